What follows belongs to an exercise in optimizing a design on an open flow for small area and a short achievable clock period; a production flow would make more cautious choices.
Only simulation tests tie the RTL to the original design; equivalence was not proved.
Order is by start time. A run may have started before the one above it ended, and the first run may already hold edits.
Not every run is shown, and edits may drop behaviour that the tests do not exercise.
Power is estimated from default activity; no workload was simulated.

## flow/run.sh

```bash
#!/bin/bash
# synth_recipe.tcl (not shown) runs the flow's synth.tcl, then flattens the netlist and writes it again
# the make line also repeats each setting of config.mk as NAME=value (left out here)
make -C /OpenROAD-flow-scripts/flow DESIGN_CONFIG=/design/flow/config.mk WORK_HOME=/design/flow/orfs CLKGATE_MAP_FILE= SYNTH_SCRIPT=/design/flow/synth_recipe.tcl finish
```

## flow/config.mk

```make
export PLATFORM = sky130hd
export DESIGN_NAME = debug_top
export DESIGN_NICKNAME = debug_top
export VERILOG_FILES = /design/flow/design.v
export SDC_FILE = /design/flow/constraint.sdc
export NUM_CORES = 4
export LEC_CHECK = 0
export CAP_MARGIN = 20
export CORE_MARGIN = 2
export CORE_UTILIZATION = 40
export SLEW_MARGIN = 20
```

## flow/constraint.sdc

```tcl
create_clock -name core_clock -period 5.5 [get_ports {clk}]
set_input_delay 1.1000 -clock core_clock [delete_from_list [all_inputs] [get_ports {clk}]]
set_output_delay 1.1000 -clock core_clock [all_outputs]
set_load 0.01 [all_outputs]
```

## flow/design.v

```verilog
package debug_pkg;
    localparam int xlen = 32;
    localparam int gpr_count = 32;
    localparam logic [7:0] cmdtype_access_reg = 8'd0;
    typedef logic [15:0] regno_t;
    localparam regno_t gpr_first = 16'h1000;
    localparam regno_t gpr_last  = 16'h101F;
    localparam regno_t csr_dcsr  = 16'h07B0;
    localparam regno_t csr_dpc   = 16'h07B1;
    localparam int dcsr_step_bit    = 2;
    localparam int dcsr_cause_lsb   = 6;
    localparam int dcsr_cause_msb   = 8;
    localparam int dcsr_ebreakm_bit = 15;
    localparam logic [xlen-1:0] dcsr_reset_val = 32'h4000_0000;
    localparam logic [xlen-1:0] gpr_reset_step = 32'h0101_0101;
    localparam logic [xlen-1:0] pc_incr        = 32'd4;
    typedef enum logic [1:0] {
        st_run,
        st_halted,
        st_resuming,
        st_abs_reg
    } seq_state_t;
    typedef enum logic [2:0] {
        cause_none    = 3'd0,
        cause_ebreak  = 3'd1,
        cause_trigger = 3'd2,
        cause_haltreq = 3'd3,
        cause_step    = 3'd4
    } cause_t;
    typedef struct packed {
        logic [7:0] cmdtype;
        logic       transfer;
        logic       write;
        regno_t     regno;
    } cmd_t;
    typedef struct packed {
        logic            halt_req;
        logic            resume_req;
        logic            exec;
        cmd_t            command;
        logic [xlen-1:0] data;
    } dm_req_t;
    typedef struct packed {
        logic            halted;
        logic            done;
        logic            exception;
        logic            haltresume;
        logic [xlen-1:0] data;
    } dm_rsp_t;
    typedef struct packed {
        seq_state_t state;
        logic       write_pc;
        logic       write_pc_ne;
        logic       abstract_done;
        logic       abstract_write;
    } ctrl_sig_t;
    typedef struct packed {
        logic [xlen-1:0] dcsr;
        logic [xlen-1:0] dpc;
    } csr_view_t;
    function automatic logic is_gpr(input regno_t regno);
        is_gpr = ((regno >= gpr_first) && (regno <= gpr_last));
    endfunction
    function automatic logic is_valid_csr(input regno_t regno);
        is_valid_csr = ((regno == csr_dcsr) || (regno == csr_dpc));
    endfunction
endpackage
`timescale 1ns/1ps
import debug_pkg::*;
module d_ctl (
    input  logic            clk,
    input  logic            rst_n,
    input  logic            eb,
    input  logic            trig,
    input  logic [debug_pkg::xlen-1:0] pc_reg,
    input  logic [debug_pkg::xlen-1:0] pc_next,
    input  debug_pkg::ctrl_sig_t       ctrl,
    input  debug_pkg::csr_view_t       csrs,
    input  debug_pkg::dm_req_t         dm_req,
    output logic            debug,
    output logic            halted,
    output logic            step_en,
    output logic            reg_error,
    output logic            done,
    output debug_pkg::cause_t          dcsr_cause,
    output logic [debug_pkg::xlen-1:0] dpc_in,
    output logic            dpc_write
);
    logic   running;
    logic   ctrl_halted;
    logic   ctrl_resuming;
    logic   ctrl_abs;
    logic   ebreak;
    logic   instruction_end;
    logic   trigger_cause;
    logic   ebreak_cause;
    logic   halt_cause;
    logic   step_cause;
    logic   halt_any;
    logic   debug_reg;
    logic   halted_reg;
    debug_pkg::cause_t cause_reg;
    debug_pkg::cause_t cause_next;
    logic   aar;
    assign running       = ctrl.state == st_run;
    assign ctrl_halted   = ctrl.state == st_halted;
    assign ctrl_resuming = ctrl.state == st_resuming;
    assign ctrl_abs      = ctrl.state == st_abs_reg;
    assign instruction_end = ctrl.write_pc;
    assign ebreak          = eb && ctrl.write_pc;
    assign trigger_cause = trig && running;
    assign ebreak_cause  = ebreak && csrs.dcsr[dcsr_ebreakm_bit];
    assign halt_cause    = dm_req.halt_req && running;
    assign step_cause    = step_en && instruction_end;
    assign halt_any      = trigger_cause || ebreak_cause || halt_cause || step_cause;
    always_ff @(posedge clk) begin
        if (!rst_n) begin
            debug_reg  <= 1'b0;
            halted_reg <= 1'b0;
        end else begin
            debug_reg  <= debug;
            halted_reg <= halted;
        end
    end
    assign debug  = (debug_reg || halt_any) && !dm_req.resume_req;
    assign halted = (halted_reg || (debug_reg && ctrl_halted)) && !ctrl_resuming;
    assign step_en   = csrs.dcsr[dcsr_step_bit];
    assign dpc_write = debug && !debug_reg;
    assign done      = ctrl.abstract_done;
    always_comb begin
        if (trigger_cause) begin
            cause_next = cause_trigger;
        end else if (ebreak_cause) begin
            cause_next = cause_ebreak;
        end else if (halt_cause) begin
            cause_next = cause_haltreq;
        end else if (step_cause) begin
            cause_next = cause_step;
        end else begin
            cause_next = cause_none;
        end
    end
    always_comb begin
        if (trigger_cause || ebreak_cause) begin
            dpc_in = pc_reg;
        end else if (halt_cause) begin
            dpc_in = ctrl.write_pc_ne ? pc_next : pc_reg;
        end else if (step_cause) begin
            dpc_in = pc_next;
        end else begin
            dpc_in = '0;
        end
    end
    always_ff @(posedge clk) begin
        if (!rst_n) begin
            cause_reg <= cause_none;
        end else if (dpc_write) begin
            cause_reg <= cause_next;
        end
    end
    assign dcsr_cause = cause_reg;
    assign aar = dm_req.command.cmdtype == cmdtype_access_reg;
    assign reg_error = aar && ctrl_abs && dm_req.command.transfer
                       && !(debug_pkg::is_gpr(dm_req.command.regno)
                            || debug_pkg::is_valid_csr(dm_req.command.regno));
endmodule
`timescale 1ns/1ps
import debug_pkg::*;
module debug_csrs (
    input  logic            clk,
    input  logic            rst_n,
    input  debug_pkg::cause_t          dcsr_cause,
    input  logic [debug_pkg::xlen-1:0] dpc_in,
    input  logic            dpc_write,
    input  logic            abs_csr_write,
    input  debug_pkg::regno_t          abs_regno,
    input  logic [debug_pkg::xlen-1:0] abs_data,
    output debug_pkg::csr_view_t       csrs
);
    logic            step_reg;
    logic            ebreakm_reg;
    logic [xlen-1:0] dpc_reg;
    logic            dcsr_sel;
    logic            dpc_sel;
    assign dcsr_sel = abs_csr_write && (abs_regno == csr_dcsr);
    assign dpc_sel  = abs_csr_write && (abs_regno == csr_dpc);
    always_ff @(posedge clk) begin
        if (!rst_n) begin
            step_reg    <= 1'b0;
            ebreakm_reg <= 1'b0;
        end else if (dcsr_sel) begin
            step_reg    <= abs_data[dcsr_step_bit];
            ebreakm_reg <= abs_data[dcsr_ebreakm_bit];
        end
    end
    always_ff @(posedge clk) begin
        if (dpc_write) begin
            dpc_reg <= dpc_in;
        end else if (dpc_sel) begin
            dpc_reg <= abs_data;
        end
    end
    always_comb begin
        csrs.dcsr                                 = dcsr_reset_val;
        csrs.dcsr[dcsr_step_bit]                  = step_reg;
        csrs.dcsr[dcsr_ebreakm_bit]               = ebreakm_reg;
        csrs.dcsr[dcsr_cause_msb:dcsr_cause_lsb]  = dcsr_cause;
        csrs.dpc                                  = dpc_reg;
    end
endmodule
`timescale 1ns/1ps
import debug_pkg::*;
module core_ctl_seq (
    input  logic            clk,
    input  logic            rst_n,
    input  logic            eb,
    input  logic            debug,
    input  debug_pkg::dm_req_t         dm_req,
    input  logic            reg_error,
    input  debug_pkg::csr_view_t       csrs,
    output debug_pkg::ctrl_sig_t       ctrl,
    output logic [debug_pkg::xlen-1:0] pc_reg,
    output logic [debug_pkg::xlen-1:0] pc_next,
    output logic            abs_csr_write,
    output debug_pkg::regno_t          abs_regno,
    output logic [debug_pkg::xlen-1:0] abs_data,
    output logic [debug_pkg::xlen-1:0] rd_data
);
    debug_pkg::seq_state_t      state;
    logic [xlen-1:0] gpr [gpr_count];
    logic            cmd_is_gpr;
    logic [4:0]      gpr_idx;
    logic            xfer_ok;
    assign cmd_is_gpr = debug_pkg::is_gpr(dm_req.command.regno);
    assign gpr_idx    = dm_req.command.regno[4:0];
    assign ctrl.state          = state;
    assign ctrl.write_pc       = state == st_run;
    assign ctrl.write_pc_ne    = ctrl.write_pc && !eb;
    assign ctrl.abstract_done  = state == st_abs_reg;
    assign ctrl.abstract_write = ctrl.abstract_done
                                 && (dm_req.command.cmdtype == cmdtype_access_reg)
                                 && dm_req.command.transfer && dm_req.command.write;
    assign xfer_ok       = ctrl.abstract_write && !reg_error;
    assign abs_csr_write = xfer_ok && !cmd_is_gpr;
    assign abs_regno     = dm_req.command.regno;
    assign abs_data      = dm_req.data;
    assign pc_next = pc_reg + pc_incr;
    always_ff @(posedge clk) begin
        if (!rst_n) begin
            state  <= st_run;
            pc_reg <= '0;
        end else begin
            case (state)
                st_run: begin
                    if (debug) begin
                        state <= st_halted;
                    end else begin
                        pc_reg <= pc_next;
                    end
                end
                st_halted: begin
                    if (dm_req.resume_req) begin
                        state <= st_resuming;
                    end else if (dm_req.exec) begin
                        state <= st_abs_reg;
                    end
                end
                st_abs_reg: begin
                    state <= st_halted;
                end
                default: begin
                    pc_reg <= csrs.dpc;
                    state  <= st_run;
                end
            endcase
        end
    end
    always_ff @(posedge clk) begin
        if (!rst_n) begin
            for (int i = 0; i < gpr_count; i++) begin
                gpr[i] <= xlen'(i) * gpr_reset_step;
            end
        end else if (xfer_ok && cmd_is_gpr && (gpr_idx != 5'd0)) begin
            gpr[gpr_idx] <= dm_req.data;
        end
    end
    always_comb begin
        if (cmd_is_gpr) begin
            rd_data = (gpr_idx == 5'd0) ? '0 : gpr[gpr_idx];
        end else if (dm_req.command.regno == csr_dcsr) begin
            rd_data = csrs.dcsr;
        end else if (dm_req.command.regno == csr_dpc) begin
            rd_data = csrs.dpc;
        end else begin
            rd_data = '0;
        end
    end
endmodule
`timescale 1ns/1ps
import debug_pkg::*;
module debug_top (
    input  logic            clk,
    input  logic            rst_n,
    input  logic [60:0]     dm_req,
    input  logic            trig,
    input  logic            eb,
    output logic [35:0]     dm_rsp,
    output logic            debug,
    output logic            halted,
    output logic            step_en,
    output logic [31:0]     pc
);
    debug_pkg::dm_req_t         dm_req_s;
    debug_pkg::dm_rsp_t         dm_rsp_s;
    debug_pkg::ctrl_sig_t       ctrl;
    debug_pkg::csr_view_t       csrs;
    logic [xlen-1:0] pc_reg;
    logic [xlen-1:0] pc_next;
    debug_pkg::cause_t          dcsr_cause;
    logic [xlen-1:0] dpc_in;
    logic            dpc_write;
    logic            reg_error;
    logic            done;
    logic            abs_csr_write;
    debug_pkg::regno_t          abs_regno;
    logic [xlen-1:0] abs_data;
    logic [xlen-1:0] rd_data;
    d_ctl u_ctl (
        .clk        (clk),
        .rst_n      (rst_n),
        .eb         (eb),
        .trig       (trig),
        .pc_reg     (pc_reg),
        .pc_next    (pc_next),
        .ctrl       (ctrl),
        .csrs       (csrs),
        .dm_req     (dm_req_s),
        .debug      (debug),
        .halted     (halted),
        .step_en    (step_en),
        .reg_error  (reg_error),
        .done       (done),
        .dcsr_cause (dcsr_cause),
        .dpc_in     (dpc_in),
        .dpc_write  (dpc_write)
    );
    debug_csrs u_csrs (
        .clk           (clk),
        .rst_n         (rst_n),
        .dcsr_cause    (dcsr_cause),
        .dpc_in        (dpc_in),
        .dpc_write     (dpc_write),
        .abs_csr_write (abs_csr_write),
        .abs_regno     (abs_regno),
        .abs_data      (abs_data),
        .csrs          (csrs)
    );
    core_ctl_seq u_seq (
        .clk           (clk),
        .rst_n         (rst_n),
        .eb            (eb),
        .debug         (debug),
        .dm_req        (dm_req_s),
        .reg_error     (reg_error),
        .csrs          (csrs),
        .ctrl          (ctrl),
        .pc_reg        (pc_reg),
        .pc_next       (pc_next),
        .abs_csr_write (abs_csr_write),
        .abs_regno     (abs_regno),
        .abs_data      (abs_data),
        .rd_data       (rd_data)
    );
    assign dm_req_s = dm_req;
    assign dm_rsp   = dm_rsp_s;
    assign pc       = pc_reg;
    assign dm_rsp_s.halted     = halted;
    assign dm_rsp_s.done       = done;
    assign dm_rsp_s.exception  = reg_error;
    assign dm_rsp_s.haltresume = 1'b0;
    assign dm_rsp_s.data       = rd_data;
endmodule
```

==> flow_summary.ini, run 1 <==
[outcome]
outcome = no timing/DRC/antenna violations

[power_and_ir_drop]
peakVddDrop_uv = 401
leakage_uw = 0.0200
totalPowerFinal_uw = 19900
power.density_mw_per_mm2 = 341

[synth]
synth_edf_count = 1056
async_reset_ff_frac = 0
synth.distinct_cells = 70
synthFlopType = edfxtp_1
syn_inst = 4106
synth-seq-cells = 1097
yosysWarnings = 3
syn_area_mm2 = 0.0499
synth_seq_area_share = 0.652
avgSynthCellArea_um2 = 12.1

[min_path]
min-delay-path-class = reg -> reg

[placement]
place_ws_ns = -0.156
routabilityCongestion = 0.901
io_buffers = 134
hpwl_um = 113000
dp.cells = 5764

[die]
die_h_um = 357
io_pins = 136
die_w_um = 357
core_mm2 = 0.124
start_util = 0.403
rows = 129
dieArea_mm2 = 0.128

[worst_setup_path]
cp.required_ns = 4.40
worstPathMaxFanout = 32
cp-start-kind = primary input
critPathTopFamily = buffers and inverters
critical_path_class = in -> out
max_stage_delay_ns = 0.65
cp-end-kind = primary output
slowest_stage = or4_2
worstPathArrival_ns = 4.23
path_cells = dlygate4sd2_1 -> buf_4 -> or4_2 -> buf_12 -> o22ai_1 -> nor4_1 -> a21oi_2 -> buf_4 -> a221o_1 -> clkdlybuf4s50_1
crit_top_cell = buf_4
cp_num_buf_inv = 5

[flow_run]
cap_violations = 0

[final_layout]
multi_input_area_mm2 = 0.0165
n_fill_cell = 11000
ff_latch_area_mm2 = 0.0325
nets = 4307
area_growth_pct = 17.3
stdcell_count = 5966
final_common_cell = edfxtp_1
largest_reg_flops = 1024
utilization = 0.473
drive_above_1_share = 0.114
final_cell_mix = edfxtp_1 (1056), nor2_1 (658), mux2i_1 (515)

[drt]
ant_nets = 0
wl_met3_um = 22700
via_per_inst = 6.23
drc_errors = 0
wire_per_inst_um = 31.7
dr.pass1.iters = 8
vias = 37200
wl_met2_um = 86800
wl_um = 189000
top_layer = met4
wl_met1_um = 70900
drt_iter0_markers = 5389

[global_routing]
grt_max_degree = 105
grt_pass1_vias = 35300
grt.overflow.total = 0
antenna_found_initial = 14
grt_use_total = 0.292
grt_pass1_wl_um = 265000

[clocking]
cts.sinks = 1097
cts_max_level = 3
tritoncts = done
cts-root-buf = clkbuf_16
cts.path.max_buffers = 3
cts_made_buffers = 108
clkTransAtPathRegs_ns = 0.07
clock_latency_ns = 0.70
cts_setup_buffers = 0

[sta]
period_share = 0.969
final_max_slew_viol_count = 0
fin_setup_tns_ns = 0
slew_headroom = 0.250
fin_ws_ns = 0.170
final-setup-viol-count = 0
fmax_ghz = 0.188
finalHoldViolCount = 0
skew_ns = 0.0204
rsz0062_at_grt = false
worst_slew_pin_slew_ns = 1.12
period_minus_slack_ns = 5.33
[logic make-up (layout without fill, tap and decap cells)]
kind of cell    Yosys count  count (layout)  synth area share
flops                  1097            1097             0.652
simple gates           1547            1547             0.143
fa+ha+maj                 5               5           0.00125
compound gates          534             534            0.0664
other cells               1              40         0.0000752
buf+inv                 400             584            0.0318
xor+xnor                  4               4          0.000703
mux                     518             518             0.104
[power by group]
part / internal (uW) / switching (uW) / total (uW)
Sequential: 9490 / 289 / 9780
Clock: 4330 / 3280 / 7610
Combinational: 846 / 1700 / 2550
[metrics by stage]
step           area, um^2  hold WS (ns)
3_3_place_gp        54900         0.489
6_report            58500         0.506
2_1_floorplan       50000         0.432
4_1_cts             58500         0.512
5_1_grt             58500         0.520
3_5_place_dp        54900         0.493
[final cells by class]
type | instances | area share
clock buffers | 129 | 0.0479
flip-flops and latches | 1097 | 0.556
multi-input cells | 2641 | 0.281
repair buffers | 377 | 0.0659
diodes | 7 | 0.000299
inverters | 12 | 0.000791
well taps | 1637 | 0.0350
clock inverters | 66 | 0.0126
[synth_stat cells (9+ instances only)]
cell / instances / share of area
nand2b_1: 12 / 0.0015
nand3_1: 29 / 0.0029
o22ai_1: 261 / 0.033
nand4_1: 12 / 0.0015
buf_2: 34 / 0.0034
nor3_1: 24 / 0.0024
a31oi_1: 24 / 0.0030
a21o_1: 33 / 0.0050
clkbuf_1: 322 / 0.024
and3_1: 132 / 0.017
inv_1: 10 / 0.00075
nand4b_1: 9 / 0.0016
a21oi_1: 85 / 0.0085
nor2b_1: 10 / 0.0013
mux2i_1: 515 / 0.10
nor4_1: 78 / 0.0098
buf_1: 24 / 0.0018
o21ai_0: 75 / 0.0075
dfxtp_1: 41 / 0.016
edfxtp_1: 1056 / 0.64
nand2_1: 395 / 0.030
or2_2: 10 / 0.0013
or3_1: 132 / 0.017
nor2_1: 659 / 0.050
[tightest hold or removal path, stage by stage (launching register included)]
cell	delay (ns)
dfxtp_1	0.31
a21oi_1	0.04
nor3_1	0.11
[final timing paths]
kind	startpoint	end	slack, ns	depth (start not counted)
worst max-delay path	dm_req[34]	dm_rsp[8]	0.17	10
worst min-delay path	u_ctl.halted_reg$_SDFF_PN0_	u_ctl.halted_reg$_SDFF_PN0_	0.51	2
worst max register to register	u_seq.state[1]$_SDFFE_PN0P_	u_seq.gpr[30][30]$_SDFFCE_PN0P_	1.88	9
worst min register to register	u_ctl.halted_reg$_SDFF_PN0_	u_ctl.halted_reg$_SDFF_PN0_	0.51	2
[repair_timing]
action / CTS / global route
pin swaps: 0 / 1
cloned: 0 / 0
gates resized for setup: 6 / 4
hold buffers: 0 / 0
endpoints found under the setup margin: 7 / 4
[metal layers]
metal,track usage,up-vias
li1,-,15500
met1,0.395,18500
met2,0.461,2728
met3,0.0529,459
met4,0.126,0
met5,0,-
==> inputs of run 2 (changes only) <==
==> flow/design.v (replaced) <==
package debug_pkg;
    localparam int xlen = 32;
    localparam int gpr_count = 32;
    localparam logic [7:0] cmdtype_access_reg = 8'd0;
    typedef logic [15:0] regno_t;
    localparam regno_t gpr_first = 16'h1000;
    localparam regno_t gpr_last  = 16'h101F;
    localparam regno_t csr_dcsr  = 16'h07B0;
    localparam regno_t csr_dpc   = 16'h07B1;
    localparam int dcsr_step_bit    = 2;
    localparam int dcsr_cause_lsb   = 6;
    localparam int dcsr_cause_msb   = 8;
    localparam int dcsr_ebreakm_bit = 15;
    localparam logic [xlen-1:0] dcsr_reset_val = 32'h4000_0000;
    localparam logic [xlen-1:0] gpr_reset_step = 32'h0101_0101;
    localparam logic [xlen-1:0] pc_incr        = 32'd4;
    typedef enum logic [1:0] {
        st_run,
        st_halted,
        st_resuming,
        st_abs_reg
    } seq_state_t;
    typedef enum logic [2:0] {
        cause_none    = 3'd0,
        cause_ebreak  = 3'd1,
        cause_trigger = 3'd2,
        cause_haltreq = 3'd3,
        cause_step    = 3'd4
    } cause_t;
    typedef struct packed {
        logic [7:0] cmdtype;
        logic       transfer;
        logic       write;
        regno_t     regno;
    } cmd_t;
    typedef struct packed {
        logic            halt_req;
        logic            resume_req;
        logic            exec;
        cmd_t            command;
        logic [xlen-1:0] data;
    } dm_req_t;
    typedef struct packed {
        logic            halted;
        logic            done;
        logic            exception;
        logic            haltresume;
        logic [xlen-1:0] data;
    } dm_rsp_t;
    typedef struct packed {
        seq_state_t state;
        logic       write_pc;
        logic       write_pc_ne;
        logic       abstract_done;
        logic       abstract_write;
    } ctrl_sig_t;
    typedef struct packed {
        logic [xlen-1:0] dcsr;
        logic [xlen-1:0] dpc;
    } csr_view_t;
    function automatic logic is_gpr(input regno_t regno);
        is_gpr = ((regno >= gpr_first) && (regno <= gpr_last));
    endfunction
    function automatic logic is_valid_csr(input regno_t regno);
        is_valid_csr = ((regno == csr_dcsr) || (regno == csr_dpc));
    endfunction
endpackage
`timescale 1ns/1ps
module debug_top (
    input  logic            clk,
    input  logic            rst_n,
    input  logic [60:0]     dm_req,
    input  logic            trig,
    input  logic            eb,
    output logic [35:0]     dm_rsp,
    output logic            debug,
    output logic            halted,
    output logic            step_en,
    output logic [31:0]     pc
);
    logic        halt_req, resume_req, exec, transfer, wr;
    logic [7:0]  cmdtype;
    logic [15:0] regno;
    logic [31:0] data;
    assign halt_req   = dm_req[60];
    assign resume_req = dm_req[59];
    assign exec       = dm_req[58];
    assign cmdtype    = dm_req[57:50];
    assign transfer   = dm_req[49];
    assign wr         = dm_req[48];
    assign regno      = dm_req[47:32];
    assign data       = dm_req[31:0];
    logic s_run, s_halt, s_res, s_abs;
    logic debug_q, halted_q;
    logic a_q, e_q;
    logic step_q, ebm_q;
    logic [2:0]  cause_q;
    logic [31:0] dpc_q, pc_q;
    logic [31:0] pc_next;
    logic [4:0] idx_q;
    logic gsel_q, dcsr_q, dpc_q_sel;
    logic wg_q, wd_q, wp_q, exc_q;
    logic [31:0] gpr [1:31];
    logic entry, ns_run, ns_halt, ns_res, ns_abs;
    logic step_n, ebm_n;
    logic is_gpr, is_dcsr, is_dpc, aar;
    logic use_pc;
    logic [2:0] cause_n;
    assign debug = !resume_req && (a_q || (s_run && (trig || halt_req)) || (e_q && eb));
    assign entry = debug && !debug_q;
    assign ns_abs  = rst_n && s_halt && !resume_req && exec;
    assign ns_res  = rst_n && s_halt && resume_req;
    assign ns_halt = rst_n && ((s_run && debug) || s_abs || (s_halt && !resume_req && !exec));
    assign ns_run  = !rst_n || s_res || (s_run && !debug);
    assign step_n = !rst_n ? 1'b0 : (wd_q ? data[2]  : step_q);
    assign ebm_n  = !rst_n ? 1'b0 : (wd_q ? data[15] : ebm_q);
    assign is_gpr  = regno[15:5] == 11'h080;
    assign is_dcsr = regno == 16'h07B0;
    assign is_dpc  = regno == 16'h07B1;
    assign aar     = ns_abs && (cmdtype == 8'd0) && transfer;
    assign pc_next = pc_q + 32'd4;
    always_comb begin
        if (trig)                 cause_n = 3'd2;
        else if (eb && ebm_q)     cause_n = 3'd1;
        else if (halt_req)        cause_n = 3'd3;
        else                      cause_n = 3'd4;
    end
    assign use_pc = trig || (eb && (ebm_q || halt_req));
    always_ff @(posedge clk) begin
        s_run    <= ns_run;
        s_halt   <= ns_halt;
        s_res    <= ns_res;
        s_abs    <= ns_abs;
        debug_q  <= rst_n && debug;
        halted_q <= rst_n && (halted_q || (debug && ns_halt)) && !ns_res;
        a_q      <= rst_n && (debug || (ns_run && step_n));
        e_q      <= rst_n && ns_run && ebm_n;
        step_q   <= step_n;
        ebm_q    <= ebm_n;
        idx_q     <= regno[4:0];
        gsel_q    <= is_gpr;
        dcsr_q    <= is_dcsr;
        dpc_q_sel <= is_dpc;
        wg_q      <= aar && wr && is_gpr;
        wd_q      <= aar && wr && is_dcsr;
        wp_q      <= aar && wr && is_dpc;
        exc_q     <= aar && !(is_gpr || is_dcsr || is_dpc);
    end
    always_ff @(posedge clk) begin
        if (!rst_n) begin
            cause_q <= 3'd0;
        end else if (entry) begin
            cause_q <= cause_n;
        end
    end
    always_ff @(posedge clk) begin
        if (!rst_n) begin
            pc_q <= 32'd0;
        end else if (s_run && !debug) begin
            pc_q <= pc_next;
        end else if (s_res) begin
            pc_q <= dpc_q;
        end
    end
    always_ff @(posedge clk) begin
        if (entry) begin
            dpc_q <= use_pc ? pc_q : pc_next;
        end else if (wp_q) begin
            dpc_q <= data;
        end
    end
    logic [31:0] gd0, gd1;
    assign gd0 = data & {32{rst_n}};
    assign gd1 = data | {32{!rst_n}};
    always_ff @(posedge clk) begin
        for (int i = 1; i < 32; i++) begin
            if (!rst_n || (wg_q && (idx_q == 5'(i)))) begin
                for (int b = 0; b < 32; b++) begin
                    gpr[i][b] <= ((b % 8) < 5 && ((i >> (b % 8)) & 1) != 0) ? gd1[b] : gd0[b];
                end
            end
        end
    end
    logic [31:0] rd;
    always_comb begin
        rd = '0;
        for (int i = 1; i < 32; i++) begin
            rd = rd | ({32{gsel_q && (idx_q == 5'(i))}} & gpr[i]);
        end
        rd = rd | ({32{dcsr_q}} & {1'b0, 1'b1, 14'd0, ebm_q, 6'd0, cause_q, 3'd0, step_q, 2'd0});
        rd = rd | ({32{dpc_q_sel}} & dpc_q);
    end
    assign halted  = halted_q;
    assign step_en = step_q;
    assign pc      = pc_q;
    assign dm_rsp  = {halted_q, s_abs, exc_q, 1'b0, rd};
endmodule
==> run 2 against run 1 <==
  * Sequential share of layout area up 9.4 points
  * Still clean on timing, DRC and antenna
  * Total power decreased by 11%
  * Final area fell by 16%
  * Largest power group unchanged
  * Global-route usage down 0.24 points
  * Worst hold slack got worse by 0.035 ns
  * Setup slack worse by 0.095 ns
  * Combinational power down 69%
  * Non-clock buffer count fell by 131
  * Fmax is 1.8% lower
  * Routed wire length decreased by 16%
  * Critical endpoint is now dm_rsp[27]
==> flow_summary.ini, run 2 <==
[die]
rows = 119
die_h_um = 329
dieArea_mm2 = 0.108
core_mm2 = 0.105
io_pins = 136
start_util = 0.402
die_w_um = 329

[final_layout]
multi_input_area_mm2 = 0.00963
drive_above_1_share = 0.127
utilization = 0.468
final_cell_mix = edfxtp_1 (1024), a22oi_1 (343), and3_1 (163)
regMostFlops = gpr
nets = 2871
largest_reg_flops = 992
ff_latch_area_mm2 = 0.0319
n_fill_cell = 8928
final_common_cell = edfxtp_1
area_growth_pct = 16.5

[global_routing]
antenna_found_initial = 8
grt_max_degree = 49
grt_pass1_vias = 27200
grt_pass1_wl_um = 217000
grt_use_total = 0.289
grt.overflow.total = 0

[placement]
hpwl_um = 93700
routabilityCongestion = 0.894
io_buffers = 134

[sta]
period_share = 0.986
fmax_ghz = 0.184
final-setup-viol-count = 0
rsz0062_at_grt = false
skew_ns = 0.0250
final_max_slew_viol_count = 0
fin_setup_tns_ns = 0
period_minus_slack_ns = 5.43
slew_headroom = 0.123
finalHoldViolCount = 0
worst_slew_pin_slew_ns = 1.30

[flow_run]
cap_violations = 0

[synth]
yosysMostFrequentCell = edfxtp_1
synth_top_area_cell = edfxtp_1
synth_edf_count = 1024
yosysWarnings = 2
async_reset_ff_frac = 0
synth_area_leaders = edfxtp_1 (73%), a22oi_1 (6.1%), dfxtp_1 (2.7%), and3_1 (2.4%), nand3_1 (1.8%)
synth_common_cells = edfxtp_1 (1024), a22oi_1 (343), and3_1 (163)
synthFlopType = edfxtp_1
avgSynthCellArea_um2 = 15.9
synth.distinct_cells = 75
synth_seq_area_share = 0.757
synth-seq-cells = 1081
synth_top_area_frac = 0.730
syn_inst = 2642
syn_area_mm2 = 0.0421

[power_and_ir_drop]
peakVddDrop_uv = 266
power.density_mw_per_mm2 = 363
leakage_uw = 0.0166

[clocking]
clkTransAtPathRegs_ns = 0.06
tritoncts = done
cts_setup_buffers = 0
cts_max_level = 3
cts-root-buf = clkbuf_16
cts.sinks = 1081
clock_latency_ns = 0.69
cts.path.max_buffers = 3
cts_made_buffers = 109

[drt]
wl_um = 159000
drt_iter0_markers = 5237
via_per_inst = 6.64
vias = 28500
wire_per_inst_um = 36.9
dr.pass1.iters = 5
ant_nets = 0
drc_errors = 0

[worst_setup_path]
path_cells = and2_4 -> and2_1 -> buf_4 -> a2111oi_1 -> nand3_1 -> or4_1 -> clkdlybuf4s50_1
critical_path_class = reg -> out
cp.required_ns = 4.40
cp-end-kind = primary output
slowest_stage = and2_1
worstPathArrival_ns = 4.33
max_stage_delay_ns = 0.61
cp-start-kind = register
worstPathMaxFanout = 31

[min_path]
min-delay-path-class = reg -> reg

[outcome]
outcome = no timing/DRC/antenna violations
-- run 2: cell count changes in the layout (fill, tap and decap cells not counted), moves of 45 or more --
cell / previous run / this run
nor2_1: 658 / 41
mux2i_1: 515 / 3
a22oi_1: 3 / 343
nand2_1: 392 / 87
o22ai_1: 261 / 1
or3_1: 131 / 6
nand3_1: 28 / 150
buf_4: 189 / 101
nand4_1: 12 / 84
nor4_1: 76 / 16
a21oi_1: 79 / 28
buf_12: 55 / 9
and2_1: 4 / 49
-- run 2: cell type report --
| type | instances | share of cell area |
|---|---|---|
| Multi-Input combinational cell | 1361 | 0.196 |
| Clock buffer | 143 | 0.0595 |
| Timing Repair Buffer | 246 | 0.0473 |
| Inverter | 6 | 0.000459 |
| Sequential cell | 1081 | 0.650 |
| Tap cell | 1391 | 0.0355 |
| Antenna cell | 5 | 0.000255 |
| Clock inverter | 63 | 0.0108 |
-- run 2: final timing paths --
check	from	end	slack [ns]	cells after the start
max	idx_q[4]$_DFF_P_	dm_rsp[27]	0.07	7
min	cause_q[0]$_SDFFE_PN0P_	cause_q[0]$_SDFFE_PN0P_	0.47	2
max reg2reg	idx_q[3]$_DFF_P_	gpr[11][22]$_DFFE_PP_	2.21	3
min reg2reg	cause_q[0]$_SDFFE_PN0P_	cause_q[0]$_SDFFE_PN0P_	0.47	2
-- run 2: layer usage --
metal  GRT usage  routed length (um)  up-vias
met1       0.394               58800    14600
met4       0.117                7330        0
met2       0.442               71100     2370
met3      0.0763               21500      411
li1            -                   -    11100
met5           0                   0        -
-- run 2: worst max-delay path, delay by kind of cell (launching register included) --
| family | cells | cell delay (ns) |
|---|---|---|
| AOI/OAI and AO/OA | 1 | 0.46 |
| buffers and inverters | 2 | 0.90 |
| DFF | 1 | 0.47 |
| and+or+nand+nor | 4 | 1.79 |
-- run 2: repair_timing --
item / 4_1_cts / 5_1_grt
endpoints found under the setup margin: 2 / 3
resized for setup: 2 / 3
hold buffers: 0 / 0
-- run 2: stage by stage --
| stage | std cells | total power, uW | hold slack [ns] | area (um^2) | setup slack (ns) |
|---|---|---|---|---|---|
| 6_report | 4296 | 17800 | 0.471 | 49100 | 0.0747 |
| 5_1_grt | 4291 | 18200 | 0.497 | 49100 | 0.0113 |
| 4_1_cts | 4291 | 17800 | 0.473 | 49100 | 0.0255 |
| 3_5_place_dp | 4085 | 10700 | 0.466 | 45600 | 0.643 |
| 3_3_place_gp | 4082 | 10600 | 0.451 | 45500 | 0.507 |
| 2_1_floorplan | 2642 | 10200 | 0.431 | 42100 | 1.95 |
-- run 2: logic make-up after synthesis --
family / count (synthesis) / synth area share
adder cells (fa/ha/maj): 1 / 0.000297
AND/OR/NAND/NOR: 739 / 0.102
buffers and inverters: 200 / 0.0249
multiplexers: 5 / 0.00125
AO/OA/AOI/OAI: 589 / 0.109
flip-flops: 1081 / 0.757
XOR/XNOR: 26 / 0.00540
other: 1 / 0.0000890
-- run 2: where the power goes --
group	total, uW	switching (uW)	internal, uW
Sequential	9730	177	9560
Clock	7280	3160	4110
Combinational	799	647	152
Total	17800	3990	13800
==> inputs of run 3 (changes only) <==
--- a/flow/config.mk
+++ b/flow/config.mk
@@ -10,2 +10,3 @@
 export CORE_UTILIZATION = 40
+export SETUP_SLACK_MARGIN = 2.6
 export SLEW_MARGIN = 20
==> run 3 against run 2 <==
  * Still clean
  * Fmax rose by 18%
  * Clock power rose by 2%
  * Synthesized area did not move
  * Clock skew rose by 0.018 ns
  * Non-clock buffer count rose by 362
  * Largest cell class unchanged
  * Highest routed layer is now met5
==> flow_summary.ini, run 3 <==
[worst_setup_path]
critical_path_class = reg -> out
rr_worst_depth = 5
path_cells = buf_6 -> nor2b_4 -> buf_6 -> and2_4 -> a222oi_1 -> nand4_1 -> or4_4 -> buf_6
regToRegStartpoint = idx_q[1]$_DFF_P_
crit_top_cell = buf_6
cp-end-kind = primary output
critPathCapture = dm_rsp[7]
rrSetupSlack_ns = 2.38
cp-start-kind = register
worstPathMaxFanout = 6
timing.rr.end = gpr[18][11]$_DFFE_PP_
max_stage_delay_ns = 0.91
slowest_stage = a222oi_1
startpoint = idx_q[4]$_DFF_P_
worstPathArrival_ns = 3.51
cp.required_ns = 4.40

[clocking]
cts.path.max_buffers = 3
clock_latency_ns = 0.73
clkTransAtPathRegs_ns = 0.07
tritoncts = done
cts_made_buffers = 109
cts.sinks = 1081
cts_max_level = 3
cts-root-buf = clkbuf_16

[final_layout]
final_common_cell = edfxtp_1
regMostFlops = gpr
drive_above_1_share = 0.319
final_cell_mix = edfxtp_1 (1024), buf_4 (302), a22oi_1 (251)
largest_reg_flops = 992
n_fill_cell = 8231
area_growth_pct = 30.8
nets = 3258

[power_and_ir_drop]
totalPowerFinal_uw = 18100
leakage_uw = 0.0193
peakVddDrop_uv = 283
power.density_mw_per_mm2 = 329

[placement]
io_buffers = 134
routabilityCongestion = 0.889
hpwl_um = 91000

[drt]
dr.pass1.iters = 7
via_per_inst = 6.84
wire_per_inst_um = 39.8
vias = 32000
ant_nets = 0
drt_iter0_markers = 5755
wl_um = 187000
drc_errors = 0

[sta]
final-setup-viol-count = 0
finalHoldViolCount = 0
fin_setup_tns_ns = 0
fmax_ghz = 0.217
rsz0062_at_grt = true
period_share = 0.837
final_max_slew_viol_count = 0
period_minus_slack_ns = 4.61
skew_ns = 0.0427
slew_headroom = 0.263
worst_slew_pin_slew_ns = 1.11
holdWs_ns = 0.508

[global_routing]
grt_pass1_wl_um = 244000
antenna_found_initial = 14
grt_use_total = 0.331
grt.overflow.total = 0
grt_max_degree = 47
grt_pass1_vias = 29600

[synth]
syn_area_mm2 = 0.0421
synthFlopType = edfxtp_1
synth_top_area_cell = edfxtp_1
async_reset_ff_frac = 0
avgSynthCellArea_um2 = 15.9
synth_top_area_frac = 0.730
yosysWarnings = 2
synth_seq_area_share = 0.757
synth_edf_count = 1024
yosysMostFrequentCell = edfxtp_1
syn_inst = 2642
synth-seq-cells = 1081
synth_common_cells = edfxtp_1 (1024), a22oi_1 (343), and3_1 (163)
synth.distinct_cells = 75
synth_area_leaders = edfxtp_1 (73%), a22oi_1 (6.1%), dfxtp_1 (2.7%), and3_1 (2.4%), nand3_1 (1.8%)

[flow_run]
cap_violations = 0

[die]
start_util = 0.402
die_h_um = 329
rows = 119
die_w_um = 329
io_pins = 136
core_mm2 = 0.105
dieArea_mm2 = 0.108

[min_path]
min-delay-path-class = reg -> reg
min-delay-start = s_halt$_DFF_P_

[outcome]
outcome = no timing/DRC/antenna violations
==> run 3: kinds of logic (layout without fill, tap and decap cells) <==
logic type / count (synthesis) / in the layout / synth area share
AO/OA/AOI/OAI: 589 / 589 / 0.109
XOR/XNOR: 26 / 26 / 0.00540
adder cells (fa/ha/maj): 1 / 1 / 0.000297
buffers and inverters: 200 / 817 / 0.0249
flip-flops: 1081 / 1081 / 0.757
multiplexers: 5 / 5 / 0.00125
other: 1 / 10 / 0.0000890
AND/OR/NAND/NOR: 739 / 764 / 0.102
==> run 3: power breakdown <==
| part | internal [uW] | total, uW | switching (uW) | leakage, uW |
|---|---|---|---|---|
| combinational | 238 | 973 | 735 | 0.00732 |
| clock | 4160 | 7410 | 3250 | 0.00171 |
| sequential | 9560 | 9770 | 209 | 0.0103 |
==> run 3: critical path: cells and delay by family, from the launching register on <==
family	cells	cell delay, ns
buf+inv	3	0.41
simple gates	4	1.10
flops	1	0.36
compound gates	1	0.91
==> run 3: layer usage <==
layer / global-route usage / vias to the layer above / share of wire
met5: 0.000887 / - / 0.00031
met4: 0.184 / 8 / 0.077
met3: 0.138 / 891 / 0.18
met2: 0.476 / 3416 / 0.41
met1: 0.423 / 15800 / 0.33
li1: - / 11900 / -
==> run 3: final cells by class <==
type | count | area, um^2 | area share
diodes | 9 | 22.5 | 0.000409
clock buffers | 131 | 2850 | 0.0518
clock inverters | 72 | 648 | 0.0118
inverters | 6 | 22.5 | 0.000409
multi-input cells | 1386 | 11500 | 0.208
flip-flops and latches | 1081 | 31900 | 0.580
well taps | 1391 | 1740 | 0.0316
repair buffers | 608 | 6420 | 0.117
==> run 3: worst min path at each step <==
stage / end / depth (start not counted)
floorplan: cause_q[0]$_SDFFE_PN0P_ / 2
global placement: halted_q$_DFF_P_ / 1
detailed placement: halted_q$_DFF_P_ / 1
CTS: halted_q$_DFF_P_ / 1
global route: pc_q[0]$_SDFFE_PN0P_ / 2
finish: halted_q$_DFF_P_ / 1
==> run 3: per-stage QoR <==
step           area (um^2)  std cells   util  worst slack, ns
6_report             55100       4684  0.526            0.894
5_1_grt              55100       4676  0.526            0.995
4_1_cts              53000       4533  0.506            0.949
3_5_place_dp         46000       4061  0.439            0.706
3_3_place_gp         46000       4061  0.438            0.718
2_1_floorplan        43300       2642      -             1.95
==> run 3: repair_timing <==
item	in CTS	in global routing
gates resized for setup	346	215
setup buffers	237	134
pin swaps	107	139
hold buffers	0	0
setup endpoints to repair	469	605
cloned	32	7
==> inputs of run 4 (changes only) <==
--- a/flow/design.v
+++ b/flow/design.v
@@ -100,3 +100,2 @@
     logic [4:0] idx_q;
-    logic gsel_q, dcsr_q, dpc_q_sel;
     logic wg_q, wd_q, wp_q, exc_q;
@@ -140,5 +139,2 @@
         idx_q     <= regno[4:0];
-        gsel_q    <= is_gpr;
-        dcsr_q    <= is_dcsr;
-        dpc_q_sel <= is_dpc;
         wg_q      <= aar && wr && is_gpr;
@@ -183,3 +179,3 @@
     end
-    logic [31:0] rd;
+    logic [31:0] rd, rd_q;
     always_comb begin
@@ -187,6 +183,9 @@
         for (int i = 1; i < 32; i++) begin
-            rd = rd | ({32{gsel_q && (idx_q == 5'(i))}} & gpr[i]);
+            rd = rd | ({32{is_gpr && (regno[4:0] == 5'(i))}} & gpr[i]);
         end
-        rd = rd | ({32{dcsr_q}} & {1'b0, 1'b1, 14'd0, ebm_q, 6'd0, cause_q, 3'd0, step_q, 2'd0});
-        rd = rd | ({32{dpc_q_sel}} & dpc_q);
+        rd = rd | ({32{is_dcsr}} & {1'b0, 1'b1, 14'd0, ebm_q, 6'd0, cause_q, 3'd0, step_q, 2'd0});
+        rd = rd | ({32{is_dpc}} & dpc_q);
+    end
+    always_ff @(posedge clk) begin
+        rd_q <= rd;
     end
@@ -195,3 +194,3 @@
     assign pc      = pc_q;
-    assign dm_rsp  = {halted_q, s_abs, exc_q, 1'b0, rd};
+    assign dm_rsp  = {halted_q, s_abs, exc_q, 1'b0, rd_q};
 endmodule
==> run 4 against run 3 <==
  * Sequential power is 2% higher
  * Total power is 4.4% higher
  * Worst hold slack worse by 0.035 ns
  * Setup slack better by 1.6 ns
  * Via count is 3.0% lower
  * Non-clock buffer count is 287 lower
  * First-iteration DRC count is 4.6% lower
  * Register-to-register slack better by 0.16 ns
  * Synthesized area is 3.8% higher
  * Sequential share of layout area is 4.3 points higher
  * Critical path type is now in -> reg
  * Critical endpoint is now rd_q[5]$_DFF_P_
  * Highest routed layer unchanged
==> flow_summary.ini, run 4 <==
[outcome]
outcome = no timing/DRC/antenna violations

[global_routing]
grt_pass1_wl_um = 241000
grt_use_total = 0.311
grt_max_degree = 64
antenna_found_initial = 8
grt.overflow.total = 0
grt_pass1_vias = 29700

[clocking]
cts.path.max_buffers = 3
cts_made_buffers = 113
clkTransAtPathRegs_ns = 0.06
tritoncts = done
cts_max_level = 3
cts.sinks = 1110
cts-root-buf = clkbuf_16
clock_latency_ns = 0.71

[synth]
synthFlopType = edfxtp_1
synth.distinct_cells = 75
synth-seq-cells = 1110
yosysWarnings = 2
synth_seq_area_share = 0.743
avgSynthCellArea_um2 = 15.4
synth_top_area_cell = edfxtp_1
yosysMostFrequentCell = edfxtp_1
synth_edf_count = 1024
synth_area_leaders = edfxtp_1 (70%), dfxtp_1 (3.9%), a22oi_1 (2.5%), mux2i_1 (1.7%), nand3_1 (1.4%)
syn_area_mm2 = 0.0437
async_reset_ff_frac = 0
synth_common_cells = edfxtp_1 (1024), nor2_1 (153), a22oi_1 (145)
synth_top_area_frac = 0.703
syn_inst = 2834

[die]
core_mm2 = 0.109
start_util = 0.402
rows = 121
die_w_um = 335
dieArea_mm2 = 0.112
io_pins = 136
die_h_um = 335

[flow_run]
cap_violations = 0

[worst_setup_path]
cp.required_ns = 6.08
path_cells = buf_12 -> buf_16 -> clkinvlp_4 -> buf_4 -> nand2_2 -> nor2_1 -> buf_4 -> a221oi_1 -> nand4_1 -> or3_1
worstPathArrival_ns = 3.55
cp_num_buf_inv = 5
max_stage_delay_ns = 0.45
critPathTopFamily = buffers and inverters
cp-end-kind = register
critical_path_class = in -> reg
slowest_stage = or3_1
worstPathMaxFanout = 22
crit_cells = 10
cp-start-kind = primary input
rr_worst_depth = 3
crit_top_cell = buf_4

[final_layout]
area_growth_pct = 19.5
final_common_cell = edfxtp_1
final_cell_mix = edfxtp_1 (1024), buf_4 (150), nor2_1 (145)
drive_above_1_share = 0.183
nets = 3138
regMostFlops = gpr
largest_reg_flops = 992
stdcell_count = 4588

[drt]
dr.pass1.iters = 6
wire_per_inst_um = 38.6
ant_nets = 0
drt_iter0_markers = 5488
drc_errors = 0
wl_um = 177000
via_per_inst = 6.77
vias = 31100

[placement]
routabilityCongestion = 0.918
place_ws_ns = 1.18
dp.cells = 4324
io_buffers = 134
hpwl_um = 104000

[power_and_ir_drop]
p_seq_frac = 0.525
power.density_mw_per_mm2 = 363
p_int_uw = 14500
leakage_uw = 0.0173
p_sw_uw = 4430
switching_share = 0.234
totalPowerFinal_uw = 18900
clkPwrFrac = 0.411
peakVddDrop_uv = 285
p_comb_frac = 0.064

[sta]
skew_ns = 0.0264
rsz0062_at_grt = true
fin_ws_ns = 2.53
period_share = 0.541
holdWs_ns = 0.473
slew_headroom = 0.264
finalHoldViolCount = 0
period_minus_slack_ns = 2.97
fmax_ghz = 0.336
final_max_slew_viol_count = 0
fin_setup_tns_ns = 0
worst_slew_pin_slew_ns = 1.10
final-setup-viol-count = 0

[min_path]
min-delay-path-class = reg -> reg
hold_depth = 2
[run 4: repair_timing]
item / CTS / global route
setup endpoints to repair: 130 / 42
hold buffers: 0 / 0
resized for setup: 117 / 32
setup buffers: 41 / 3
pin swaps: 17 / 6
cloned: 3 / 0
[run 4: through the flow]
step | util | area, um^2
6_report | 0.480 | 52200
4_1_cts | 0.479 | 52100
3_5_place_dp | 0.438 | 47600
5_1_grt | 0.480 | 52200
3_3_place_gp | 0.438 | 47600
2_1_floorplan | - | 43900
[run 4: logic make-up (layout without fill, tap and decap cells)]
kind of cell    Yosys count  after routing  share of synthesized area
compound gates          645            645                      0.106
xor+xnor                 28             28                    0.00561
other cells               1              5                  0.0000858
flops                  1110           1110                      0.743
fa+ha+maj                 1              1                   0.000286
simple gates            722            722                     0.0901
buf+inv                 207            543                     0.0213
mux                     120            120                     0.0335
[run 4: tightest hold or removal path, cell delays in order, from the launching register on]
cell      delay (ns)
edfxtp_1        0.32
nand2_1         0.04
nand4_1         0.07
[run 4: layer usage]
layer  track usage  vias to the layer above  share of wire
li1              -                    11900              -
met3        0.0944                      607           0.15
met4         0.179                        6          0.066
met2         0.467                     2871           0.44
met5             0                        -        0.00020
met1         0.401                    15600           0.35
[run 4: path summary, 6_finish.rpt]
| kind | start | to | slack (ns) |
|---|---|---|---|
| hold reg to reg | gpr[1][14]$_DFFE_PP_ | rd_q[14]$_DFF_P_ | 0.47 |
| setup reg to reg | idx_q[2]$_DFF_P_ | gpr[28][28]$_DFFE_PP_ | 2.54 |
| hold / removal | gpr[1][14]$_DFFE_PP_ | rd_q[14]$_DFF_P_ | 0.47 |
| setup / recovery | dm_req[36] | rd_q[5]$_DFF_P_ | 2.53 |
[run 4: power groups by stage]
| stage | clock, uW | sequential, uW | combinational (uW) |
|---|---|---|---|
| 6_report | 7790 | 9940 | 1220 |
| 5_1_grt | 8100 | 9980 | 1230 |
| 4_1_cts | 7780 | 9940 | 1170 |
| 3_5_place_dp | 0 | 10100 | 1140 |
| 3_3_place_gp | 0 | 10100 | 1120 |
| 2_1_floorplan | 0 | 10100 | 544 |
[run 4: layout make-up]
type,instances,area [um^2]
Sequential cell,1110,32500
Timing Repair Buffer,321,3130
Antenna cell,4,10.0
Clock inverter,63,644
Fill cell,9225,56500
Multi-Input combinational cell,1517,11000
Tap cell,1414,1770
Clock buffer,150,3100
Inverter,9,37.5
==> inputs of run 5 (changes only) <==
--- a/flow/design.v
+++ b/flow/design.v
@@ -179,10 +179,22 @@
     end
-    logic [31:0] rd, rd_q;
+    logic [31:0] rd, rd_q, rm;
+    logic [31:0] rsel;
+    logic [32*32-1:0] rin;
+    logic sel_dcsr;
     always_comb begin
-        rd = '0;
+        rsel[0] = !regno[12] && regno[0];
+        rin[31:0] = dpc_q;
         for (int i = 1; i < 32; i++) begin
-            rd = rd | ({32{is_gpr && (regno[4:0] == 5'(i))}} & gpr[i]);
-        end
-        rd = rd | ({32{is_dcsr}} & {1'b0, 1'b1, 14'd0, ebm_q, 6'd0, cause_q, 3'd0, step_q, 2'd0});
-        rd = rd | ({32{is_dpc}} & dpc_q);
+            rsel[i] = regno[12] && (regno[4:0] == 5'(i));
+            rin[i*32 +: 32] = gpr[i];
+        end
+    end
+    assign sel_dcsr = !regno[12] && !regno[0];
+    rd_mux u_rd (.sel(rsel), .din(rin), .q(rm));
+    always_comb begin
+        rd = rm;
+        rd[30] = rm[30] | sel_dcsr;
+        rd[15] = rm[15] | (sel_dcsr & ebm_q);
+        rd[8:6] = rm[8:6] | ({3{sel_dcsr}} & cause_q);
+        rd[2] = rm[2] | (sel_dcsr & step_q);
     end
@@ -196 +208,26 @@
 endmodule
+module rd_mux (
+    input  logic [31:0]       sel,
+    input  logic [32*32-1:0]  din,
+    output logic [31:0]       q
+);
+    for (genvar b = 0; b < 32; b++) begin : g_bit
+        logic [10:0] n;
+        for (genvar k = 0; k < 10; k++) begin : g_grp
+            aoi222 u_g (
+                .a1(sel[3*k]),   .a2(din[(3*k)*32 + b]),
+                .b1(sel[3*k+1]), .b2(din[(3*k+1)*32 + b]),
+                .c1(sel[3*k+2]), .c2(din[(3*k+2)*32 + b]),
+                .y(n[k])
+            );
+        end
+        assign n[10] = !((sel[30] && din[30*32 + b]) || (sel[31] && din[31*32 + b]));
+        assign q[b] = !(&n);
+    end
+endmodule
+module aoi222 (
+    input  logic a1, a2, b1, b2, c1, c2,
+    output logic y
+);
+    assign y = !((a1 && a2) || (b1 && b2) || (c1 && c2));
+endmodule
--- a/flow/config.mk
+++ b/flow/config.mk
@@ -10,3 +10,5 @@
 export CORE_UTILIZATION = 40
-export SETUP_SLACK_MARGIN = 2.6
+export SETUP_SLACK_MARGIN = 2.8
 export SLEW_MARGIN = 20
+export SYNTH_HIERARCHICAL = 1
+export SYNTH_MINIMUM_KEEP_SIZE = 0
==> run 5 against run 4 <==
  * Still clean
  * Final cell count shrank 14%
  * Global-route usage fell by 6.4 points
  * Worst hold slack improved by 0.015 ns
  * Non-clock buffer count fell by 39
  * Sequential power about the same
  * Clock power is 3.3% lower
  * Combinational power decreased by 14%
  * Via count down 18%
  * Count of clock-buffer cells in the layout is 2 higher
  * Critical path type is now in -> out
  * Largest cell class unchanged
==> flow_summary.ini, run 5 <==
[global_routing]
grt_pass1_vias = 24400
grt_pass1_wl_um = 182000
grt_use_total = 0.247
grt_max_degree = 68
grt.overflow.total = 0
antenna_found_initial = 6

[die]
die_w_um = 322
start_util = 0.404
io_pins = 136
core_mm2 = 0.100
rows = 116
dieArea_mm2 = 0.104
die_h_um = 322

[final_layout]
final_common_cell = edfxtp_1
drive_above_1_share = 0.191
nets = 2604
multi_input_area_mm2 = 0.00843
ff_latch_area_mm2 = 0.0325
final_cell_mix = edfxtp_1 (1024), a222oi_1 (320), buf_4 (115)
n_fill_cell = 8157
largest_reg_flops = 992
utilization = 0.489
area_growth_pct = 21.1
regMostFlops = gpr
stdcell_area_mm2 = 0.0490

[sta]
period_share = 0.508
rsz0062_at_grt = true
worst_slew_pin_slew_ns = 1.25
finalHoldViolCount = 0
fmax_ghz = 0.358
slew_headroom = 0.166
final_max_slew_viol_count = 0
fin_ws_ns = 2.70
final-setup-viol-count = 0
fin_setup_tns_ns = 0
skew_ns = 0.0316
period_minus_slack_ns = 2.80

[synth]
synth.distinct_cells = 70
synth_seq_area_share = 0.802
synth_edf_count = 1024
synth_top_area_cell = edfxtp_1
syn_inst = 2204
yosysWarnings = 8
avgSynthCellArea_um2 = 18.4
async_reset_ff_frac = 0
syn_area_mm2 = 0.0405
synth-seq-cells = 1110
synth_area_leaders = edfxtp_1 (76%), a222oi_1 (7.9%), dfxtp_1 (4.3%), nand4_1 (1.2%), or4_4 (0.86%)
synth_top_area_frac = 0.760
synthFlopType = edfxtp_1
yosysMostFrequentCell = edfxtp_1
synth_common_cells = edfxtp_1 (1024), a222oi_1 (320), nor2_1 (91)

[outcome]
outcome = no timing/DRC/antenna violations

[clocking]
clkTransAtPathRegs_ns = 0.06
ctsHoldBuffers = 0
cts.path.max_buffers = 3
tritoncts = done
cts_max_level = 3
clock_latency_ns = 0.69
cts-root-buf = clkbuf_16
cts.sinks = 1110
cts_made_buffers = 108

[worst_setup_path]
worstPathArrival_ns = 1.70
worstPathMaxFanout = 5
critical_path_class = in -> out
cp.required_ns = 4.40
cp-end-kind = primary output
cp-start-kind = primary input

[drt]
via_per_inst = 6.48
wire_per_inst_um = 33.5
dr.pass1.iters = 9
wl_um = 132000
drc_errors = 0
ant_nets = 0
drt_iter0_markers = 4668
vias = 25500

[placement]
io_buffers = 134
place_ws_ns = 1.08
routabilityCongestion = 0.839
hpwl_um = 75700
placed_cell_area_mm2 = 0.0445

[power_and_ir_drop]
power.density_mw_per_mm2 = 380
leakage_uw = 0.0163
peakVddDrop_uv = 216

[flow_run]
cap_violations = 0

[min_path]
min-delay-path-class = reg -> reg
-- run 5: layout make-up --
class | instances | area share
clock inverters | 52 | 0.0125
flip-flops and latches | 1110 | 0.664
multi-input cells | 1029 | 0.172
diodes | 3 | 0.000153
repair buffers | 282 | 0.0562
clock buffers | 152 | 0.0614
well taps | 1298 | 0.0331
inverters | 7 | 0.000536
-- run 5: critical path, stage by stage --
cell      delay, ns
clkbuf_4       0.17
a21oi_4        0.08
a21oi_4        0.18
clkbuf_2       0.16
-- run 5: per-module statistics from Yosys (local to each module, per instance) --
module	area, um^2	cells
debug_top	36000	1718
rd_mux	1230	166
aoi222	10.0	1
-- run 5: cells by family after synthesis --
| logic type | Yosys count | synth area share |
|---|---|---|
| compound gates | 532 | 0.113 |
| xor+xnor | 30 | 0.00649 |
| fa+ha+maj | 1 | 0.000309 |
| buf+inv | 75 | 0.0111 |
| flops | 1110 | 0.802 |
| mux | 6 | 0.00155 |
| other cells | 1 | 0.0000927 |
| simple gates | 449 | 0.0649 |
-- run 5: power by group --
part           switching (uW)  total, uW  internal [uW]
combinational             742       1050            311
clock                    3110       7530           4430
sequential                202      10000           9810
-- run 5: path summary, 6_finish.rpt --
path	from	to	slack [ns]	depth (start not counted)
max	eb	debug	2.70	4
min	pc_q[0]$_SDFFE_PN0P_	pc_q[0]$_SDFFE_PN0P_	0.49	2
max reg2reg	idx_q[4]$_DFF_P_	gpr[30][19]$_DFFE_PP_	2.91	3
min reg2reg	pc_q[0]$_SDFFE_PN0P_	pc_q[0]$_SDFFE_PN0P_	0.49	2
-- run 5: layer usage --
layer / vias to the layer above / wire length (um) / global-route usage / part of all wire
met2: 1798 / 61600 / 0.396 / 0.47
met1: 13100 / 50000 / 0.337 / 0.38
met5: - / 0 / 0 / 0
met4: 0 / 4310 / 0.0836 / 0.033
li1: 10300 / - / - / -
met3: 229 / 15800 / 0.0509 / 0.12
-- run 5: per-stage QoR --
stage	hold WS, ns	total power (uW)	std cells
global placement	0.470	11200	3637
CTS	0.491	18700	3914
global route	0.505	19100	3930
detailed placement	0.479	11200	3648
floorplan	0.418	10600	2204
finish	0.488	18600	3933
-- run 5: timing repair --
item | 4_1_cts | 5_1_grt
endpoints found under the setup margin | 188 | 31
setup buffers | 54 | 12
resized for setup | 202 | 30
pin swaps | 37 | 32
gates cloned | 8 | 4
==> inputs of run 6 (changes only) <==
--- a/flow/design.v
+++ b/flow/design.v
@@ -107,8 +107,19 @@
     logic [2:0] cause_n;
-    assign debug = !resume_req && (a_q || (s_run && (trig || halt_req)) || (e_q && eb));
-    assign entry = debug && !debug_q;
+    logic debug_i;
+    assign debug_i = !resume_req && (a_q || (s_run && (trig || halt_req)) || (e_q && eb));
+    assign entry   = debug_i && !debug_q;
+    dbg_port u_dbg (
+        .resume_req (resume_req),
+        .halt_req   (halt_req),
+        .trig       (trig),
+        .eb         (eb),
+        .a_q        (a_q),
+        .s_run      (s_run),
+        .e_q        (e_q),
+        .debug      (debug)
+    );
     assign ns_abs  = rst_n && s_halt && !resume_req && exec;
     assign ns_res  = rst_n && s_halt && resume_req;
-    assign ns_halt = rst_n && ((s_run && debug) || s_abs || (s_halt && !resume_req && !exec));
-    assign ns_run  = !rst_n || s_res || (s_run && !debug);
+    assign ns_halt = rst_n && ((s_run && debug_i) || s_abs || (s_halt && !resume_req && !exec));
+    assign ns_run  = !rst_n || s_res || (s_run && !debug_i);
     assign step_n = !rst_n ? 1'b0 : (wd_q ? data[2]  : step_q);
@@ -132,5 +143,5 @@
         s_abs    <= ns_abs;
-        debug_q  <= rst_n && debug;
-        halted_q <= rst_n && (halted_q || (debug && ns_halt)) && !ns_res;
-        a_q      <= rst_n && (debug || (ns_run && step_n));
+        debug_q  <= rst_n && debug_i;
+        halted_q <= rst_n && (halted_q || (debug_i && ns_halt)) && !ns_res;
+        a_q      <= rst_n && (debug_i || (ns_run && step_n));
         e_q      <= rst_n && ns_run && ebm_n;
@@ -154,3 +165,3 @@
             pc_q <= 32'd0;
-        end else if (s_run && !debug) begin
+        end else if (s_run && !debug_i) begin
             pc_q <= pc_next;
@@ -179,3 +190,3 @@
     end
-    logic [31:0] rd, rd_q, rm;
+    logic [31:0] rdn, rdn_q;
     logic [31:0] rsel;
@@ -192,12 +203,11 @@
     assign sel_dcsr = !regno[12] && !regno[0];
-    rd_mux u_rd (.sel(rsel), .din(rin), .q(rm));
-    always_comb begin
-        rd = rm;
-        rd[30] = rm[30] | sel_dcsr;
-        rd[15] = rm[15] | (sel_dcsr & ebm_q);
-        rd[8:6] = rm[8:6] | ({3{sel_dcsr}} & cause_q);
-        rd[2] = rm[2] | (sel_dcsr & step_q);
-    end
-    always_ff @(posedge clk) begin
-        rd_q <= rd;
+    rd_mux u_rd (
+        .sel  (rsel),
+        .din  (rin),
+        .dsel (sel_dcsr),
+        .dcsr ({1'b0, 1'b1, 14'd0, ebm_q, 6'd0, cause_q, 3'd0, step_q, 2'd0}),
+        .qn   (rdn)
+    );
+    always_ff @(posedge clk) begin
+        rdn_q <= rdn;
     end
@@ -206,3 +216,3 @@
     assign pc      = pc_q;
-    assign dm_rsp  = {halted_q, s_abs, exc_q, 1'b0, rd_q};
+    assign dm_rsp  = {halted_q, s_abs, exc_q, 1'b0, ~rdn_q};
 endmodule
@@ -211,6 +221,10 @@
     input  logic [32*32-1:0]  din,
-    output logic [31:0]       q
-);
+    input  logic              dsel,
+    input  logic [31:0]       dcsr,
+    output logic [31:0]       qn
+);
+    localparam logic [31:0] dcsr_bits = 32'h4000_81C4;
     for (genvar b = 0; b < 32; b++) begin : g_bit
         logic [10:0] n;
+        logic [2:0]  p;
         for (genvar k = 0; k < 10; k++) begin : g_grp
@@ -223,5 +237,29 @@
         end
-        assign n[10] = !((sel[30] && din[30*32 + b]) || (sel[31] && din[31*32 + b]));
-        assign q[b] = !(&n);
-    end
+        if (dcsr_bits[b]) begin : g_d
+            aoi222 u_g (
+                .a1(sel[30]), .a2(din[30*32 + b]),
+                .b1(sel[31]), .b2(din[31*32 + b]),
+                .c1(dsel),    .c2(dcsr[b]),
+                .y(n[10])
+            );
+        end else begin : g_nd
+            assign n[10] = !((sel[30] && din[30*32 + b]) || (sel[31] && din[31*32 + b]));
+        end
+        assign p[0] = !(&n[3:0]);
+        assign p[1] = !(&n[7:4]);
+        assign p[2] = !(&n[10:8]);
+        assign qn[b] = !(|p);
+    end
+endmodule
+module dbg_port (
+    input  logic resume_req,
+    input  logic halt_req,
+    input  logic trig,
+    input  logic eb,
+    input  logic a_q,
+    input  logic s_run,
+    input  logic e_q,
+    output logic debug
+);
+    assign debug = !resume_req && (a_q || (s_run && (trig || halt_req)) || (e_q && eb));
 endmodule
--- a/flow/config.mk
+++ b/flow/config.mk
@@ -10,3 +10,3 @@
 export CORE_UTILIZATION = 40
-export SETUP_SLACK_MARGIN = 2.8
+export SETUP_SLACK_MARGIN = 2.9
 export SLEW_MARGIN = 20
==> run 6 against run 5 <==
  * Still clean
  * Clock skew is 0.0094 ns lower
  * Worst hold slack worse by 0.0043 ns
  * Count of clock-buffer cells in the layout is 2 lower
  * Fmax is 0.24% higher
  * Flip-flop and latch count stayed put
  * Critical path type unchanged
  * Critical endpoint unchanged
  * Largest cell class unchanged
  * Largest power group unchanged
  * Highest routed layer is now met5
==> flow_summary.ini, run 6 <==
[synth]
syn_area_mm2 = 0.0405
synth_common_cells = edfxtp_1 (1024), a222oi_1 (326), nor2_1 (101)
synth_area_leaders = edfxtp_1 (76%), a222oi_1 (8.1%), dfxtp_1 (4.3%), nand4_1 (1.3%), nor2_1 (0.94%)
yosysWarnings = 8
synth_edf_count = 1024
synth-seq-cells = 1110
synth.distinct_cells = 70
synth_seq_area_share = 0.802
yosysMostFrequentCell = edfxtp_1
synth_top_area_cell = edfxtp_1
synthFlopType = edfxtp_1
synth_top_area_frac = 0.759
async_reset_ff_frac = 0
avgSynthCellArea_um2 = 18.2
syn_inst = 2221

[sta]
rsz0062_at_grt = true
skew_ns = 0.0223
period_share = 0.507
final_max_slew_viol_count = 0
slew_headroom = 0.303
finalHoldViolCount = 0
fin_ws_ns = 2.71
final-setup-viol-count = 0
fin_setup_tns_ns = 0
fmax_ghz = 0.358
period_minus_slack_ns = 2.79
worst_slew_pin_slew_ns = 1.05

[clocking]
cts.sinks = 1110
cts.path.max_buffers = 3
clkTransAtPathRegs_ns = 0.06
cts_made_buffers = 109
clock_latency_ns = 0.71
tritoncts = done
ctsHoldBuffers = 0
cts-root-buf = clkbuf_16
cts_max_level = 3

[power_and_ir_drop]
p_comb_frac = 0.057
p_sw_uw = 4150
clkPwrFrac = 0.404
leakage_uw = 0.0164
p_int_uw = 14400
p_seq_frac = 0.538
peakVddDrop_uv = 276
power.density_mw_per_mm2 = 378
switching_share = 0.223

[worst_setup_path]
worstPathMaxFanout = 6
cp.required_ns = 4.40
cp-end-kind = primary output
max_stage_delay_ns = 0.24
worstPathArrival_ns = 1.69
critPathTopFamily = buffers and inverters
cp_num_buf_inv = 2
cp-start-kind = primary input
path_cells = clkdlybuf4s15_2 -> a21oi_2 -> a21oi_1 -> buf_2
critical_path_class = in -> out
slowest_stage = clkdlybuf4s15_2

[min_path]
min-delay-path-class = reg -> reg

[outcome]
outcome = no timing/DRC/antenna violations

[global_routing]
grt_max_degree = 68
grt_use_total = 0.265
grt_pass1_wl_um = 192000
antenna_found_initial = 3
grt.overflow.total = 0
grt_pass1_vias = 25400

[final_layout]
n_fill_cell = 8218
diodes = 0
final_common_cell = edfxtp_1
nets = 2637
area_growth_pct = 21.3
regMostFlops = gpr
drive_above_1_share = 0.197
largest_reg_flops = 992
final_cell_mix = edfxtp_1 (1024), a222oi_1 (326), buf_4 (126)

[drt]
drc_errors = 0
wl_um = 140000
dr.pass1.iters = 9
drt_iter0_markers = 4992
ant_nets = 0
vias = 26200
wire_per_inst_um = 34.7
via_per_inst = 6.51

[die]
rows = 116
die_w_um = 322
io_pins = 136
die_h_um = 322
core_mm2 = 0.100
dieArea_mm2 = 0.104
start_util = 0.404

[placement]
place_ws_ns = 1.16
io_buffers = 134
hpwl_um = 80700
routabilityCongestion = 0.835

[flow_run]
cap_violations = 0
-- run 6: cell types whose count changed in the layout (fill, tap and decap cells not counted), moves of 9 or more --
| cell | change |
|---|---|
| nor4_2 | +20 |
| nor2_1 | +11 |
| nand2_1 | -15 |
| buf_4 | +11 |
| clkinv_2 | +9 |
| dfxtp_2 | -9 |
| or4_4 | -31 |
| inv_1 | +31 |
-- run 6: timing repair --
action                     CTS  global route
setup endpoints to repair  542           212
pin swaps                   43            16
gates cloned                 3             0
setup buffers               68            12
gates resized for setup    195            44
-- run 6: logic make-up (layout without fill, tap and decap cells) --
logic type,Yosys count,in the layout,synth area share
xor+xnor,33,33,0.00714
fa+ha+maj,1,1,0.000309
compound gates,510,510,0.110
buf+inv,103,541,0.0132
simple gates,454,457,0.0658
mux,8,8,0.00207
flops,1110,1110,0.802
other cells,2,2,0.000185
-- run 6: worst min-delay path, delay by kind of cell, from the launching register on --
kind / cells / cell delay [ns]
AOI/OAI and AO/OA: 1 / 0.06
DFF: 1 / 0.31
and+or+nand+nor: 1 / 0.07
-- run 6: Yosys stat by module (local to each module, per instance) --
module / times used / cells inside / flip-flops and latches
rd_mux: 1 / 160 / 0
dbg_port: 1 / 3 / 0
debug_top: 1 / 1732 / 1110
aoi222: 326 / 1 / 0
-- run 6: final timing paths --
check / startpoint / endpoint / slack [ns] / cells after the start
max: eb / debug / 2.71 / 4
min: cause_q[2]$_SDFFE_PN0P_ / cause_q[2]$_SDFFE_PN0P_ / 0.48 / 2
max reg2reg: idx_q[1]$_DFF_P_ / gpr[9][31]$_DFFE_PP_ / 2.93 / 4
min reg2reg: cause_q[2]$_SDFFE_PN0P_ / cause_q[2]$_SDFFE_PN0P_ / 0.48 / 2
-- run 6: final cells by class --
type	count	area, um^2	area share
clock buffer	150	3030	0.0617
clock inverter	52	583	0.0119
inverter	40	154	0.00313
multi-input combinational	1011	8300	0.169
sequential	1110	32500	0.662
tap	1357	1700	0.0345
timing repair buffer	299	2840	0.0577
-- run 6: metrics by stage --
| step | utilization | instance area [um^2] | power [uW] | std cells | hold WS, ns |
|---|---|---|---|---|---|
| final | 0.490 | 49100 | 18600 | 4019 | 0.484 |
| after global routing | 0.490 | 49100 | 19000 | 4019 | 0.512 |
| after CTS | 0.488 | 49000 | 18600 | 4006 | 0.478 |
| after detailed placement | 0.444 | 44500 | 11200 | 3733 | 0.467 |
| after global placement | 0.444 | 44500 | 11200 | 3733 | 0.469 |
| after floorplan | - | 40800 | 10600 | 2221 | 0.446 |
-- run 6: layer usage --
metal | up-vias | track usage | share of wire
li1 | 10400 | - | -
met1 | 13400 | 0.351 | 0.37
met2 | 1981 | 0.415 | 0.46
met3 | 345 | 0.0780 | 0.13
met4 | 2 | 0.101 | 0.043
met5 | - | 0 | 0.000050
-- run 6: power groups by stage --
stage | clock network [uW] | logic [uW] | registers, uW
final | 7510 | 1060 | 10000
after global routing | 7880 | 1110 | 10000
after floorplan | 0 | 472 | 10100
after CTS | 7570 | 1040 | 10000
after detailed placement | 0 | 1020 | 10200
after global placement | 0 | 1000 | 10200
==> inputs of run 7 (changes only) <==
--- a/flow/config.mk
+++ b/flow/config.mk
@@ -10,2 +10,5 @@
 export CORE_UTILIZATION = 40
+export CTS_BUF_LIST = sky130_fd_sc_hd__clkbuf_16
+export CTS_CLUSTER_DIAMETER = 100
+export CTS_CLUSTER_SIZE = 30
 export SETUP_SLACK_MARGIN = 2.9
==> run 7 against run 6 <==
  * Worst hold slack improved by 0.0043 ns
  * Still clean on timing, DRC and antenna
  * Global-route usage decreased by 0.36 points
  * Register-to-register slack got worse by 0.05 ns
  * Count of clock-buffer cells in the layout decreased by 106
  * Routed wire length decreased by 0.87%
  * Setup slack improved by 0.15 ns
==> flow_summary.ini, run 7 <==
[die]
die_h_um = 322
dieArea_mm2 = 0.104
die_w_um = 322
core_mm2 = 0.100
start_util = 0.404
rows = 116
io_pins = 136

[power_and_ir_drop]
p_sw_uw = 3470
leakage_uw = 0.0155
p_comb_frac = 0.071
clkPwrFrac = 0.268
totalPowerFinal_uw = 15100
p_seq_frac = 0.661
power.density_mw_per_mm2 = 321
switching_share = 0.230
p_int_uw = 11600
peakVddDrop_uv = 213

[min_path]
min-delay-path-class = reg -> reg
min-delay-start = cause_q[2]$_SDFFE_PN0P_

[placement]
place_ws_ns = 1.16
dp.cells = 3733
hpwl_um = 80700
routabilityCongestion = 0.835
io_buffers = 134

[synth]
yosysWarnings = 8
synth_common_cells = edfxtp_1 (1024), a222oi_1 (326), nor2_1 (101)
yosysMostFrequentCell = edfxtp_1
synth_top_area_cell = edfxtp_1
syn_area_mm2 = 0.0405
synth-seq-cells = 1110
synthFlopType = edfxtp_1
async_reset_ff_frac = 0
synth.distinct_cells = 70
synth_edf_count = 1024
avgSynthCellArea_um2 = 18.2
synth_top_area_frac = 0.759
syn_inst = 2221
synth_area_leaders = edfxtp_1 (76%), a222oi_1 (8.1%), dfxtp_1 (4.3%), nand4_1 (1.3%), nor2_1 (0.94%)
synth_seq_area_share = 0.802

[sta]
fin_setup_tns_ns = 0
finalHoldViolCount = 0
final_max_slew_viol_count = 0
period_minus_slack_ns = 2.64
fmax_ghz = 0.380
slew_headroom = 0.287
final-setup-viol-count = 0
fin_ws_ns = 2.86
worst_slew_pin_slew_ns = 1.07
period_share = 0.479
skew_ns = 0.0466
rsz0062_at_grt = true

[final_layout]
final_cell_mix = edfxtp_1 (1024), a222oi_1 (326), buf_4 (156)
final_common_cell = edfxtp_1
drive_above_1_share = 0.172
area_growth_pct = 16.2
multi_input_area_mm2 = 0.00832
stdcell_count = 3924
ff_latch_area_mm2 = 0.0326
n_fill_cell = 8398
nets = 2595
largest_reg_flops = 992
regMostFlops = gpr

[drt]
vias = 25600
wire_per_inst_um = 35.3
dr.pass1.iters = 10
drt_iter0_markers = 4971
wl_um = 138000
via_per_inst = 6.51
drc_errors = 0
ant_nets = 0

[global_routing]
grt_pass1_wl_um = 190000
grt.overflow.total = 0
grt_max_degree = 68
antenna_found_initial = 2
grt_use_total = 0.262
grt_pass1_vias = 24800

[worst_setup_path]
critPathCapture = debug
rrSetupSlack_ns = 2.88
cp.required_ns = 4.40
timing.rr.end = gpr[9][16]$_DFFE_PP_
startpoint = eb
cp-start-kind = primary input
cp_num_buf_inv = 2
path_cells = buf_8 -> a21oi_4 -> a21oi_2 -> buf_2
max_stage_delay_ns = 0.14
regToRegStartpoint = idx_q[1]$_DFF_P_
critical_path_class = in -> out
cp-end-kind = primary output
worstPathArrival_ns = 1.54
critPathTopFamily = buffers and inverters
worstPathMaxFanout = 2
slowest_stage = a21oi_4
rr_worst_depth = 4
crit_cells = 4

[clocking]
clock_latency_ns = 0.66
cts.path.max_buffers = 3
ctsHoldBuffers = 0
tritoncts = done
cts-root-buf = clkbuf_16
cts_made_buffers = 43
clkTransAtPathRegs_ns = 0.11
cts.sinks = 1110
cts_max_level = 2

[outcome]
outcome = no timing/DRC/antenna violations

[flow_run]
cap_violations = 0
==> run 7: changes by cell type in the layout (fill, tap and decap cells not counted), moves of 13 or more <==
cell | previous run | this run
clkbuf_16 | 109 | 44
inv_1 | 38 | 69
buf_4 | 126 | 156
clkbuf_1 | 26 | 0
clkinv_2 | 19 | 0
clkbuf_8 | 15 | 2
==> run 7: modules after synthesis, one instance, submodules excluded <==
module     cells  area (um^2)
rd_mux       160         1140
debug_top   1732        36100
aoi222         1         10.0
dbg_port       3         15.0
==> run 7: cell families (layout without fill, tap and decap cells) <==
family                   count (synthesis)  after routing  share of synthesized area
flip-flops                            1110           1110                      0.802
AO/OA/AOI/OAI                          510            510                      0.110
AND/OR/NAND/NOR                        454            457                     0.0658
buffers and inverters                  103            443                     0.0132
XOR/XNOR                                33             33                    0.00714
multiplexers                             8              8                    0.00207
other                                    2              5                   0.000185
adder cells (fa/ha/maj)                  1              1                   0.000309
==> run 7: area by class of cell <==
cell class                 instances  share of cell area
tap                             1357              0.0361
antenna                            3            0.000160
sequential                      1110               0.692
clock buffer                      44              0.0234
timing repair buffer             323              0.0635
inverter                          40             0.00327
multi-input combinational       1011               0.177
clock inverter                    36             0.00426
==> run 7: timing repair <==
item | 4_1_cts | 5_1_grt
gates resized for setup | 231 | 39
setup endpoints to repair | 588 | 214
cloned | 3 | 0
pin swaps | 43 | 22
setup buffers | 80 | 25
==> run 7: metrics by stage <==
step	area (um^2)	hold slack, ns	utilization
finish	47000	0.488	0.469
global route	47000	0.520	0.469
CTS	46800	0.485	0.467
detailed placement	44500	0.467	0.444
global placement	44500	0.469	0.444
floorplan	40800	0.446	-
==> run 7: power groups by stage <==
| stage | Sequential (uW) | Clock, uW | Combinational [uW] |
|---|---|---|---|
| CTS | 9980 | 4080 | 1040 |
| global route | 10000 | 4340 | 1120 |
| global placement | 10200 | 0 | 1000 |
| finish | 9980 | 4050 | 1070 |
| floorplan | 10100 | 0 | 472 |
| detailed placement | 10200 | 0 | 1020 |
==> run 7: worst min-delay path, delay by kind of cell (launching register included) <==
| family | cells | cell delay [ns] |
|---|---|---|
| DFF | 1 | 0.33 |
| AOI/OAI and AO/OA | 1 | 0.05 |
| and+or+nand+nor | 1 | 0.07 |
==> run 7: per-layer routing <==
metal,track usage,up-vias,part of all wire
met5,0,-,0.00012
met3,0.0708,277,0.13
li1,-,10200,-
met1,0.346,13200,0.36
met4,0.101,2,0.040
met2,0.414,1810,0.46
==> run 7: worst min-delay path by stage <==
stage	end	slack, ns	cells after the start
finish	cause_q[2]$_SDFFE_PN0P_	0.49	2
global route	pc_q[1]$_SDFFE_PN0P_	0.52	2
floorplan	cause_q[2]$_SDFFE_PN0P_	0.45	2
CTS	cause_q[2]$_SDFFE_PN0P_	0.49	2
global placement	pc_q[0]$_SDFFE_PN0P_	0.47	2
detailed placement	cause_q[2]$_SDFFE_PN0P_	0.47	2
==> inputs of run 8 (changes only) <==
--- a/flow/config.mk
+++ b/flow/config.mk
@@ -12,3 +12,3 @@
 export CTS_CLUSTER_DIAMETER = 100
-export CTS_CLUSTER_SIZE = 30
+export CTS_CLUSTER_SIZE = 24
 export SETUP_SLACK_MARGIN = 2.9
==> run 8 against run 7 <==
  * Still clean on timing, DRC and antenna
  * Non-clock buffer count is 6 lower
  * Die area stayed put
  * Core utilization is 0.15 points higher
  * First-iteration DRC count is 4.4% higher
  * Clock power is 6.7% higher
  * Final cell count is 0.31% higher
  * Synthesized area stayed put
  * Flip-flop and latch count stayed put
  * Sequential share of layout area is 0.26 points lower
  * Critical endpoint is now rdn_q[0]$_DFF_P_
  * Largest power group unchanged
==> flow_summary.ini, run 8 <==
[worst_setup_path]
critPathTopFamily = simple AND/OR/NAND/NOR gates
cp-end-kind = register
cp-start-kind = primary input
critical_path_class = in -> reg
worstPathArrival_ns = 3.17
cp.required_ns = 6.03
cp_num_buf_inv = 2
path_cells = buf_4 -> nor2b_4 -> nand2_4 -> nor2_4 -> buf_8 -> a222oi_1 -> nand4_1 -> nor4_4
max_stage_delay_ns = 0.59
worstPathMaxFanout = 32
slowest_stage = a222oi_1

[global_routing]
antenna_found_initial = 3
grt_use_total = 0.263
grt_pass1_wl_um = 191000
grt.overflow.total = 0
grt_pass1_vias = 24900
grt_max_degree = 68

[final_layout]
largest_reg_flops = 992
nets = 2599
final_cell_mix = edfxtp_1 (1024), a222oi_1 (326), buf_4 (149)
final_common_cell = edfxtp_1
drive_above_1_share = 0.172
n_fill_cell = 8373
multi_input_area_mm2 = 0.00831
regMostFlops = gpr
ff_latch_area_mm2 = 0.0326
area_growth_pct = 16.5

[synth]
avgSynthCellArea_um2 = 18.2
synth_top_area_frac = 0.759
syn_area_mm2 = 0.0405
syn_inst = 2221
synth_common_cells = edfxtp_1 (1024), a222oi_1 (326), nor2_1 (101)
async_reset_ff_frac = 0
synth_seq_area_share = 0.802
synth_top_area_cell = edfxtp_1
synth-seq-cells = 1110
yosysWarnings = 8
synth.distinct_cells = 70
synth_edf_count = 1024
synth_area_leaders = edfxtp_1 (76%), a222oi_1 (8.1%), dfxtp_1 (4.3%), nand4_1 (1.3%), nor2_1 (0.94%)
yosysMostFrequentCell = edfxtp_1
synthFlopType = edfxtp_1

[clocking]
cts.path.max_buffers = 3
cts.sinks = 1110
cts_made_buffers = 52
clock_latency_ns = 0.66
tritoncts = done
cts_max_level = 2
clkTransAtPathRegs_ns = 0.10
cts-root-buf = clkbuf_16

[flow_run]
cap_violations = 0

[drt]
vias = 25900
drt_iter0_markers = 5188
wl_met3_um = 18800
wl_um = 139000
wl_met1_um = 50400
dr.pass1.iters = 10
via_per_inst = 6.57
wire_per_inst_um = 35.2
ant_nets = 0
wl_met2_um = 63700
top_layer = met4
drc_errors = 0

[sta]
final-setup-viol-count = 0
period_share = 0.479
fin_setup_tns_ns = 0
final_max_slew_viol_count = 0
rsz0062_at_grt = true
period_minus_slack_ns = 2.64
worst_slew_pin_slew_ns = 1.03
fmax_ghz = 0.379
slew_headroom = 0.311
skew_ns = 0.0337
finalHoldViolCount = 0

[die]
start_util = 0.404
rows = 116
dieArea_mm2 = 0.104
core_mm2 = 0.100
io_pins = 136
die_w_um = 322
die_h_um = 322

[min_path]
min-delay-path-class = reg -> reg

[placement]
io_buffers = 134
hpwl_um = 80700
routabilityCongestion = 0.835

[power_and_ir_drop]
power.density_mw_per_mm2 = 326
leakage_uw = 0.0156
totalPowerFinal_uw = 15400
peakVddDrop_uv = 212

[outcome]
outcome = no timing/DRC/antenna violations
## run 8: final timing paths
kind | from | end | slack (ns) | cells after the start
worst max-delay path | dm_req[44] | rdn_q[0]$_DFF_P_ | 2.86 | 8
worst min-delay path | pc_q[1]$_SDFFE_PN0P_ | pc_q[1]$_SDFFE_PN0P_ | 0.49 | 2
worst max register to register | wg_q$_DFF_P_ | gpr[11][16]$_DFFE_PP_ | 2.91 | 4
worst min register to register | pc_q[1]$_SDFFE_PN0P_ | pc_q[1]$_SDFFE_PN0P_ | 0.49 | 2
## run 8: worst min-delay path, cell delays in order, from the launching register on
cell and delay (ns):
dfxtp_1 0.34, nand2_1 0.06, a21oi_1 0.06
## run 8: power by group
group | total, uW | internal [uW] | switching, uW
Clock | 4320 | 1770 | 2550
Combinational | 1080 | 297 | 779
Sequential | 9980 | 9790 | 194
## run 8: per-module statistics from Yosys (local to each module, per instance)
module     cell area, um^2  copies in the design  cells inside
debug_top            36100                     1          1732
dbg_port              15.0                     1             3
aoi222                10.0                   326             1
rd_mux                1140                     1           160
## run 8: area by class of cell
class	instances	share of cell area
Timing Repair Buffer	317	0.0627
Multi-Input combinational cell	1012	0.176
Inverter	40	0.00326
Antenna cell	2	0.000106
Tap cell	1357	0.0360
Clock buffer	53	0.0281
Sequential cell	1110	0.690
Clock inverter	45	0.00408
## run 8: timing repair
action / 4_1_cts / 5_1_grt
setup buffers: 81 / 18
gates resized for setup: 222 / 38
hold buffers: 0 / 0
gates cloned: 4 / 0
pin swaps: 46 / 16
endpoints found under the setup margin: 601 / 189
## run 8: metrics by stage
step | setup slack (ns) | instances | hold slack, ns | util | instance area, um^2
after floorplan | 2.58 | 2221 | 0.446 | - | 40800
after global placement | 1.16 | 3733 | 0.469 | 0.444 | 44500
after detailed placement | 1.16 | 3733 | 0.467 | 0.444 | 44500
after CTS | 2.86 | 3916 | 0.484 | 0.468 | 47000
after global routing | 2.86 | 3934 | 0.518 | 0.471 | 47200
final | 2.86 | 3936 | 0.489 | 0.471 | 47200
## run 8: logic make-up (layout without fill, tap and decap cells)
group | Yosys count | in the layout | synth area share
compound gates | 510 | 510 | 0.110
xor+xnor | 33 | 33 | 0.00714
fa+ha+maj | 1 | 1 | 0.000309
buf+inv | 103 | 455 | 0.0132
flops | 1110 | 1110 | 0.802
mux | 8 | 8 | 0.00207
other cells | 2 | 4 | 0.000185
simple gates | 454 | 458 | 0.0658
## run 8: routing by layer
layer  up-vias  global-route usage
met4         0              0.0995
li1      10300                   -
met5         -                   0
met2      1961               0.416
met1     13300               0.349
met3       300              0.0712
==> inputs of run 9 (changes only) <==
==> flow/flow/run.sh (new file) <==
#!/bin/bash
# Standard layout, with plain buffers on the ports instead of the delay
# buffers that buffer_ports picks by default.
set -e
export BUFFER_PORTS_ARGS="-buffer_cell sky130_fd_sc_hd__buf_2"
bash standard.sh > standard.log 2>&1
==> flow/standard.sh (new file) <==
#!/bin/bash
# synth_recipe.tcl (not shown) runs the flow's synth.tcl, then flattens the netlist and writes it again
# the make line also repeats each setting of config.mk as NAME=value (left out here)
make -C /OpenROAD-flow-scripts/flow DESIGN_CONFIG=/design/flow/config.mk WORK_HOME=/design/flow/orfs CLKGATE_MAP_FILE= SYNTH_SCRIPT=/design/flow/synth_recipe.tcl "${@:-finish}"
removed: flow/run.sh
==> run 9 against run 8 <==
  * Synthesized cell count did not move
  * First-iteration DRC count fell by 0.52%
  * Total power fell by 0.31%
  * Synthesized area did not move
  * Fmax barely moved
  * Sequential power barely moved
  * Final area fell by 1.0%
  * Non-clock buffer count rose by 11
  * Die area did not move
  * Core utilization fell by 0.49 points
  * Setup slack improved by 0.00080 ns
  * Via count rose by 0.11%
  * Critical endpoint is now rdn_q[10]$_DFF_P_
==> flow_summary.ini, run 9 <==
[die]
core_mm2 = 0.100
die_w_um = 322
dieArea_mm2 = 0.104
rows = 116
start_util = 0.404
io_pins = 136
die_h_um = 322

[sta]
finalHoldViolCount = 0
final_max_slew_viol_count = 0
worst_slew_pin_slew_ns = 1.18
period_share = 0.479
rsz0062_at_grt = true
period_minus_slack_ns = 2.64
fmax_ghz = 0.379
skew_ns = 0.0229
fin_setup_tns_ns = 0
slew_headroom = 0.215
final-setup-viol-count = 0

[synth]
synth_top_area_cell = edfxtp_1
synthFlopType = edfxtp_1
synth.distinct_cells = 70
synth-seq-cells = 1110
syn_inst = 2221
synth_seq_area_share = 0.802
yosysWarnings = 8
avgSynthCellArea_um2 = 18.2
synth_common_cells = edfxtp_1 (1024), a222oi_1 (326), nor2_1 (101)
syn_area_mm2 = 0.0405
synth_area_leaders = edfxtp_1 (76%), a222oi_1 (8.1%), dfxtp_1 (4.3%), nand4_1 (1.3%), nor2_1 (0.94%)
async_reset_ff_frac = 0
synth_top_area_frac = 0.759
synth_edf_count = 1024
yosysMostFrequentCell = edfxtp_1

[final_layout]
largest_reg_flops = 992
regMostFlops = gpr
final_common_cell = edfxtp_1
nets = 2612
area_growth_pct = 15.3
final_cell_mix = edfxtp_1 (1024), a222oi_1 (326), buf_4 (161)
stdcell_area_mm2 = 0.0467
drive_above_1_share = 0.209

[drt]
wl_um = 140000
vias = 25900
ant_nets = 0
drt_iter0_markers = 5161
drc_errors = 0
wire_per_inst_um = 35.5
dr.pass1.iters = 7
via_per_inst = 6.56

[power_and_ir_drop]
p_comb_frac = 0.068
p_int_uw = 11800
switching_share = 0.229
leakage_uw = 0.0155
power.density_mw_per_mm2 = 328
clkPwrFrac = 0.281
p_sw_uw = 3500
p_seq_frac = 0.651
peakVddDrop_uv = 249

[worst_setup_path]
path_cells = buf_2 -> nand2b_4 -> buf_4 -> nor2_4 -> buf_12 -> buf_4 -> a222oi_1 -> nand4_1 -> nor4_2
regToRegStartpoint = wg_q$_DFF_P_
worstPathArrival_ns = 3.21
startpoint = dm_req[35]
rr_worst_depth = 2
cp.required_ns = 6.07
max_stage_delay_ns = 0.52
slowest_stage = a222oi_1
worstPathMaxFanout = 15
cp-start-kind = primary input
critPathCapture = rdn_q[10]$_DFF_P_
crit_top_cell = buf_4
timing.rr.end = gpr[21][28]$_DFFE_PP_
cp-end-kind = register
rrSetupSlack_ns = 2.90
critical_path_class = in -> reg

[placement]
io_buffers = 134
hpwl_um = 82400
routabilityCongestion = 0.841
placed_cell_area_mm2 = 0.0438

[clocking]
cts.path.max_buffers = 3
clkTransAtPathRegs_ns = 0.09
cts-root-buf = clkbuf_16
cts_made_buffers = 52
clock_latency_ns = 0.65
cts.sinks = 1110
cts_max_level = 2
tritoncts = done

[global_routing]
grt_use_total = 0.264
grt_pass1_wl_um = 190000
grt.overflow.total = 0
grt_max_degree = 68
antenna_found_initial = 8
grt_pass1_vias = 24300

[flow_run]
cap_violations = 0

[min_path]
min-delay-path-class = reg -> reg

[outcome]
outcome = no timing/DRC/antenna violations
[run 9: cell counts after synthesis]
No cell type changed its count.
[run 9: Yosys stat by module (local to each module, per instance)]
module | times used | cells | flops+latches
rd_mux | 1 | 160 | 0
aoi222 | 326 | 1 | 0
debug_top | 1 | 1732 | 1110
dbg_port | 1 | 3 | 0
[run 9: power by group through the flow]
stage / clock network [uW] / registers (uW) / logic, uW
2_1_floorplan: 0 / 10100 / 472
3_3_place_gp: 0 / 10200 / 926
3_5_place_dp: 0 / 10200 / 951
4_1_cts: 4330 / 9990 / 997
5_1_grt: 4610 / 10000 / 1090
6_report: 4300 / 9990 / 1040
[run 9: repair_timing]
action                                 4_1_cts  5_1_grt
setup endpoints to repair                  520      229
endpoints found under the hold margin        0        0
cloned                                       6        0
gates resized for setup                     47       34
pin swaps                                   52       22
hold buffers                                 0        0
setup buffers                               72       41
[run 9: area by class of cell]
| class | count | area (um^2) |
|---|---|---|
| inverters | 40 | 150 |
| clock inverters | 43 | 171 |
| fillers | 8430 | 53600 |
| well taps | 1357 | 1700 |
| repair buffers | 328 | 2530 |
| multi-input cells | 1014 | 8340 |
| diodes | 3 | 7.51 |
| flip-flops and latches | 1110 | 32500 |
| clock buffers | 53 | 1330 |
[run 9: worst min path at each step]
| stage | start | end | slack, ns | depth (start not counted) |
|---|---|---|---|---|
| 3_3_place_gp | s_abs$_DFF_P_ | s_halt$_DFF_P_ | 0.48 | 1 |
| 5_1_grt | pc_q[1]$_SDFFE_PN0P_ | pc_q[1]$_SDFFE_PN0P_ | 0.53 | 2 |
| 2_1_floorplan | cause_q[2]$_SDFFE_PN0P_ | cause_q[2]$_SDFFE_PN0P_ | 0.45 | 2 |
| 4_1_cts | pc_q[1]$_SDFFE_PN0P_ | pc_q[1]$_SDFFE_PN0P_ | 0.50 | 2 |
| 6_report | pc_q[1]$_SDFFE_PN0P_ | pc_q[1]$_SDFFE_PN0P_ | 0.49 | 2 |
| 3_5_place_dp | pc_q[1]$_SDFFE_PN0P_ | pc_q[1]$_SDFFE_PN0P_ | 0.48 | 2 |
[run 9: cells by family (layout without fill, tap and decap cells)]
| kind of cell | after synthesis | after routing | share of synthesized area |
|---|---|---|---|
| xor+xnor | 33 | 33 | 0.00714 |
| fa+ha+maj | 1 | 1 | 0.000309 |
| other cells | 2 | 5 | 0.000185 |
| flops | 1110 | 1110 | 0.802 |
| simple gates | 454 | 459 | 0.0658 |
| compound gates | 510 | 511 | 0.110 |
| buf+inv | 103 | 464 | 0.0132 |
| mux | 8 | 8 | 0.00207 |
[run 9: through the flow]
step	std cells	setup slack (ns)	utilization	power, uW	hold WS, ns
6_report	3948	2.86	0.466	15300	0.495
5_1_grt	3946	2.85	0.466	15700	0.525
4_1_cts	3904	2.77	0.461	15300	0.498
3_5_place_dp	3730	1.76	0.437	11100	0.481
3_3_place_gp	3726	1.81	0.436	11100	0.476
2_1_floorplan	2221	2.58	-	10600	0.446
[run 9: critical path, delay by kind of cell]
kind | cells | cell delay (ns)
compound gates | 1 | 0.52
buf+inv | 4 | 0.77
simple gates | 4 | 0.78
[run 9: per-layer routing]
metal / track usage / share of wire / up-vias / routed length [um]
li1: - / - / 10300 / -
met1: 0.349 / 0.36 / 13200 / 50200
met2: 0.414 / 0.46 / 2072 / 63900
met3: 0.0676 / 0.14 / 358 / 19000
met4: 0.118 / 0.050 / 8 / 6960
met5: 0 / 0.0012 / - / 169
==> inputs of run 10 (changes only) <==
--- a/flow/design.v
+++ b/flow/design.v
@@ -99,4 +99,5 @@
     logic [31:0] pc_next;
-    logic [4:0] idx_q;
-    logic wg_q, wd_q, wp_q, exc_q;
+    logic [3:0] wa_q;
+    logic [7:0] wb_q;
+    logic wd_q, wp_q, exc_q;
     logic [31:0] gpr [1:31];
@@ -130,3 +131,11 @@
     assign aar     = ns_abs && (cmdtype == 8'd0) && transfer;
-    assign pc_next = pc_q + 32'd4;
+    logic [32:2] pc_cy;
+    always_comb begin
+        pc_next[1:0] = pc_q[1:0];
+        pc_cy[2] = 1'b1;
+        for (int k = 2; k < 32; k++) begin
+            pc_next[k]  = pc_q[k] ^ pc_cy[k];
+            pc_cy[k+1]  = pc_cy[k] & pc_q[k];
+        end
+    end
     always_comb begin
@@ -149,4 +158,8 @@
         ebm_q    <= ebm_n;
-        idx_q     <= regno[4:0];
-        wg_q      <= aar && wr && is_gpr;
+        for (int j = 0; j < 4; j++) begin
+            wa_q[j] <= aar && wr && is_gpr && (regno[4:3] == 2'(j));
+        end
+        for (int k = 0; k < 8; k++) begin
+            wb_q[k] <= regno[2:0] == 3'(k);
+        end
         wd_q      <= aar && wr && is_dcsr;
@@ -183,3 +196,3 @@
         for (int i = 1; i < 32; i++) begin
-            if (!rst_n || (wg_q && (idx_q == 5'(i)))) begin
+            if (!rst_n || (wa_q[i >> 3] && wb_q[i & 7])) begin
                 for (int b = 0; b < 32; b++) begin
@@ -195,6 +208,4 @@
     always_comb begin
-        rsel[0] = !regno[12] && regno[0];
         rin[31:0] = dpc_q;
         for (int i = 1; i < 32; i++) begin
-            rsel[i] = regno[12] && (regno[4:0] == 5'(i));
             rin[i*32 +: 32] = gpr[i];
@@ -202,3 +213,8 @@
     end
-    assign sel_dcsr = !regno[12] && !regno[0];
+    rd_dec u_dec (
+        .r12  (regno[12]),
+        .idx  (regno[4:0]),
+        .sel  (rsel),
+        .dsel (sel_dcsr)
+    );
     rd_mux u_rd (
@@ -217,2 +233,18 @@
     assign dm_rsp  = {halted_q, s_abs, exc_q, 1'b0, ~rdn_q};
+endmodule
+module rd_dec (
+    input  logic        r12,
+    input  logic [4:0]  idx,
+    output logic [31:0] sel,
+    output logic        dsel
+);
+    logic [3:0] hi;
+    logic [7:0] lo;
+    always_comb begin
+        for (int j = 0; j < 4; j++) hi[j] = r12 && (idx[4:3] == 2'(j));
+        for (int k = 0; k < 8; k++) lo[k] = idx[2:0] == 3'(k);
+        sel[0] = !r12 && idx[0];
+        for (int i = 1; i < 32; i++) sel[i] = hi[i >> 3] && lo[i & 7];
+    end
+    assign dsel = !r12 && !idx[0];
 endmodule
==> run 10 against run 9 <==
  * Fmax fell by 51%
  * Highest routed layer is now met4
  * Register-to-register slack got worse by 2.7 ns
  * Combinational power rose by 6%
  * Routed wire length fell by 12%
  * Sequential share of layout area rose by 0.51 points
  * Total power rose by 2.0%
  * Critical endpoint is now dpc_q[31]$_DFFE_PP_
  * Global-route usage fell by 2.9 points
==> flow_summary.ini, run 10 <==
[outcome]
outcome = no timing/DRC/antenna violations

[placement]
hpwl_um = 67800
routabilityCongestion = 0.814
place_ws_ns = 0.146
dp.cells = 3562
io_buffers = 134
placed_cell_area_mm2 = 0.0434

[global_routing]
grt.overflow.total = 0
grt_max_degree = 68
grt_pass1_wl_um = 172000
grt_use_total = 0.235
grt_pass1_vias = 23500
antenna_found_initial = 2

[synth]
syn_area_mm2 = 0.0403
synth.distinct_cells = 53
synth_area_leaders = edfxtp_1 (76%), a222oi_1 (8.1%), dfxtp_1 (4.6%), mux2i_1 (1.5%), nand4_1 (1.1%)
synth_seq_area_share = 0.810
synth-seq-cells = 1116
synthFlopType = edfxtp_1
yosysWarnings = 9
synth_top_area_cell = edfxtp_1
async_reset_ff_frac = 0
avgSynthCellArea_um2 = 18.8
yosysMostFrequentCell = edfxtp_1
syn_inst = 2145
synth_edf_count = 1024
synth_top_area_frac = 0.764
synth_common_cells = edfxtp_1 (1024), a222oi_1 (326), nor2_1 (106)

[final_layout]
n_fill_cell = 8344
final_cell_mix = edfxtp_1 (1024), a222oi_1 (326), buf_2 (124)
stdcell_area_mm2 = 0.0465
drive_above_1_share = 0.200
final_common_cell = edfxtp_1
stdcell_count = 3760
largest_reg_flops = 992
area_growth_pct = 15.6
diodes = 0
regMostFlops = gpr
nets = 2511

[power_and_ir_drop]
switching_share = 0.230
power.density_mw_per_mm2 = 336
p_sw_uw = 3590
clkPwrFrac = 0.287
leakage_uw = 0.0155
peakVddDrop_uv = 217
p_seq_frac = 0.643
p_int_uw = 12100
p_comb_frac = 0.070

[clocking]
cts.path.max_buffers = 3
clkTransAtPathRegs_ns = 0.10
cts-root-buf = clkbuf_16
cts_max_level = 2
tritoncts = done
cts.sinks = 1116
clock_latency_ns = 0.66
cts_made_buffers = 53
ctsHoldBuffers = 0

[die]
die_w_um = 321
io_pins = 136
die_h_um = 321
start_util = 0.403
core_mm2 = 0.100
rows = 116
dieArea_mm2 = 0.103

[drt]
wire_per_inst_um = 33.0
wl_um = 124000
dr.pass1.iters = 8
ant_nets = 0
drt_iter0_markers = 4300
drc_errors = 0
via_per_inst = 6.38
vias = 24000

[min_path]
min-delay-start = s_halt$_DFF_P_
min-delay-path-class = reg -> reg
hold_path_end = s_res$_DFF_P_
hold_depth = 2

[sta]
final_max_slew_viol_count = 0
period_share = 0.970
finalHoldViolCount = 0
fmax_ghz = 0.187
period_minus_slack_ns = 5.33
skew_ns = 0.0362
slew_headroom = 0.218
rsz0062_at_grt = true
fin_ws_ns = 0.166
final-setup-viol-count = 0
fin_setup_tns_ns = 0
worst_slew_pin_slew_ns = 1.17

[worst_setup_path]
max_stage_delay_ns = 0.36
cp.required_ns = 5.89
rrSetupSlack_ns = 0.17
cp-end-kind = register
crit_top_cell = ha_4
cp-start-kind = register
worstPathArrival_ns = 5.73
worstPathMaxFanout = 2
regToRegStartpoint = pc_q[2]$_SDFFE_PN0P_
rr_worst_depth = 32
timing.rr.end = dpc_q[31]$_DFFE_PP_
critical_path_class = reg -> reg
slowest_stage = dfxtp_4

[flow_run]
cap_violations = 0
## run 10: worst max-delay path by stage
stage                         start                  end  depth (start not counted)  slack [ns]
2_1_floorplan  pc_q[2]$_SDFFE_PN0P_  dpc_q[31]$_DFFE_PP_                         32        0.39
4_1_cts        pc_q[2]$_SDFFE_PN0P_  dpc_q[31]$_DFFE_PP_                         32        0.18
3_3_place_gp   pc_q[2]$_SDFFE_PN0P_  dpc_q[31]$_DFFE_PP_                         32        0.19
6_report       pc_q[2]$_SDFFE_PN0P_  dpc_q[31]$_DFFE_PP_                         32        0.17
3_5_place_dp   pc_q[2]$_SDFFE_PN0P_  dpc_q[31]$_DFFE_PP_                         32        0.15
5_1_grt        pc_q[3]$_SDFFE_PN0P_  dpc_q[31]$_DFFE_PP_                         32        0.04
## run 10: per-stage QoR
step | util | power, uW | hold slack [ns]
global placement | 0.434 | 11200 | 0.462
detailed placement | 0.434 | 11300 | 0.473
global route | 0.465 | 16100 | 0.509
CTS | 0.461 | 15700 | 0.472
finish | 0.465 | 15600 | 0.474
floorplan | - | 10700 | 0.444
## run 10: area by class of cell
cell class	count	area, um^2	share of cell area
Sequential cell	1116	32600	0.701
Multi-Input combinational cell	948	8560	0.184
Timing Repair Buffer	262	2010	0.0432
Tap cell	1298	1620	0.0349
Clock buffer	55	1380	0.0296
Clock inverter	44	220	0.00473
Inverter	37	139	0.00298
## run 10: power groups by stage
| stage | Combinational [uW] | Clock (uW) | Sequential [uW] |
|---|---|---|---|
| after global placement | 980 | 0 | 10200 |
| after floorplan | 534 | 0 | 10200 |
| after global routing | 1170 | 4780 | 10100 |
| after CTS | 1070 | 4520 | 10100 |
| after detailed placement | 1000 | 0 | 10300 |
| final | 1100 | 4480 | 10100 |
## run 10: modules after synthesis (local to each module, per instance)
| module | copies in the design | cells | flip-flops and latches |
|---|---|---|---|
| debug_top | 1 | 1606 | 1116 |
| rd_mux | 1 | 160 | 0 |
| rd_dec | 1 | 50 | 0 |
| dbg_port | 1 | 3 | 0 |
| aoi222 | 326 | 1 | 0 |
## run 10: repair_timing
item | CTS | global route
endpoints found under the setup margin | 949 | 73
resized for setup | 73 | 34
setup buffers | 63 | 26
pin swaps | 46 | 23
cloned | 9 | 0
## run 10: kinds of logic (layout without fill, tap and decap cells)
group,Yosys count,after routing,synth area share
AOI/OAI and AO/OA,433,433,0.0991
adders and majority gates,28,28,0.00870
and+or+nand+nor,413,422,0.0562
other,2,2,0.000187
xor gates and xnor gates,2,2,0.000435
buffers and inverters,90,398,0.0105
muxes,61,61,0.0152
DFF,1116,1116,0.810
## run 10: layer usage
layer	wire (um)	GRT usage	vias up
met4	4540	0.0825	0
li1	-	-	9850
met3	14200	0.0590	200
met5	0	0	-
met1	47000	0.313	12400
met2	58300	0.375	1506
## run 10: worst max-delay path: cells and delay by family, from the launching register on
kind                       cells  cell delay [ns]
AOI/OAI and AO/OA              1             0.09
xor gates and xnor gates       1             0.15
adders and majority gates     28             4.31
buffers and inverters          1             0.06
DFF                            1             0.36
and+or+nand+nor                1             0.04
==> inputs of run 11 (changes only) <==
==> flow/run.sh (new file) <==
#!/bin/bash
# synth_recipe.tcl (not shown) runs the flow's synth.tcl, then flattens the netlist and writes it again
# the make line also repeats each setting of config.mk as NAME=value (left out here)
make -C /OpenROAD-flow-scripts/flow DESIGN_CONFIG=/design/flow/config.mk WORK_HOME=/design/flow/orfs CLKGATE_MAP_FILE= SYNTH_SCRIPT=/design/flow/synth_recipe.tcl finish
removed: flow/flow/run.sh
removed: flow/standard.sh
==> run 11 against run 10 <==
  * Still clean
  * Clock power is essentially flat
  * First-iteration DRC count grew 0.51%
  * Global-route usage increased by 0.41 points
  * Die area stayed put
  * Combinational power rose by 4%
  * Synthesized cell count unchanged
  * Non-clock buffer count down 3
  * Synthesized area did not move
  * Worst hold slack better by 0.015 ns
  * Setup slack improved by 0.027 ns
  * Largest cell class unchanged
  * Highest routed layer is now met5
==> flow_summary.ini, run 11 <==
[drt]
wl_um = 126000
dr.pass1.iters = 9
vias = 24200
drc_errors = 0
drt_iter0_markers = 4322
ant_nets = 0
wire_per_inst_um = 33.5
via_per_inst = 6.44

[die]
die_h_um = 321
core_mm2 = 0.100
rows = 116
start_util = 0.403
io_pins = 136
dieArea_mm2 = 0.103
die_w_um = 321

[sta]
rsz0062_at_grt = true
worst_slew_pin_slew_ns = 1.09
slew_headroom = 0.275
fmax_ghz = 0.188
fin_setup_tns_ns = 0
period_share = 0.965
finalHoldViolCount = 0
period_minus_slack_ns = 5.31
final-setup-viol-count = 0
skew_ns = 0.0205
holdWs_ns = 0.489
final_max_slew_viol_count = 0

[worst_setup_path]
cp_num_buf_inv = 1
cp-start-kind = register
cp.required_ns = 5.89
worstPathMaxFanout = 2
critPathTopFamily = adder cells
crit_cells = 32
cp-end-kind = register
slowest_stage = dfxtp_4
max_stage_delay_ns = 0.37
rr_worst_depth = 32
worstPathArrival_ns = 5.70
critical_path_class = reg -> reg
crit_top_cell = ha_4

[final_layout]
regMostFlops = gpr
stdcell_count = 3760
stdcell_area_mm2 = 0.0470
largest_reg_flops = 992
drive_above_1_share = 0.165
final_cell_mix = edfxtp_1 (1024), a222oi_1 (326), buf_4 (94)
area_growth_pct = 16.7
diodes = 0
nets = 2511
final_common_cell = edfxtp_1
n_fill_cell = 8378

[global_routing]
antenna_found_initial = 4
grt_pass1_wl_um = 175000
busiest_layer = met2
grt_use_total = 0.239
grt_pass1_vias = 23900
grt_max_degree = 73
grt_use_met1 = 0.321
met3_usage = 0.0614
grt.overflow.total = 0
grtUsageMet2 = 0.381

[synth]
yosysMostFrequentCell = edfxtp_1
yosysWarnings = 9
async_reset_ff_frac = 0
synth_edf_count = 1024
synth_top_area_frac = 0.764
syn_inst = 2145
synth_area_leaders = edfxtp_1 (76%), a222oi_1 (8.1%), dfxtp_1 (4.6%), mux2i_1 (1.5%), nand4_1 (1.1%)
synth_seq_area_share = 0.810
avgSynthCellArea_um2 = 18.8
syn_area_mm2 = 0.0403
synth_common_cells = edfxtp_1 (1024), a222oi_1 (326), nor2_1 (106)
synth_top_area_cell = edfxtp_1
synthFlopType = edfxtp_1
synth-seq-cells = 1116
synth.distinct_cells = 53

[power_and_ir_drop]
power.density_mw_per_mm2 = 333
leakage_uw = 0.0156
peakVddDrop_uv = 253
totalPowerFinal_uw = 15700

[flow_run]
cap_violations = 0

[placement]
routabilityCongestion = 0.813
dp.cells = 3567
placed_cell_area_mm2 = 0.0441
hpwl_um = 68400
io_buffers = 134

[min_path]
min-delay-path-class = reg -> reg
hold_depth = 2

[clocking]
clock_latency_ns = 0.66
cts_max_level = 2
cts_made_buffers = 53
ctsHoldBuffers = 0
cts-root-buf = clkbuf_16
cts.path.max_buffers = 3
clkTransAtPathRegs_ns = 0.10
tritoncts = done
cts.sinks = 1116

[outcome]
outcome = no timing/DRC/antenna violations
==> run 11: cell types whose count changed in the layout (fill, tap and decap cells not counted), moves of 6 or more <==
cell,change
dlygate4sd2_1,+68
dfxtp_2,+20
clkdlybuf4s50_1,+53
dfxtp_4,+9
buf_2,-122
buf_4,-6
nand2_4,+14
dfxtp_1,-29
buf_6,+6
nand2_8,-14
==> run 11: repair_timing <==
item | 4_1_cts | 5_1_grt
setup buffers | 71 | 11
pin swaps | 40 | 27
setup endpoints to repair | 826 | 61
cloned | 12 | 0
resized for setup | 207 | 37
==> run 11: area by class of cell <==
cell class	instances	area (um^2)	share of cell area
clock buffer	55	1380	0.0293
inverter	37	139	0.00296
clock inverter	44	200	0.00426
sequential	1116	32700	0.695
multi-input combinational	951	8500	0.181
timing repair buffer	259	2490	0.0529
tap	1298	1620	0.0346
==> run 11: cell families after synthesis <==
logic type,after synthesis,share of synthesized area
AND/OR/NAND/NOR,413,0.0562
other,2,0.000187
multiplexers,61,0.0152
AO/OA/AOI/OAI,433,0.0991
buffers and inverters,90,0.0105
flip-flops,1116,0.810
adder cells (fa/ha/maj),28,0.00870
XOR/XNOR,2,0.000435
==> run 11: per-module statistics from Yosys, one instance, submodules excluded <==
| module | copies in the design | cells |
|---|---|---|
| debug_top | 1 | 1606 |
| rd_mux | 1 | 160 |
| rd_dec | 1 | 50 |
| dbg_port | 1 | 3 |
| aoi222 | 326 | 1 |
==> run 11: tightest hold or removal path, stage by stage (launching register included) <==
cell and delay [ns]:
dfxtp_1 0.33, nand2_1 0.08, nor2_1 0.04
==> run 11: path summary, 6_finish.rpt <==
check | startpoint | to | slack, ns
worst min register to register | s_halt$_DFF_P_ | s_res$_DFF_P_ | 0.49
worst max-delay path | pc_q[2]$_SDFFE_PN0P_ | dpc_q[31]$_DFFE_PP_ | 0.19
worst max register to register | pc_q[2]$_SDFFE_PN0P_ | dpc_q[31]$_DFFE_PP_ | 0.19
worst min-delay path | s_halt$_DFF_P_ | s_res$_DFF_P_ | 0.49
==> run 11: power breakdown <==
part           leakage (uW)  switching (uW)  internal (uW)  total [uW]
Combinational       0.00407             788            349        1140
Clock              0.000916            2610           1840        4450
Sequential           0.0106             210           9860       10100
==> run 11: stage by stage <==
| stage | worst slack (ns) | util |
|---|---|---|
| floorplan | 0.386 | - |
| global placement | 0.154 | 0.441 |
| detailed placement | 0.178 | 0.441 |
| CTS | 0.200 | 0.467 |
| global route | 0.0161 | 0.470 |
| finish | 0.193 | 0.470 |
==> run 11: routing by layer <==
| layer | part of all wire | vias to the layer above |
|---|---|---|
| met5 | 0.000087 | - |
| met4 | 0.034 | 2 |
| met2 | 0.47 | 1626 |
| li1 | - | 9853 |
| met3 | 0.13 | 220 |
| met1 | 0.38 | 12500 |
==> inputs of run 12 (changes only) <==
--- a/flow/design.v
+++ b/flow/design.v
@@ -131,11 +131,3 @@
     assign aar     = ns_abs && (cmdtype == 8'd0) && transfer;
-    logic [32:2] pc_cy;
-    always_comb begin
-        pc_next[1:0] = pc_q[1:0];
-        pc_cy[2] = 1'b1;
-        for (int k = 2; k < 32; k++) begin
-            pc_next[k]  = pc_q[k] ^ pc_cy[k];
-            pc_cy[k+1]  = pc_cy[k] & pc_q[k];
-        end
-    end
+    assign pc_next = pc_q + 32'd4;
     always_comb begin
==> flow/flow/run.sh (new file) <==
#!/bin/bash
# Standard layout, with plain buffers on the ports instead of the delay
# buffers that buffer_ports picks by default.
set -e
export BUFFER_PORTS_ARGS="-buffer_cell sky130_fd_sc_hd__buf_2"
bash standard.sh > standard.log 2>&1
==> flow/standard.sh (new file) <==
#!/bin/bash
# synth_recipe.tcl (not shown) runs the flow's synth.tcl, then flattens the netlist and writes it again
# the make line also repeats each setting of config.mk as NAME=value (left out here)
make -C /OpenROAD-flow-scripts/flow DESIGN_CONFIG=/design/flow/config.mk WORK_HOME=/design/flow/orfs CLKGATE_MAP_FILE= SYNTH_SCRIPT=/design/flow/synth_recipe.tcl "${@:-finish}"
removed: flow/run.sh
==> run 12 against run 11 <==
  * Critical path depth decreased by 28
  * Core utilization down 1.2 points
  * Count of clock-buffer cells in the layout fell by 2
  * Non-clock buffer count down 39
  * Routed wire length decreased by 3.2%
  * Final area fell by 2.2%
  * Clock power shrank 3%
==> flow_summary.ini, run 12 <==
[outcome]
outcome = no timing/DRC/antenna violations

[synth]
synth_top_area_frac = 0.759
synth_common_cells = edfxtp_1 (1024), a222oi_1 (327), nand2_1 (157)
synth_edf_count = 1024
syn_area_mm2 = 0.0405
avgSynthCellArea_um2 = 17.9
synthFlopType = edfxtp_1
synth_top_area_cell = edfxtp_1
synth.distinct_cells = 64
synth_seq_area_share = 0.804
yosysWarnings = 9
syn_inst = 2258
async_reset_ff_frac = 0
yosysMostFrequentCell = edfxtp_1
synth_area_leaders = edfxtp_1 (76%), a222oi_1 (8.1%), dfxtp_1 (4.5%), nand2_1 (1.5%), nand4_1 (1.3%)
synth-seq-cells = 1116

[worst_setup_path]
cp-end-kind = primary output
regToRegStartpoint = pc_q[4]$_SDFFE_PN0P_
cp-start-kind = primary input
worstPathMaxFanout = 4
critical_path_class = in -> out
rrSetupSlack_ns = 2.97
timing.rr.end = dpc_q[23]$_DFFE_PP_
cp.required_ns = 4.40
worstPathArrival_ns = 1.56
rr_worst_depth = 5

[final_layout]
drive_above_1_share = 0.165
final_common_cell = edfxtp_1
nets = 2550
n_fill_cell = 8553
stdcell_area_mm2 = 0.0459
regMostFlops = gpr
multi_input_area_mm2 = 0.00823
area_growth_pct = 13.4
largest_reg_flops = 992
final_cell_mix = edfxtp_1 (1024), a222oi_1 (327), buf_2 (127)
ff_latch_area_mm2 = 0.0326

[clocking]
cts_made_buffers = 52
clkTransAtPathRegs_ns = 0.09
cts.sinks = 1116
clock_latency_ns = 0.64
cts-root-buf = clkbuf_16
cts.path.max_buffers = 3
tritoncts = done
ctsHoldBuffers = 0
cts_max_level = 2

[sta]
fin_setup_tns_ns = 0
period_minus_slack_ns = 2.66
slew_headroom = 0.247
period_share = 0.483
rsz0062_at_grt = true
finalHoldViolCount = 0
fmax_ghz = 0.376
final-setup-viol-count = 0
final_max_slew_viol_count = 0
fin_ws_ns = 2.84
skew_ns = 0.0213
holdWs_ns = 0.506
worst_slew_pin_slew_ns = 1.13

[die]
core_mm2 = 0.100
die_w_um = 322
die_h_um = 322
rows = 116
start_util = 0.404
io_pins = 136
dieArea_mm2 = 0.104

[min_path]
min-delay-start = pc_q[1]$_SDFFE_PN0P_
hold_depth = 2
min-delay-path-class = reg -> reg
hold_path_end = pc_q[1]$_SDFFE_PN0P_

[drt]
drt_iter0_markers = 4651
via_per_inst = 6.31
vias = 24500
dr.pass1.iters = 9
wl_um = 122000
drc_errors = 0
ant_nets = 0
wire_per_inst_um = 31.4

[global_routing]
grt_pass1_vias = 23600
grt_max_degree = 64
grt_use_total = 0.230
antenna_found_initial = 2
grt_pass1_wl_um = 173000
grt.overflow.total = 0

[power_and_ir_drop]
p_comb_frac = 0.061
clkPwrFrac = 0.282
power.density_mw_per_mm2 = 332
p_sw_uw = 3430
leakage_uw = 0.0151
switching_share = 0.225
peakVddDrop_uv = 241
p_seq_frac = 0.658
p_int_uw = 11800

[placement]
place_ws_ns = 1.65
hpwl_um = 72200
routabilityCongestion = 0.836
placed_cell_area_mm2 = 0.0435
io_buffers = 134

[flow_run]
cap_violations = 0
run 12: cell count changes after synthesis, moves of 25 or more:
cell / delta
nand2_1: +58
mux2i_1: -54
o21ai_0: +42
nor2_1: -37
ha_1: -27
a211oi_1: -25
run 12: repair_timing:
action,4_1_cts,5_1_grt
gates resized for setup,48,15
setup buffers,38,12
cloned,16,0
pin swaps,33,21
endpoints found under the setup margin,237,90
run 12: logic make-up (layout without fill, tap and decap cells):
group | Yosys count | after routing | share of synthesized area
xor gates and xnor gates | 30 | 30 | 0.00648
and+or+nand+nor | 522 | 538 | 0.0711
AOI/OAI and AO/OA | 481 | 481 | 0.105
muxes | 7 | 7 | 0.00179
buffers and inverters | 99 | 351 | 0.0111
adders and majority gates | 1 | 1 | 0.000309
DFF | 1116 | 1116 | 0.804
other | 2 | 3 | 0.000185
run 12: how the worst max path moves through the flow:
stage | cells past startpoint | slack (ns) | from | endpoint
after detailed placement | 6 | 1.65 | dm_req[32] | rdn_q[21]$_DFF_P_
after global placement | 6 | 1.66 | dm_req[35] | rdn_q[21]$_DFF_P_
after floorplan | 4 | 2.75 | rst_n | gpr[13][0]$_DFFE_PP_
after CTS | 4 | 2.84 | trig | debug
after global routing | 4 | 2.84 | dm_req[60] | debug
final | 4 | 2.84 | dm_req[60] | debug
run 12: metal layers:
layer | routed length (um) | share of wire | GRT usage | vias to the layer above
li1 | - | - | - | 10200
met1 | 48300 | 0.40 | 0.318 | 12700
met2 | 59400 | 0.49 | 0.388 | 1449
met3 | 11200 | 0.092 | 0.0266 | 164
met4 | 2990 | 0.024 | 0.0592 | 0
met5 | 0 | 0 | 0 | -
run 12: critical path, stage by stage:
cell	delay (ns)
buf_12	0.11
o21ai_4	0.14
a21oi_2	0.07
buf_2	0.14
run 12: cell type report:
type	instances	area share
flip-flops and latches	1116	0.709
inverters	35	0.00286
repair buffers	220	0.0390
clock buffers	53	0.0289
multi-input cells	1059	0.179
well taps	1357	0.0370
clock inverters	43	0.00368
diodes	1	0.0000545
run 12: modules after synthesis (local to each module, per instance):
| module | times used | flops+latches | cells | cell area, um^2 |
|---|---|---|---|---|
| rd_mux | 1 | 0 | 160 | 1140 |
| debug_top | 1 | 1116 | 1719 | 35900 |
| aoi222 | 326 | 0 | 1 | 10.0 |
| rd_dec | 1 | 0 | 50 | 256 |
| dbg_port | 1 | 0 | 3 | 15.0 |
run 12: power groups by stage:
| stage | Sequential (uW) | Combinational (uW) | Clock (uW) |
|---|---|---|---|
| after floorplan | 10100 | 462 | 0 |
| after global placement | 10200 | 837 | 0 |
| after detailed placement | 10200 | 867 | 0 |
| after CTS | 10000 | 912 | 4340 |
| after global routing | 10100 | 983 | 4620 |
| final | 10000 | 926 | 4300 |
run 12: per-stage QoR:
step | util | power [uW] | std cells
after floorplan | - | 10600 | 2258
after global placement | 0.430 | 11000 | 3707
after detailed placement | 0.433 | 11100 | 3719
after CTS | 0.456 | 15300 | 3869
after global routing | 0.458 | 15700 | 3883
final | 0.458 | 15300 | 3884
==> inputs of run 13 (changes only) <==
--- a/flow/config.mk
+++ b/flow/config.mk
@@ -9,3 +9,3 @@
 export CORE_MARGIN = 2
-export CORE_UTILIZATION = 40
+export CORE_UTILIZATION = 60
 export CTS_BUF_LIST = sky130_fd_sc_hd__clkbuf_16
==> run 13 against run 12 <==
  * Count of clock-buffer cells in the layout stayed put
  * Setup slack worse by 0.030 ns
  * Critical path type is now in -> reg
  * Clock power is 2% higher
  * Critical endpoint is now rdn_q[2]$_DFF_P_
==> flow_summary.ini, run 13 <==
[synth]
yosys.area_share.simple = 0.0711
synth_top_area_cell = edfxtp_1
synth_seq_area_share = 0.804
synth_top_area_frac = 0.759
synthFlopType = edfxtp_1
synth_edf_count = 1024
syn_area_mm2 = 0.0405
synth_xor_area_frac = 0.00648
yosysMostFrequentCell = edfxtp_1
yosysWarnings = 9
synth_mux_area_frac = 0.00179
synth_area_leaders = edfxtp_1 (76%), a222oi_1 (8.1%), dfxtp_1 (4.5%), nand2_1 (1.5%), nand4_1 (1.3%)
avgSynthCellArea_um2 = 17.9
synth-seq-cells = 1116
async_reset_ff_frac = 0
syn_inst = 2258
synth_fa_ha_area_frac = 0.000309
synth_compound_area_frac = 0.105
synth_common_cells = edfxtp_1 (1024), a222oi_1 (327), nand2_1 (157)
synth_comb_area_leader = compound AO/OA/AOI/OAI gates
synth.distinct_cells = 64

[worst_setup_path]
cp-end-kind = register
rr_worst_depth = 6
critPathCapture = rdn_q[2]$_DFF_P_
worstPathMaxFanout = 14
timing.rr.end = dpc_q[30]$_DFFE_PP_
startpoint = dm_req[34]
regToRegStartpoint = pc_q[2]$_SDFFE_PN0P_
critical_path_class = in -> reg
rrSetupSlack_ns = 3.03
cp-start-kind = primary input
cp.required_ns = 6.02
worstPathArrival_ns = 3.21

[sta]
period_minus_slack_ns = 2.69
fin_setup_tns_ns = 0
final_max_slew_viol_count = 0
worst_slew_pin_slew_ns = 1.09
final-setup-viol-count = 0
skew_ns = 0.0256
slew_headroom = 0.271
fmax_ghz = 0.372
holdWs_ns = 0.499
period_share = 0.488
rsz0062_at_grt = true
finalHoldViolCount = 0

[global_routing]
grt_use_total = 0.373
grt_max_degree = 64
busiest_layer = met2
grt_use_met1 = 0.516
met3_usage = 0.0964
grt_pass1_wl_um = 182000
antenna_found_initial = 1
grt.overflow.total = 0
grtUsageMet2 = 0.584
grt_pass1_vias = 24500

[final_layout]
final_cell_mix = edfxtp_1 (1024), a222oi_1 (327), buf_4 (127)
multi_input_area_mm2 = 0.00818
ff_latch_area_mm2 = 0.0326
n_fill_cell = 4438
area_growth_pct = 13.6
drive_above_1_share = 0.193
largest_reg_flops = 992
nets = 2631
regMostFlops = gpr
final_common_cell = edfxtp_1

[power_and_ir_drop]
power.density_mw_per_mm2 = 334
clkPwrFrac = 0.285
switching_share = 0.227
p_seq_frac = 0.652
p_sw_uw = 3490
p_comb_frac = 0.064
p_int_uw = 11900
peakVddDrop_uv = 282
leakage_uw = 0.0155

[placement]
io_buffers = 134
routabilityCongestion = 0.901
hpwl_um = 71700

[clocking]
cts.path.max_buffers = 3
clock_latency_ns = 0.66
ctsHoldBuffers = 0
tritoncts = done
cts_max_level = 2
cts_made_buffers = 52
cts-root-buf = clkbuf_16
clkTransAtPathRegs_ns = 0.09
cts.sinks = 1116

[drt]
dr.pass1.iters = 9
drt_iter0_markers = 4905
wl_um = 131000
wire_per_inst_um = 37.5
drc_errors = 0
via_per_inst = 7.43
ant_nets = 0
vias = 25900

[flow_run]
cap_violations = 0

[die]
dieArea_mm2 = 0.0696
die_h_um = 264
io_pins = 136
core_mm2 = 0.0670
rows = 95
start_util = 0.605
die_w_um = 264

[min_path]
min-delay-path-class = reg -> reg

[outcome]
outcome = no timing/DRC/antenna violations
==> run 13: cell types whose count changed in the layout (fill, tap and decap cells not counted), sizes merged <==
cell / before / now
diode: 1 / 5
nor2: 85 / 86
bufinv: 0 / 1
clkbuf: 55 / 54
inv: 76 / 74
buf: 218 / 299
clkinv: 2 / 1
==> run 13: logic make-up after synthesis <==
family	count (synthesis)
simple gates	522
other cells	2
flops	1116
xor+xnor	30
fa+ha+maj	1
mux	7
buf+inv	99
compound gates	481
==> run 13: worst max-delay path: stages <==
cell	delay, ns
clkbuf_4	0.22
nand4b_1	0.20
buf_12	0.18
nor2_4	0.03
buf_4	0.18
a222oi_1	0.58
nand4_1	0.32
nor3_1	0.39
==> run 13: area by class of cell <==
type                            instances  share of cell area
Sequential cell                      1116               0.708
Multi-Input combinational cell       1060               0.178
Timing Repair Buffer                  300              0.0539
Clock buffer                           53              0.0288
Tap cell                              873              0.0237
Clock inverter                         41             0.00438
Inverter                               35             0.00285
Antenna cell                            5            0.000272
==> run 13: routing by layer <==
metal | vias to the layer above | wire [um]
li1 | 10400 | -
met1 | 13200 | 46500
met2 | 2085 | 60200
met3 | 260 | 18600
met4 | 0 | 5370
met5 | - | 0
==> run 13: metrics by stage <==
stage | cell area [um^2] | total power (uW) | util | worst slack [ns] | std cells
3_3_place_gp | 42800 | 11100 | 0.639 | 1.75 | 3263
5_1_grt | 46000 | 15800 | 0.686 | 2.82 | 3478
4_1_cts | 45900 | 15400 | 0.685 | 2.84 | 3471
2_1_floorplan | 40900 | 10600 | - | 2.75 | 2258
3_5_place_dp | 42900 | 11100 | 0.640 | 1.74 | 3266
6_report | 46000 | 15400 | 0.686 | 2.81 | 3483
==> run 13: worst min path at each step <==
stage	start	end	slack, ns	cells after the start
3_3_place_gp	s_halt$_DFF_P_	halted_q$_DFF_P_	0.46	1
4_1_cts	s_halt$_DFF_P_	halted_q$_DFF_P_	0.50	1
3_5_place_dp	s_halt$_DFF_P_	halted_q$_DFF_P_	0.48	1
2_1_floorplan	cause_q[0]$_SDFFE_PN0P_	cause_q[0]$_SDFFE_PN0P_	0.43	2
5_1_grt	s_halt$_DFF_P_	halted_q$_DFF_P_	0.52	1
6_report	s_halt$_DFF_P_	halted_q$_DFF_P_	0.50	1
==> run 13: power by group through the flow <==
stage                     logic [uW]  clock network, uW  registers (uW)
after global routing            1020               4680           10100
after CTS                        949               4380           10000
after floorplan                  462                  0           10100
after detailed placement         885                  0           10200
after global placement           864                  0           10200
final                            978               4380           10000
==> run 13: Yosys stat by module, one instance, submodules excluded <==
module,cells inside,area [um^2],copies in the design,flops+latches
dbg_port,3,15.0,1,0
debug_top,1719,35900,1,1116
rd_dec,50,256,1,0
aoi222,1,10.0,326,0
rd_mux,160,1140,1,0
==> run 13: what timing repair did <==
item / in CTS / in global routing
resized for setup: 52 / 11
setup buffers: 94 / 7
pin swaps: 47 / 22
endpoints found under the setup margin: 234 / 41
gates cloned: 17 / 0
==> inputs of run 14 (changes only) <==
--- a/flow/config.mk
+++ b/flow/config.mk
@@ -9,3 +9,3 @@
 export CORE_MARGIN = 2
-export CORE_UTILIZATION = 60
+export CORE_UTILIZATION = 40
 export CTS_BUF_LIST = sky130_fd_sc_hd__clkbuf_16
@@ -13,2 +13,3 @@
 export CTS_CLUSTER_SIZE = 24
+export PLACE_DENSITY = 0.8
 export SETUP_SLACK_MARGIN = 2.9
==> run 14 against run 13 <==
  * Global-route usage shrank 16 points
  * Setup slack lost 0.020 ns
  * Count of clock-buffer cells in the layout is the same
  * Critical path type unchanged
  * Total power shrank 0.43%
  * Worst hold slack lost 0.0072 ns
  * Synthesized area is the same
  * Fmax shrank 0.75%
  * Synthesized cell count is the same
  * Combinational power shrank 3.8%
  * Clock power shrank 1%
==> flow_summary.ini, run 14 <==
[final_layout]
final_cell_mix = edfxtp_1 (1024), a222oi_1 (327), buf_2 (127)
largest_reg_flops = 992
area_growth_pct = 13.6
regMostFlops = gpr
nets = 2566
drive_above_1_share = 0.171
final_common_cell = edfxtp_1

[sta]
final-setup-viol-count = 0
worst_slew_pin_slew_ns = 1.08
slew_headroom = 0.278
fin_setup_tns_ns = 0
period_share = 0.492
rsz0062_at_grt = true
finalHoldViolCount = 0
final_max_slew_viol_count = 0
fmax_ghz = 0.370
skew_ns = 0.0219
period_minus_slack_ns = 2.71

[power_and_ir_drop]
p_sw_uw = 3490
clkPwrFrac = 0.282
totalPowerFinal_uw = 15300
p_int_uw = 11800
power.density_mw_per_mm2 = 333
switching_share = 0.227
p_comb_frac = 0.061
peakVddDrop_uv = 278
p_seq_frac = 0.656
leakage_uw = 0.0151

[clocking]
ctsHoldBuffers = 0
clock_latency_ns = 0.67
cts-root-buf = clkbuf_16
cts.sinks = 1116
cts.path.max_buffers = 3
tritoncts = done
cts_max_level = 2
clkTransAtPathRegs_ns = 0.10
cts_made_buffers = 52

[die]
io_pins = 136
dieArea_mm2 = 0.104
rows = 116
die_h_um = 322
die_w_um = 322
core_mm2 = 0.100
start_util = 0.404

[worst_setup_path]
cp.required_ns = 6.06
cp-start-kind = primary input
critical_path_class = in -> reg
startpoint = dm_req[44]
worstPathArrival_ns = 3.26
regToRegStartpoint = pc_q[2]$_SDFFE_PN0P_
worstPathMaxFanout = 16
cp-end-kind = register

[outcome]
outcome = no timing/DRC/antenna violations

[synth]
synth_area_leaders = edfxtp_1 (76%), a222oi_1 (8.1%), dfxtp_1 (4.5%), nand2_1 (1.5%), nand4_1 (1.3%)
synth_top_area_frac = 0.759
synth_top_area_cell = edfxtp_1
async_reset_ff_frac = 0
synth.distinct_cells = 64
syn_inst = 2258
synth-seq-cells = 1116
synth_seq_area_share = 0.804
yosysWarnings = 9
syn_area_mm2 = 0.0405
avgSynthCellArea_um2 = 17.9
yosysMostFrequentCell = edfxtp_1
synthFlopType = edfxtp_1
synth_common_cells = edfxtp_1 (1024), a222oi_1 (327), nand2_1 (157)
synth_edf_count = 1024

[flow_run]
cap_violations = 0

[drt]
drc_errors = 0
drt_iter0_markers = 5568
dr.pass1.iters = 9
vias = 26000
via_per_inst = 6.66
wl_um = 123000
wire_per_inst_um = 31.5
ant_nets = 0

[placement]
routabilityCongestion = 0.860
io_buffers = 134
hpwl_um = 66500

[min_path]
min-delay-start = s_halt$_DFF_P_
min-delay-path-class = reg -> reg

[global_routing]
grt_pass1_vias = 23400
grt_use_total = 0.210
grt_max_degree = 66
grt.overflow.total = 0
antenna_found_initial = 4
grt_pass1_wl_um = 161000
-- run 14: layout make-up --
class                      instances  area (um^2)
antenna                            4         10.0
clock buffer                      53         1330
clock inverter                    45          191
fill                            8211        54200
inverter                          35          131
multi-input combinational       1065         8320
sequential                      1116        32600
tap                             1357         1700
timing repair buffer             230         1780
-- run 14: modules after synthesis (local to each module, per instance) --
module	flip-flops and latches	times used	cells
rd_mux	0	1	160
debug_top	1116	1	1719
dbg_port	0	1	3
aoi222	0	326	1
rd_dec	0	1	50
-- run 14: metal layers --
layer  vias up  wire length (um)  GRT usage
li1      10200                 -          -
met1     12900             41300      0.286
met2      2504             57500      0.333
met3       356             18400     0.0421
met4         4              5860     0.0818
met5         -                77    0.00463
-- run 14: power groups by stage --
stage	combinational, uW	clock [uW]	sequential [uW]
floorplan	462	0	10100
global placement	817	0	10200
detailed placement	844	0	10200
CTS	856	4290	10000
global route	981	4570	10100
finish	941	4330	10100
-- run 14: logic make-up (layout without fill, tap and decap cells) --
| group | count (synthesis) | after routing | synth area share |
|---|---|---|---|
| adder cells (fa/ha/maj) | 1 | 1 | 0.000309 |
| AND/OR/NAND/NOR | 522 | 544 | 0.0711 |
| XOR/XNOR | 30 | 30 | 0.00648 |
| other | 2 | 6 | 0.000185 |
| flip-flops | 1116 | 1116 | 0.804 |
| multiplexers | 7 | 7 | 0.00179 |
| AO/OA/AOI/OAI | 481 | 481 | 0.105 |
| buffers and inverters | 99 | 363 | 0.0111 |
-- run 14: worst max-delay path, stage by stage --
cell,delay [ns]
buf_2,0.29
or4b_4,0.67
nor2_4,0.66
a222oi_1,0.32
nand4_1,0.14
nor3_1,0.07
-- run 14: worst paths after layout --
check                                           end  slack (ns)  depth (start not counted)
worst max register to register  dpc_q[30]$_DFFE_PP_        3.11                          6
worst max-delay path               rdn_q[7]$_DFF_P_        2.79                          6
worst min-delay path               halted_q$_DFF_P_        0.49                          1
worst min register to register     halted_q$_DFF_P_        0.49                          1
-- run 14: what timing repair did --
action | CTS | global route
gates cloned | 0 | 22
endpoints found under the setup margin | 865 | 73
pin swaps | 5 | 48
gates resized for setup | 37 | 40
setup buffers | 4 | 70
-- run 14: per-stage QoR --
stage          hold slack, ns   util  worst slack (ns)  cells  cell area (um^2)
2_1_floorplan           0.431      -              2.75   2258             40900
3_3_place_gp            0.480  0.430              1.74   3703             43100
3_5_place_dp            0.472  0.430              1.69   3704             43100
4_1_cts                 0.489  0.447              2.46   3806             44800
5_1_grt                 0.519  0.459              2.83   3901             46000
6_report                0.491  0.459              2.79   3905             46100
==> inputs of run 15 (changes only) <==
--- a/flow/flow/run.sh
+++ b/flow/flow/run.sh
@@ -5,2 +5,2 @@
 export BUFFER_PORTS_ARGS="-buffer_cell sky130_fd_sc_hd__buf_2"
-bash standard.sh > standard.log 2>&1
+bash standard.sh MATCH_CELL_FOOTPRINT=0 finish > standard.log 2>&1
--- a/flow/config.mk
+++ b/flow/config.mk
@@ -13,3 +13,2 @@
 export CTS_CLUSTER_SIZE = 24
-export PLACE_DENSITY = 0.8
 export SETUP_SLACK_MARGIN = 2.9
==> run 15 against run 14 <==
  * Still clean
  * Critical path depth is 4 lower
  * Total power barely moved
  * Routed wire length rose by 2.9%
  * Sequential share of layout area is 0.60 points lower
  * Register-to-register slack lost 0.22 ns
  * Synthesized cell count is the same
  * Worst hold slack gained 0.025 ns
  * Critical path type is now reg -> out
  * Largest cell class unchanged
  * Highest routed layer is now met4
==> flow_summary.ini, run 15 <==
[synth]
synth_edf_count = 1024
async_reset_ff_frac = 0
synth_seq_area_share = 0.804
yosys.area_share.simple = 0.0711
yosysWarnings = 9
synth_fa_ha_area_frac = 0.000309
synth_compound_area_frac = 0.105
synth_mux_area_frac = 0.00179
synth.distinct_cells = 64
synth_xor_area_frac = 0.00648
synth_common_cells = edfxtp_1 (1024), a222oi_1 (327), nand2_1 (157)
synth_area_leaders = edfxtp_1 (76%), a222oi_1 (8.1%), dfxtp_1 (4.5%), nand2_1 (1.5%), nand4_1 (1.3%)
syn_inst = 2258
avgSynthCellArea_um2 = 17.9
synthFlopType = edfxtp_1
synth-seq-cells = 1116
yosysMostFrequentCell = edfxtp_1
synth_comb_area_leader = compound AO/OA/AOI/OAI gates
syn_area_mm2 = 0.0405
synth_top_area_frac = 0.759
synth_top_area_cell = edfxtp_1

[outcome]
outcome = no timing/DRC/antenna violations

[global_routing]
busiest_layer = met2
grtUsageMet2 = 0.395
antenna_found_initial = 2
grt_max_degree = 63
grt.overflow.total = 0
grt_pass1_vias = 23800
met3_usage = 0.0367
grt_use_total = 0.240
grt_use_met1 = 0.336
grt_pass1_wl_um = 178000

[final_layout]
area_growth_pct = 14.6
final_cell_mix = edfxtp_1 (1024), a222oi_1 (327), nand2_1 (125)
regMostFlops = gpr
drive_above_1_share = 0.185
final_common_cell = edfxtp_1
diodes = 0
largest_reg_flops = 992
utilization = 0.463
nets = 2600

[sta]
worst_slew_pin_slew_ns = 1.11
slew_headroom = 0.258
skew_ns = 0.0314
fin_ws_ns = 2.86
final_max_slew_viol_count = 0
period_share = 0.479
fmax_ghz = 0.379
final-setup-viol-count = 0
period_minus_slack_ns = 2.64
fin_setup_tns_ns = 0
finalHoldViolCount = 0
rsz0062_at_grt = true

[drt]
dr.pass1.iters = 9
drt_iter0_markers = 4705
wl_um = 127000
via_per_inst = 6.41
ant_nets = 0
vias = 25200
drc_errors = 0
wire_per_inst_um = 32.2

[flow_run]
cap_violations = 0

[clocking]
tritoncts = done
clock_latency_ns = 0.66
cts.path.max_buffers = 3
cts_made_buffers = 52
cts-root-buf = clkbuf_16
cts_max_level = 2
ctsHoldBuffers = 0
clkTransAtPathRegs_ns = 0.11
cts.sinks = 1116

[die]
io_pins = 136
core_mm2 = 0.100
die_w_um = 322
die_h_um = 322
dieArea_mm2 = 0.104
rows = 116
start_util = 0.404

[min_path]
min-delay-path-class = reg -> reg
hold_path_end = pc_q[0]$_SDFFE_PN0P_
hold_depth = 2
min-delay-start = pc_q[0]$_SDFFE_PN0P_

[worst_setup_path]
worstPathArrival_ns = 1.54
rrSetupSlack_ns = 2.89
worstPathMaxFanout = 1
regToRegStartpoint = pc_q[4]$_SDFFE_PN0P_
timing.rr.end = pc_q[21]$_SDFFE_PN0P_
rr_worst_depth = 5
cp.required_ns = 4.40
cp-end-kind = primary output
critical_path_class = reg -> out
cp-start-kind = register

[placement]
place_ws_ns = 1.69
hpwl_um = 71600
routabilityCongestion = 0.858
io_buffers = 134

[power_and_ir_drop]
switching_share = 0.227
p_comb_frac = 0.062
p_seq_frac = 0.655
peakVddDrop_uv = 252
power.density_mw_per_mm2 = 330
p_sw_uw = 3480
p_int_uw = 11900
clkPwrFrac = 0.283
leakage_uw = 0.0154
==> run 15: modules after synthesis, one instance, submodules excluded <==
module     cells inside  copies in the design
aoi222                1                   326
dbg_port              3                     1
debug_top          1719                     1
rd_dec               50                     1
rd_mux              160                     1
==> run 15: power by group through the flow <==
stage	Combinational, uW	Clock (uW)	Sequential, uW
finish	956	4340	10000
global route	1010	4660	10100
CTS	934	4370	10000
detailed placement	870	0	10200
global placement	845	0	10200
floorplan	462	0	10100
==> run 15: final cells by class <==
| type | count | area (um^2) |
|---|---|---|
| fill | 8421 | 53800 |
| sequential | 1116 | 32600 |
| multi-input combinational | 1064 | 8300 |
| timing repair buffer | 265 | 2210 |
| tap | 1357 | 1700 |
| clock buffer | 53 | 1330 |
| clock inverter | 44 | 184 |
| inverter | 35 | 131 |
==> run 15: critical path, stage by stage, from the launching register on <==
cell     delay [ns]
dfxtp_1        0.65
inv_1          0.08
buf_2          0.15
==> run 15: cells by family after synthesis <==
logic type | Yosys count
XOR/XNOR | 30
other | 2
AO/OA/AOI/OAI | 481
multiplexers | 7
buffers and inverters | 99
flip-flops | 1116
AND/OR/NAND/NOR | 522
adder cells (fa/ha/maj) | 1
==> run 15: what timing repair did <==
| action | 4_1_cts | 5_1_grt |
|---|---|---|
| hold endpoints to repair | 0 | 0 |
| resized for setup | 57 | 32 |
| endpoints found under the setup margin | 202 | 439 |
| pin swaps | 43 | 36 |
| gates cloned | 21 | 0 |
| setup buffers | 83 | 11 |
==> run 15: through the flow <==
step | area (um^2) | total power, uW | cells | hold slack [ns]
6_report | 46400 | 15300 | 3934 | 0.516
5_1_grt | 46400 | 15700 | 3934 | 0.533
4_1_cts | 46200 | 15300 | 3923 | 0.508
3_5_place_dp | 43400 | 11100 | 3722 | 0.483
3_3_place_gp | 43200 | 11100 | 3713 | 0.462
2_1_floorplan | 40900 | 10600 | 2258 | 0.431
==> run 15: metal layers <==
metal | share of wire | up-vias
met1 | 0.39 | 13100
met4 | 0.028 | 0
li1 | - | 10300
met3 | 0.11 | 158
met2 | 0.48 | 1653
met5 | 0 | -
==> run 15: worst max-delay path by stage <==
stage / startpoint / endpoint / slack (ns) / depth (start not counted)
after floorplan: rst_n / gpr[5][0]$_DFFE_PP_ / 2.73 / 4
after global placement: dm_req[35] / rdn_q[21]$_DFF_P_ / 1.67 / 6
after detailed placement: dm_req[33] / rdn_q[2]$_DFF_P_ / 1.69 / 6
after CTS: dm_req[32] / rdn_q[28]$_DFF_P_ / 2.82 / 7
after global routing: dm_req[60] / debug / 2.85 / 4
final: rdn_q[12]$_DFF_P_ / dm_rsp[12] / 2.86 / 2
==> inputs of run 16 (changes only) <==
--- a/flow/flow/run.sh
+++ b/flow/flow/run.sh
@@ -5,2 +5,2 @@
 export BUFFER_PORTS_ARGS="-buffer_cell sky130_fd_sc_hd__buf_2"
-bash standard.sh MATCH_CELL_FOOTPRINT=0 finish > standard.log 2>&1
+bash standard.sh > standard.log 2>&1
--- a/flow/config.mk
+++ b/flow/config.mk
@@ -13,3 +13,3 @@
 export CTS_CLUSTER_SIZE = 24
-export SETUP_SLACK_MARGIN = 2.9
+export SETUP_SLACK_MARGIN = 3.1
 export SLEW_MARGIN = 20
==> run 16 against run 15 <==
  * Still clean
  * Critical path depth rose by 2
  * Flip-flop and latch count stayed put
  * Combinational power grew 5%
  * Final area increased by 2.9%
  * Total power up 0.73%
  * Final cell count rose by 2.4%
  * Sequential power barely moved
  * Non-clock buffer count increased by 97
  * Synthesized area did not move
  * Synthesized cell count unchanged
  * Setup slack got worse by 0.0020 ns
  * Critical endpoint is now debug
  * Largest cell class unchanged
  * Largest power group unchanged
  * Highest routed layer unchanged
==> flow_summary.ini, run 16 <==
[die]
die_h_um = 322
start_util = 0.404
rows = 116
dieArea_mm2 = 0.104
die_w_um = 322
core_mm2 = 0.100
io_pins = 136

[synth]
synth_seq_area_share = 0.804
avgSynthCellArea_um2 = 17.9
yosysMostFrequentCell = edfxtp_1
yosysWarnings = 9
synth-seq-cells = 1116
async_reset_ff_frac = 0
synth_top_area_frac = 0.759
synth_common_cells = edfxtp_1 (1024), a222oi_1 (327), nand2_1 (157)
syn_inst = 2258
synth_edf_count = 1024
synthFlopType = edfxtp_1
synth_top_area_cell = edfxtp_1
synth.distinct_cells = 64
synth_area_leaders = edfxtp_1 (76%), a222oi_1 (8.1%), dfxtp_1 (4.5%), nand2_1 (1.5%), nand4_1 (1.3%)
syn_area_mm2 = 0.0405

[final_layout]
final_cell_mix = edfxtp_1 (1024), a222oi_1 (327), buf_4 (132)
largest_reg_flops = 992
final_common_cell = edfxtp_1
nets = 2690
area_growth_pct = 18.0
drive_above_1_share = 0.230
regMostFlops = gpr

[worst_setup_path]
cp-start-kind = primary input
critPathTopFamily = buffers and inverters
regToRegStartpoint = s_run$_DFF_P_
cp_num_buf_inv = 2
max_stage_delay_ns = 0.14
rrSetupSlack_ns = 3.21
cp-end-kind = primary output
critical_path_class = in -> out
path_cells = buf_8 -> a21oi_4 -> a21oi_2 -> buf_2
timing.rr.end = dpc_q[18]$_DFFE_PP_
slowest_stage = buf_2
rr_worst_depth = 4
worstPathMaxFanout = 2
cp.required_ns = 4.40
worstPathArrival_ns = 1.54

[min_path]
hold_path_end = pc_q[0]$_SDFFE_PN0P_
hold_depth = 2
min-delay-path-class = reg -> reg
min-delay-start = pc_q[0]$_SDFFE_PN0P_

[outcome]
outcome = no timing/DRC/antenna violations

[sta]
fin_setup_tns_ns = 0
finalHoldViolCount = 0
skew_ns = 0.0309
period_minus_slack_ns = 2.64
fmax_ghz = 0.379
slew_headroom = 0.272
holdWs_ns = 0.506
worst_slew_pin_slew_ns = 1.09
rsz0062_at_grt = true
period_share = 0.479
final-setup-viol-count = 0
final_max_slew_viol_count = 0

[flow_run]
cap_violations = 0

[drt]
wl_met3_um = 14500
wire_per_inst_um = 32.2
drt_iter0_markers = 4881
wl_met1_um = 50600
via_per_inst = 6.36
wl_um = 130000
top_layer = met4
vias = 25600
dr.pass1.iters = 9
drc_errors = 0
wl_met2_um = 61300
ant_nets = 0

[clocking]
cts_made_buffers = 52
cts.sinks = 1116
clock_latency_ns = 0.66
cts-root-buf = clkbuf_16
clkTransAtPathRegs_ns = 0.09
cts.path.max_buffers = 3
tritoncts = done
cts_max_level = 2

[power_and_ir_drop]
peakVddDrop_uv = 220
leakage_uw = 0.0161
power.density_mw_per_mm2 = 323

[placement]
hpwl_um = 71700
routabilityCongestion = 0.880
io_buffers = 134

[global_routing]
grt_pass1_wl_um = 178000
antenna_found_initial = 2
grt_max_degree = 65
grt_use_total = 0.238
grt.overflow.total = 0
grt_pass1_vias = 24000
run 16: cell count changes in the layout (fill, tap and decap cells not counted), moves of 5 or more:
cell       delta
buf_12       +26
buf_4        +40
dfxtp_2      +31
nor2_4        -5
nand2_1       -5
nand2_4      +16
clkbuf_16     +9
dfxtp_1      -38
buf_6        +24
buf_16        -5
nand2_2      -11
dfxtp_4       +7
run 16: worst max path at each step:
stage                          start  depth (start not counted)                    to  slack, ns
after global routing              eb                          4                 debug       2.85
after floorplan                rst_n                          3  gpr[30][0]$_DFFE_PP_       2.82
after global placement    dm_req[33]                          6     rdn_q[12]$_DFF_P_       1.57
after CTS                       trig                          4                 debug       2.86
final                             eb                          4                 debug       2.86
after detailed placement  dm_req[33]                          6      rdn_q[7]$_DFF_P_       1.64
run 16: layer usage:
layer  track usage  vias up
li1              -    10500
met1         0.342    13200
met2         0.384     1764
met3        0.0336      177
met4        0.0546        0
met5             0        -
run 16: where the power goes:
| group | internal (uW) | switching [uW] | leakage (uW) |
|---|---|---|---|
| Combinational | 273 | 729 | 0.00458 |
| Sequential | 9840 | 206 | 0.0106 |
| Clock | 1820 | 2580 | 0.000899 |
run 16: timing repair:
item,in CTS,in global routing
setup buffers,103,81
hold buffers,0,0
gates cloned,14,9
gates resized for setup,103,77
setup endpoints to repair,465,101
pin swaps,57,98
endpoints found under the hold margin,0,0
run 16: cells by family after synthesis:
kind of cell	after synthesis	synth area share
compound gates	481	0.105
xor+xnor	30	0.00648
fa+ha+maj	1	0.000309
buf+inv	99	0.0111
flops	1116	0.804
mux	7	0.00179
other cells	2	0.000185
simple gates	522	0.0711
run 16: layout make-up:
cell class | instances | area [um^2]
multi-input combinational | 1057 | 8340
timing repair buffer | 362 | 3440
clock buffer | 53 | 1330
inverter | 35 | 131
tap | 1357 | 1700
clock inverter | 45 | 210
sequential | 1116 | 32700
antenna | 2 | 5.00
fill | 8360 | 52500
run 16: per-stage QoR:
step / instance area (um^2) / std cells / setup slack, ns / utilization / power [uW]
floorplan: 41100 / 2258 / 2.82 / - / 10600
global placement: 43300 / 3717 / 1.57 / 0.432 / 11100
detailed placement: 43400 / 3720 / 1.64 / 0.433 / 11100
CTS: 46500 / 3935 / 2.86 / 0.464 / 15400
global route: 47800 / 4025 / 2.85 / 0.477 / 15800
finish: 47800 / 4027 / 2.86 / 0.477 / 15400
run 16: worst min-delay path, delay by kind of cell, from the launching register on:
kind	cells	cell delay, ns
simple gates	1	0.06
flops	1	0.35
compound gates	1	0.06
run 16: per-module statistics from Yosys (local to each module, per instance):
module | cells | copies in the design | flops+latches
aoi222 | 1 | 326 | 0
debug_top | 1719 | 1 | 1116
rd_dec | 50 | 1 | 0
dbg_port | 3 | 1 | 0
rd_mux | 160 | 1 | 0
==> inputs of run 17 (changes only) <==
--- a/flow/config.mk
+++ b/flow/config.mk
@@ -12,4 +12,4 @@
 export CTS_CLUSTER_DIAMETER = 100
-export CTS_CLUSTER_SIZE = 24
-export SETUP_SLACK_MARGIN = 3.1
+export CTS_CLUSTER_SIZE = 28
+export SETUP_SLACK_MARGIN = 2.9
 export SLEW_MARGIN = 20
==> run 17 against run 16 <==
  * Global-route usage decreased by 0.80 points
  * Fmax decreased by 0.61%
  * Final area decreased by 4.3%
  * Routed wire length decreased by 6.4%
  * Synthesized cell count unchanged
  * Sequential share of layout area increased by 2.9 points
  * Combinational power decreased by 7%
  * Core utilization decreased by 2.1 points
  * Sequential power about the same
  * First-iteration DRC count decreased by 8.0%
  * Via count decreased by 5.0%
  * Critical path depth unchanged
  * Critical path type unchanged
  * Largest power group unchanged
  * Highest routed layer unchanged
==> flow_summary.ini, run 17 <==
[outcome]
outcome = no timing/DRC/antenna violations

[flow_run]
cap_violations = 0

[drt]
drc_errors = 0
vias = 24300
via_per_inst = 6.28
ant_nets = 0
dr.pass1.iters = 7
drt_iter0_markers = 4491
wl_um = 121000
wire_per_inst_um = 31.4

[sta]
final_max_slew_viol_count = 0
fin_setup_tns_ns = 0
final-setup-viol-count = 0
fmax_ghz = 0.377
slew_headroom = 0.243
skew_ns = 0.0218
worst_slew_pin_slew_ns = 1.14
period_share = 0.482
rsz0062_at_grt = true
finalHoldViolCount = 0
period_minus_slack_ns = 2.65

[placement]
routabilityCongestion = 0.836
hpwl_um = 72200
placed_cell_area_mm2 = 0.0435
io_buffers = 134

[global_routing]
antenna_found_initial = 1
grt_use_total = 0.230
grt_pass1_wl_um = 172000
grt.overflow.total = 0
grt_max_degree = 64
grt_pass1_vias = 23500

[worst_setup_path]
cp-end-kind = primary output
cp.required_ns = 4.40
cp-start-kind = primary input
worstPathArrival_ns = 1.55
critical_path_class = in -> out
worstPathMaxFanout = 4

[synth]
synthFlopType = edfxtp_1
syn_area_mm2 = 0.0405
synth_area_leaders = edfxtp_1 (76%), a222oi_1 (8.1%), dfxtp_1 (4.5%), nand2_1 (1.5%), nand4_1 (1.3%)
synth_seq_area_share = 0.804
synth-seq-cells = 1116
yosysMostFrequentCell = edfxtp_1
synth_common_cells = edfxtp_1 (1024), a222oi_1 (327), nand2_1 (157)
synth.distinct_cells = 64
synth_edf_count = 1024
yosysWarnings = 9
async_reset_ff_frac = 0
avgSynthCellArea_um2 = 17.9
syn_inst = 2258
synth_top_area_cell = edfxtp_1
synth_top_area_frac = 0.759

[die]
rows = 116
core_mm2 = 0.100
io_pins = 136
die_h_um = 322
die_w_um = 322
start_util = 0.404
dieArea_mm2 = 0.104

[final_layout]
utilization = 0.456
nets = 2543
n_fill_cell = 8584
area_growth_pct = 12.9
regMostFlops = gpr
final_cell_mix = edfxtp_1 (1024), a222oi_1 (327), buf_2 (127)
drive_above_1_share = 0.165
stdcell_area_mm2 = 0.0458
final_common_cell = edfxtp_1
largest_reg_flops = 992

[clocking]
ctsHoldBuffers = 0
cts-root-buf = clkbuf_16
cts.sinks = 1116
cts_max_level = 2
clkTransAtPathRegs_ns = 0.11
tritoncts = done
clock_latency_ns = 0.64
cts.path.max_buffers = 3
cts_made_buffers = 45

[power_and_ir_drop]
p_int_uw = 11700
power.density_mw_per_mm2 = 329
p_comb_frac = 0.061
leakage_uw = 0.0150
p_seq_frac = 0.666
peakVddDrop_uv = 242
switching_share = 0.224
clkPwrFrac = 0.272
p_sw_uw = 3370

[min_path]
min-delay-path-class = reg -> reg
run 17: through the flow:
stage                     hold slack, ns  power (uW)  worst slack [ns]  std cells
after floorplan                    0.431       10600              2.75       2258
after global placement             0.476       11000              1.66       3707
after detailed placement           0.480       11100              1.65       3719
after CTS                          0.500       15100              2.75       3860
after global routing               0.523       15500              2.78       3871
final                              0.512       15100              2.85       3872
run 17: critical path: stages:
cell and delay [ns]:
buf_12 0.11, o21ai_4 0.14, a21oi_2 0.07, buf_2 0.14
run 17: worst paths after layout:
path              slack [ns]  cells past startpoint                   end                  start
setup / recovery        2.85                      4                 debug             dm_req[60]
hold / removal          0.51                      2  pc_q[1]$_SDFFE_PN0P_   pc_q[1]$_SDFFE_PN0P_
setup reg to reg        2.99                      5   dpc_q[23]$_DFFE_PP_  pc_q[13]$_SDFFE_PN0P_
hold reg to reg         0.51                      2  pc_q[1]$_SDFFE_PN0P_   pc_q[1]$_SDFFE_PN0P_
run 17: modules after synthesis, one instance, submodules excluded:
| module | copies in the design | flops+latches |
|---|---|---|
| aoi222 | 326 | 0 |
| rd_mux | 1 | 0 |
| debug_top | 1 | 1116 |
| rd_dec | 1 | 0 |
| dbg_port | 1 | 0 |
run 17: power by group through the flow:
| stage | Clock, uW | Sequential (uW) | Combinational, uW |
|---|---|---|---|
| floorplan | 0 | 10100 | 462 |
| CTS | 4140 | 10000 | 911 |
| detailed placement | 0 | 10200 | 867 |
| global route | 4430 | 10100 | 983 |
| finish | 4100 | 10000 | 925 |
| global placement | 0 | 10200 | 837 |
run 17: layout make-up:
type	count	area, um^2	area share
diodes	1	2.50	0.0000547
clock buffers	47	1180	0.0257
clock inverters	37	170	0.00372
inverters	35	131	0.00287
multi-input cells	1059	8240	0.180
flip-flops and latches	1116	32600	0.712
well taps	1357	1700	0.0371
repair buffers	220	1740	0.0381
run 17: cell families (layout without fill, tap and decap cells):
| family | Yosys count | count (layout) | share of synthesized area |
|---|---|---|---|
| compound gates | 481 | 481 | 0.105 |
| xor+xnor | 30 | 30 | 0.00648 |
| fa+ha+maj | 1 | 1 | 0.000309 |
| flops | 1116 | 1116 | 0.804 |
| mux | 7 | 7 | 0.00179 |
| buf+inv | 99 | 339 | 0.0111 |
| simple gates | 522 | 538 | 0.0711 |
| other cells | 2 | 3 | 0.000185 |
run 17: what timing repair did:
action	in CTS	in global routing
endpoints found under the setup margin	236	90
gates cloned	16	0
resized for setup	48	17
setup buffers	41	11
pin swaps	35	18
run 17: per-layer routing:
metal,vias up,global-route usage,routed length [um],share of wire
met5,-,0,0,0
met1,12600,0.316,48100,0.40
li1,10200,-,-,-
met3,152,0.0303,11000,0.090
met2,1381,0.387,59300,0.49
met4,0,0.0568,3060,0.025
==> inputs of run 18 (changes only) <==
--- a/flow/config.mk
+++ b/flow/config.mk
@@ -12,4 +12,4 @@
 export CTS_CLUSTER_DIAMETER = 100
-export CTS_CLUSTER_SIZE = 28
-export SETUP_SLACK_MARGIN = 2.9
+export CTS_CLUSTER_SIZE = 24
+export SETUP_SLACK_MARGIN = 2.8
 export SLEW_MARGIN = 20
==> run 18 against run 17 <==
  * Combinational power is 1% higher
  * Flip-flop and latch count did not move
  * Global-route usage is 0.74 points higher
  * Clock skew up 0.0058 ns
  * Clock power grew 5.6%
  * First-iteration DRC count decreased by 0.76%
  * Critical endpoint is now rdn_q[27]$_DFF_P_
  * Highest routed layer is now met5
==> flow_summary.ini, run 18 <==
[outcome]
outcome = no timing/DRC/antenna violations

[synth]
synth_common_cells = edfxtp_1 (1024), a222oi_1 (327), nand2_1 (157)
yosysMostFrequentCell = edfxtp_1
synth.distinct_cells = 64
synth_top_area_cell = edfxtp_1
syn_inst = 2258
avgSynthCellArea_um2 = 17.9
synth_seq_area_share = 0.804
yosysWarnings = 9
async_reset_ff_frac = 0
synth-seq-cells = 1116
synth_area_leaders = edfxtp_1 (76%), a222oi_1 (8.1%), dfxtp_1 (4.5%), nand2_1 (1.5%), nand4_1 (1.3%)
synth_top_area_frac = 0.759
synth_edf_count = 1024
syn_area_mm2 = 0.0405
synthFlopType = edfxtp_1

[final_layout]
nets = 2592
final_cell_mix = edfxtp_1 (1024), a222oi_1 (327), buf_2 (129)
diodes = 0
area_growth_pct = 13.8
stdcell_area_mm2 = 0.0461
stdcell_count = 3925
regMostFlops = gpr
largest_reg_flops = 992
drive_above_1_share = 0.178
final_common_cell = edfxtp_1
n_fill_cell = 8519

[flow_run]
cap_violations = 0

[worst_setup_path]
rrSetupSlack_ns = 3.01
cp-end-kind = register
worstPathMaxFanout = 17
startpoint = dm_req[33]
cp.required_ns = 6.01
worstPathArrival_ns = 3.35
regToRegStartpoint = pc_q[2]$_SDFFE_PN0P_
cp-start-kind = primary input
critical_path_class = in -> reg
rr_worst_depth = 6
timing.rr.end = dpc_q[30]$_DFFE_PP_

[power_and_ir_drop]
peakVddDrop_uv = 260
p_seq_frac = 0.656
p_int_uw = 11800
leakage_uw = 0.0152
power.density_mw_per_mm2 = 332
p_sw_uw = 3470
p_comb_frac = 0.061
switching_share = 0.227
clkPwrFrac = 0.283

[placement]
routabilityCongestion = 0.854
placed_cell_area_mm2 = 0.0433
place_ws_ns = 1.25
hpwl_um = 72400
dp.cells = 3724
io_buffers = 134

[clocking]
cts_made_buffers = 52
clkTransAtPathRegs_ns = 0.10
cts.path.max_buffers = 3
cts_max_level = 2
tritoncts = done
ctsHoldBuffers = 0
clock_latency_ns = 0.66
cts-root-buf = clkbuf_16
cts.sinks = 1116

[min_path]
min-delay-path-class = reg -> reg
hold_path_end = halted_q$_DFF_P_
hold_depth = 1
min-delay-start = s_halt$_DFF_P_

[sta]
slew_headroom = 0.254
worst_slew_pin_slew_ns = 1.12
final-setup-viol-count = 0
rsz0062_at_grt = true
skew_ns = 0.0275
fmax_ghz = 0.353
period_share = 0.515
final_max_slew_viol_count = 0
period_minus_slack_ns = 2.83
holdWs_ns = 0.506
finalHoldViolCount = 0
fin_ws_ns = 2.67
fin_setup_tns_ns = 0

[die]
die_w_um = 322
rows = 116
die_h_um = 322
dieArea_mm2 = 0.104
io_pins = 136
core_mm2 = 0.100
start_util = 0.404

[drt]
ant_nets = 0
dr.pass1.iters = 7
vias = 24900
wl_um = 126000
wire_per_inst_um = 32.0
drc_errors = 0
drt_iter0_markers = 4457
via_per_inst = 6.35

[global_routing]
grt_max_degree = 79
grt_pass1_vias = 23600
grt.overflow.total = 0
antenna_found_initial = 3
grt_use_total = 0.237
grt_pass1_wl_um = 176000
-- run 18: cell counts after synthesis --
No cell type changed its count.
-- run 18: through the flow --
stage                util  power (uW)
global placement    0.430       11100
floorplan               -       10600
CTS                 0.457       15300
finish              0.460       15300
detailed placement  0.432       11100
global route        0.460       15700
-- run 18: worst max-delay path by stage --
stage,to,slack [ns],cells after the start
after floorplan,gpr[1][0]$_DFFE_PP_,2.50,4
after global placement,rdn_q[27]$_DFF_P_,1.27,7
after detailed placement,rdn_q[27]$_DFF_P_,1.25,7
after CTS,rdn_q[27]$_DFF_P_,2.67,8
after global routing,rdn_q[27]$_DFF_P_,2.60,8
final,rdn_q[27]$_DFF_P_,2.67,8
-- run 18: layer usage --
metal / global-route usage / routed length, um
met5: 0 / 13
met4: 0.0620 / 3440
met3: 0.0488 / 14900
met2: 0.380 / 58900
met1: 0.331 / 48400
-- run 18: cell type report --
class | instances | area, um^2 | share of cell area
multi-input combinational | 1064 | 8190 | 0.178
sequential | 1116 | 32600 | 0.707
tap | 1357 | 1700 | 0.0368
clock buffer | 53 | 1330 | 0.0288
inverter | 35 | 131 | 0.00285
clock inverter | 43 | 178 | 0.00385
timing repair buffer | 257 | 1990 | 0.0431
-- run 18: Yosys stat by module, one instance, submodules excluded --
module | flip-flops and latches | cells inside
rd_mux | 0 | 160
debug_top | 1116 | 1719
aoi222 | 0 | 1
rd_dec | 0 | 50
dbg_port | 0 | 3
-- run 18: cells by family (layout without fill, tap and decap cells) --
| family | Yosys count | count (layout) | share of synthesized area |
|---|---|---|---|
| compound gates | 481 | 481 | 0.105 |
| xor+xnor | 30 | 30 | 0.00648 |
| fa+ha+maj | 1 | 1 | 0.000309 |
| buf+inv | 99 | 388 | 0.0111 |
| flops | 1116 | 1116 | 0.804 |
| mux | 7 | 7 | 0.00179 |
| other cells | 2 | 2 | 0.000185 |
| simple gates | 522 | 543 | 0.0711 |
-- run 18: what timing repair did --
item,4_1_cts,5_1_grt
gates resized for setup,42,10
gates cloned,21,0
setup buffers,62,20
pin swaps,35,13
setup endpoints to repair,346,31
-- run 18: power by group through the flow --
stage / Sequential, uW / Combinational [uW] / Clock (uW)
floorplan: 10100 / 455 / 0
global placement: 10200 / 837 / 0
detailed placement: 10200 / 865 / 0
CTS: 10000 / 912 / 4360
global route: 10100 / 993 / 4650
finish: 10000 / 936 / 4330
-- run 18: worst max-delay path: stages --
cell	delay, ns
buf_2	0.27
nand4b_1	0.22
buf_4	0.25
nor2_4	0.16
buf_4	0.26
a222oi_1	0.32
nand4_1	0.34
nor4_4	0.39
==> inputs of run 19 (changes only) <==
--- a/flow/config.mk
+++ b/flow/config.mk
@@ -13,3 +13,3 @@
 export CTS_CLUSTER_SIZE = 24
-export SETUP_SLACK_MARGIN = 2.8
+export SETUP_SLACK_MARGIN = 2.7
 export SLEW_MARGIN = 20
==> run 19 against run 18 <==
  * The layout now fails its checks (antenna violations)
  * Global-route usage is 1.1 points lower
  * Fmax hardly changed
  * Die area did not move
  * Clock skew grew 0.0052 ns
  * Final cell count down 1.4%
  * Final area fell by 1.7%
  * Synthesized area is the same
  * Largest power group unchanged
  * Via count shrank 1.5%
  * Combinational power decreased by 4.0%
  * Largest cell class unchanged
  * Highest routed layer unchanged
  * Core utilization fell by 0.76 points
==> flow_summary.ini, run 19 <==
[drt]
via_per_inst = 6.34
dr.pass1.iters = 9
drc_errors = 0
vias = 24500
drt_iter0_markers = 4387
ant_nets = 1
wl_um = 120000
wire_per_inst_um = 31.1

[power_and_ir_drop]
p_sw_uw = 3460
p_seq_frac = 0.656
totalPowerFinal_uw = 15300
peakVddDrop_uv = 257
switching_share = 0.226
power.density_mw_per_mm2 = 337
leakage_uw = 0.0149
clkPwrFrac = 0.285
p_int_uw = 11800
p_comb_frac = 0.059

[clocking]
cts.path.max_buffers = 3
cts_made_buffers = 53
cts.sinks = 1116
cts_max_level = 2
cts-root-buf = clkbuf_16
clock_latency_ns = 0.65
clkTransAtPathRegs_ns = 0.09
tritoncts = done
ctsHoldBuffers = 0

[final_layout]
final_cell_mix = edfxtp_1 (1024), a222oi_1 (327), buf_2 (130)
final_common_cell = edfxtp_1
ff_latch_area_mm2 = 0.0326
stdcell_count = 3871
area_growth_pct = 11.9
largest_reg_flops = 992
drive_above_1_share = 0.155
regMostFlops = gpr
n_fill_cell = 8636
nets = 2533
multi_input_area_mm2 = 0.00799

[synth]
synth_common_cells = edfxtp_1 (1024), a222oi_1 (327), nand2_1 (157)
synth_top_area_frac = 0.759
synthFlopType = edfxtp_1
avgSynthCellArea_um2 = 17.9
yosysMostFrequentCell = edfxtp_1
synth.distinct_cells = 64
synth_seq_area_share = 0.804
synth-seq-cells = 1116
yosysWarnings = 9
syn_area_mm2 = 0.0405
synth_top_area_cell = edfxtp_1
syn_inst = 2258
synth_edf_count = 1024
async_reset_ff_frac = 0
synth_area_leaders = edfxtp_1 (76%), a222oi_1 (8.1%), dfxtp_1 (4.5%), nand2_1 (1.5%), nand4_1 (1.3%)

[sta]
rsz0062_at_grt = true
slew_headroom = 0.193
finalHoldViolCount = 0
final-setup-viol-count = 0
period_share = 0.516
fin_ws_ns = 2.66
fin_setup_tns_ns = 0
fmax_ghz = 0.353
period_minus_slack_ns = 2.84
worst_slew_pin_slew_ns = 1.21
skew_ns = 0.0327
final_max_slew_viol_count = 0

[placement]
routabilityCongestion = 0.861
hpwl_um = 72400
io_buffers = 134
place_ws_ns = 1.41
dp.cells = 3734

[outcome]
outcome = finished with violations
violations = antenna violations

[global_routing]
grt_use_total = 0.226
grt_pass1_wl_um = 170000
grt.overflow.total = 0
busiest_layer = met2
grt_pass1_vias = 23500
antenna_found_initial = 4
grtUsageMet2 = 0.363
grt_use_met1 = 0.313
grt_max_degree = 63
met3_usage = 0.0504

[die]
die_h_um = 322
io_pins = 136
core_mm2 = 0.100
die_w_um = 322
rows = 116
dieArea_mm2 = 0.104
start_util = 0.404

[worst_setup_path]
cp-end-kind = register
critical_path_class = in -> reg
cp.required_ns = 6.03
worstPathArrival_ns = 3.36
cp-start-kind = primary input
rrSetupSlack_ns = 2.96
worstPathMaxFanout = 18

[min_path]
min-delay-path-class = reg -> reg

[flow_run]
cap_violations = 0
==> run 19: cell counts after synthesis <==
Identical to the previous run, type by type.
==> run 19: critical path, cell delays in order <==
cell      delay [ns]
buf_2           0.29
or4b_4          0.59
nor2_4          0.62
buf_16          0.25
a222oi_1        0.11
nand4_1         0.30
nor4_2          0.07
==> run 19: repair_timing <==
| item | 4_1_cts | 5_1_grt |
|---|---|---|
| endpoints found under the hold margin | 0 | 0 |
| gates cloned | 8 | 0 |
| pin swaps | 17 | 11 |
| endpoints found under the setup margin | 36 | 199 |
| resized for setup | 21 | 5 |
| setup buffers | 18 | 8 |
==> run 19: area by class of cell <==
| class | count | share of cell area |
|---|---|---|
| repair buffers | 210 | 0.0307 |
| clock inverters | 43 | 0.00428 |
| clock buffers | 53 | 0.0293 |
| diodes | 6 | 0.000331 |
| multi-input cells | 1051 | 0.176 |
| inverters | 35 | 0.00290 |
| well taps | 1357 | 0.0374 |
| flip-flops and latches | 1116 | 0.719 |
==> run 19: logic make-up (layout without fill, tap and decap cells) <==
| family | after synthesis | in the layout | synth area share |
|---|---|---|---|
| adder cells (fa/ha/maj) | 1 | 1 | 0.000309 |
| flip-flops | 1116 | 1116 | 0.804 |
| XOR/XNOR | 30 | 30 | 0.00648 |
| buffers and inverters | 99 | 341 | 0.0111 |
| other | 2 | 8 | 0.000185 |
| AO/OA/AOI/OAI | 481 | 481 | 0.105 |
| multiplexers | 7 | 7 | 0.00179 |
| AND/OR/NAND/NOR | 522 | 530 | 0.0711 |
==> run 19: worst paths after layout <==
| kind | depth (start not counted) | start | end |
|---|---|---|---|
| max reg2reg | 6 | pc_q[2]$_SDFFE_PN0P_ | dpc_q[16]$_DFFE_PP_ |
| min | 1 | s_halt$_DFF_P_ | halted_q$_DFF_P_ |
| max | 7 | dm_req[44] | rdn_q[16]$_DFF_P_ |
| min reg2reg | 1 | s_halt$_DFF_P_ | halted_q$_DFF_P_ |
==> run 19: Yosys stat by module (local to each module, per instance) <==
module	times used	cells	flops+latches	cell area, um^2
aoi222	326	1	0	10.0
dbg_port	1	3	0	15.0
debug_top	1	1719	1116	35900
rd_dec	1	50	0	256
rd_mux	1	160	0	1140
==> run 19: routing by layer <==
| metal | vias to the layer above | wire length [um] |
|---|---|---|
| met1 | 12700 | 47400 |
| li1 | 10200 | - |
| met4 | 2 | 3060 |
| met2 | 1506 | 56500 |
| met5 | - | 13 |
| met3 | 177 | 13300 |
==> run 19: metrics by stage <==
stage | hold slack [ns] | cell area [um^2] | util
after global routing | 0.534 | 45300 | 0.452
after CTS | 0.493 | 45200 | 0.451
final | 0.495 | 45300 | 0.452
after detailed placement | 0.476 | 43400 | 0.432
after global placement | 0.464 | 43200 | 0.431
after floorplan | 0.431 | 40600 | -
==> run 19: power by group through the flow <==
stage	clock [uW]	sequential (uW)	combinational, uW
2_1_floorplan	0	10100	448
3_3_place_gp	0	10200	843
3_5_place_dp	0	10200	869
4_1_cts	4420	10000	891
5_1_grt	4700	10100	954
6_report	4360	10000	899
==> inputs of run 20 (changes only) <==
--- a/flow/flow/run.sh
+++ b/flow/flow/run.sh
@@ -4,3 +4,3 @@
 set -e
-export BUFFER_PORTS_ARGS="-buffer_cell sky130_fd_sc_hd__buf_2"
+export BUFFER_PORTS_ARGS="-buffer_cell sky130_fd_sc_hd__buf_1"
 bash standard.sh > standard.log 2>&1
--- a/flow/config.mk
+++ b/flow/config.mk
@@ -13,3 +13,3 @@
 export CTS_CLUSTER_SIZE = 24
-export SETUP_SLACK_MARGIN = 2.7
+export SETUP_SLACK_MARGIN = 2.9
 export SLEW_MARGIN = 20
==> run 20 against run 19 <==
  * Now clean on timing, DRC and antenna
  * Synthesized cell count unchanged
  * Sequential power about the same
  * Flip-flop and latch count unchanged
  * Clock skew down 0.0031 ns
  * Core utilization up 0.78 points
  * Critical endpoint is now debug
  * Largest power group unchanged
==> flow_summary.ini, run 20 <==
[min_path]
min-delay-path-class = reg -> reg
min-delay-start = s_halt$_DFF_P_

[global_routing]
grt_max_degree = 63
grt_pass1_wl_um = 180000
grt_use_total = 0.242
antenna_found_initial = 7
grt_pass1_vias = 23900
grt.overflow.total = 0

[die]
io_pins = 136
core_mm2 = 0.100
dieArea_mm2 = 0.104
die_w_um = 322
start_util = 0.404
die_h_um = 322
rows = 116

[sta]
rsz0062_at_grt = true
finalHoldViolCount = 0
worst_slew_pin_slew_ns = 1.11
skew_ns = 0.0296
slew_headroom = 0.261
fmax_ghz = 0.379
period_minus_slack_ns = 2.64
final-setup-viol-count = 0
final_max_slew_viol_count = 0
holdWs_ns = 0.509
fin_setup_tns_ns = 0
period_share = 0.480

[synth]
synth_seq_area_share = 0.804
syn_area_mm2 = 0.0405
synth.distinct_cells = 64
yosysMostFrequentCell = edfxtp_1
yosysWarnings = 9
avgSynthCellArea_um2 = 17.9
synth_top_area_cell = edfxtp_1
syn_inst = 2258
synth-seq-cells = 1116
synth_common_cells = edfxtp_1 (1024), a222oi_1 (327), nand2_1 (157)
synth_top_area_frac = 0.759
async_reset_ff_frac = 0
synth_edf_count = 1024
synth_area_leaders = edfxtp_1 (76%), a222oi_1 (8.1%), dfxtp_1 (4.5%), nand2_1 (1.5%), nand4_1 (1.3%)
synthFlopType = edfxtp_1

[final_layout]
largest_reg_flops = 992
final_common_cell = edfxtp_1
n_fill_cell = 8490
final_cell_mix = edfxtp_1 (1024), a222oi_1 (327), nand2_1 (125)
nets = 2587
regMostFlops = gpr
stdcell_count = 3923
stdcell_area_mm2 = 0.0461
drive_above_1_share = 0.131
area_growth_pct = 13.8

[placement]
io_buffers = 134
routabilityCongestion = 0.865
placed_cell_area_mm2 = 0.0433
hpwl_um = 74300
dp.cells = 3729

[worst_setup_path]
critical_path_class = in -> out
cp-end-kind = primary output
worstPathMaxFanout = 2
timing.rr.end = dpc_q[30]$_DFFE_PP_
cp.required_ns = 4.40
worstPathArrival_ns = 1.54
regToRegStartpoint = pc_q[2]$_SDFFE_PN0P_
rr_worst_depth = 6
startpoint = trig
rrSetupSlack_ns = 3.02
cp-start-kind = primary input
critPathCapture = debug

[outcome]
outcome = no timing/DRC/antenna violations

[power_and_ir_drop]
p_seq_frac = 0.657
switching_share = 0.227
power.density_mw_per_mm2 = 332
p_sw_uw = 3470
clkPwrFrac = 0.282
p_comb_frac = 0.061
leakage_uw = 0.0149
totalPowerFinal_uw = 15300
p_int_uw = 11800
peakVddDrop_uv = 245

[drt]
via_per_inst = 6.43
ant_nets = 0
drc_errors = 0
vias = 25200
dr.pass1.iters = 7
wire_per_inst_um = 32.6
wl_um = 128000
drt_iter0_markers = 5272

[clocking]
clock_latency_ns = 0.65
ctsHoldBuffers = 0
cts.sinks = 1116
cts_made_buffers = 52
clkTransAtPathRegs_ns = 0.09
tritoncts = done
cts.path.max_buffers = 3
cts-root-buf = clkbuf_16
cts_max_level = 2

[flow_run]
cap_violations = 0
[run 20: timing repair]
item	in CTS	in global routing
setup buffers	69	7
cloned	18	0
endpoints found under the setup margin	199	41
pin swaps	44	23
resized for setup	64	24
[run 20: final cells by class]
type | count | area (um^2) | area share
antenna | 2 | 5.00 | 0.000109
clock buffer | 53 | 1330 | 0.0288
clock inverter | 44 | 188 | 0.00407
inverter | 35 | 131 | 0.00285
multi-input combinational | 1061 | 8240 | 0.179
sequential | 1116 | 32600 | 0.707
tap | 1357 | 1700 | 0.0368
timing repair buffer | 255 | 1940 | 0.0420
[run 20: worst min path at each step]
stage	end	depth (start not counted)
floorplan	cause_q[0]$_SDFFE_PN0P_	2
global placement	halted_q$_DFF_P_	1
detailed placement	halted_q$_DFF_P_	1
CTS	halted_q$_DFF_P_	1
global route	halted_q$_DFF_P_	1
finish	halted_q$_DFF_P_	1
[run 20: worst max-delay path, cell delays in order]
cell	delay (ns)
buf_8	0.09
o21ai_2	0.13
a21oi_2	0.07
buf_2	0.14
[run 20: Yosys stat by module, one instance, submodules excluded]
module / area, um^2 / flops+latches / times used / cells inside
rd_dec: 256 / 0 / 1 / 50
debug_top: 35900 / 1116 / 1 / 1719
rd_mux: 1140 / 0 / 1 / 160
aoi222: 10.0 / 0 / 326 / 1
dbg_port: 15.0 / 0 / 1 / 3
[run 20: per-stage QoR]
stage	util	setup slack (ns)
2_1_floorplan	-	2.75
3_3_place_gp	0.430	1.44
3_5_place_dp	0.431	1.38
4_1_cts	0.458	2.86
5_1_grt	0.460	2.86
6_report	0.460	2.86
[run 20: metal layers]
layer	up-vias	wire length [um]	GRT usage
li1	10300	-	-
met1	13000	49500	0.339
met2	1776	59900	0.389
met3	210	14500	0.0387
met4	2	4000	0.0715
met5	-	16	0
[run 20: power by group through the flow]
stage | clock network, uW | registers, uW | logic (uW)
2_1_floorplan | 0 | 10100 | 462
3_3_place_gp | 0 | 10200 | 835
3_5_place_dp | 0 | 10200 | 858
4_1_cts | 4360 | 10000 | 918
5_1_grt | 4630 | 10100 | 986
6_report | 4320 | 10100 | 934
[run 20: kinds of logic after synthesis]
kind of cell / Yosys count / share of synthesized area
buf+inv: 99 / 0.0111
fa+ha+maj: 1 / 0.000309
flops: 1116 / 0.804
other cells: 2 / 0.000185
compound gates: 481 / 0.105
simple gates: 522 / 0.0711
xor+xnor: 30 / 0.00648
mux: 7 / 0.00179
==> inputs of run 21 (changes only) <==
--- a/flow/config.mk
+++ b/flow/config.mk
@@ -12,3 +12,3 @@
 export CTS_CLUSTER_DIAMETER = 100
-export CTS_CLUSTER_SIZE = 24
+export CTS_CLUSTER_SIZE = 28
 export SETUP_SLACK_MARGIN = 2.9
==> run 21 against run 20 <==
  * Combinational power hardly changed
  * Critical path depth is 6 higher
  * Sequential share of layout area is 0.34 points higher
  * Largest cell class unchanged
==> flow_summary.ini, run 21 <==
[outcome]
outcome = no timing/DRC/antenna violations

[power_and_ir_drop]
p_int_uw = 11600
clkPwrFrac = 0.269
power.density_mw_per_mm2 = 328
p_seq_frac = 0.669
peakVddDrop_uv = 318
leakage_uw = 0.0148
switching_share = 0.227
p_comb_frac = 0.062
p_sw_uw = 3410

[die]
io_pins = 136
core_mm2 = 0.100
dieArea_mm2 = 0.104
start_util = 0.404
rows = 116
die_h_um = 322
die_w_um = 322

[placement]
hpwl_um = 74300
placed_cell_area_mm2 = 0.0433
io_buffers = 134
routabilityCongestion = 0.865

[worst_setup_path]
worstPathArrival_ns = 3.24
slowest_stage = a222oi_1
worstPathMaxFanout = 12
critPathTopFamily = compound AO/OA/AOI/OAI gates
startpoint = dm_req[44]
cp-end-kind = register
max_stage_delay_ns = 0.82
path_cells = buf_6 -> nand4_1 -> buf_4 -> buf_6 -> nor2_4 -> buf_12 -> buf_4 -> a222oi_1 -> nand4_1 -> nor3_1
cp-start-kind = primary input
regToRegStartpoint = pc_q[13]$_SDFFE_PN0P_
cp.required_ns = 6.05
critical_path_class = in -> reg
cp_num_buf_inv = 5

[synth]
syn_area_mm2 = 0.0405
synthFlopType = edfxtp_1
synth-seq-cells = 1116
yosysWarnings = 9
syn_inst = 2258
synth_edf_count = 1024
yosysMostFrequentCell = edfxtp_1
synth_common_cells = edfxtp_1 (1024), a222oi_1 (327), nand2_1 (157)
synth.distinct_cells = 64
synth_area_leaders = edfxtp_1 (76%), a222oi_1 (8.1%), dfxtp_1 (4.5%), nand2_1 (1.5%), nand4_1 (1.3%)
synth_seq_area_share = 0.804
synth_top_area_cell = edfxtp_1
avgSynthCellArea_um2 = 17.9
synth_top_area_frac = 0.759
async_reset_ff_frac = 0

[clocking]
cts.path.max_buffers = 3
ctsHoldBuffers = 0
clkTransAtPathRegs_ns = 0.11
tritoncts = done
cts_max_level = 2
cts-root-buf = clkbuf_16
clock_latency_ns = 0.65
cts_made_buffers = 45
cts.sinks = 1116

[drt]
ant_nets = 0
wire_per_inst_um = 32.6
vias = 25200
via_per_inst = 6.45
drt_iter0_markers = 5067
drc_errors = 0
dr.pass1.iters = 12
wl_um = 127000

[sta]
finalHoldViolCount = 0
rsz0062_at_grt = true
period_share = 0.489
fin_setup_tns_ns = 0
period_minus_slack_ns = 2.69
final-setup-viol-count = 0
fmax_ghz = 0.372
slew_headroom = 0.251
skew_ns = 0.0374
worst_slew_pin_slew_ns = 1.12
final_max_slew_viol_count = 0

[final_layout]
final_common_cell = edfxtp_1
largest_reg_flops = 992
drive_above_1_share = 0.129
final_cell_mix = edfxtp_1 (1024), a222oi_1 (327), nand2_1 (125)
regMostFlops = gpr
stdcell_area_mm2 = 0.0459
n_fill_cell = 8537
area_growth_pct = 13.3
nets = 2584

[min_path]
min-delay-path-class = reg -> reg
min-delay-start = s_halt$_DFF_P_

[global_routing]
antenna_found_initial = 5
grt.overflow.total = 0
grt_max_degree = 63
grt_pass1_wl_um = 179000
grt_pass1_vias = 23900
grt_use_total = 0.241

[flow_run]
cap_violations = 0
[run 21: cell types whose count changed in the layout (fill, tap and decap cells not counted)]
cell	change
buf_6	-1
clkbuf_4	-1
buf_12	-1
buf_8	-2
nor4_1	+1
nor4_2	-1
clkinv_8	-1
inv_1	-8
buf_4	+9
clkbuf_16	-8
bufinv_16	+1
[run 21: per-layer routing]
layer	track usage	share of wire	vias up
met5	0	0	-
met4	0.0665	0.030	0
met1	0.339	0.38	12900
met2	0.387	0.47	1843
li1	-	-	10200
met3	0.0421	0.12	197
[run 21: final timing paths]
| kind | cells past startpoint | end | slack (ns) |
|---|---|---|---|
| max | 10 | rdn_q[15]$_DFF_P_ | 2.81 |
| min reg2reg | 1 | halted_q$_DFF_P_ | 0.51 |
| min | 1 | halted_q$_DFF_P_ | 0.51 |
| max reg2reg | 5 | pc_q[21]$_SDFFE_PN0P_ | 3.10 |
[run 21: power by group through the flow]
stage | logic [uW] | registers, uW | clock network [uW]
after floorplan | 462 | 10100 | 0
after global placement | 835 | 10200 | 0
after detailed placement | 858 | 10200 | 0
after CTS | 920 | 10000 | 4070
after global routing | 989 | 10100 | 4340
final | 935 | 10100 | 4050
[run 21: layout make-up]
cell class / count / area (um^2) / share of cell area
Tap cell: 1357 / 1700 / 0.0370
Multi-Input combinational cell: 1061 / 8240 / 0.179
Clock buffer: 45 / 1130 / 0.0245
Clock inverter: 36 / 171 / 0.00373
Sequential cell: 1116 / 32600 / 0.710
Inverter: 35 / 131 / 0.00286
Antenna cell: 2 / 5.00 / 0.000109
Timing Repair Buffer: 259 / 1940 / 0.0422
[run 21: worst reg2reg max path, stage by stage, from the launching register on]
cell and delay, ns:
dfxtp_1 0.61, nand3_1 0.24, nor4_1 0.81, nand3_1 0.22
and3_1 0.25, o21a_1 0.18
[run 21: cells by family after synthesis]
group,synth area share
adders and majority gates,0.000309
xor gates and xnor gates,0.00648
buffers and inverters,0.0111
AOI/OAI and AO/OA,0.105
DFF,0.804
muxes,0.00179
and+or+nand+nor,0.0711
other,0.000185
[run 21: repair_timing]
item                       in CTS  in global routing
setup buffers                  71                 10
cloned                         18                  0
pin swaps                      45                 19
resized for setup              64                 21
setup endpoints to repair     224                 37
[run 21: per-module statistics from Yosys, one instance, submodules excluded]
| module | flops+latches | cells | times used | area [um^2] |
|---|---|---|---|---|
| aoi222 | 0 | 1 | 326 | 10.0 |
| dbg_port | 0 | 3 | 1 | 15.0 |
| debug_top | 1116 | 1719 | 1 | 35900 |
| rd_dec | 0 | 50 | 1 | 256 |
| rd_mux | 0 | 160 | 1 | 1140 |
[run 21: stage by stage]
step                      hold slack (ns)  power, uW  setup slack, ns  std cells  utilization
after floorplan                     0.431      10600             2.75       2258            -
after global placement              0.479      11100             1.44       3724        0.430
after detailed placement            0.492      11100             1.38       3729        0.431
after CTS                           0.515      15000             2.86       3899        0.456
after global routing                0.526      15400             2.84       3909        0.458
final                               0.510      15000             2.81       3911        0.458
==> inputs of run 22 (changes only) <==
--- a/flow/design.v
+++ b/flow/design.v
@@ -101,2 +101,4 @@
     logic [7:0] wb_q;
+    logic [3:0] dec_hi;
+    logic [7:0] dec_lo;
     logic wd_q, wp_q, exc_q;
@@ -151,6 +153,6 @@
         for (int j = 0; j < 4; j++) begin
-            wa_q[j] <= aar && wr && is_gpr && (regno[4:3] == 2'(j));
+            wa_q[j] <= aar && wr && is_gpr && dec_hi[j];
         end
         for (int k = 0; k < 8; k++) begin
-            wb_q[k] <= regno[2:0] == 3'(k);
+            wb_q[k] <= dec_lo[k];
         end
@@ -209,3 +211,5 @@
         .sel  (rsel),
-        .dsel (sel_dcsr)
+        .dsel (sel_dcsr),
+        .hi   (dec_hi),
+        .lo   (dec_lo)
     );
@@ -230,6 +234,6 @@
     output logic [31:0] sel,
-    output logic        dsel
-);
-    logic [3:0] hi;
-    logic [7:0] lo;
+    output logic        dsel,
+    output logic [3:0]  hi,
+    output logic [7:0]  lo
+);
     always_comb begin
--- a/flow/flow/run.sh
+++ b/flow/flow/run.sh
@@ -4,3 +4,3 @@
 set -e
-export BUFFER_PORTS_ARGS="-buffer_cell sky130_fd_sc_hd__buf_1"
+export BUFFER_PORTS_ARGS="-buffer_cell sky130_fd_sc_hd__buf_2"
 bash standard.sh > standard.log 2>&1
--- a/flow/config.mk
+++ b/flow/config.mk
@@ -12,3 +12,3 @@
 export CTS_CLUSTER_DIAMETER = 100
-export CTS_CLUSTER_SIZE = 28
+export CTS_CLUSTER_SIZE = 24
 export SETUP_SLACK_MARGIN = 2.9
==> run 22 against run 21 <==
  * Core utilization grew 0.30 points
  * Critical path depth shrank 2
  * Routed wire length rose by 2.7%
  * Synthesized cell count about the same
  * Sequential power about the same
  * Worst hold slack got worse by 0.016 ns
  * Flip-flop and latch count unchanged
  * Critical endpoint is now rdn_q[20]$_DFF_P_
  * Largest cell class unchanged
==> flow_summary.ini, run 22 <==
[synth]
yosysMostFrequentCell = edfxtp_1
yosys.area_share.simple = 0.0688
synth_common_cells = edfxtp_1 (1024), a222oi_1 (326), nand2_1 (117)
synth_edf_count = 1024
synth_compound_area_frac = 0.106
async_reset_ff_frac = 0
synth_seq_area_share = 0.803
synth.distinct_cells = 68
synth_comb_area_leader = compound AO/OA/AOI/OAI gates
synth_top_area_frac = 0.758
yosysWarnings = 9
synth_xor_area_frac = 0.00712
syn_inst = 2256
syn_area_mm2 = 0.0406
synth_area_leaders = edfxtp_1 (76%), a222oi_1 (8.0%), dfxtp_1 (4.5%), nand4_1 (1.2%), nand2_1 (1.1%)
synthFlopType = edfxtp_1
synth-seq-cells = 1116
synth_top_area_cell = edfxtp_1
avgSynthCellArea_um2 = 18.0
synth_fa_ha_area_frac = 0.000308
synth_mux_area_frac = 0.00290

[worst_setup_path]
critPathTopFamily = simple AND/OR/NAND/NOR gates
path_cells = clkbuf_4 -> or2_4 -> buf_12 -> nor2_4 -> buf_4 -> a222oi_1 -> nand4_1 -> nor4_2
max_stage_delay_ns = 0.48
rrSetupSlack_ns = 3.13
worstPathArrival_ns = 3.29
slowest_stage = nand4_1
worstPathMaxFanout = 19
cp-end-kind = register
cp-start-kind = primary input
cp.required_ns = 6.05
cp_num_buf_inv = 3
critical_path_class = in -> reg

[placement]
place_ws_ns = 1.66
placed_cell_area_mm2 = 0.0434
routabilityCongestion = 0.865
io_buffers = 134
hpwl_um = 77100
dp.cells = 3741

[final_layout]
area_growth_pct = 13.8
diodes = 0
stdcell_count = 3926
nets = 2591
stdcell_area_mm2 = 0.0462
final_cell_mix = edfxtp_1 (1024), a222oi_1 (326), buf_2 (124)
final_common_cell = edfxtp_1
largest_reg_flops = 992
regMostFlops = gpr
drive_above_1_share = 0.181

[power_and_ir_drop]
totalPowerFinal_uw = 15400
leakage_uw = 0.0153
power.density_mw_per_mm2 = 333
peakVddDrop_uv = 252

[sta]
finalHoldViolCount = 0
period_share = 0.498
rsz0062_at_grt = true
slew_headroom = 0.238
worst_slew_pin_slew_ns = 1.14
fin_setup_tns_ns = 0
fin_ws_ns = 2.76
final_max_slew_viol_count = 0
fmax_ghz = 0.365
period_minus_slack_ns = 2.74
skew_ns = 0.0302
final-setup-viol-count = 0

[clocking]
cts.path.max_buffers = 3
clkTransAtPathRegs_ns = 0.09
clock_latency_ns = 0.67
cts.sinks = 1116
cts_max_level = 2
tritoncts = done
cts-root-buf = clkbuf_16
cts_made_buffers = 52

[die]
rows = 116
die_w_um = 323
start_util = 0.405
core_mm2 = 0.100
dieArea_mm2 = 0.104
die_h_um = 323
io_pins = 136

[global_routing]
antenna_found_initial = 4
grt_use_total = 0.246
grt_max_degree = 66
grt.overflow.total = 0
grt_pass1_vias = 24400
grt_pass1_wl_um = 181000

[drt]
ant_nets = 0
wire_per_inst_um = 33.3
vias = 25300
wl_um = 131000
drc_errors = 0
via_per_inst = 6.44
dr.pass1.iters = 7
drt_iter0_markers = 4814

[min_path]
min-delay-path-class = reg -> reg

[flow_run]
cap_violations = 0

[outcome]
outcome = no timing/DRC/antenna violations
[run 22: cell types whose count changed after synthesis, sizes merged, moves of 5 or more]
| cell | previous run | this run |
|---|---|---|
| a21oi | 36 | 62 |
| xnor2 | 17 | 23 |
| buf | 26 | 38 |
| nor2 | 69 | 113 |
| nor3 | 29 | 23 |
| and3 | 14 | 8 |
| nand2 | 157 | 117 |
| and4 | 4 | 9 |
| clkbuf | 38 | 27 |
| o21ai | 49 | 20 |
[run 22: final timing paths]
check,depth (start not counted),endpoint,start
worst max-delay path,8,rdn_q[20]$_DFF_P_,dm_req[33]
worst min register to register,2,pc_q[0]$_SDFFE_PN0P_,pc_q[0]$_SDFFE_PN0P_
worst max register to register,6,dpc_q[22]$_DFFE_PP_,pc_q[2]$_SDFFE_PN0P_
worst min-delay path,2,pc_q[0]$_SDFFE_PN0P_,pc_q[0]$_SDFFE_PN0P_
[run 22: cells by family after synthesis]
logic type	Yosys count
compound gates	481
xor+xnor	33
fa+ha+maj	1
buf+inv	101
flops	1116
mux	11
other cells	2
simple gates	511
[run 22: area by class of cell]
class / instances / area, um^2
clock buffer: 53 / 1330
clock inverter: 45 / 191
fill: 8482 / 54100
inverter: 36 / 135
multi-input combinational: 1049 / 8110
sequential: 1116 / 32600
tap: 1357 / 1700
timing repair buffer: 270 / 2150
[run 22: worst min-delay path: cells and delay by family, from the launching register on]
kind,cells,cell delay [ns]
AO/OA/AOI/OAI,1,0.05
AND/OR/NAND/NOR,1,0.06
flip-flops,1,0.34
[run 22: power by group]
| group | total (uW) | leakage [uW] | internal (uW) | switching [uW] |
|---|---|---|---|---|
| clock | 4340 | 0.000893 | 1770 | 2570 |
| combinational | 995 | 0.00386 | 254 | 741 |
| sequential | 10100 | 0.0106 | 9840 | 209 |
[run 22: modules after synthesis (local to each module, per instance)]
module,flip-flops and latches,cells,area [um^2],copies in the design
dbg_port,0,3,15.0,1
rd_dec,0,66,318,1
debug_top,1116,1701,35800,1
rd_mux,0,160,1140,1
aoi222,0,1,10.0,326
[run 22: timing repair]
action / CTS / global route
pin swaps: 36 / 17
gates resized for setup: 38 / 26
gates cloned: 9 / 1
setup buffers: 68 / 8
hold buffers: 0 / 0
setup endpoints to repair: 124 / 82
[run 22: stage by stage]
stage / hold slack, ns / util
global placement: 0.469 / 0.433
detailed placement: 0.479 / 0.433
CTS: 0.498 / 0.458
floorplan: 0.439 / -
global route: 0.531 / 0.461
finish: 0.495 / 0.461
[run 22: per-layer routing]
metal / wire length (um) / share of wire / GRT usage
met3: 13900 / 0.11 / 0.0440
met1: 48000 / 0.37 / 0.319
met2: 63200 / 0.48 / 0.412
met5: 7 / 0.000054 / 0
met4: 5630 / 0.043 / 0.0916
==> inputs of run 23 (changes only) <==
--- a/flow/design.v
+++ b/flow/design.v
@@ -265,12 +265,8 @@
         end
-        if (dcsr_bits[b]) begin : g_d
-            aoi222 u_g (
-                .a1(sel[30]), .a2(din[30*32 + b]),
-                .b1(sel[31]), .b2(din[31*32 + b]),
-                .c1(dsel),    .c2(dcsr[b]),
-                .y(n[10])
-            );
-        end else begin : g_nd
-            assign n[10] = !((sel[30] && din[30*32 + b]) || (sel[31] && din[31*32 + b]));
-        end
+        aoi222 u_g10 (
+            .a1(sel[30]), .a2(din[30*32 + b]),
+            .b1(sel[31]), .b2(din[31*32 + b]),
+            .c1(dsel),    .c2(dcsr_bits[b] ? dcsr[b] : 1'b0),
+            .y(n[10])
+        );
         assign p[0] = !(&n[3:0]);
==> run 23 against run 22 <==
  * Still clean
  * Fmax rose by 2.4%
  * Synthesized area barely moved
  * Combinational power rose by 4%
  * Setup slack improved by 0.064 ns
  * Worst hold slack got worse by 0.0063 ns
  * Final area rose by 1.3%
  * Clock skew fell by 0.0023 ns
  * First-iteration DRC count rose by 3.8%
  * Synthesized cell count fell by 0.22%
  * Sequential power barely moved
  * Critical endpoint is now rdn_q[27]$_DFF_P_
  * Largest power group unchanged
==> flow_summary.ini, run 23 <==
[outcome]
outcome = no timing/DRC/antenna violations

[clocking]
cts_max_level = 2
cts-root-buf = clkbuf_16
clkTransAtPathRegs_ns = 0.10
cts.sinks = 1116
cts.path.max_buffers = 3
tritoncts = done
clock_latency_ns = 0.65
cts_made_buffers = 53

[global_routing]
grt_pass1_vias = 24400
antenna_found_initial = 5
grt.overflow.total = 0
grt_max_degree = 56
grt_pass1_wl_um = 182000
grt_use_total = 0.247

[synth]
synth_area_leaders = edfxtp_1 (76%), a222oi_1 (8.7%), dfxtp_1 (4.5%), nand4_1 (1.2%), nor2_1 (1.0%)
synth_edf_count = 1024
synth-seq-cells = 1116
yosys.area_share.simple = 0.0695
synth_compound_area_frac = 0.107
async_reset_ff_frac = 0
synthFlopType = edfxtp_1
synth_top_area_cell = edfxtp_1
synth.distinct_cells = 67
yosysWarnings = 9
synth_comb_area_leader = compound AO/OA/AOI/OAI gates
synth_common_cells = edfxtp_1 (1024), a222oi_1 (352), nor2_1 (113)
yosysMostFrequentCell = edfxtp_1
synth_mux_area_frac = 0.00290
synth_top_area_frac = 0.758
syn_inst = 2251
syn_area_mm2 = 0.0406
synth_xor_area_frac = 0.00712
synth_fa_ha_area_frac = 0.000308
synth_seq_area_share = 0.803
avgSynthCellArea_um2 = 18.0

[sta]
finalHoldViolCount = 0
worst_slew_pin_slew_ns = 1.18
slew_headroom = 0.212
fmax_ghz = 0.373
fin_setup_tns_ns = 0
skew_ns = 0.0279
final_max_slew_viol_count = 0
period_minus_slack_ns = 2.68
final-setup-viol-count = 0
rsz0062_at_grt = true
period_share = 0.487

[power_and_ir_drop]
totalPowerFinal_uw = 15500
p_comb_frac = 0.066
power.density_mw_per_mm2 = 331
leakage_uw = 0.0156
p_sw_uw = 3550
p_seq_frac = 0.649
clkPwrFrac = 0.285
peakVddDrop_uv = 213
switching_share = 0.229
p_int_uw = 11900

[die]
core_mm2 = 0.100
rows = 116
io_pins = 136
dieArea_mm2 = 0.104
die_w_um = 323
die_h_um = 323
start_util = 0.405

[drt]
ant_nets = 0
wl_um = 131000
drt_iter0_markers = 4995
via_per_inst = 6.45
vias = 25800
wire_per_inst_um = 32.8
dr.pass1.iters = 7
drc_errors = 0

[final_layout]
largest_reg_flops = 992
stdcell_area_mm2 = 0.0468
area_growth_pct = 15.3
nets = 2668
drive_above_1_share = 0.205
regMostFlops = gpr
final_common_cell = edfxtp_1
final_cell_mix = edfxtp_1 (1024), a222oi_1 (352), buf_4 (142)
n_fill_cell = 8492

[worst_setup_path]
cp-end-kind = register
critical_path_class = in -> reg
path_cells = buf_2 -> or2_4 -> buf_12 -> nor2_2 -> a222oi_1 -> nand3_1 -> nor3_2
worstPathMaxFanout = 13
cp_num_buf_inv = 2
slowest_stage = nor2_2
cp.required_ns = 6.05
critPathTopFamily = simple AND/OR/NAND/NOR gates
cp-start-kind = primary input
max_stage_delay_ns = 0.88
worstPathArrival_ns = 3.22

[placement]
placed_cell_area_mm2 = 0.0437
io_buffers = 134
routabilityCongestion = 0.869
hpwl_um = 73900

[flow_run]
cap_violations = 0

[min_path]
min-delay-path-class = reg -> reg
## run 23: path summary, 6_finish.rpt
kind	from	slack, ns	to	cells past startpoint
worst min-delay path	s_halt$_DFF_P_	0.49	halted_q$_DFF_P_	1
worst min register to register	s_halt$_DFF_P_	0.49	halted_q$_DFF_P_	1
worst max-delay path	dm_req[34]	2.82	rdn_q[27]$_DFF_P_	7
worst max register to register	s_run$_DFF_P_	3.02	dpc_q[1]$_DFFE_PP_	3
## run 23: layout make-up
type,instances,area [um^2],share of cell area
inverter,36,135,0.00289
timing repair buffer,311,2460,0.0525
multi-input combinational,1084,8330,0.178
tap,1357,1700,0.0363
clock inverter,45,198,0.00422
sequential,1116,32600,0.696
antenna,3,7.51,0.000160
clock buffer,55,1380,0.0294
## run 23: cells by family after synthesis
logic type	Yosys count
buffers and inverters	95
adders and majority gates	1
xor gates and xnor gates	33
other	3
muxes	11
DFF	1116
AOI/OAI and AO/OA	481
and+or+nand+nor	511
## run 23: per-layer routing
metal  routed length, um  vias to the layer above  track usage
li1                    -                    10500            -
met1               50100                    13400        0.338
met2               62000                     1769        0.400
met3               15300                      227       0.0500
met4                3940                        0       0.0693
met5                   0                        -            0
## run 23: power groups by stage
stage / Sequential (uW) / Combinational, uW / Clock [uW]
after floorplan: 10100 / 491 / 0
after CTS: 10100 / 998 / 4480
after detailed placement: 10300 / 936 / 0
after global routing: 10100 / 1080 / 4740
after global placement: 10200 / 917 / 0
final: 10100 / 1030 / 4410
## run 23: what timing repair did
item / 4_1_cts / 5_1_grt
gates resized for setup: 52 / 37
cloned: 18 / 1
pin swaps: 24 / 21
hold buffers: 0 / 0
setup endpoints to repair: 339 / 347
setup buffers: 88 / 10
## run 23: per-stage QoR
stage / setup slack (ns) / hold slack, ns / util / std cells
finish: 2.82 / 0.489 / 0.467 / 4007
global route: 2.84 / 0.508 / 0.467 / 4004
CTS: 2.84 / 0.479 / 0.465 / 3993
detailed placement: 1.65 / 0.474 / 0.436 / 3787
global placement: 1.67 / 0.455 / 0.436 / 3786
floorplan: 2.79 / 0.439 / - / 2276
## run 23: Yosys stat by module (local to each module, per instance)
module     flops+latches  cells inside  area [um^2]  times used
dbg_port               0             3         15.0           1
rd_mux                 0           129          885           1
aoi222                 0             1         10.0         352
debug_top           1116          1701        35800           1
rd_dec                 0            66          318           1
==> inputs of run 24 (changes only) <==
--- a/flow/design.v
+++ b/flow/design.v
@@ -101,4 +101,2 @@
     logic [7:0] wb_q;
-    logic [3:0] dec_hi;
-    logic [7:0] dec_lo;
     logic wd_q, wp_q, exc_q;
@@ -153,6 +151,6 @@
         for (int j = 0; j < 4; j++) begin
-            wa_q[j] <= aar && wr && is_gpr && dec_hi[j];
+            wa_q[j] <= aar && wr && is_gpr && (regno[4:3] == 2'(j));
         end
         for (int k = 0; k < 8; k++) begin
-            wb_q[k] <= dec_lo[k];
+            wb_q[k] <= regno[2:0] == 3'(k);
         end
@@ -211,5 +209,3 @@
         .sel  (rsel),
-        .dsel (sel_dcsr),
-        .hi   (dec_hi),
-        .lo   (dec_lo)
+        .dsel (sel_dcsr)
     );
@@ -234,6 +230,6 @@
     output logic [31:0] sel,
-    output logic        dsel,
-    output logic [3:0]  hi,
-    output logic [7:0]  lo
-);
+    output logic        dsel
+);
+    logic [3:0] hi;
+    logic [7:0] lo;
     always_comb begin
@@ -265,8 +261,12 @@
         end
-        aoi222 u_g10 (
-            .a1(sel[30]), .a2(din[30*32 + b]),
-            .b1(sel[31]), .b2(din[31*32 + b]),
-            .c1(dsel),    .c2(dcsr_bits[b] ? dcsr[b] : 1'b0),
-            .y(n[10])
-        );
+        if (dcsr_bits[b]) begin : g_d
+            aoi222 u_g (
+                .a1(sel[30]), .a2(din[30*32 + b]),
+                .b1(sel[31]), .b2(din[31*32 + b]),
+                .c1(dsel),    .c2(dcsr[b]),
+                .y(n[10])
+            );
+        end else begin : g_nd
+            assign n[10] = !((sel[30] && din[30*32 + b]) || (sel[31] && din[31*32 + b]));
+        end
         assign p[0] = !(&n[3:0]);
--- a/flow/config.mk
+++ b/flow/config.mk
@@ -12,3 +12,3 @@
 export CTS_CLUSTER_DIAMETER = 100
-export CTS_CLUSTER_SIZE = 24
+export CTS_CLUSTER_SIZE = 28
 export SETUP_SLACK_MARGIN = 2.9
@@ -17 +17,2 @@
 export SYNTH_MINIMUM_KEEP_SIZE = 0
+export TNS_END_PERCENT = 20
==> run 24 against run 23 <==
  * First-iteration DRC count shrank 17%
  * Critical path depth up 2
  * Largest power group unchanged
  * Via count shrank 3.9%
  * Fmax up 0.62%
  * Count of clock-buffer cells in the layout is 6 lower
  * Setup slack better by 0.016 ns
  * Die area down 0.15%
  * Highest routed layer is now met5
  * Critical endpoint is now rdn_q[15]$_DFF_P_
==> flow_summary.ini, run 24 <==
[final_layout]
final_cell_mix = edfxtp_1 (1024), a222oi_1 (327), buf_2 (126)
final_common_cell = edfxtp_1
n_fill_cell = 8547
area_growth_pct = 13.4
nets = 2564
largest_reg_flops = 992
regMostFlops = gpr
drive_above_1_share = 0.172
utilization = 0.458

[global_routing]
grt_pass1_wl_um = 174000
grt.overflow.total = 0
grt_pass1_vias = 23700
grt_max_degree = 64
antenna_found_initial = 3
grt_use_total = 0.232

[clocking]
ctsHoldBuffers = 0
cts.path.max_buffers = 3
cts.sinks = 1116
tritoncts = done
cts_made_buffers = 46
cts-root-buf = clkbuf_16
clock_latency_ns = 0.64
clkTransAtPathRegs_ns = 0.10
cts_max_level = 2

[worst_setup_path]
cp.required_ns = 6.06
cp-end-kind = register
cp-start-kind = primary input
timing.rr.end = dpc_q[21]$_DFFE_PP_
critPathCapture = rdn_q[15]$_DFF_P_
max_stage_delay_ns = 0.41
critPathTopFamily = simple AND/OR/NAND/NOR gates
rr_worst_depth = 5
path_cells = buf_2 -> or2_4 -> buf_4 -> buf_4 -> nor2_4 -> buf_12 -> a222oi_1 -> nand4_1 -> nor3_1
crit_cells = 9
startpoint = dm_req[36]
cp_num_buf_inv = 4
worstPathMaxFanout = 16
worstPathArrival_ns = 3.22
crit_top_cell = buf_4
rrSetupSlack_ns = 2.95
critical_path_class = in -> reg
regToRegStartpoint = pc_q[4]$_SDFFE_PN0P_
slowest_stage = a222oi_1

[sta]
slew_headroom = 0.253
final_max_slew_viol_count = 0
worst_slew_pin_slew_ns = 1.12
fmax_ghz = 0.376
rsz0062_at_grt = true
period_minus_slack_ns = 2.66
skew_ns = 0.0231
fin_setup_tns_ns = 0
finalHoldViolCount = 0
period_share = 0.484
final-setup-viol-count = 0

[drt]
drc_errors = 0
via_per_inst = 6.38
vias = 24800
drt_iter0_markers = 4141
dr.pass1.iters = 9
wire_per_inst_um = 31.5
wl_um = 123000
ant_nets = 0

[synth]
avgSynthCellArea_um2 = 17.9
synthFlopType = edfxtp_1
synth_area_leaders = edfxtp_1 (76%), a222oi_1 (8.1%), dfxtp_1 (4.5%), nand2_1 (1.5%), nand4_1 (1.3%)
synth_top_area_cell = edfxtp_1
synth_top_area_frac = 0.759
synth_edf_count = 1024
yosysMostFrequentCell = edfxtp_1
syn_area_mm2 = 0.0405
synth-seq-cells = 1116
async_reset_ff_frac = 0
synth_common_cells = edfxtp_1 (1024), a222oi_1 (327), nand2_1 (157)
yosysWarnings = 9
synth.distinct_cells = 64
syn_inst = 2258
synth_seq_area_share = 0.804

[die]
die_h_um = 322
dieArea_mm2 = 0.104
core_mm2 = 0.100
io_pins = 136
start_util = 0.404
die_w_um = 322
rows = 116

[placement]
io_buffers = 134
routabilityCongestion = 0.836
hpwl_um = 71000

[power_and_ir_drop]
totalPowerFinal_uw = 15100
leakage_uw = 0.0151
peakVddDrop_uv = 225
power.density_mw_per_mm2 = 329

[outcome]
outcome = no timing/DRC/antenna violations

[min_path]
hold_depth = 1
min-delay-path-class = reg -> reg

[flow_run]
cap_violations = 0
-- run 24: what timing repair did --
action / CTS / global route
cloned: 22 / 0
setup buffers: 54 / 16
gates resized for setup: 32 / 28
setup endpoints to repair: 268 / 498
pin swaps: 37 / 18
-- run 24: worst min-delay path by stage --
stage | from | to | slack [ns]
2_1_floorplan | cause_q[0]$_SDFFE_PN0P_ | cause_q[0]$_SDFFE_PN0P_ | 0.43
3_3_place_gp | s_halt$_DFF_P_ | halted_q$_DFF_P_ | 0.46
3_5_place_dp | s_halt$_DFF_P_ | halted_q$_DFF_P_ | 0.49
4_1_cts | s_halt$_DFF_P_ | halted_q$_DFF_P_ | 0.50
5_1_grt | s_halt$_DFF_P_ | halted_q$_DFF_P_ | 0.53
6_report | s_halt$_DFF_P_ | halted_q$_DFF_P_ | 0.50
-- run 24: cells by family (layout without fill, tap and decap cells) --
kind of cell	count (synthesis)	in the layout	synth area share
AOI/OAI and AO/OA	481	481	0.105
adders and majority gates	1	1	0.000309
DFF	1116	1116	0.804
xor gates and xnor gates	30	30	0.00648
and+or+nand+nor	522	544	0.0711
buffers and inverters	99	355	0.0111
muxes	7	7	0.00179
other	2	3	0.000185
-- run 24: layer usage --
| layer | share of wire | track usage | vias to the layer above | wire length [um] |
|---|---|---|---|---|
| li1 | - | - | 10200 | - |
| met1 | 0.40 | 0.325 | 12900 | 48800 |
| met2 | 0.48 | 0.381 | 1552 | 58500 |
| met3 | 0.10 | 0.0369 | 167 | 12500 |
| met4 | 0.024 | 0.0590 | 2 | 2950 |
| met5 | 0.000090 | 0 | - | 11 |
-- run 24: per-stage QoR --
| stage | worst slack (ns) | std cells | hold WS (ns) | area, um^2 |
|---|---|---|---|---|
| floorplan | 2.75 | 2258 | 0.431 | 40900 |
| global placement | 1.67 | 3706 | 0.462 | 43100 |
| detailed placement | 1.64 | 3714 | 0.485 | 43300 |
| CTS | 2.65 | 3876 | 0.501 | 45700 |
| global route | 2.82 | 3893 | 0.531 | 45900 |
| finish | 2.84 | 3894 | 0.500 | 45900 |
-- run 24: cell type report --
class / instances / area (um^2) / share of cell area
inverter: 35 / 131 / 0.00286
antenna: 1 / 2.50 / 0.0000545
tap: 1357 / 1700 / 0.0370
timing repair buffer: 234 / 1880 / 0.0408
clock buffer: 49 / 1230 / 0.0267
sequential: 1116 / 32600 / 0.709
clock inverter: 37 / 164 / 0.00357
multi-input combinational: 1065 / 8260 / 0.180
-- run 24: power by group --
part	switching [uW]	internal, uW	leakage, uW
logic	700	234	0.00370
clock network	2520	1650	0.000800
registers	199	9840	0.0106
-- run 24: Yosys stat by module (local to each module, per instance) --
module	cells	times used	flip-flops and latches	cell area [um^2]
aoi222	1	326	0	10.0
dbg_port	3	1	0	15.0
rd_dec	50	1	0	256
rd_mux	160	1	0	1140
debug_top	1719	1	1116	35900
==> inputs of run 25 (changes only) <==
--- a/flow/config.mk
+++ b/flow/config.mk
@@ -13,3 +13,3 @@
 export CTS_CLUSTER_SIZE = 28
-export SETUP_SLACK_MARGIN = 2.9
+export SETUP_SLACK_MARGIN = 2.85
 export SLEW_MARGIN = 20
@@ -17,2 +17 @@
 export SYNTH_MINIMUM_KEEP_SIZE = 0
-export TNS_END_PERCENT = 20
==> run 25 against run 24 <==
  * Critical path depth shrank 5
  * Register-to-register slack improved by 0.08 ns
  * Via count increased by 0.54%
  * Routed wire length up 0.99%
  * Core utilization grew 0.17 points
  * Final cell count rose by 0.80%
  * Largest cell class unchanged
==> flow_summary.ini, run 25 <==
[synth]
async_reset_ff_frac = 0
synth_common_cells = edfxtp_1 (1024), a222oi_1 (327), nand2_1 (157)
synth_xor_area_frac = 0.00648
synth-seq-cells = 1116
synth_top_area_frac = 0.759
yosys.area_share.simple = 0.0711
synth_area_leaders = edfxtp_1 (76%), a222oi_1 (8.1%), dfxtp_1 (4.5%), nand2_1 (1.5%), nand4_1 (1.3%)
syn_inst = 2258
synth_mux_area_frac = 0.00179
synth_fa_ha_area_frac = 0.000309
synthFlopType = edfxtp_1
synth.distinct_cells = 64
yosysWarnings = 9
synth_seq_area_share = 0.804
yosysMostFrequentCell = edfxtp_1
avgSynthCellArea_um2 = 17.9
syn_area_mm2 = 0.0405
synth_edf_count = 1024
synth_compound_area_frac = 0.105
synth_top_area_cell = edfxtp_1
synth_comb_area_leader = compound AO/OA/AOI/OAI gates

[placement]
place_ws_ns = 1.64
hpwl_um = 70600
routabilityCongestion = 0.865
io_buffers = 134

[die]
start_util = 0.404
core_mm2 = 0.100
rows = 116
die_w_um = 322
dieArea_mm2 = 0.104
io_pins = 136
die_h_um = 322

[sta]
period_minus_slack_ns = 2.64
worst_slew_pin_slew_ns = 1.12
holdWs_ns = 0.508
finalHoldViolCount = 0
skew_ns = 0.0271
final-setup-viol-count = 0
slew_headroom = 0.249
final_max_slew_viol_count = 0
period_share = 0.480
fin_setup_tns_ns = 0
fmax_ghz = 0.379
rsz0062_at_grt = true
fin_ws_ns = 2.86

[global_routing]
grt_max_degree = 64
grt_pass1_wl_um = 174000
antenna_found_initial = 3
grt_pass1_vias = 23300
grt.overflow.total = 0
grt_use_total = 0.232

[clocking]
cts.sinks = 1116
ctsHoldBuffers = 0
cts.path.max_buffers = 3
cts_max_level = 2
clkTransAtPathRegs_ns = 0.10
cts_made_buffers = 45
cts-root-buf = clkbuf_16
clock_latency_ns = 0.64
tritoncts = done

[min_path]
min-delay-path-class = reg -> reg
hold_path_end = s_halt$_DFF_P_
min-delay-start = s_abs$_DFF_P_
hold_depth = 2

[worst_setup_path]
timing.rr.end = dpc_q[18]$_DFFE_PP_
worstPathArrival_ns = 1.54
cp-end-kind = primary output
critical_path_class = in -> out
regToRegStartpoint = pc_q[2]$_SDFFE_PN0P_
rr_worst_depth = 6
cp.required_ns = 4.40
rrSetupSlack_ns = 3.03
cp-start-kind = primary input
worstPathMaxFanout = 3

[final_layout]
area_growth_pct = 13.8
final_cell_mix = edfxtp_1 (1024), a222oi_1 (327), nand2_1 (125)
regMostFlops = gpr
largest_reg_flops = 992
final_common_cell = edfxtp_1
drive_above_1_share = 0.181
nets = 2597

[drt]
vias = 25000
drc_errors = 0
wl_met3_um = 13300
via_per_inst = 6.36
wire_per_inst_um = 31.6
top_layer = met4
dr.pass1.iters = 7
drt_iter0_markers = 4870
wl_um = 124000
wl_met2_um = 58600
ant_nets = 0
wl_met1_um = 49400

[power_and_ir_drop]
power.density_mw_per_mm2 = 326
peakVddDrop_uv = 213
leakage_uw = 0.0152

[outcome]
outcome = no timing/DRC/antenna violations

[flow_run]
cap_violations = 0
## run 25: cell counts after synthesis
Identical to the previous run, type by type.
## run 25: modules after synthesis (local to each module, per instance)
module | copies in the design | flip-flops and latches | area, um^2 | cells
debug_top | 1 | 1116 | 35900 | 1719
rd_dec | 1 | 0 | 256 | 50
rd_mux | 1 | 0 | 1140 | 160
dbg_port | 1 | 0 | 15.0 | 3
aoi222 | 326 | 0 | 10.0 | 1
## run 25: worst max-delay path by stage
stage | start | to | slack (ns) | cells past startpoint
6_report | dm_req[60] | debug | 2.86 | 4
5_1_grt | dm_req[60] | pc_q[10]$_SDFFE_PN0P_ | 2.82 | 7
4_1_cts | rst_n | gpr[18][19]$_DFFE_PP_ | 2.71 | 3
3_5_place_dp | dm_req[32] | rdn_q[23]$_DFF_P_ | 1.64 | 6
3_3_place_gp | dm_req[32] | rdn_q[20]$_DFF_P_ | 1.71 | 6
2_1_floorplan | rst_n | gpr[13][0]$_DFFE_PP_ | 2.75 | 4
## run 25: cell type report
| class | count | area (um^2) |
|---|---|---|
| Fill cell | 8513 | 54200 |
| Sequential cell | 1116 | 32600 |
| Multi-Input combinational cell | 1062 | 8250 |
| Timing Repair Buffer | 271 | 2130 |
| Tap cell | 1357 | 1700 |
| Clock buffer | 47 | 1180 |
| Clock inverter | 36 | 140 |
| Inverter | 35 | 131 |
| Antenna cell | 1 | 2.50 |
## run 25: cells by family (layout without fill, tap and decap cells)
logic type | Yosys count | after routing
AND/OR/NAND/NOR | 522 | 541
buffers and inverters | 99 | 389
multiplexers | 7 | 7
flip-flops | 1116 | 1116
XOR/XNOR | 30 | 30
adder cells (fa/ha/maj) | 1 | 1
other | 2 | 3
AO/OA/AOI/OAI | 481 | 481
## run 25: what timing repair did
action | in CTS | in global routing
gates resized for setup | 49 | 24
setup buffers | 81 | 12
setup endpoints to repair | 180 | 232
cloned | 19 | 0
pin swaps | 40 | 14
## run 25: report_power, final
part / internal (uW) / switching, uW / total (uW)
clock: 1580 / 2470 / 4040
combinational: 237 / 699 / 937
sequential: 9840 / 204 / 10000
total: 11600 / 3370 / 15000
## run 25: per-layer routing
metal  global-route usage  up-vias
met5                    0        -
met4               0.0548        0
met3               0.0320      151
met2                0.375     1661
met1                0.335    12900
li1                     -    10300
## run 25: critical path, cell delays in order
cell	delay, ns
buf_12	0.10
o21ai_4	0.13
a21oi_2	0.07
buf_2	0.14
## run 25: per-stage QoR
step | area (um^2) | utilization | std cells | total power, uW
after detailed placement | 43400 | 0.433 | 3727 | 11100
after global placement | 43200 | 0.431 | 3720 | 11000
after global routing | 46100 | 0.460 | 3924 | 15400
final | 46100 | 0.460 | 3925 | 15000
after CTS | 45900 | 0.457 | 3910 | 15000
after floorplan | 40900 | - | 2258 | 10600
==> inputs of run 26 (changes only) <==
--- a/flow/config.mk
+++ b/flow/config.mk
@@ -12,4 +12,5 @@
 export CTS_CLUSTER_DIAMETER = 100
-export CTS_CLUSTER_SIZE = 28
-export SETUP_SLACK_MARGIN = 2.85
+export CTS_CLUSTER_SIZE = 24
+export GPL_ROUTABILITY_DRIVEN = 0
+export SETUP_SLACK_MARGIN = 2.9
 export SLEW_MARGIN = 20
==> run 26 against run 25 <==
  * Synthesized cell count stayed put
  * Largest power group unchanged
  * Worst hold slack lost 0.0022 ns
  * Via count shrank 1.9%
  * Core utilization fell by 0.18 points
  * Critical endpoint unchanged
  * Critical path depth unchanged
  * Largest cell class unchanged
  * Final area down 0.39%
  * Fmax down 0.57%
==> flow_summary.ini, run 26 <==
[power_and_ir_drop]
p_comb_frac = 0.061
p_seq_frac = 0.658
power.density_mw_per_mm2 = 332
p_int_uw = 11800
leakage_uw = 0.0151
totalPowerFinal_uw = 15300
peakVddDrop_uv = 241
p_sw_uw = 3430
switching_share = 0.225
clkPwrFrac = 0.282

[global_routing]
grt_pass1_vias = 23600
antenna_found_initial = 2
grt.overflow.total = 0
grt_max_degree = 64
grt_pass1_wl_um = 173000
grt_use_total = 0.230

[clocking]
cts_made_buffers = 52
ctsHoldBuffers = 0
tritoncts = done
cts-root-buf = clkbuf_16
clock_latency_ns = 0.64
cts.sinks = 1116
cts_max_level = 2
clkTransAtPathRegs_ns = 0.09
cts.path.max_buffers = 3

[final_layout]
final_cell_mix = edfxtp_1 (1024), a222oi_1 (327), buf_2 (127)
largest_reg_flops = 992
regMostFlops = gpr
area_growth_pct = 13.4
final_common_cell = edfxtp_1
nets = 2550
n_fill_cell = 8553
drive_above_1_share = 0.165

[worst_setup_path]
critical_path_class = in -> out
cp-start-kind = primary input
path_cells = buf_12 -> o21ai_4 -> a21oi_2 -> buf_2
cp.required_ns = 4.40
cp-end-kind = primary output
max_stage_delay_ns = 0.14
worstPathArrival_ns = 1.56
slowest_stage = o21ai_4
worstPathMaxFanout = 4

[die]
die_h_um = 322
rows = 116
dieArea_mm2 = 0.104
io_pins = 136
start_util = 0.404
core_mm2 = 0.100
die_w_um = 322

[sta]
fmax_ghz = 0.376
skew_ns = 0.0213
period_minus_slack_ns = 2.66
worst_slew_pin_slew_ns = 1.13
final-setup-viol-count = 0
fin_setup_tns_ns = 0
slew_headroom = 0.247
period_share = 0.483
rsz0062_at_grt = true
finalHoldViolCount = 0
final_max_slew_viol_count = 0

[drt]
via_per_inst = 6.31
wire_per_inst_um = 31.4
ant_nets = 0
drc_errors = 0
dr.pass1.iters = 9
drt_iter0_markers = 4651
vias = 24500
wl_um = 122000

[synth]
synth_area_leaders = edfxtp_1 (76%), a222oi_1 (8.1%), dfxtp_1 (4.5%), nand2_1 (1.5%), nand4_1 (1.3%)
yosysWarnings = 9
synth_top_area_frac = 0.759
syn_inst = 2258
synth_seq_area_share = 0.804
synthFlopType = edfxtp_1
async_reset_ff_frac = 0
synth-seq-cells = 1116
avgSynthCellArea_um2 = 17.9
syn_area_mm2 = 0.0405
synth.distinct_cells = 64
synth_common_cells = edfxtp_1 (1024), a222oi_1 (327), nand2_1 (157)
synth_top_area_cell = edfxtp_1
synth_edf_count = 1024
yosysMostFrequentCell = edfxtp_1

[flow_run]
cap_violations = 0

[placement]
io_buffers = 134
hpwl_um = 72200

[min_path]
min-delay-path-class = reg -> reg

[outcome]
outcome = no timing/DRC/antenna violations
[run 26: cell counts after synthesis]
Identical to the previous run, type by type.
[run 26: per-module statistics from Yosys (local to each module, per instance)]
module,cell area [um^2],copies in the design
aoi222,10.0,326
dbg_port,15.0,1
debug_top,35900,1
rd_dec,256,1
rd_mux,1140,1
[run 26: cells by family (layout without fill, tap and decap cells)]
logic type / after synthesis / after routing / share of synthesized area
xor+xnor: 30 / 30 / 0.00648
mux: 7 / 7 / 0.00179
simple gates: 522 / 538 / 0.0711
buf+inv: 99 / 351 / 0.0111
other cells: 2 / 3 / 0.000185
compound gates: 481 / 481 / 0.105
flops: 1116 / 1116 / 0.804
fa+ha+maj: 1 / 1 / 0.000309
[run 26: metrics by stage]
stage	area, um^2	instances	setup slack (ns)	hold slack, ns	utilization
2_1_floorplan	40900	2258	2.75	0.431	-
3_3_place_gp	43100	3707	1.66	0.476	0.430
3_5_place_dp	43500	3719	1.65	0.480	0.433
4_1_cts	45700	3869	2.84	0.497	0.456
5_1_grt	45900	3883	2.84	0.520	0.458
6_report	45900	3884	2.84	0.506	0.458
[run 26: repair_timing]
action	4_1_cts	5_1_grt
endpoints found under the setup margin	237	90
gates cloned	16	0
pin swaps	33	21
gates resized for setup	48	15
setup buffers	38	12
[run 26: power by group through the flow]
stage | registers (uW) | clock network (uW) | logic (uW)
3_5_place_dp | 10200 | 0 | 867
2_1_floorplan | 10100 | 0 | 462
4_1_cts | 10000 | 4340 | 912
5_1_grt | 10100 | 4620 | 983
3_3_place_gp | 10200 | 0 | 837
6_report | 10000 | 4300 | 926
[run 26: worst max-delay path, delay by kind of cell]
kind,cells,cell delay (ns)
buf+inv,2,0.25
compound gates,2,0.21
[run 26: path summary, 6_finish.rpt]
check                            start                   end  slack (ns)  depth (start not counted)
hold / removal    pc_q[1]$_SDFFE_PN0P_  pc_q[1]$_SDFFE_PN0P_        0.51                          2
setup reg to reg  pc_q[4]$_SDFFE_PN0P_   dpc_q[23]$_DFFE_PP_        2.97                          5
setup / recovery            dm_req[60]                 debug        2.84                          4
hold reg to reg   pc_q[1]$_SDFFE_PN0P_  pc_q[1]$_SDFFE_PN0P_        0.51                          2
[run 26: routing by layer]
layer | vias up | global-route usage | share of wire
met1 | 12700 | 0.318 | 0.40
met3 | 164 | 0.0266 | 0.092
met4 | 0 | 0.0592 | 0.024
met2 | 1449 | 0.388 | 0.49
li1 | 10200 | - | -
met5 | - | 0 | 0
[run 26: cell type report]
| class | instances | area [um^2] | area share |
|---|---|---|---|
| well taps | 1357 | 1700 | 0.0370 |
| clock buffers | 53 | 1330 | 0.0289 |
| clock inverters | 43 | 169 | 0.00368 |
| inverters | 35 | 131 | 0.00286 |
| diodes | 1 | 2.50 | 0.0000545 |
| flip-flops and latches | 1116 | 32600 | 0.709 |
| multi-input cells | 1059 | 8230 | 0.179 |
| repair buffers | 220 | 1790 | 0.0390 |
==> inputs of run 27 (changes only) <==
--- a/flow/config.mk
+++ b/flow/config.mk
@@ -9,3 +9,3 @@
 export CORE_MARGIN = 2
-export CORE_UTILIZATION = 40
+export CORE_UTILIZATION = 50
 export CTS_BUF_LIST = sky130_fd_sc_hd__clkbuf_16
@@ -13,3 +13,2 @@
 export CTS_CLUSTER_SIZE = 24
-export GPL_ROUTABILITY_DRIVEN = 0
 export SETUP_SLACK_MARGIN = 2.9
==> run 27 against run 26 <==
  * Register-to-register slack better by 0.14 ns
  * Non-clock buffer count grew 83
  * Synthesized cell count unchanged
  * Flip-flop and latch count did not move
  * Total power is 0.45% higher
  * Core utilization grew 12 points
  * Worst hold slack worse by 0.021 ns
  * Highest routed layer is now met5
==> flow_summary.ini, run 27 <==
[final_layout]
final_cell_mix = edfxtp_1 (1024), a222oi_1 (327), buf_4 (140)
multi_input_area_mm2 = 0.00827
nets = 2636
ff_latch_area_mm2 = 0.0326
final_common_cell = edfxtp_1
stdcell_area_mm2 = 0.0462
stdcell_count = 3672
regMostFlops = gpr
drive_above_1_share = 0.193
largest_reg_flops = 992
n_fill_cell = 6129
area_growth_pct = 14.0

[placement]
io_buffers = 134
dp.cells = 3447
routabilityCongestion = 0.905
hpwl_um = 73100
placed_cell_area_mm2 = 0.0431

[sta]
rsz0062_at_grt = true
final-setup-viol-count = 0
fmax_ghz = 0.373
worst_slew_pin_slew_ns = 1.22
final_max_slew_viol_count = 0
skew_ns = 0.0266
finalHoldViolCount = 0
slew_headroom = 0.189
period_share = 0.488
period_minus_slack_ns = 2.68
fin_setup_tns_ns = 0

[die]
die_w_um = 289
die_h_um = 289
dieArea_mm2 = 0.0833
rows = 104
start_util = 0.504
core_mm2 = 0.0804
io_pins = 136

[worst_setup_path]
cp-start-kind = primary input
worstPathArrival_ns = 3.19
slowest_stage = a222oi_1
rrSetupSlack_ns = 3.11
cp.required_ns = 6.01
worstPathMaxFanout = 16
critPathCapture = rdn_q[28]$_DFF_P_
critical_path_class = in -> reg
rr_worst_depth = 5
cp-end-kind = register
max_stage_delay_ns = 0.36
path_cells = clkbuf_4 -> nand4b_1 -> buf_6 -> nor2_4 -> buf_4 -> buf_4 -> a222oi_1 -> nand4_1 -> nor4_4
timing.rr.end = pc_q[21]$_SDFFE_PN0P_
regToRegStartpoint = pc_q[12]$_SDFFE_PN0P_
crit_top_cell = buf_4
startpoint = dm_req[34]

[drt]
wire_per_inst_um = 34.4
dr.pass1.iters = 9
ant_nets = 0
wl_um = 126000
via_per_inst = 6.83
drc_errors = 0
drt_iter0_markers = 4547
vias = 25100

[synth]
synth_seq_area_share = 0.804
synth_area_leaders = edfxtp_1 (76%), a222oi_1 (8.1%), dfxtp_1 (4.5%), nand2_1 (1.5%), nand4_1 (1.3%)
synth_edf_count = 1024
yosysMostFrequentCell = edfxtp_1
synth.distinct_cells = 64
synth_top_area_frac = 0.759
synth_top_area_cell = edfxtp_1
synthFlopType = edfxtp_1
async_reset_ff_frac = 0
syn_area_mm2 = 0.0405
synth_common_cells = edfxtp_1 (1024), a222oi_1 (327), nand2_1 (157)
syn_inst = 2258
synth-seq-cells = 1116
avgSynthCellArea_um2 = 17.9
yosysWarnings = 9

[global_routing]
grt.overflow.total = 0
grt_pass1_wl_um = 177000
grt_max_degree = 63
grt_pass1_vias = 23800
grt_use_total = 0.301
antenna_found_initial = 4

[min_path]
hold_depth = 1
min-delay-path-class = reg -> reg

[power_and_ir_drop]
totalPowerFinal_uw = 15300
power.density_mw_per_mm2 = 332
leakage_uw = 0.0155
peakVddDrop_uv = 241

[clocking]
clock_latency_ns = 0.65
cts.sinks = 1116
tritoncts = done
cts-root-buf = clkbuf_16
ctsHoldBuffers = 0
cts_max_level = 2
cts_made_buffers = 52
clkTransAtPathRegs_ns = 0.09
cts.path.max_buffers = 3

[outcome]
outcome = no timing/DRC/antenna violations

[flow_run]
cap_violations = 0
## run 27: cells by family (layout without fill, tap and decap cells)
family,Yosys count,in the layout,share of synthesized area
AO/OA/AOI/OAI,481,481,0.105
XOR/XNOR,30,30,0.00648
adder cells (fa/ha/maj),1,1,0.000309
buffers and inverters,99,433,0.0111
flip-flops,1116,1116,0.804
multiplexers,7,7,0.00179
other,2,3,0.000185
AND/OR/NAND/NOR,522,541,0.0711
## run 27: per-stage QoR
step / util / worst slack, ns / hold WS [ns]
floorplan: - / 2.75 / 0.431
global placement: 0.535 / 1.33 / 0.467
detailed placement: 0.536 / 1.38 / 0.477
CTS: 0.571 / 2.81 / 0.489
global route: 0.575 / 2.80 / 0.519
finish: 0.575 / 2.82 / 0.485
## run 27: worst min path at each step
stage	endpoint	from
6_report	halted_q$_DFF_P_	s_halt$_DFF_P_
2_1_floorplan	cause_q[0]$_SDFFE_PN0P_	cause_q[0]$_SDFFE_PN0P_
5_1_grt	halted_q$_DFF_P_	s_halt$_DFF_P_
3_5_place_dp	halted_q$_DFF_P_	s_halt$_DFF_P_
3_3_place_gp	halted_q$_DFF_P_	s_halt$_DFF_P_
4_1_cts	halted_q$_DFF_P_	s_halt$_DFF_P_
## run 27: where the power goes
part | internal, uW | switching (uW)
logic | 246 | 722
registers | 9830 | 185
clock network | 1810 | 2530
## run 27: layout make-up
type	count	share of cell area
Timing Repair Buffer	303	0.0513
Sequential cell	1116	0.705
Clock inverter	42	0.00409
Multi-Input combinational cell	1062	0.179
Inverter	35	0.00284
Antenna cell	1	0.0000542
Clock buffer	53	0.0287
Tap cell	1060	0.0287
## run 27: per-layer routing
metal | track usage | up-vias | part of all wire
li1 | - | 10400 | -
met1 | 0.428 | 12900 | 0.39
met2 | 0.481 | 1658 | 0.47
met3 | 0.0619 | 195 | 0.11
met4 | 0.0718 | 2 | 0.028
met5 | 0 | - | 0.000079
## run 27: per-module statistics from Yosys (local to each module, per instance)
module | cell area, um^2 | cells | flops+latches | times used
debug_top | 35900 | 1719 | 1116 | 1
aoi222 | 10.0 | 1 | 0 | 326
rd_mux | 1140 | 160 | 0 | 1
rd_dec | 256 | 50 | 0 | 1
dbg_port | 15.0 | 3 | 0 | 1
## run 27: what timing repair did
item,CTS,global route
resized for setup,52,22
setup buffers,88,21
pin swaps,42,34
endpoints found under the hold margin,0,0
setup endpoints to repair,265,139
cloned,19,1
## run 27: critical path, delay by kind of cell
kind / cells / cell delay, ns
simple gates: 4 / 0.92
buf+inv: 4 / 0.80
compound gates: 1 / 0.36

[static timing again, ports no longer ideal]
In the flow no input, the clock included, has a driving cell. The finished layouts below were timed again as built, in two steps.
Step 1 assumes that a clkbuf_16 drives the clock port and a buf_2 every other input.
Step 2 also shifts input and output timing later by t, the mid clock arrival at the registers, as if the neighbouring blocks saw the same clock.
a / b / c = ideal ports / drivers / drivers and shift; a / b = the first two.
| run | shift t [ns] | setup slack, ns | latest minus earliest clock arrival (ns) |
|---|---|---|---|
| run 1 | 0.757 | 0.170 / 0.142 / 0.142 | 0.028 / 0.028 |
| run 2 | 0.755 | 0.075 / 0.002 / 0.757 | 0.039 / 0.040 |
| run 3 | 0.778 | 0.894 / 0.824 / 1.602 | 0.047 / 0.047 |
| run 4 | 0.772 | 2.526 / 2.521 / 1.757 | 0.037 / 0.037 |
| run 5 | 0.734 | 2.704 / 2.673 / 2.066 | 0.032 / 0.031 |
| run 6 | 0.762 | 2.710 / 2.649 / 2.124 | 0.026 / 0.025 |
| run 7 | 0.708 | 2.865 / 2.820 / 2.177 | 0.056 / 0.056 |
| run 8 | 0.714 | 2.863 / 2.838 / 2.174 | 0.037 / 0.037 |
| run 9 | 0.712 | 2.864 / 2.824 / 2.197 | 0.027 / 0.027 |
| run 10 | 0.706 | 0.166 / 0.166 / 0.166 | 0.038 / 0.037 |
| run 11 | 0.713 | 0.193 / 0.193 / 0.193 | 0.023 / 0.022 |
| run 12 | 0.704 | 2.844 / 2.794 / 2.241 | 0.023 / 0.023 |
| run 13 | 0.712 | 2.814 / 2.795 / 2.139 | 0.031 / 0.031 |
| run 14 | 0.737 | 2.794 / 2.828 / 2.111 | 0.026 / 0.026 |
| run 15 | 0.709 | 2.865 / 2.803 / 2.200 | 0.038 / 0.038 |
| run 16 | 0.706 | 2.863 / 2.815 / 2.198 | 0.034 / 0.033 |
| run 17 | 0.689 | 2.847 / 2.797 / 2.226 | 0.026 / 0.026 |
| run 18 | 0.706 | 2.666 / 2.699 / 1.992 | 0.031 / 0.031 |
| run 19 | 0.697 | 2.664 / 2.700 / 2.003 | 0.033 / 0.034 |
| run 20 | 0.697 | 2.863 / 2.820 / 2.201 | 0.031 / 0.031 |
| run 21 | 0.689 | 2.813 / 2.822 / 2.147 | 0.038 / 0.037 |
| run 22 | 0.722 | 2.759 / 2.796 / 2.074 | 0.031 / 0.030 |
| run 23 | 0.712 | 2.822 / 2.814 / 2.160 | 0.033 / 0.033 |
| run 24 | 0.698 | 2.839 / 2.810 / 2.181 | 0.026 / 0.025 |
| run 25 | 0.691 | 2.859 / 2.810 / 2.229 | 0.031 / 0.031 |
| run 26 | 0.704 | 2.844 / 2.794 / 2.241 | 0.023 / 0.023 |
| run 27 | 0.704 | 2.818 / 2.817 / 2.157 | 0.031 / 0.031 |
For run 4, which loses most, drivers alone change the setup slack by -0.005 ns; drivers and shift together by -0.769 ns.
